What follows belongs to an exercise in optimizing a design on an open flow for small area, a short achievable clock period and few clock cycles; a production flow would make more cautious choices. In this exercise RTL edits were held to simulation tests only and were not proved equivalent to the original. The runs stand in the order in which they began. Some may have run side by side, so a run need not build on the results above it, and the first need not be the original design. The series may have gaps, and a smaller design here may also do less where the tests do not look.

==> design/flow/design.v <==
package bcpe_pkg;
  localparam int MAX_POINTS = 16;
  localparam int IDX_W      = $clog2(MAX_POINTS);
  localparam int CNT_W      = $clog2(MAX_POINTS + 1);
  localparam int T_W        = 17;
  localparam int PROD_W     = 51;
  localparam logic [T_W-1:0] T_ONE = 17'h10000;
  typedef enum logic [1:0] {
    OP_CLEAR  = 2'd0,
    OP_APPEND = 2'd1,
    OP_EVAL   = 2'd2
  } op_t;
  typedef enum logic [1:0] {
    STAT_OK    = 2'd0,
    STAT_EMPTY = 2'd1,
    STAT_FULL  = 2'd2
  } status_t;
  typedef enum logic [2:0] {
    S_IDLE,
    S_ROW,
    S_DRAIN,
    S_FIN_RD,
    S_FIN_WAIT,
    S_RESP
  } state_t;
  typedef logic [2:0][31:0] pt_t;
  typedef struct packed {
    logic             valid;
    logic [IDX_W-1:0] addr;
    pt_t              a;
    pt_t              b;
  } lerp_req_t;
  typedef struct packed {
    logic             valid;
    logic [IDX_W-1:0] addr;
    pt_t              val;
  } lerp_rsp_t;
endpackage
module bcpe_lerp3 (
  input  logic                        clk,
  input  logic                        rst_n,
  input  bcpe_pkg::lerp_req_t         req,
  input  logic [bcpe_pkg::T_W-1:0]    t,
  output bcpe_pkg::lerp_rsp_t         rsp
);
  localparam int PW = bcpe_pkg::PROD_W;
  logic                                       v_r;
  logic [bcpe_pkg::IDX_W-1:0]                 addr_r;
  logic [95:0]                                a_in, b_in;
  logic [95:0]                                a_r;
  logic [3*PW-1:0]                            prod_r;
  logic [3*PW-1:0]                            prod_nxt;
  logic [95:0]                                sum;
  assign a_in = req.a;
  assign b_in = req.b;
  for (genvar l = 0; l < 3; l++) begin : g_lane
    logic signed [PW-1:0] diff;
    logic signed [PW-1:0] tx;
    logic signed [PW-1:0] prod;
    logic signed [34:0]   q;
    logic signed [34:0]   s;
    assign diff = {{(PW-32){b_in[32*l+31]}}, b_in[32*l +: 32]} -
                  {{(PW-32){a_in[32*l+31]}}, a_in[32*l +: 32]};
    assign tx   = {{(PW-bcpe_pkg::T_W){1'b0}}, t};
    assign prod = diff * tx;
    assign prod_nxt[PW*l +: PW] = prod;
    assign q = prod_r[PW*l+16 +: 35];
    assign s = {{3{a_r[32*l+31]}}, a_r[32*l +: 32]} + q;
    assign sum[32*l +: 32] = s[31:0];
  end
  always_ff @(posedge clk) begin
    if (!rst_n) begin
      v_r <= 1'b0;
    end else begin
      v_r <= req.valid;
    end
  end
  always_ff @(posedge clk) begin
    addr_r <= req.addr;
    a_r    <= a_in;
    prod_r <= prod_nxt;
  end
  assign rsp.valid = v_r;
  assign rsp.addr  = addr_r;
  assign rsp.val   = sum;
endmodule
module bezier_curve_point_evaluator_core (
  input  logic         clk,
  input  logic         rst_n,
  input  logic         in_tvalid,
  output logic         in_tready,
  input  logic [119:0] in_tdata,    
  input  logic [1:0]   in_tuser,    
  output logic         out_tvalid,
  input  logic         out_tready,
  output logic [95:0]  out_tdata,   
  output logic [1:0]   out_tuser    
);
  localparam int IW = bcpe_pkg::IDX_W;
  localparam int CW = bcpe_pkg::CNT_W;
  bcpe_pkg::state_t            state_r, state_nxt;
  logic [CW-1:0]               cnt_r, cnt_nxt;
  logic [CW-1:0]               len_r, len_nxt;
  logic [CW-1:0]               ridx_r, ridx_nxt;
  logic [bcpe_pkg::T_W-1:0]    t_r, t_nxt;
  logic                        use_pts_r, use_pts_nxt;
  bcpe_pkg::pt_t               res_r, res_nxt;
  logic [1:0]                  stat_r, stat_nxt;
  logic                        out_valid_r, out_valid_nxt;
  logic [95:0]                 out_data_r, out_data_nxt;
  logic [1:0]                  out_stat_r, out_stat_nxt;
  logic                        rd_vld_r;
  logic [IW-1:0]               rd_idx_r;
  logic                        rd_src_r;
  bcpe_pkg::pt_t               prev_r;
  bcpe_pkg::pt_t               pts_mem [bcpe_pkg::MAX_POINTS];
  bcpe_pkg::pt_t               wrk_mem [bcpe_pkg::MAX_POINTS];
  bcpe_pkg::pt_t               pts_q, wrk_q, rdata;
  logic [IW-1:0]               raddr;
  logic                        accept;
  logic                        pts_we;
  logic [bcpe_pkg::T_W-1:0]    in_t;
  logic [bcpe_pkg::T_W-1:0]    t_sat;
  logic                        busy;
  bcpe_pkg::lerp_req_t         lerp_req;
  bcpe_pkg::lerp_rsp_t         lerp_rsp;
  assign in_tready = (state_r == bcpe_pkg::S_IDLE);
  assign accept    = in_tvalid && in_tready;
  assign in_t      = in_tdata[16:0];
  assign t_sat     = (in_t > bcpe_pkg::T_ONE) ? bcpe_pkg::T_ONE : in_t;
  assign pts_we    = accept && (in_tuser == bcpe_pkg::OP_APPEND) &&
                     (cnt_r < CW'(bcpe_pkg::MAX_POINTS));
  assign raddr     = (state_r == bcpe_pkg::S_ROW) ? ridx_r[IW-1:0] : '0;
  assign rdata     = rd_src_r ? pts_q : wrk_q;
  assign busy      = rd_vld_r || lerp_rsp.valid;
  always_ff @(posedge clk) begin
    if (pts_we) begin
      pts_mem[cnt_r[IW-1:0]] <= in_tdata[112:17];
    end
    pts_q <= pts_mem[raddr];
  end
  always_ff @(posedge clk) begin
    if (lerp_rsp.valid) begin
      wrk_mem[lerp_rsp.addr] <= lerp_rsp.val;
    end
    wrk_q <= wrk_mem[raddr];
  end
  always_ff @(posedge clk) begin
    if (!rst_n) begin
      rd_vld_r <= 1'b0;
    end else begin
      rd_vld_r <= (state_r == bcpe_pkg::S_ROW);
    end
  end
  always_ff @(posedge clk) begin
    rd_idx_r <= raddr;
    rd_src_r <= use_pts_r;
    if (rd_vld_r) begin
      prev_r <= rdata;
    end
  end
  assign lerp_req.valid = rd_vld_r && (rd_idx_r != '0);
  assign lerp_req.addr  = rd_idx_r - IW'(1);
  assign lerp_req.a     = prev_r;
  assign lerp_req.b     = rdata;
  bcpe_lerp3 u_lerp (
    .clk   (clk),
    .rst_n (rst_n),
    .req   (lerp_req),
    .t     (t_r),
    .rsp   (lerp_rsp)
  );
  always_comb begin
    state_nxt     = state_r;
    cnt_nxt       = cnt_r;
    len_nxt       = len_r;
    ridx_nxt      = ridx_r;
    t_nxt         = t_r;
    use_pts_nxt   = use_pts_r;
    res_nxt       = res_r;
    stat_nxt      = stat_r;
    out_valid_nxt = out_valid_r;
    out_data_nxt  = out_data_r;
    out_stat_nxt  = out_stat_r;
    if (out_valid_r && out_tready) begin
      out_valid_nxt = 1'b0;
    end
    case (state_r)
      bcpe_pkg::S_IDLE: begin
        if (accept) begin
          res_nxt   = '0;
          stat_nxt  = bcpe_pkg::STAT_OK;
          state_nxt = bcpe_pkg::S_RESP;
          case (in_tuser)
            bcpe_pkg::OP_CLEAR: begin
              cnt_nxt = '0;
            end
            bcpe_pkg::OP_APPEND: begin
              if (pts_we) begin
                cnt_nxt = cnt_r + CW'(1);
              end else begin
                stat_nxt = bcpe_pkg::STAT_FULL;
              end
            end
            bcpe_pkg::OP_EVAL: begin
              t_nxt       = t_sat;
              len_nxt     = cnt_r;
              ridx_nxt    = '0;
              use_pts_nxt = 1'b1;
              if (cnt_r == '0) begin
                stat_nxt = bcpe_pkg::STAT_EMPTY;
              end else if (cnt_r == CW'(1)) begin
                state_nxt = bcpe_pkg::S_FIN_RD;
              end else begin
                state_nxt = bcpe_pkg::S_ROW;
              end
            end
            default: begin
            end
          endcase
        end
      end
      bcpe_pkg::S_ROW: begin
        ridx_nxt = ridx_r + CW'(1);
        if (ridx_r == len_r - CW'(1)) begin
          state_nxt = bcpe_pkg::S_DRAIN;
        end
      end
      bcpe_pkg::S_DRAIN: begin
        if (!busy) begin
          use_pts_nxt = 1'b0;
          len_nxt     = len_r - CW'(1);
          ridx_nxt    = '0;
          if (len_r == CW'(2)) begin
            state_nxt = bcpe_pkg::S_FIN_RD;
          end else begin
            state_nxt = bcpe_pkg::S_ROW;
          end
        end
      end
      bcpe_pkg::S_FIN_RD: begin
        state_nxt = bcpe_pkg::S_FIN_WAIT;
      end
      bcpe_pkg::S_FIN_WAIT: begin
        res_nxt   = rdata;
        stat_nxt  = bcpe_pkg::STAT_OK;
        state_nxt = bcpe_pkg::S_RESP;
      end
      bcpe_pkg::S_RESP: begin
        if (!out_valid_r || out_tready) begin
          out_valid_nxt = 1'b1;
          out_data_nxt  = res_r;
          out_stat_nxt  = stat_r;
          state_nxt     = bcpe_pkg::S_IDLE;
        end
      end
      default: begin
        state_nxt = bcpe_pkg::S_IDLE;
      end
    endcase
  end
  always_ff @(posedge clk) begin
    if (!rst_n) begin
      state_r     <= bcpe_pkg::S_IDLE;
      cnt_r       <= '0;
      out_valid_r <= 1'b0;
    end else begin
      state_r     <= state_nxt;
      cnt_r       <= cnt_nxt;
      out_valid_r <= out_valid_nxt;
    end
  end
  always_ff @(posedge clk) begin
    len_r      <= len_nxt;
    ridx_r     <= ridx_nxt;
    t_r        <= t_nxt;
    use_pts_r  <= use_pts_nxt;
    res_r      <= res_nxt;
    stat_r     <= stat_nxt;
    out_data_r <= out_data_nxt;
    out_stat_r <= out_stat_nxt;
  end
  assign out_tvalid = out_valid_r;
  assign out_tdata  = out_data_r;
  assign out_tuser  = out_stat_r;
endmodule
==> design/flow/run.sh <==
#!/bin/bash
# synth_recipe.tcl (not shown) runs the flow's synth.tcl, then flattens the netlist and writes it again
# the make line also repeats each setting of config.mk as NAME=value (left out here)
make -C /OpenROAD-flow-scripts/flow DESIGN_CONFIG=/design/flow/config.mk WORK_HOME=/design/flow/orfs CLKGATE_MAP_FILE= SYNTH_SCRIPT=/design/flow/synth_recipe.tcl finish
==> design/flow/config.mk <==
export PLATFORM = sky130hd
export DESIGN_NAME = bezier_curve_point_evaluator_core
export DESIGN_NICKNAME = bezier_curve_point_evaluator_core
export VERILOG_FILES = /design/flow/design.v
export SDC_FILE = /design/flow/constraint.sdc
export NUM_CORES = 4
export LEC_CHECK = 0
export CAP_MARGIN = 20
export CORE_MARGIN = 2
export CORE_UTILIZATION = 40
export SETUP_SLACK_MARGIN = 0.4
export SLEW_MARGIN = 20
==> design/flow/constraint.sdc <==
create_clock -name core_clock -period 10.5 [get_ports {clk}]
set_input_delay 2.1000 -clock core_clock [delete_from_list [all_inputs] [get_ports {clk}]]
set_output_delay 2.1000 -clock core_clock [all_outputs]
set_load 0.01 [all_outputs]
==> flow_summary.json, run 1 <==
{
  "ys_top_cells_by_area": "edfxtp_1 (49%), fa_1 (15%), nand2_1 (4.7%)",
  "synth_warnings": 2,
  "finClkSkew_ns": 0.0681,
  "finalCritPeriodShare_pct": 93.2,
  "start_util_pct": 40.2,
  "syn2layout_area_growth_pct": 11.6,
  "gp_congestion": 0.851,
  "hpwl_um": 353000,
  "rsz0062_at_grt": "yes",
  "die_w_um": 722,
  "grt_max_degree": 150,
  "outcome": "no timing/DRC/antenna violations",
  "critical-path-max-stage-delay_ns": 0.54,
  "num_rows": 263,
  "antenna_found_initial": 76,
  "drc": 0,
  "synth_top_area_share_pct": 49.3,
  "cp_max_fo": 15,
  "io_buffers": 218,
  "viasPerCell": 5.41,
  "holdCritPathClass": "register to register",
  "synth_top_area_cell": "edfxtp_1",
  "finalCriticalPeriod_ns": 9.78,
  "synth_edf_count": 3392,
  "root_buffer": "clkbuf_16",
  "slew_headroom_pct": 26.9,
  "fin_tns_setup_ns": 0,
  "htree_levels": 5,
  "fillCellCount": 46200,
  "clk-insertion-delay-late_ns": 1.01,
  "arrival_ns": 10.67,
  "cts.sinks": 3796,
  "synth-seq-cells": 3796,
  "drtIter0Drc": 11300,
  "cts.clk_slew.worst_paths_ns": 0.06,
  "die_area_sq_um": 522000,
  "worst_pin_slew_ns": 1.09,
  "syn-num-nets": 19000,
  "start_kind": "register",
  "drt-wirelength-per-cell_um": 24.2,
  "hold_viol": 0,
  "drv_slew": 0,
  "grt-ovfl-total": 0,
  "fp.dieH_um": 722,
  "via_count": 130000,
  "cp_slowest_cell": "fa_1",
  "async_flop_share_pct": 0,
  "synth.avg_cell_area_sq_um": 12.3,
  "core_area_sq_um": 513000,
  "yosysMostFrequentCell": "edfxtp_1",
  "ys_types": 104,
  "max_freq_mhz": 102,
  "finalSetupViolCount": 0,
  "ys.flop_type": "edfxtp_1",
  "tritoncts.num_buffers": 382,
  "synth_cells": 16800,
  "firstDrtPassIters": 6,
  "grt_pass1_wl_um": 859000,
  "final_nets": 19100,
  "netlist_area_sq_um": 206000,
  "drtAntennaViolNets": 0,
  "ioPinCount": 226,
  "drive_above_1_share_pct": 7.59,
  "worstPathRequired_ns": 11.39,
  "routed_wl_um": 581000,
  "synth_commonest_cells": "edfxtp_1 (3392), nand2_1 (2571), inv_1 (2002)",
  "r2r_setup_slack_ns": 0.72,
  "tritoncts": "done",
  "clock_path_buffers": 4,
  "crit_top_cell": "fa_1",
  "max_cap_viol_count": 0,
  "cts_hold_buf": 0,
  "worstSetupPathType": "register to register",
  "grt_usage_pct": 21.9,
  "synth-seq-area-share_pct": 53.3,
  "crit_path_end_kind": "register",
  "grt_pass1_vias": 130000
}
[layout by cell type, fill, tap and decap left out, types with 392 or more instances in the layout]
cell	Yosys	final
nand2_1	2571	2567
ha_1	537	536
dfxtp_1	404	401
fa_1	1548	1548
nor2b_1	539	538
and2_1	831	830
edfxtp_1	3392	3392
inv_1	2002	1999
clkbuf_16	0	392
a211oi_1	434	433
a21oi_1	479	463
a311oi_1	472	471
[layout make-up]
type,instances,area (sq um),share of cell area (%)
repair buffers,594,5710,2.48
clock buffers,572,11000,4.79
multi-input cells,10100,86200,37.4
diodes,20,50.0,0.0217
flip-flops and latches,3796,110000,47.7
clock inverters,145,1470,0.636
inverters,2003,7540,3.27
well taps,6757,8450,3.67
[path summary, 6_finish.rpt]
kind                   start  cells after the start                  to
setup / recovery    rd_src_r                     36  u_lerp.prod_r[148]
hold / removal    prev_r[38]                      0      u_lerp.a_r[38]
setup reg to reg    rd_src_r                     36  u_lerp.prod_r[148]
hold reg to reg   prev_r[38]                      0      u_lerp.a_r[38]
[worst max-delay path, delay by kind of cell (launching register included)]
family | cells | cell delay, ns
and+or+nand+nor | 3 | 0.70
adders and majority gates | 8 | 3.75
buffers and inverters | 6 | 0.66
AOI/OAI and AO/OA | 16 | 3.40
xor gates and xnor gates | 2 | 0.36
DFF | 1 | 0.39
muxes | 1 | 0.39
[timing repair]
| action | 4_1_cts | 5_1_grt |
|---|---|---|
| cloned | 0 | 2 |
| hold endpoints to repair | 0 | 0 |
| gates resized for setup | 1 | 51 |
| setup buffers | 0 | 13 |
| setup endpoints to repair | 2 | 24 |
| pin swaps | 0 | 15 |
[sequential cells by signal, indices dropped and copies added (netlist names), 96 cells and up]
name and count:
out_data_r 96, prev_r 96, pts_mem 1536, pts_q 96
res_r 96, u_lerp.a_r 96, u_lerp.prod_r 96, wrk_mem 1536
wrk_q 96
[metrics by stage]
| stage | area, sq um | utilization (%) | instances | worst slack (ns) | hold WS (ns) |
|---|---|---|---|---|---|
| 3_5_place_dp | 217000 | 42.3 | 23200 | 0.379 | 0.354 |
| 3_3_place_gp | 217000 | 42.3 | 23200 | 0.257 | 0.352 |
| 5_1_grt | 230000 | 44.9 | 23900 | 0.356 | 0.365 |
| 2_1_floorplan | 206000 | - | 16800 | 0.909 | 0.323 |
| 4_1_cts | 230000 | 44.8 | 23900 | 0.467 | 0.340 |
| 6_report | 230000 | 44.9 | 24000 | 0.719 | 0.353 |
[logic make-up (layout without fill, tap and decap cells)]
kind of cell,after synthesis,after routing,share of synthesized area (%)
adders and majority gates,2085,2085,18.3
buffers and inverters,2961,3314,5.41
muxes,487,487,2.67
other,0,20,0
xor gates and xnor gates,292,292,1.25
and+or+nand+nor,4923,4923,11.3
DFF,3796,3796,53.3
AOI/OAI and AO/OA,2283,2283,7.79
[layer usage]
layer,up-vias,part of all wire (%),track usage [%]
met5,-,0.045,0
met4,38,2.4,4.98
met3,761,6.7,2.96
met2,4249,48,36.9
met1,67000,43,30.2
li1,57700,-,-
Testbench counts, summed over its fixed seeds: cycles 96,638.
Power of run 1 is not shown: default switching activity piles up to over one toggle a cycle in this logic, so the estimate is an artifact.
==> inputs of run 2 (changes only) <==
==> design/flow/design.v (replaced) <==
package bcpe_pkg;
  localparam int MAX_POINTS = 16;
  localparam int IDX_W      = $clog2(MAX_POINTS);
  localparam int CNT_W      = $clog2(MAX_POINTS + 1);
  localparam int T_W        = 17;
  localparam int LVL_W      = 4;
  localparam logic [T_W-1:0] T_ONE = 17'h10000;
  localparam logic [1:0] OP_CLEAR  = 2'd0;
  localparam logic [1:0] OP_APPEND = 2'd1;
  localparam logic [1:0] OP_EVAL   = 2'd2;
  localparam logic [1:0] STAT_OK    = 2'd0;
  localparam logic [1:0] STAT_EMPTY = 2'd1;
  localparam logic [1:0] STAT_FULL  = 2'd2;
endpackage
module bcpe_lerp3 (
  input  logic                         clk,
  input  logic                         rst_n,
  input  logic                         in_v,
  input  logic                         in_first,
  input  logic [bcpe_pkg::LVL_W-1:0]   in_rem,
  input  logic [bcpe_pkg::T_W-1:0]     in_t,
  input  logic [95:0]                  in_data,
  output logic                         out_v,
  output logic                         out_first,
  output logic [bcpe_pkg::LVL_W-1:0]   out_rem,
  output logic                         pre_v,       
  output logic [bcpe_pkg::LVL_W-1:0]   pre_rem,
  output logic [bcpe_pkg::T_W-1:0]     out_t,
  output logic [95:0]                  out_data
);
  logic [95:0]                 prev_r;
  logic                        pf_r;
  logic                        pass;
  logic                        emit;
  logic [bcpe_pkg::T_W-1:0]    t_use;
  logic [7:0]                  b_one, b_two, b_neg;
  logic                        b_sel8;
  logic [18:0]                 tb;
  logic                        v1_r, first1_r;
  logic [bcpe_pkg::LVL_W-1:0]  rem1_r;
  logic [bcpe_pkg::T_W-1:0]    t1_r;
  logic [7:0]                  one1_r, two1_r, neg1_r;
  logic                        sel81_r;
  logic [3*33-1:0]             d1_r;
  logic                        v2_r, first2_r;
  logic [bcpe_pkg::LVL_W-1:0]  rem2_r;
  logic [bcpe_pkg::T_W-1:0]    t2_r;
  logic [95:0]                 sh2_r, ch2_r;
  logic [2:0]                  ci2_r;
  logic [3*33-1:0]             d_nxt;
  logic [95:0]                 sh_nxt, ch_nxt;
  logic [2:0]                  ci_nxt;
  assign pass  = (in_rem == '0);
  assign emit  = in_v && (pass || !in_first);
  assign t_use = pass ? '0 : in_t;
  assign tb = {1'b0, t_use, 1'b0};
  for (genvar k = 0; k < 8; k++) begin : g_booth
    assign b_one[k] = tb[2*k+1] ^ tb[2*k];
    assign b_two[k] = (tb[2*k+2] & ~tb[2*k+1] & ~tb[2*k]) | (~tb[2*k+2] & tb[2*k+1] & tb[2*k]);
    assign b_neg[k] = tb[2*k+2];
  end
  assign b_sel8 = t_use[16] | t_use[15];
  for (genvar l = 0; l < 3; l++) begin : g_lane
    logic [32:0]  dd;
    logic [33:0]  dx;
    logic [271:0] x;
    logic [31:0]  r8;
    logic [47:0]  s, c;
    logic [16:0]  lo;
    assign d_nxt[33*l +: 33] = {prev_r[32*l+31], prev_r[32*l +: 32]} -
                               {in_data[32*l+31], in_data[32*l +: 32]};
    assign dd = d1_r[33*l +: 33];
    assign dx = {dd[32], dd};
    for (genvar k = 0; k < 8; k++) begin : g_pp
      logic [33:0] m;
      assign m = ({34{one1_r[k]}} & dx) | ({34{two1_r[k]}} & {dx[32:0], 1'b0});
      assign x[34*k +: 34] = m ^ {34{neg1_r[k]}};
    end
    assign r8 = sel81_r ? dd[31:0] : 32'h0;
    bcpe_csa48 u_csa (
      .x   (x),
      .neg (neg1_r),
      .r8  (r8),
      .a   (prev_r[32*l +: 32]),
      .s   (s),
      .c   (c)
    );
    assign lo = {1'b0, s[15:0]} + {1'b0, c[15:0]};
    assign sh_nxt[32*l +: 32] = s[47:16];
    assign ch_nxt[32*l +: 32] = c[47:16];
    assign ci_nxt[l]          = lo[16];
    assign out_data[32*l +: 32] = sh2_r[32*l +: 32] + ch2_r[32*l +: 32] + {31'h0, ci2_r[l]};
  end
  always_ff @(posedge clk) begin
    if (!rst_n) begin
      v1_r <= 1'b0;
      v2_r <= 1'b0;
    end else begin
      v1_r <= emit;
      v2_r <= v1_r;
    end
  end
  always_ff @(posedge clk) begin
    if (in_v) begin
      prev_r <= in_data;
      pf_r   <= in_first;
    end
    first1_r <= pass ? in_first : pf_r;
    rem1_r   <= pass ? '0 : in_rem - 1'b1;
    t1_r     <= t_use;
    one1_r   <= b_one;
    two1_r   <= b_two;
    neg1_r   <= b_neg;
    sel81_r  <= b_sel8;
    d1_r     <= d_nxt;
    first2_r <= first1_r;
    rem2_r   <= rem1_r;
    t2_r     <= t1_r;
    sh2_r    <= sh_nxt;
    ch2_r    <= ch_nxt;
    ci2_r    <= ci_nxt;
  end
  assign out_v     = v2_r;
  assign out_first = first2_r;
  assign out_rem   = rem2_r;
  assign pre_v     = v1_r;
  assign pre_rem   = rem1_r;
  assign out_t     = t2_r;
endmodule
module bcpe_csa48 (
  input  logic [271:0] x,
  input  logic [7:0]   neg,
  input  logic [31:0]  r8,
  input  logic [31:0]  a,
  output logic [47:0]  s,
  output logic [47:0]  c
);
  logic fc1;
  logic fc2;
  logic fc3;
  logic fc4;
  logic fc5;
  logic fc6;
  logic fc7;
  logic fc8;
  logic fc9;
  logic fc10;
  logic fc11;
  logic fc12;
  logic fc13;
  logic fc14;
  logic fc15;
  logic fc16;
  logic fc17;
  logic fc19;
  logic fc21;
  logic fc25;
  logic fc27;
  logic fc29;
  logic fc30;
  logic fc32;
  logic fc33;
  logic fc35;
  logic fc36;
  logic fc37;
  logic fc38;
  logic fc39;
  logic fc40;
  logic fc41;
  logic fc42;
  logic fc43;
  logic fc44;
  logic fc45;
  logic fc46;
  logic fc47;
  logic fc48;
  logic fc49;
  logic fc50;
  logic fc51;
  logic fc52;
  logic fc53;
  logic fc54;
  logic fc55;
  logic fc56;
  logic fc57;
  logic fc58;
  logic fc59;
  logic fc60;
  logic fc61;
  logic fc62;
  logic fc63;
  logic fc64;
  logic fc65;
  logic fc66;
  logic fc67;
  logic fc68;
  logic fc69;
  logic fc70;
  logic fc71;
  logic fc72;
  logic fc73;
  logic fc74;
  logic fc75;
  logic fc76;
  logic fc77;
  logic fc78;
  logic fc79;
  logic fc80;
  logic fc81;
  logic fc82;
  logic fc83;
  logic fc84;
  logic fc85;
  logic fc86;
  logic fc87;
  logic fc88;
  logic fc89;
  logic fc90;
  logic fc91;
  logic fc92;
  logic fc93;
  logic fc94;
  logic fc95;
  logic fc96;
  logic fc97;
  logic fc98;
  logic fc99;
  logic fc100;
  logic fc101;
  logic fc102;
  logic fc104;
  logic fc105;
  logic fc106;
  logic fc108;
  logic fc112;
  logic fc114;
  logic fc116;
  logic fc117;
  logic fc118;
  logic fc119;
  logic fc120;
  logic fc121;
  logic fc122;
  logic fc123;
  logic fc124;
  logic fc125;
  logic fc126;
  logic fc127;
  logic fc128;
  logic fc129;
  logic fc130;
  logic fc131;
  logic fc132;
  logic fc133;
  logic fc134;
  logic fc135;
  logic fc136;
  logic fc137;
  logic fc138;
  logic fc139;
  logic fc140;
  logic fc141;
  logic fc142;
  logic fc143;
  logic fc144;
  logic fc145;
  logic fc146;
  logic fc147;
  logic fc148;
  logic fc149;
  logic fc150;
  logic fc151;
  logic fc152;
  logic fc153;
  logic fc154;
  logic fc155;
  logic fc156;
  logic fc157;
  logic fc158;
  logic fc159;
  logic fc160;
  logic fc161;
  logic fc162;
  logic fc163;
  logic fc164;
  logic fc165;
  logic fc166;
  logic fc167;
  logic fc168;
  logic fc169;
  logic fc170;
  logic fc171;
  logic fc172;
  logic fc173;
  logic fc174;
  logic fc175;
  logic fc176;
  logic fc177;
  logic fc178;
  logic fc179;
  logic fc180;
  logic fc181;
  logic fc182;
  logic fc183;
  logic fc184;
  logic fc186;
  logic fc190;
  logic fc191;
  logic fc192;
  logic fc193;
  logic fc194;
  logic fc195;
  logic fc196;
  logic fc197;
  logic fc198;
  logic fc199;
  logic fc200;
  logic fc201;
  logic fc202;
  logic fc203;
  logic fc204;
  logic fc205;
  logic fc206;
  logic fc207;
  logic fc208;
  logic fc209;
  logic fc210;
  logic fc211;
  logic fc212;
  logic fc213;
  logic fc214;
  logic fc215;
  logic fc216;
  logic fc217;
  logic fc218;
  logic fc219;
  logic fc220;
  logic fc221;
  logic fc222;
  logic fc223;
  logic fc224;
  logic fc225;
  logic fc226;
  logic fc227;
  logic fc228;
  logic fc229;
  logic fc230;
  logic fc231;
  logic fc234;
  logic fc235;
  logic fc236;
  logic fc237;
  logic fc238;
  logic fc239;
  logic fc240;
  logic fc241;
  logic fc242;
  logic fc243;
  logic fc244;
  logic fc245;
  logic fc246;
  logic fc247;
  logic fc248;
  logic fc249;
  logic fc250;
  logic fc251;
  logic fc252;
  logic fc253;
  logic fc254;
  logic fc255;
  logic fc256;
  logic fc257;
  logic fc258;
  logic fc259;
  logic fc260;
  logic fc261;
  logic fc262;
  logic fc263;
  logic fc264;
  logic fc265;
  logic fc266;
  logic fc267;
  logic fc268;
  logic fc269;
  logic fc270;
  logic fc271;
  logic fc272;
  logic fc273;
  logic fc274;
  logic fc275;
  logic fc276;
  logic fc277;
  logic fs1;
  logic fs2;
  logic fs3;
  logic fs4;
  logic fs5;
  logic fs6;
  logic fs7;
  logic fs8;
  logic fs9;
  logic fs10;
  logic fs11;
  logic fs12;
  logic fs13;
  logic fs14;
  logic fs15;
  logic fs16;
  logic fs17;
  logic fs19;
  logic fs21;
  logic fs25;
  logic fs27;
  logic fs29;
  logic fs30;
  logic fs32;
  logic fs33;
  logic fs35;
  logic fs36;
  logic fs37;
  logic fs38;
  logic fs39;
  logic fs40;
  logic fs41;
  logic fs42;
  logic fs43;
  logic fs44;
  logic fs45;
  logic fs46;
  logic fs47;
  logic fs48;
  logic fs49;
  logic fs50;
  logic fs51;
  logic fs52;
  logic fs53;
  logic fs54;
  logic fs55;
  logic fs56;
  logic fs57;
  logic fs58;
  logic fs59;
  logic fs60;
  logic fs61;
  logic fs62;
  logic fs63;
  logic fs64;
  logic fs65;
  logic fs66;
  logic fs67;
  logic fs68;
  logic fs69;
  logic fs70;
  logic fs71;
  logic fs72;
  logic fs73;
  logic fs74;
  logic fs75;
  logic fs76;
  logic fs77;
  logic fs78;
  logic fs79;
  logic fs80;
  logic fs81;
  logic fs82;
  logic fs83;
  logic fs84;
  logic fs85;
  logic fs86;
  logic fs87;
  logic fs88;
  logic fs89;
  logic fs90;
  logic fs91;
  logic fs92;
  logic fs93;
  logic fs94;
  logic fs95;
  logic fs96;
  logic fs97;
  logic fs98;
  logic fs99;
  logic fs100;
  logic fs101;
  logic fs102;
  logic fs104;
  logic fs105;
  logic fs106;
  logic fs108;
  logic fs112;
  logic fs114;
  logic fs116;
  logic fs117;
  logic fs118;
  logic fs119;
  logic fs120;
  logic fs121;
  logic fs122;
  logic fs123;
  logic fs124;
  logic fs125;
  logic fs126;
  logic fs127;
  logic fs128;
  logic fs129;
  logic fs130;
  logic fs131;
  logic fs132;
  logic fs133;
  logic fs134;
  logic fs135;
  logic fs136;
  logic fs137;
  logic fs138;
  logic fs139;
  logic fs140;
  logic fs141;
  logic fs142;
  logic fs143;
  logic fs144;
  logic fs145;
  logic fs146;
  logic fs147;
  logic fs148;
  logic fs149;
  logic fs150;
  logic fs151;
  logic fs152;
  logic fs153;
  logic fs154;
  logic fs155;
  logic fs156;
  logic fs157;
  logic fs158;
  logic fs159;
  logic fs160;
  logic fs161;
  logic fs162;
  logic fs163;
  logic fs164;
  logic fs165;
  logic fs166;
  logic fs167;
  logic fs168;
  logic fs169;
  logic fs170;
  logic fs171;
  logic fs172;
  logic fs173;
  logic fs174;
  logic fs175;
  logic fs176;
  logic fs177;
  logic fs178;
  logic fs179;
  logic fs180;
  logic fs181;
  logic fs182;
  logic fs183;
  logic fs184;
  logic fs186;
  logic fs190;
  logic fs191;
  logic fs192;
  logic fs193;
  logic fs194;
  logic fs195;
  logic fs196;
  logic fs197;
  logic fs198;
  logic fs199;
  logic fs200;
  logic fs201;
  logic fs202;
  logic fs203;
  logic fs204;
  logic fs205;
  logic fs206;
  logic fs207;
  logic fs208;
  logic fs209;
  logic fs210;
  logic fs211;
  logic fs212;
  logic fs213;
  logic fs214;
  logic fs215;
  logic fs216;
  logic fs217;
  logic fs218;
  logic fs219;
  logic fs220;
  logic fs221;
  logic fs222;
  logic fs223;
  logic fs224;
  logic fs225;
  logic fs226;
  logic fs227;
  logic fs228;
  logic fs229;
  logic fs230;
  logic fs231;
  logic fs234;
  logic fs235;
  logic fs236;
  logic fs237;
  logic fs238;
  logic fs239;
  logic fs240;
  logic fs241;
  logic fs242;
  logic fs243;
  logic fs244;
  logic fs245;
  logic fs246;
  logic fs247;
  logic fs248;
  logic fs249;
  logic fs250;
  logic fs251;
  logic fs252;
  logic fs253;
  logic fs254;
  logic fs255;
  logic fs256;
  logic fs257;
  logic fs258;
  logic fs259;
  logic fs260;
  logic fs261;
  logic fs262;
  logic fs263;
  logic fs264;
  logic fs265;
  logic fs266;
  logic fs267;
  logic fs268;
  logic fs269;
  logic fs270;
  logic fs271;
  logic fs272;
  logic fs273;
  logic fs274;
  logic fs275;
  logic fs276;
  logic fs277;
  logic hc0;
  logic hc18;
  logic hc20;
  logic hc22;
  logic hc23;
  logic hc24;
  logic hc26;
  logic hc28;
  logic hc31;
  logic hc34;
  logic hc103;
  logic hc107;
  logic hc109;
  logic hc110;
  logic hc111;
  logic hc113;
  logic hc115;
  logic hc185;
  logic hc187;
  logic hc188;
  logic hc189;
  logic hc232;
  logic hc233;
  logic hs0;
  logic hs18;
  logic hs20;
  logic hs22;
  logic hs23;
  logic hs24;
  logic hs26;
  logic hs28;
  logic hs31;
  logic hs34;
  logic hs103;
  logic hs107;
  logic hs109;
  logic hs110;
  logic hs111;
  logic hs113;
  logic hs115;
  logic hs185;
  logic hs187;
  logic hs188;
  logic hs189;
  logic hs232;
  logic hs233;
  assign hs0 = x[16] ^ x[48];
  assign hc0 = x[16] & x[48];
  assign fs1 = x[17] ^ x[49] ^ x[81];
  assign fc1 = (x[17] & x[49]) | (x[17] & x[81]) | (x[49] & x[81]);
  assign fs2 = x[18] ^ x[50] ^ x[82];
  assign fc2 = (x[18] & x[50]) | (x[18] & x[82]) | (x[50] & x[82]);
  assign fs3 = x[19] ^ x[51] ^ x[83];
  assign fc3 = (x[19] & x[51]) | (x[19] & x[83]) | (x[51] & x[83]);
  assign fs4 = x[20] ^ x[52] ^ x[84];
  assign fc4 = (x[20] & x[52]) | (x[20] & x[84]) | (x[52] & x[84]);
  assign fs5 = x[21] ^ x[53] ^ x[85];
  assign fc5 = (x[21] & x[53]) | (x[21] & x[85]) | (x[53] & x[85]);
  assign fs6 = x[22] ^ x[54] ^ x[86];
  assign fc6 = (x[22] & x[54]) | (x[22] & x[86]) | (x[54] & x[86]);
  assign fs7 = x[23] ^ x[55] ^ x[87];
  assign fc7 = (x[23] & x[55]) | (x[23] & x[87]) | (x[55] & x[87]);
  assign fs8 = x[24] ^ x[56] ^ x[88];
  assign fc8 = (x[24] & x[56]) | (x[24] & x[88]) | (x[56] & x[88]);
  assign fs9 = x[25] ^ x[57] ^ x[89];
  assign fc9 = (x[25] & x[57]) | (x[25] & x[89]) | (x[57] & x[89]);
  assign fs10 = x[26] ^ x[58] ^ x[90];
  assign fc10 = (x[26] & x[58]) | (x[26] & x[90]) | (x[58] & x[90]);
  assign fs11 = x[27] ^ x[59] ^ x[91];
  assign fc11 = (x[27] & x[59]) | (x[27] & x[91]) | (x[59] & x[91]);
  assign fs12 = x[28] ^ x[60] ^ x[92];
  assign fc12 = (x[28] & x[60]) | (x[28] & x[92]) | (x[60] & x[92]);
  assign fs13 = x[29] ^ x[61] ^ x[93];
  assign fc13 = (x[29] & x[61]) | (x[29] & x[93]) | (x[61] & x[93]);
  assign fs14 = x[30] ^ x[62] ^ x[94];
  assign fc14 = (x[30] & x[62]) | (x[30] & x[94]) | (x[62] & x[94]);
  assign fs15 = x[31] ^ x[63] ^ x[95];
  assign fc15 = (x[31] & x[63]) | (x[31] & x[95]) | (x[63] & x[95]);
  assign fs16 = x[32] ^ x[64] ^ x[96];
  assign fc16 = (x[32] & x[64]) | (x[32] & x[96]) | (x[64] & x[96]);
  assign fs17 = ~x[33] ^ x[65] ^ x[97];
  assign fc17 = (~x[33] & x[65]) | (~x[33] & x[97]) | (x[65] & x[97]);
  assign hs18 = x[129] ^ x[161];
  assign hc18 = x[129] & x[161];
  assign fs19 = x[66] ^ x[98] ^ x[130];
  assign fc19 = (x[66] & x[98]) | (x[66] & x[130]) | (x[98] & x[130]);
  assign hs20 = x[162] ^ x[194];
  assign hc20 = x[162] & x[194];
  assign fs21 = ~x[67] ^ x[99] ^ x[131];
  assign fc21 = (~x[67] & x[99]) | (~x[67] & x[131]) | (x[99] & x[131]);
  assign hs22 = x[100] ^ x[132];
  assign hc22 = x[100] & x[132];
  assign hs23 = x[10] ^ x[42];
  assign hc23 = x[10] & x[42];
  assign hs24 = x[11] ^ x[43];
  assign hc24 = x[11] & x[43];
  assign fs25 = x[12] ^ x[44] ^ x[76];
  assign fc25 = (x[12] & x[44]) | (x[12] & x[76]) | (x[44] & x[76]);
  assign hs26 = x[108] ^ x[140];
  assign hc26 = x[108] & x[140];
  assign fs27 = x[13] ^ x[45] ^ x[77];
  assign fc27 = (x[13] & x[45]) | (x[13] & x[77]) | (x[45] & x[77]);
  assign hs28 = x[109] ^ x[141];
  assign hc28 = x[109] & x[141];
  assign fs29 = x[14] ^ x[46] ^ x[78];
  assign fc29 = (x[14] & x[46]) | (x[14] & x[78]) | (x[46] & x[78]);
  assign fs30 = x[110] ^ x[142] ^ x[174];
  assign fc30 = (x[110] & x[142]) | (x[110] & x[174]) | (x[142] & x[174]);
  assign hs31 = x[206] ^ x[238];
  assign hc31 = x[206] & x[238];
  assign fs32 = x[15] ^ x[47] ^ x[79];
  assign fc32 = (x[15] & x[47]) | (x[15] & x[79]) | (x[47] & x[79]);
  assign fs33 = x[111] ^ x[143] ^ x[175];
  assign fc33 = (x[111] & x[143]) | (x[111] & x[175]) | (x[143] & x[175]);
  assign hs34 = x[207] ^ x[239];
  assign hc34 = x[207] & x[239];
  assign fs35 = x[80] ^ x[112] ^ x[144];
  assign fc35 = (x[80] & x[112]) | (x[80] & x[144]) | (x[112] & x[144]);
  assign fs36 = x[176] ^ x[208] ^ x[240];
  assign fc36 = (x[176] & x[208]) | (x[176] & x[240]) | (x[208] & x[240]);
  assign fs37 = r8[0] ^ a[0] ^ hs0;
  assign fc37 = (r8[0] & a[0]) | (r8[0] & hs0) | (a[0] & hs0);
  assign fs38 = x[113] ^ x[145] ^ x[177];
  assign fc38 = (x[113] & x[145]) | (x[113] & x[177]) | (x[145] & x[177]);
  assign fs39 = x[209] ^ x[241] ^ r8[1];
  assign fc39 = (x[209] & x[241]) | (x[209] & r8[1]) | (x[241] & r8[1]);
  assign fs40 = a[1] ^ fs1 ^ hc0;
  assign fc40 = (a[1] & fs1) | (a[1] & hc0) | (fs1 & hc0);
  assign fs41 = x[114] ^ x[146] ^ x[178];
  assign fc41 = (x[114] & x[146]) | (x[114] & x[178]) | (x[146] & x[178]);
  assign fs42 = x[210] ^ x[242] ^ r8[2];
  assign fc42 = (x[210] & x[242]) | (x[210] & r8[2]) | (x[242] & r8[2]);
  assign fs43 = a[2] ^ fs2 ^ fc1;
  assign fc43 = (a[2] & fs2) | (a[2] & fc1) | (fs2 & fc1);
  assign fs44 = x[115] ^ x[147] ^ x[179];
  assign fc44 = (x[115] & x[147]) | (x[115] & x[179]) | (x[147] & x[179]);
  assign fs45 = x[211] ^ x[243] ^ r8[3];
  assign fc45 = (x[211] & x[243]) | (x[211] & r8[3]) | (x[243] & r8[3]);
  assign fs46 = a[3] ^ fs3 ^ fc2;
  assign fc46 = (a[3] & fs3) | (a[3] & fc2) | (fs3 & fc2);
  assign fs47 = x[116] ^ x[148] ^ x[180];
  assign fc47 = (x[116] & x[148]) | (x[116] & x[180]) | (x[148] & x[180]);
  assign fs48 = x[212] ^ x[244] ^ r8[4];
  assign fc48 = (x[212] & x[244]) | (x[212] & r8[4]) | (x[244] & r8[4]);
  assign fs49 = a[4] ^ fs4 ^ fc3;
  assign fc49 = (a[4] & fs4) | (a[4] & fc3) | (fs4 & fc3);
  assign fs50 = x[117] ^ x[149] ^ x[181];
  assign fc50 = (x[117] & x[149]) | (x[117] & x[181]) | (x[149] & x[181]);
  assign fs51 = x[213] ^ x[245] ^ r8[5];
  assign fc51 = (x[213] & x[245]) | (x[213] & r8[5]) | (x[245] & r8[5]);
  assign fs52 = a[5] ^ fs5 ^ fc4;
  assign fc52 = (a[5] & fs5) | (a[5] & fc4) | (fs5 & fc4);
  assign fs53 = x[118] ^ x[150] ^ x[182];
  assign fc53 = (x[118] & x[150]) | (x[118] & x[182]) | (x[150] & x[182]);
  assign fs54 = x[214] ^ x[246] ^ r8[6];
  assign fc54 = (x[214] & x[246]) | (x[214] & r8[6]) | (x[246] & r8[6]);
  assign fs55 = a[6] ^ fs6 ^ fc5;
  assign fc55 = (a[6] & fs6) | (a[6] & fc5) | (fs6 & fc5);
  assign fs56 = x[119] ^ x[151] ^ x[183];
  assign fc56 = (x[119] & x[151]) | (x[119] & x[183]) | (x[151] & x[183]);
  assign fs57 = x[215] ^ x[247] ^ r8[7];
  assign fc57 = (x[215] & x[247]) | (x[215] & r8[7]) | (x[247] & r8[7]);
  assign fs58 = a[7] ^ fs7 ^ fc6;
  assign fc58 = (a[7] & fs7) | (a[7] & fc6) | (fs7 & fc6);
  assign fs59 = x[120] ^ x[152] ^ x[184];
  assign fc59 = (x[120] & x[152]) | (x[120] & x[184]) | (x[152] & x[184]);
  assign fs60 = x[216] ^ x[248] ^ r8[8];
  assign fc60 = (x[216] & x[248]) | (x[216] & r8[8]) | (x[248] & r8[8]);
  assign fs61 = a[8] ^ fs8 ^ fc7;
  assign fc61 = (a[8] & fs8) | (a[8] & fc7) | (fs8 & fc7);
  assign fs62 = x[121] ^ x[153] ^ x[185];
  assign fc62 = (x[121] & x[153]) | (x[121] & x[185]) | (x[153] & x[185]);
  assign fs63 = x[217] ^ x[249] ^ r8[9];
  assign fc63 = (x[217] & x[249]) | (x[217] & r8[9]) | (x[249] & r8[9]);
  assign fs64 = a[9] ^ fs9 ^ fc8;
  assign fc64 = (a[9] & fs9) | (a[9] & fc8) | (fs9 & fc8);
  assign fs65 = x[122] ^ x[154] ^ x[186];
  assign fc65 = (x[122] & x[154]) | (x[122] & x[186]) | (x[154] & x[186]);
  assign fs66 = x[218] ^ x[250] ^ r8[10];
  assign fc66 = (x[218] & x[250]) | (x[218] & r8[10]) | (x[250] & r8[10]);
  assign fs67 = a[10] ^ fs10 ^ fc9;
  assign fc67 = (a[10] & fs10) | (a[10] & fc9) | (fs10 & fc9);
  assign fs68 = x[123] ^ x[155] ^ x[187];
  assign fc68 = (x[123] & x[155]) | (x[123] & x[187]) | (x[155] & x[187]);
  assign fs69 = x[219] ^ x[251] ^ r8[11];
  assign fc69 = (x[219] & x[251]) | (x[219] & r8[11]) | (x[251] & r8[11]);
  assign fs70 = a[11] ^ fs11 ^ fc10;
  assign fc70 = (a[11] & fs11) | (a[11] & fc10) | (fs11 & fc10);
  assign fs71 = x[124] ^ x[156] ^ x[188];
  assign fc71 = (x[124] & x[156]) | (x[124] & x[188]) | (x[156] & x[188]);
  assign fs72 = x[220] ^ x[252] ^ r8[12];
  assign fc72 = (x[220] & x[252]) | (x[220] & r8[12]) | (x[252] & r8[12]);
  assign fs73 = a[12] ^ fs12 ^ fc11;
  assign fc73 = (a[12] & fs12) | (a[12] & fc11) | (fs12 & fc11);
  assign fs74 = x[125] ^ x[157] ^ x[189];
  assign fc74 = (x[125] & x[157]) | (x[125] & x[189]) | (x[157] & x[189]);
  assign fs75 = x[221] ^ x[253] ^ r8[13];
  assign fc75 = (x[221] & x[253]) | (x[221] & r8[13]) | (x[253] & r8[13]);
  assign fs76 = a[13] ^ fs13 ^ fc12;
  assign fc76 = (a[13] & fs13) | (a[13] & fc12) | (fs13 & fc12);
  assign fs77 = x[126] ^ x[158] ^ x[190];
  assign fc77 = (x[126] & x[158]) | (x[126] & x[190]) | (x[158] & x[190]);
  assign fs78 = x[222] ^ x[254] ^ r8[14];
  assign fc78 = (x[222] & x[254]) | (x[222] & r8[14]) | (x[254] & r8[14]);
  assign fs79 = a[14] ^ fs14 ^ fc13;
  assign fc79 = (a[14] & fs14) | (a[14] & fc13) | (fs14 & fc13);
  assign fs80 = x[127] ^ x[159] ^ x[191];
  assign fc80 = (x[127] & x[159]) | (x[127] & x[191]) | (x[159] & x[191]);
  assign fs81 = x[223] ^ x[255] ^ r8[15];
  assign fc81 = (x[223] & x[255]) | (x[223] & r8[15]) | (x[255] & r8[15]);
  assign fs82 = a[15] ^ fs15 ^ fc14;
  assign fc82 = (a[15] & fs15) | (a[15] & fc14) | (fs15 & fc14);
  assign fs83 = x[128] ^ x[160] ^ x[192];
  assign fc83 = (x[128] & x[160]) | (x[128] & x[192]) | (x[160] & x[192]);
  assign fs84 = x[224] ^ x[256] ^ r8[16];
  assign fc84 = (x[224] & x[256]) | (x[224] & r8[16]) | (x[256] & r8[16]);
  assign fs85 = a[16] ^ fs16 ^ fc15;
  assign fc85 = (a[16] & fs16) | (a[16] & fc15) | (fs16 & fc15);
  assign fs86 = x[193] ^ x[225] ^ x[257];
  assign fc86 = (x[193] & x[225]) | (x[193] & x[257]) | (x[225] & x[257]);
  assign fs87 = ~(r8[17] ^ a[17]);
  assign fc87 = r8[17] | a[17];
  assign fs88 = fs17 ^ hs18 ^ fc16;
  assign fc88 = (fs17 & hs18) | (fs17 & fc16) | (hs18 & fc16);
  assign fs89 = x[226] ^ x[258] ^ r8[18];
  assign fc89 = (x[226] & x[258]) | (x[226] & r8[18]) | (x[258] & r8[18]);
  assign fs90 = ~(a[18] ^ fs19);
  assign fc90 = a[18] | fs19;
  assign fs91 = hs20 ^ fc17 ^ hc18;
  assign fc91 = (hs20 & fc17) | (hs20 & hc18) | (fc17 & hc18);
  assign fs92 = x[163] ^ x[195] ^ x[227];
  assign fc92 = (x[163] & x[195]) | (x[163] & x[227]) | (x[195] & x[227]);
  assign fs93 = x[259] ^ r8[19] ^ a[19];
  assign fc93 = (x[259] & r8[19]) | (x[259] & a[19]) | (r8[19] & a[19]);
  assign fs94 = fs21 ^ fc19 ^ hc20;
  assign fc94 = (fs21 & fc19) | (fs21 & hc20) | (fc19 & hc20);
  assign fs95 = x[164] ^ x[196] ^ x[228];
  assign fc95 = (x[164] & x[196]) | (x[164] & x[228]) | (x[196] & x[228]);
  assign fs96 = x[260] ^ r8[20] ^ a[20];
  assign fc96 = (x[260] & r8[20]) | (x[260] & a[20]) | (r8[20] & a[20]);
  assign fs97 = ~(hs22 ^ fc21);
  assign fc97 = hs22 | fc21;
  assign fs98 = ~x[101] ^ x[133] ^ x[165];
  assign fc98 = (~x[101] & x[133]) | (~x[101] & x[165]) | (x[133] & x[165]);
  assign fs99 = x[197] ^ x[229] ^ x[261];
  assign fc99 = (x[197] & x[229]) | (x[197] & x[261]) | (x[229] & x[261]);
  assign fs100 = r8[21] ^ a[21] ^ hc22;
  assign fc100 = (r8[21] & a[21]) | (r8[21] & hc22) | (a[21] & hc22);
  assign fs101 = x[134] ^ x[166] ^ x[198];
  assign fc101 = (x[134] & x[166]) | (x[134] & x[198]) | (x[166] & x[198]);
  assign fs102 = x[230] ^ x[262] ^ r8[22];
  assign fc102 = (x[230] & x[262]) | (x[230] & r8[22]) | (x[262] & r8[22]);
  assign hs103 = ~a[22];
  assign hc103 = a[22];
  assign fs104 = ~x[135] ^ x[167] ^ x[199];
  assign fc104 = (~x[135] & x[167]) | (~x[135] & x[199]) | (x[167] & x[199]);
  assign fs105 = x[231] ^ x[263] ^ r8[23];
  assign fc105 = (x[231] & x[263]) | (x[231] & r8[23]) | (x[263] & r8[23]);
  assign fs106 = x[168] ^ x[200] ^ x[232];
  assign fc106 = (x[168] & x[200]) | (x[168] & x[232]) | (x[200] & x[232]);
  assign hs107 = x[264] ^ r8[24];
  assign hc107 = x[264] & r8[24];
  assign fs108 = ~x[169] ^ x[201] ^ x[233];
  assign fc108 = (~x[169] & x[201]) | (~x[169] & x[233]) | (x[201] & x[233]);
  assign hs109 = x[202] ^ x[234];
  assign hc109 = x[202] & x[234];
  assign hs110 = x[6] ^ x[38];
  assign hc110 = x[6] & x[38];
  assign hs111 = x[7] ^ x[39];
  assign hc111 = x[7] & x[39];
  assign fs112 = x[8] ^ x[40] ^ x[72];
  assign fc112 = (x[8] & x[40]) | (x[8] & x[72]) | (x[40] & x[72]);
  assign hs113 = x[104] ^ x[136];
  assign hc113 = x[104] & x[136];
  assign fs114 = x[9] ^ x[41] ^ x[73];
  assign fc114 = (x[9] & x[41]) | (x[9] & x[73]) | (x[41] & x[73]);
  assign hs115 = x[105] ^ x[137];
  assign hc115 = x[105] & x[137];
  assign fs116 = x[74] ^ x[106] ^ x[138];
  assign fc116 = (x[74] & x[106]) | (x[74] & x[138]) | (x[106] & x[138]);
  assign fs117 = x[170] ^ neg[5] ^ hs23;
  assign fc117 = (x[170] & neg[5]) | (x[170] & hs23) | (neg[5] & hs23);
  assign fs118 = x[75] ^ x[107] ^ x[139];
  assign fc118 = (x[75] & x[107]) | (x[75] & x[139]) | (x[107] & x[139]);
  assign fs119 = x[171] ^ hs24 ^ hc23;
  assign fc119 = (x[171] & hs24) | (x[171] & hc23) | (hs24 & hc23);
  assign fs120 = x[172] ^ x[204] ^ neg[6];
  assign fc120 = (x[172] & x[204]) | (x[172] & neg[6]) | (x[204] & neg[6]);
  assign fs121 = fs25 ^ hs26 ^ hc24;
  assign fc121 = (fs25 & hs26) | (fs25 & hc24) | (hs26 & hc24);
  assign fs122 = x[173] ^ x[205] ^ fs27;
  assign fc122 = (x[173] & x[205]) | (x[173] & fs27) | (x[205] & fs27);
  assign fs123 = hs28 ^ fc25 ^ hc26;
  assign fc123 = (hs28 & fc25) | (hs28 & hc26) | (fc25 & hc26);
  assign fs124 = neg[7] ^ fs29 ^ fs30;
  assign fc124 = (neg[7] & fs29) | (neg[7] & fs30) | (fs29 & fs30);
  assign fs125 = hs31 ^ fc27 ^ hc28;
  assign fc125 = (hs31 & fc27) | (hs31 & hc28) | (fc27 & hc28);
  assign fs126 = fs32 ^ fs33 ^ hs34;
  assign fc126 = (fs32 & fs33) | (fs32 & hs34) | (fs33 & hs34);
  assign fs127 = fc29 ^ fc30 ^ hc31;
  assign fc127 = (fc29 & fc30) | (fc29 & hc31) | (fc30 & hc31);
  assign fs128 = fs35 ^ fs36 ^ fs37;
  assign fc128 = (fs35 & fs36) | (fs35 & fs37) | (fs36 & fs37);
  assign fs129 = fc32 ^ fc33 ^ hc34;
  assign fc129 = (fc32 & fc33) | (fc32 & hc34) | (fc33 & hc34);
  assign fs130 = fs38 ^ fs39 ^ fs40;
  assign fc130 = (fs38 & fs39) | (fs38 & fs40) | (fs39 & fs40);
  assign fs131 = fc35 ^ fc36 ^ fc37;
  assign fc131 = (fc35 & fc36) | (fc35 & fc37) | (fc36 & fc37);
  assign fs132 = fs41 ^ fs42 ^ fs43;
  assign fc132 = (fs41 & fs42) | (fs41 & fs43) | (fs42 & fs43);
  assign fs133 = fc38 ^ fc39 ^ fc40;
  assign fc133 = (fc38 & fc39) | (fc38 & fc40) | (fc39 & fc40);
  assign fs134 = fs44 ^ fs45 ^ fs46;
  assign fc134 = (fs44 & fs45) | (fs44 & fs46) | (fs45 & fs46);
  assign fs135 = fc41 ^ fc42 ^ fc43;
  assign fc135 = (fc41 & fc42) | (fc41 & fc43) | (fc42 & fc43);
  assign fs136 = fs47 ^ fs48 ^ fs49;
  assign fc136 = (fs47 & fs48) | (fs47 & fs49) | (fs48 & fs49);
  assign fs137 = fc44 ^ fc45 ^ fc46;
  assign fc137 = (fc44 & fc45) | (fc44 & fc46) | (fc45 & fc46);
  assign fs138 = fs50 ^ fs51 ^ fs52;
  assign fc138 = (fs50 & fs51) | (fs50 & fs52) | (fs51 & fs52);
  assign fs139 = fc47 ^ fc48 ^ fc49;
  assign fc139 = (fc47 & fc48) | (fc47 & fc49) | (fc48 & fc49);
  assign fs140 = fs53 ^ fs54 ^ fs55;
  assign fc140 = (fs53 & fs54) | (fs53 & fs55) | (fs54 & fs55);
  assign fs141 = fc50 ^ fc51 ^ fc52;
  assign fc141 = (fc50 & fc51) | (fc50 & fc52) | (fc51 & fc52);
  assign fs142 = fs56 ^ fs57 ^ fs58;
  assign fc142 = (fs56 & fs57) | (fs56 & fs58) | (fs57 & fs58);
  assign fs143 = fc53 ^ fc54 ^ fc55;
  assign fc143 = (fc53 & fc54) | (fc53 & fc55) | (fc54 & fc55);
  assign fs144 = fs59 ^ fs60 ^ fs61;
  assign fc144 = (fs59 & fs60) | (fs59 & fs61) | (fs60 & fs61);
  assign fs145 = fc56 ^ fc57 ^ fc58;
  assign fc145 = (fc56 & fc57) | (fc56 & fc58) | (fc57 & fc58);
  assign fs146 = fs62 ^ fs63 ^ fs64;
  assign fc146 = (fs62 & fs63) | (fs62 & fs64) | (fs63 & fs64);
  assign fs147 = fc59 ^ fc60 ^ fc61;
  assign fc147 = (fc59 & fc60) | (fc59 & fc61) | (fc60 & fc61);
  assign fs148 = fs65 ^ fs66 ^ fs67;
  assign fc148 = (fs65 & fs66) | (fs65 & fs67) | (fs66 & fs67);
  assign fs149 = fc62 ^ fc63 ^ fc64;
  assign fc149 = (fc62 & fc63) | (fc62 & fc64) | (fc63 & fc64);
  assign fs150 = fs68 ^ fs69 ^ fs70;
  assign fc150 = (fs68 & fs69) | (fs68 & fs70) | (fs69 & fs70);
  assign fs151 = fc65 ^ fc66 ^ fc67;
  assign fc151 = (fc65 & fc66) | (fc65 & fc67) | (fc66 & fc67);
  assign fs152 = fs71 ^ fs72 ^ fs73;
  assign fc152 = (fs71 & fs72) | (fs71 & fs73) | (fs72 & fs73);
  assign fs153 = fc68 ^ fc69 ^ fc70;
  assign fc153 = (fc68 & fc69) | (fc68 & fc70) | (fc69 & fc70);
  assign fs154 = fs74 ^ fs75 ^ fs76;
  assign fc154 = (fs74 & fs75) | (fs74 & fs76) | (fs75 & fs76);
  assign fs155 = fc71 ^ fc72 ^ fc73;
  assign fc155 = (fc71 & fc72) | (fc71 & fc73) | (fc72 & fc73);
  assign fs156 = fs77 ^ fs78 ^ fs79;
  assign fc156 = (fs77 & fs78) | (fs77 & fs79) | (fs78 & fs79);
  assign fs157 = fc74 ^ fc75 ^ fc76;
  assign fc157 = (fc74 & fc75) | (fc74 & fc76) | (fc75 & fc76);
  assign fs158 = fs80 ^ fs81 ^ fs82;
  assign fc158 = (fs80 & fs81) | (fs80 & fs82) | (fs81 & fs82);
  assign fs159 = fc77 ^ fc78 ^ fc79;
  assign fc159 = (fc77 & fc78) | (fc77 & fc79) | (fc78 & fc79);
  assign fs160 = fs83 ^ fs84 ^ fs85;
  assign fc160 = (fs83 & fs84) | (fs83 & fs85) | (fs84 & fs85);
  assign fs161 = fc80 ^ fc81 ^ fc82;
  assign fc161 = (fc80 & fc81) | (fc80 & fc82) | (fc81 & fc82);
  assign fs162 = fs86 ^ fs87 ^ fs88;
  assign fc162 = (fs86 & fs87) | (fs86 & fs88) | (fs87 & fs88);
  assign fs163 = fc83 ^ fc84 ^ fc85;
  assign fc163 = (fc83 & fc84) | (fc83 & fc85) | (fc84 & fc85);
  assign fs164 = fs89 ^ fs90 ^ fs91;
  assign fc164 = (fs89 & fs90) | (fs89 & fs91) | (fs90 & fs91);
  assign fs165 = fc86 ^ fc87 ^ fc88;
  assign fc165 = (fc86 & fc87) | (fc86 & fc88) | (fc87 & fc88);
  assign fs166 = fs92 ^ fs93 ^ fs94;
  assign fc166 = (fs92 & fs93) | (fs92 & fs94) | (fs93 & fs94);
  assign fs167 = fc89 ^ fc90 ^ fc91;
  assign fc167 = (fc89 & fc90) | (fc89 & fc91) | (fc90 & fc91);
  assign fs168 = fs95 ^ fs96 ^ fs97;
  assign fc168 = (fs95 & fs96) | (fs95 & fs97) | (fs96 & fs97);
  assign fs169 = fc92 ^ fc93 ^ fc94;
  assign fc169 = (fc92 & fc93) | (fc92 & fc94) | (fc93 & fc94);
  assign fs170 = fs98 ^ fs99 ^ fs100;
  assign fc170 = (fs98 & fs99) | (fs98 & fs100) | (fs99 & fs100);
  assign fs171 = fc95 ^ fc96 ^ fc97;
  assign fc171 = (fc95 & fc96) | (fc95 & fc97) | (fc96 & fc97);
  assign fs172 = fs101 ^ fs102 ^ hs103;
  assign fc172 = (fs101 & fs102) | (fs101 & hs103) | (fs102 & hs103);
  assign fs173 = fc98 ^ fc99 ^ fc100;
  assign fc173 = (fc98 & fc99) | (fc98 & fc100) | (fc99 & fc100);
  assign fs174 = a[23] ^ fs104 ^ fs105;
  assign fc174 = (a[23] & fs104) | (a[23] & fs105) | (fs104 & fs105);
  assign fs175 = fc101 ^ fc102 ^ hc103;
  assign fc175 = (fc101 & fc102) | (fc101 & hc103) | (fc102 & hc103);
  assign fs176 = ~(a[24] ^ fs106);
  assign fc176 = a[24] | fs106;
  assign fs177 = hs107 ^ fc104 ^ fc105;
  assign fc177 = (hs107 & fc104) | (hs107 & fc105) | (fc104 & fc105);
  assign fs178 = x[265] ^ r8[25] ^ a[25];
  assign fc178 = (x[265] & r8[25]) | (x[265] & a[25]) | (r8[25] & a[25]);
  assign fs179 = fs108 ^ fc106 ^ hc107;
  assign fc179 = (fs108 & fc106) | (fs108 & hc107) | (fc106 & hc107);
  assign fs180 = x[266] ^ r8[26] ^ a[26];
  assign fc180 = (x[266] & r8[26]) | (x[266] & a[26]) | (r8[26] & a[26]);
  assign fs181 = ~(hs109 ^ fc108);
  assign fc181 = hs109 | fc108;
  assign fs182 = ~x[203] ^ x[235] ^ x[267];
  assign fc182 = (~x[203] & x[235]) | (~x[203] & x[267]) | (x[235] & x[267]);
  assign fs183 = r8[27] ^ a[27] ^ hc109;
  assign fc183 = (r8[27] & a[27]) | (r8[27] & hc109) | (a[27] & hc109);
  assign fs184 = x[236] ^ x[268] ^ r8[28];
  assign fc184 = (x[236] & x[268]) | (x[236] & r8[28]) | (x[268] & r8[28]);
  assign hs185 = ~a[28];
  assign hc185 = a[28];
  assign fs186 = ~x[237] ^ x[269] ^ r8[29];
  assign fc186 = (~x[237] & x[269]) | (~x[237] & r8[29]) | (x[269] & r8[29]);
  assign hs187 = x[270] ^ r8[30];
  assign hc187 = x[270] & r8[30];
  assign hs188 = x[4] ^ x[36];
  assign hc188 = x[4] & x[36];
  assign hs189 = x[5] ^ x[37];
  assign hc189 = x[5] & x[37];
  assign fs190 = x[70] ^ x[102] ^ neg[3];
  assign fc190 = (x[70] & x[102]) | (x[70] & neg[3]) | (x[102] & neg[3]);
  assign fs191 = x[71] ^ x[103] ^ hs111;
  assign fc191 = (x[71] & x[103]) | (x[71] & hs111) | (x[103] & hs111);
  assign fs192 = neg[4] ^ fs112 ^ hs113;
  assign fc192 = (neg[4] & fs112) | (neg[4] & hs113) | (fs112 & hs113);
  assign fs193 = fs114 ^ hs115 ^ fc112;
  assign fc193 = (fs114 & hs115) | (fs114 & fc112) | (hs115 & fc112);
  assign fs194 = fs116 ^ fs117 ^ fc114;
  assign fc194 = (fs116 & fs117) | (fs116 & fc114) | (fs117 & fc114);
  assign fs195 = fs118 ^ fs119 ^ fc116;
  assign fc195 = (fs118 & fs119) | (fs118 & fc116) | (fs119 & fc116);
  assign fs196 = fs120 ^ fs121 ^ fc118;
  assign fc196 = (fs120 & fs121) | (fs120 & fc118) | (fs121 & fc118);
  assign fs197 = fs122 ^ fs123 ^ fc120;
  assign fc197 = (fs122 & fs123) | (fs122 & fc120) | (fs123 & fc120);
  assign fs198 = fs124 ^ fs125 ^ fc122;
  assign fc198 = (fs124 & fs125) | (fs124 & fc122) | (fs125 & fc122);
  assign fs199 = fs126 ^ fs127 ^ fc124;
  assign fc199 = (fs126 & fs127) | (fs126 & fc124) | (fs127 & fc124);
  assign fs200 = fs128 ^ fs129 ^ fc126;
  assign fc200 = (fs128 & fs129) | (fs128 & fc126) | (fs129 & fc126);
  assign fs201 = fs130 ^ fs131 ^ fc128;
  assign fc201 = (fs130 & fs131) | (fs130 & fc128) | (fs131 & fc128);
  assign fs202 = fs132 ^ fs133 ^ fc130;
  assign fc202 = (fs132 & fs133) | (fs132 & fc130) | (fs133 & fc130);
  assign fs203 = fs134 ^ fs135 ^ fc132;
  assign fc203 = (fs134 & fs135) | (fs134 & fc132) | (fs135 & fc132);
  assign fs204 = fs136 ^ fs137 ^ fc134;
  assign fc204 = (fs136 & fs137) | (fs136 & fc134) | (fs137 & fc134);
  assign fs205 = fs138 ^ fs139 ^ fc136;
  assign fc205 = (fs138 & fs139) | (fs138 & fc136) | (fs139 & fc136);
  assign fs206 = fs140 ^ fs141 ^ fc138;
  assign fc206 = (fs140 & fs141) | (fs140 & fc138) | (fs141 & fc138);
  assign fs207 = fs142 ^ fs143 ^ fc140;
  assign fc207 = (fs142 & fs143) | (fs142 & fc140) | (fs143 & fc140);
  assign fs208 = fs144 ^ fs145 ^ fc142;
  assign fc208 = (fs144 & fs145) | (fs144 & fc142) | (fs145 & fc142);
  assign fs209 = fs146 ^ fs147 ^ fc144;
  assign fc209 = (fs146 & fs147) | (fs146 & fc144) | (fs147 & fc144);
  assign fs210 = fs148 ^ fs149 ^ fc146;
  assign fc210 = (fs148 & fs149) | (fs148 & fc146) | (fs149 & fc146);
  assign fs211 = fs150 ^ fs151 ^ fc148;
  assign fc211 = (fs150 & fs151) | (fs150 & fc148) | (fs151 & fc148);
  assign fs212 = fs152 ^ fs153 ^ fc150;
  assign fc212 = (fs152 & fs153) | (fs152 & fc150) | (fs153 & fc150);
  assign fs213 = fs154 ^ fs155 ^ fc152;
  assign fc213 = (fs154 & fs155) | (fs154 & fc152) | (fs155 & fc152);
  assign fs214 = fs156 ^ fs157 ^ fc154;
  assign fc214 = (fs156 & fs157) | (fs156 & fc154) | (fs157 & fc154);
  assign fs215 = fs158 ^ fs159 ^ fc156;
  assign fc215 = (fs158 & fs159) | (fs158 & fc156) | (fs159 & fc156);
  assign fs216 = fs160 ^ fs161 ^ fc158;
  assign fc216 = (fs160 & fs161) | (fs160 & fc158) | (fs161 & fc158);
  assign fs217 = fs162 ^ fs163 ^ fc160;
  assign fc217 = (fs162 & fs163) | (fs162 & fc160) | (fs163 & fc160);
  assign fs218 = fs164 ^ fs165 ^ fc162;
  assign fc218 = (fs164 & fs165) | (fs164 & fc162) | (fs165 & fc162);
  assign fs219 = fs166 ^ fs167 ^ fc164;
  assign fc219 = (fs166 & fs167) | (fs166 & fc164) | (fs167 & fc164);
  assign fs220 = fs168 ^ fs169 ^ fc166;
  assign fc220 = (fs168 & fs169) | (fs168 & fc166) | (fs169 & fc166);
  assign fs221 = fs170 ^ fs171 ^ fc168;
  assign fc221 = (fs170 & fs171) | (fs170 & fc168) | (fs171 & fc168);
  assign fs222 = fs172 ^ fs173 ^ fc170;
  assign fc222 = (fs172 & fs173) | (fs172 & fc170) | (fs173 & fc170);
  assign fs223 = fs174 ^ fs175 ^ fc172;
  assign fc223 = (fs174 & fs175) | (fs174 & fc172) | (fs175 & fc172);
  assign fs224 = fs176 ^ fs177 ^ fc174;
  assign fc224 = (fs176 & fs177) | (fs176 & fc174) | (fs177 & fc174);
  assign fs225 = fs178 ^ fs179 ^ fc176;
  assign fc225 = (fs178 & fs179) | (fs178 & fc176) | (fs179 & fc176);
  assign fs226 = fs180 ^ fs181 ^ fc178;
  assign fc226 = (fs180 & fs181) | (fs180 & fc178) | (fs181 & fc178);
  assign fs227 = fs182 ^ fs183 ^ fc180;
  assign fc227 = (fs182 & fs183) | (fs182 & fc180) | (fs183 & fc180);
  assign fs228 = fs184 ^ hs185 ^ fc182;
  assign fc228 = (fs184 & hs185) | (fs184 & fc182) | (hs185 & fc182);
  assign fs229 = a[29] ^ fs186 ^ fc184;
  assign fc229 = (a[29] & fs186) | (a[29] & fc184) | (fs186 & fc184);
  assign fs230 = ~(a[30] ^ hs187);
  assign fc230 = a[30] | hs187;
  assign fs231 = ~x[271] ^ r8[31] ^ a[31];
  assign fc231 = (~x[271] & r8[31]) | (~x[271] & a[31]) | (r8[31] & a[31]);
  assign hs232 = x[2] ^ x[34];
  assign hc232 = x[2] & x[34];
  assign hs233 = x[3] ^ x[35];
  assign hc233 = x[3] & x[35];
  assign fs234 = x[68] ^ neg[2] ^ hs188;
  assign fc234 = (x[68] & neg[2]) | (x[68] & hs188) | (neg[2] & hs188);
  assign fs235 = x[69] ^ hs189 ^ hc188;
  assign fc235 = (x[69] & hs189) | (x[69] & hc188) | (hs189 & hc188);
  assign fs236 = hs110 ^ fs190 ^ hc189;
  assign fc236 = (hs110 & fs190) | (hs110 & hc189) | (fs190 & hc189);
  assign fs237 = hc110 ^ fs191 ^ fc190;
  assign fc237 = (hc110 & fs191) | (hc110 & fc190) | (fs191 & fc190);
  assign fs238 = hc111 ^ fs192 ^ fc191;
  assign fc238 = (hc111 & fs192) | (hc111 & fc191) | (fs192 & fc191);
  assign fs239 = hc113 ^ fs193 ^ fc192;
  assign fc239 = (hc113 & fs193) | (hc113 & fc192) | (fs193 & fc192);
  assign fs240 = hc115 ^ fs194 ^ fc193;
  assign fc240 = (hc115 & fs194) | (hc115 & fc193) | (fs194 & fc193);
  assign fs241 = fc117 ^ fs195 ^ fc194;
  assign fc241 = (fc117 & fs195) | (fc117 & fc194) | (fs195 & fc194);
  assign fs242 = fc119 ^ fs196 ^ fc195;
  assign fc242 = (fc119 & fs196) | (fc119 & fc195) | (fs196 & fc195);
  assign fs243 = fc121 ^ fs197 ^ fc196;
  assign fc243 = (fc121 & fs197) | (fc121 & fc196) | (fs197 & fc196);
  assign fs244 = fc123 ^ fs198 ^ fc197;
  assign fc244 = (fc123 & fs198) | (fc123 & fc197) | (fs198 & fc197);
  assign fs245 = fc125 ^ fs199 ^ fc198;
  assign fc245 = (fc125 & fs199) | (fc125 & fc198) | (fs199 & fc198);
  assign fs246 = fc127 ^ fs200 ^ fc199;
  assign fc246 = (fc127 & fs200) | (fc127 & fc199) | (fs200 & fc199);
  assign fs247 = fc129 ^ fs201 ^ fc200;
  assign fc247 = (fc129 & fs201) | (fc129 & fc200) | (fs201 & fc200);
  assign fs248 = fc131 ^ fs202 ^ fc201;
  assign fc248 = (fc131 & fs202) | (fc131 & fc201) | (fs202 & fc201);
  assign fs249 = fc133 ^ fs203 ^ fc202;
  assign fc249 = (fc133 & fs203) | (fc133 & fc202) | (fs203 & fc202);
  assign fs250 = fc135 ^ fs204 ^ fc203;
  assign fc250 = (fc135 & fs204) | (fc135 & fc203) | (fs204 & fc203);
  assign fs251 = fc137 ^ fs205 ^ fc204;
  assign fc251 = (fc137 & fs205) | (fc137 & fc204) | (fs205 & fc204);
  assign fs252 = fc139 ^ fs206 ^ fc205;
  assign fc252 = (fc139 & fs206) | (fc139 & fc205) | (fs206 & fc205);
  assign fs253 = fc141 ^ fs207 ^ fc206;
  assign fc253 = (fc141 & fs207) | (fc141 & fc206) | (fs207 & fc206);
  assign fs254 = fc143 ^ fs208 ^ fc207;
  assign fc254 = (fc143 & fs208) | (fc143 & fc207) | (fs208 & fc207);
  assign fs255 = fc145 ^ fs209 ^ fc208;
  assign fc255 = (fc145 & fs209) | (fc145 & fc208) | (fs209 & fc208);
  assign fs256 = fc147 ^ fs210 ^ fc209;
  assign fc256 = (fc147 & fs210) | (fc147 & fc209) | (fs210 & fc209);
  assign fs257 = fc149 ^ fs211 ^ fc210;
  assign fc257 = (fc149 & fs211) | (fc149 & fc210) | (fs211 & fc210);
  assign fs258 = fc151 ^ fs212 ^ fc211;
  assign fc258 = (fc151 & fs212) | (fc151 & fc211) | (fs212 & fc211);
  assign fs259 = fc153 ^ fs213 ^ fc212;
  assign fc259 = (fc153 & fs213) | (fc153 & fc212) | (fs213 & fc212);
  assign fs260 = fc155 ^ fs214 ^ fc213;
  assign fc260 = (fc155 & fs214) | (fc155 & fc213) | (fs214 & fc213);
  assign fs261 = fc157 ^ fs215 ^ fc214;
  assign fc261 = (fc157 & fs215) | (fc157 & fc214) | (fs215 & fc214);
  assign fs262 = fc159 ^ fs216 ^ fc215;
  assign fc262 = (fc159 & fs216) | (fc159 & fc215) | (fs216 & fc215);
  assign fs263 = fc161 ^ fs217 ^ fc216;
  assign fc263 = (fc161 & fs217) | (fc161 & fc216) | (fs217 & fc216);
  assign fs264 = fc163 ^ fs218 ^ fc217;
  assign fc264 = (fc163 & fs218) | (fc163 & fc217) | (fs218 & fc217);
  assign fs265 = fc165 ^ fs219 ^ fc218;
  assign fc265 = (fc165 & fs219) | (fc165 & fc218) | (fs219 & fc218);
  assign fs266 = fc167 ^ fs220 ^ fc219;
  assign fc266 = (fc167 & fs220) | (fc167 & fc219) | (fs220 & fc219);
  assign fs267 = fc169 ^ fs221 ^ fc220;
  assign fc267 = (fc169 & fs221) | (fc169 & fc220) | (fs221 & fc220);
  assign fs268 = fc171 ^ fs222 ^ fc221;
  assign fc268 = (fc171 & fs222) | (fc171 & fc221) | (fs222 & fc221);
  assign fs269 = fc173 ^ fs223 ^ fc222;
  assign fc269 = (fc173 & fs223) | (fc173 & fc222) | (fs223 & fc222);
  assign fs270 = fc175 ^ fs224 ^ fc223;
  assign fc270 = (fc175 & fs224) | (fc175 & fc223) | (fs224 & fc223);
  assign fs271 = fc177 ^ fs225 ^ fc224;
  assign fc271 = (fc177 & fs225) | (fc177 & fc224) | (fs225 & fc224);
  assign fs272 = fc179 ^ fs226 ^ fc225;
  assign fc272 = (fc179 & fs226) | (fc179 & fc225) | (fs226 & fc225);
  assign fs273 = fc181 ^ fs227 ^ fc226;
  assign fc273 = (fc181 & fs227) | (fc181 & fc226) | (fs227 & fc226);
  assign fs274 = fc183 ^ fs228 ^ fc227;
  assign fc274 = (fc183 & fs228) | (fc183 & fc227) | (fs228 & fc227);
  assign fs275 = hc185 ^ fs229 ^ fc228;
  assign fc275 = (hc185 & fs229) | (hc185 & fc228) | (fs229 & fc228);
  assign fs276 = fc186 ^ fs230 ^ fc229;
  assign fc276 = (fc186 & fs230) | (fc186 & fc229) | (fs230 & fc229);
  assign fs277 = hc187 ^ fs231 ^ fc230;
  assign fc277 = (hc187 & fs231) | (hc187 & fc230) | (fs231 & fc230);
  assign s[0] = x[0];
  assign c[0] = neg[0];
  assign s[1] = x[1];
  assign c[1] = 1'b0;
  assign s[2] = neg[1];
  assign c[2] = hs232;
  assign s[3] = hs233;
  assign c[3] = hc232;
  assign s[4] = fs234;
  assign c[4] = hc233;
  assign s[5] = fs235;
  assign c[5] = fc234;
  assign s[6] = fs236;
  assign c[6] = fc235;
  assign s[7] = fs237;
  assign c[7] = fc236;
  assign s[8] = fs238;
  assign c[8] = fc237;
  assign s[9] = fs239;
  assign c[9] = fc238;
  assign s[10] = fs240;
  assign c[10] = fc239;
  assign s[11] = fs241;
  assign c[11] = fc240;
  assign s[12] = fs242;
  assign c[12] = fc241;
  assign s[13] = fs243;
  assign c[13] = fc242;
  assign s[14] = fs244;
  assign c[14] = fc243;
  assign s[15] = fs245;
  assign c[15] = fc244;
  assign s[16] = fs246;
  assign c[16] = fc245;
  assign s[17] = fs247;
  assign c[17] = fc246;
  assign s[18] = fs248;
  assign c[18] = fc247;
  assign s[19] = fs249;
  assign c[19] = fc248;
  assign s[20] = fs250;
  assign c[20] = fc249;
  assign s[21] = fs251;
  assign c[21] = fc250;
  assign s[22] = fs252;
  assign c[22] = fc251;
  assign s[23] = fs253;
  assign c[23] = fc252;
  assign s[24] = fs254;
  assign c[24] = fc253;
  assign s[25] = fs255;
  assign c[25] = fc254;
  assign s[26] = fs256;
  assign c[26] = fc255;
  assign s[27] = fs257;
  assign c[27] = fc256;
  assign s[28] = fs258;
  assign c[28] = fc257;
  assign s[29] = fs259;
  assign c[29] = fc258;
  assign s[30] = fs260;
  assign c[30] = fc259;
  assign s[31] = fs261;
  assign c[31] = fc260;
  assign s[32] = fs262;
  assign c[32] = fc261;
  assign s[33] = fs263;
  assign c[33] = fc262;
  assign s[34] = fs264;
  assign c[34] = fc263;
  assign s[35] = fs265;
  assign c[35] = fc264;
  assign s[36] = fs266;
  assign c[36] = fc265;
  assign s[37] = fs267;
  assign c[37] = fc266;
  assign s[38] = fs268;
  assign c[38] = fc267;
  assign s[39] = fs269;
  assign c[39] = fc268;
  assign s[40] = fs270;
  assign c[40] = fc269;
  assign s[41] = fs271;
  assign c[41] = fc270;
  assign s[42] = fs272;
  assign c[42] = fc271;
  assign s[43] = fs273;
  assign c[43] = fc272;
  assign s[44] = fs274;
  assign c[44] = fc273;
  assign s[45] = fs275;
  assign c[45] = fc274;
  assign s[46] = fs276;
  assign c[46] = fc275;
  assign s[47] = fs277;
  assign c[47] = fc276;
endmodule
module bezier_curve_point_evaluator_core (
  input  logic         clk,
  input  logic         rst_n,
  input  logic         in_tvalid,
  output logic         in_tready,
  input  logic [119:0] in_tdata,    
  input  logic [1:0]   in_tuser,    
  output logic         out_tvalid,
  input  logic         out_tready,
  output logic [95:0]  out_tdata,   
  output logic [1:0]   out_tuser    
);
  localparam int IW     = bcpe_pkg::IDX_W;
  localparam int CW     = bcpe_pkg::CNT_W;
  localparam int TW     = bcpe_pkg::T_W;
  localparam int LW     = bcpe_pkg::LVL_W;
  localparam int N_STG  = 5;                  
  localparam int DQ_N   = 4;                  
  localparam int DQ_W   = $clog2(DQ_N);
  localparam int TQ_N   = 32;                 
  localparam int TQ_W   = $clog2(TQ_N);
  localparam logic [DQ_W:0] DQ_FULL = DQ_N;
  localparam logic [TQ_W:0] TQ_FULL = TQ_N;
  logic                 in_tready_r;
  logic                 r0_v_r;
  logic [1:0]           r0_op_r;
  logic [TW-1:0]        r0_t_r;
  logic [95:0]          r0_pt_r;
  logic                 accept, issue;
  logic [CW-1:0]        cnt_r, cnt_nxt;
  logic [CW-1:0]        rd_rem_r, rd_rem_nxt;
  logic [IW-1:0]        rd_idx_r;
  logic [IW-1:0]        rd_nidx_r;             
  logic [95:0]          rd_q_r;                
  logic [LW-1:0]        rd_n1_r;
  logic [TW-1:0]        rd_t_r;                
  logic [DQ_W:0]        ev_cnt_r, ev_cnt_nxt;
  logic [CW-1:0]        exp_r, exp_nxt;       
  logic                 fb_v_r, fb_first_r;   
  logic [LW-1:0]        fb_rem_r;
  logic [TW-1:0]        fb_t_r;
  logic [95:0]          fb_data_r;
  logic [TQ_W:0]        tq_cnt_r, tq_cnt_nxt;
  logic [TQ_W-1:0]      tq_wp_r, tq_rp_r;
  logic [2:0]           tq_mem [TQ_N];
  logic [DQ_W:0]        dq_cnt_r;
  logic [DQ_W-1:0]      dq_wp_r, dq_rp_r;
  logic [95:0]          dq_mem [DQ_N];
  logic [95:0]          pts_mem [bcpe_pkg::MAX_POINTS];
  logic                 out_valid_r;
  logic [95:0]          out_data_r;
  logic [1:0]           out_stat_r;
  function automatic logic can_issue(input logic [1:0] op, input logic [CW-1:0] cnt,
                                     input logic [CW-1:0] rd_rem, input logic [DQ_W:0] ev_cnt,
                                     input logic [TQ_W:0] tq_cnt, input logic [CW-1:0] expc,
                                     input logic feed);
    logic ok;
    ok = (tq_cnt != TQ_FULL);
    if (op == bcpe_pkg::OP_EVAL && cnt != '0) begin
      ok = ok && (rd_rem <= CW'(1)) && (ev_cnt != DQ_FULL) &&
           ((expc == '0) || (expc == CW'(1) && feed));
    end
    can_issue = ok;
  endfunction
  assign accept = in_tvalid && in_tready_r;
  assign issue  = r0_v_r && can_issue(r0_op_r, cnt_r, rd_rem_r, ev_cnt_r, tq_cnt_r, exp_r,
                                      fb_feed);
  logic [CW-1:0] exp_n;
  always_comb begin
    if (cnt_r <= CW'(6)) begin
      exp_n = '0;
    end else if (cnt_r <= CW'(11)) begin
      exp_n = cnt_r - CW'(5);
    end else begin
      exp_n = {cnt_r[CW-2:0], 1'b0} - CW'(15);
    end
  end
  logic          is_eval, is_append, is_clear, app_ok, ev_chain;
  logic [2:0]    tok;
  logic [TW-1:0] t_sat;
  assign is_eval   = (r0_op_r == bcpe_pkg::OP_EVAL);
  assign is_append = (r0_op_r == bcpe_pkg::OP_APPEND);
  assign is_clear  = (r0_op_r == bcpe_pkg::OP_CLEAR);
  assign app_ok    = (cnt_r != CW'(bcpe_pkg::MAX_POINTS));
  assign ev_chain  = is_eval && (cnt_r != '0);
  assign t_sat     = (r0_t_r > bcpe_pkg::T_ONE) ? bcpe_pkg::T_ONE : r0_t_r;
  always_comb begin
    tok = {1'b0, bcpe_pkg::STAT_OK};
    if (is_eval) begin
      tok = ev_chain ? {1'b1, bcpe_pkg::STAT_OK} : {1'b0, bcpe_pkg::STAT_EMPTY};
    end else if (is_append && !app_ok) begin
      tok = {1'b0, bcpe_pkg::STAT_FULL};
    end
  end
  logic       out_free, tq_ne, dq_ne, load, tq_pop, dq_pop;
  logic [2:0] tq_head;
  assign out_free = !out_valid_r || out_tready;
  assign tq_ne    = (tq_cnt_r != '0);
  assign dq_ne    = (dq_cnt_r != '0);
  assign tq_head  = tq_mem[tq_rp_r];
  assign load     = out_free && tq_ne && (!tq_head[2] || dq_ne);
  assign tq_pop   = load;
  assign dq_pop   = load && tq_head[2];
  logic              c_v     [N_STG+1];
  logic              c_first [N_STG+1];
  logic [LW-1:0]     c_rem   [N_STG+1];
  logic [TW-1:0]     c_t     [N_STG+1];
  logic [95:0]       c_data  [N_STG+1];
  logic              c_pre_v [N_STG];
  logic [LW-1:0]     c_pre_rem [N_STG];
  logic c_fin, c_back, c_back_pre;
  assign c_fin      = c_v[N_STG] && (c_rem[N_STG] == '0);
  assign c_back     = c_v[N_STG] && (c_rem[N_STG] != '0);
  assign c_back_pre = c_pre_v[N_STG-1] && (c_pre_rem[N_STG-1] != '0);
  logic rd_act, fb_feed;
  assign rd_act     = (rd_rem_r != '0);
  assign fb_feed    = !rd_act && (fb_v_r || c_back);
  assign c_v[0]     = rd_act || fb_feed;
  assign c_first[0] = rd_act ? (rd_idx_r == '0) : (fb_v_r ? fb_first_r : c_first[N_STG]);
  assign c_rem[0]   = rd_act ? rd_n1_r : (fb_v_r ? fb_rem_r : c_rem[N_STG]);
  assign c_t[0]     = rd_act ? rd_t_r : (fb_v_r ? fb_t_r : c_t[N_STG]);
  assign c_data[0]  = rd_act ? rd_q_r : (fb_v_r ? fb_data_r : c_data[N_STG]);
  logic fb_v_nxt;
  assign fb_v_nxt   = c_back && (rd_act || fb_v_r);
  for (genvar k = 0; k < N_STG; k++) begin : g_stg
    bcpe_lerp3 u_stg (
      .clk       (clk),
      .rst_n     (rst_n),
      .in_v      (c_v[k]),
      .in_first  (c_first[k]),
      .in_rem    (c_rem[k]),
      .in_t      (c_t[k]),
      .in_data   (c_data[k]),
      .out_v     (c_v[k+1]),
      .out_first (c_first[k+1]),
      .out_rem   (c_rem[k+1]),
      .pre_v     (c_pre_v[k]),
      .pre_rem   (c_pre_rem[k]),
      .out_t     (c_t[k+1]),
      .out_data  (c_data[k+1])
    );
  end
  always_comb begin
    cnt_nxt    = cnt_r;
    rd_rem_nxt = (rd_rem_r != '0) ? rd_rem_r - CW'(1) : rd_rem_r;
    ev_cnt_nxt = ev_cnt_r;
    tq_cnt_nxt = tq_cnt_r;
    exp_nxt    = fb_feed ? exp_r - CW'(1) : exp_r;
    if (issue) begin
      tq_cnt_nxt = tq_cnt_nxt + 1'b1;
      if (is_clear) begin
        cnt_nxt = '0;
      end else if (is_append && app_ok) begin
        cnt_nxt = cnt_r + CW'(1);
      end else if (ev_chain) begin
        rd_rem_nxt = cnt_r;
        ev_cnt_nxt = ev_cnt_nxt + 1'b1;
        exp_nxt    = exp_n;
      end
    end
    if (tq_pop) tq_cnt_nxt = tq_cnt_nxt - 1'b1;
    if (dq_pop) ev_cnt_nxt = ev_cnt_nxt - 1'b1;
  end
  logic       r0_v_nxt;
  logic [1:0] r0_op_nxt;
  assign r0_v_nxt  = accept || (r0_v_r && !issue);
  assign r0_op_nxt = in_tready_r ? in_tuser : r0_op_r;
  always_ff @(posedge clk) begin
    if (!rst_n) begin
      in_tready_r <= 1'b1;
      r0_v_r      <= 1'b0;
      cnt_r       <= '0;
      rd_rem_r    <= '0;
      ev_cnt_r    <= '0;
      exp_r       <= '0;
      fb_v_r      <= 1'b0;
      tq_cnt_r    <= '0;
      tq_wp_r     <= '0;
      tq_rp_r     <= '0;
      dq_cnt_r    <= '0;
      dq_wp_r     <= '0;
      dq_rp_r     <= '0;
      out_valid_r <= 1'b0;
    end else begin
      in_tready_r <= !r0_v_nxt ||
                     can_issue(r0_op_nxt, cnt_nxt, rd_rem_nxt, ev_cnt_nxt, tq_cnt_nxt,
                               exp_nxt,
                               (rd_rem_nxt == '0) && (fb_v_nxt || c_back_pre));
      r0_v_r      <= r0_v_nxt;
      cnt_r       <= cnt_nxt;
      rd_rem_r    <= rd_rem_nxt;
      ev_cnt_r    <= ev_cnt_nxt;
      exp_r       <= exp_nxt;
      fb_v_r      <= fb_v_nxt;
      tq_cnt_r    <= tq_cnt_nxt;
      if (issue)  tq_wp_r <= tq_wp_r + 1'b1;
      if (tq_pop) tq_rp_r <= tq_rp_r + 1'b1;
      if (c_fin)  dq_wp_r <= dq_wp_r + 1'b1;
      if (dq_pop)     dq_rp_r <= dq_rp_r + 1'b1;
      dq_cnt_r    <= dq_cnt_r + (c_fin ? 1'b1 : 1'b0) - (dq_pop ? 1'b1 : 1'b0);
      if (load) begin
        out_valid_r <= 1'b1;
      end else if (out_tready) begin
        out_valid_r <= 1'b0;
      end
    end
  end
  always_ff @(posedge clk) begin
    if (in_tready_r) begin
      r0_op_r <= in_tuser;
      r0_t_r  <= in_tdata[16:0];
      r0_pt_r <= in_tdata[112:17];
    end
    if (issue && is_append && app_ok) begin
      pts_mem[cnt_r[IW-1:0]] <= r0_pt_r;
    end
    if (issue) begin
      tq_mem[tq_wp_r] <= tok;
    end
    if (issue && ev_chain) begin
      rd_idx_r  <= '0;
      rd_nidx_r <= IW'(1);
      rd_q_r    <= pts_mem[0];
      rd_n1_r   <= LW'(cnt_r - CW'(1));
      rd_t_r    <= bcpe_pkg::T_ONE - t_sat;
    end else begin
      if (rd_rem_r != '0) begin
        rd_idx_r  <= rd_idx_r + 1'b1;
        rd_nidx_r <= rd_nidx_r + 1'b1;
      end
      rd_q_r <= pts_mem[rd_nidx_r];
    end
    if (c_fin) begin
      dq_mem[dq_wp_r] <= c_data[N_STG];
    end
    fb_first_r <= c_first[N_STG];
    fb_rem_r   <= c_rem[N_STG];
    fb_t_r     <= c_t[N_STG];
    fb_data_r  <= c_data[N_STG];
    if (load) begin
      out_data_r <= tq_head[2] ? dq_mem[dq_rp_r] : '0;
      out_stat_r <= tq_head[1:0];
    end
  end
  assign in_tready  = in_tready_r;
  assign out_tvalid = out_valid_r;
  assign out_tdata  = out_data_r;
  assign out_tuser  = out_stat_r;
endmodule
--- a/design/flow/config.mk
+++ b/design/flow/config.mk
@@ -10,3 +10,3 @@
 export CORE_UTILIZATION = 40
-export SETUP_SLACK_MARGIN = 0.4
+export SETUP_SLACK_MARGIN = 5
 export SLEW_MARGIN = 20
==> flow_summary.json, run 2 <==
{
  "finalCriticalPeriod_ns": 5.67,
  "r2r_start": "g_stg[4].u_stg.ci2_r[1]",
  "hold_viol": 0,
  "ys_types": 94,
  "fp.dieH_um": 966,
  "max_cap_viol_count": 0,
  "drtIter0Drc": 28400,
  "start_util_pct": 40.1,
  "clock_path_buffers": 5,
  "grt_usage_pct": 25.6,
  "finalSetupViolCount": 0,
  "synth_top_area_share_pct": 22.2,
  "finalCritPeriodShare_pct": 54.0,
  "ioPinCount": 226,
  "ys_top_cells_by_area": "edfxtp_1 (22%), fa_1 (20%), dfxtp_1 (11%)",
  "cp_slowest_cell": "fa_2",
  "htree_levels": 6,
  "reg2reg_depth": 28,
  "min_delay_worst_endpoint": "g_stg[3].u_stg.rem2_r[1]",
  "worstSetupPathType": "register to register",
  "drtAntennaViolNets": 0,
  "finClkSkew_ns": 0.139,
  "synth_cells": 33700,
  "rsz0062_at_grt": "yes",
  "drc": 0,
  "grt-ovfl-total": 0,
  "synth.avg_cell_area_sq_um": 11.0,
  "drive_above_1_share_pct": 9.28,
  "synth_top_area_cell": "edfxtp_1",
  "netlist_area_sq_um": 370000,
  "cts_hold_buf": 0,
  "core_area_sq_um": 923000,
  "synth_edf_count": 2733,
  "worstPathRequired_ns": 11.56,
  "die_w_um": 966,
  "io_buffers": 218,
  "start_kind": "register",
  "drv_slew": 0,
  "syn-num-nets": 39100,
  "final_cell_mix": "inv_1 (5420), a22oi_1 (3827), fa_1 (3673)",
  "slew_headroom_pct": 14.5,
  "grt_pass1_wl_um": 1790000,
  "ys.flop_type": "edfxtp_1",
  "min_from": "g_stg[3].u_stg.rem1_r[1]",
  "syn2layout_area_growth_pct": 10.2,
  "synth_commonest_cells": "inv_1 (5431), a22oi_1 (3827), fa_1 (3691)",
  "antenna_found_initial": 143,
  "cts.sinks": 4791,
  "yosysMostFrequentCell": "inv_1",
  "synth-seq-cells": 4791,
  "via_count": 259000,
  "largest_reg_flops": 1536,
  "firstDrtPassIters": 7,
  "synth-seq-area-share_pct": 33.3,
  "cp_max_fo": 4,
  "r2r_setup_slack_ns": 4.83,
  "synth_warnings": 14,
  "root_buffer": "clkbuf_16",
  "clk-insertion-delay-late_ns": 1.19,
  "drt-wirelength-per-cell_um": 26.7,
  "grt_max_degree": 148,
  "async_flop_share_pct": 0,
  "hpwl_um": 841000,
  "tritoncts.num_buffers": 571,
  "crit_path_end_kind": "register",
  "critical-path-max-stage-delay_ns": 0.40,
  "die_area_sq_um": 933000,
  "viasPerCell": 5.65,
  "final_nets": 38000,
  "num_rows": 353,
  "holdPathStages": 0,
  "final_common_cell": "inv_1",
  "cts.clk_slew.worst_paths_ns": 0.06,
  "fillCellCount": 84800,
  "fin_tns_setup_ns": 0,
  "tritoncts": "done",
  "worst_pin_slew_ns": 1.28,
  "holdCritPathClass": "register to register",
  "routed_wl_um": 1220000,
  "outcome": "no timing/DRC/antenna violations",
  "gp_congestion": 0.938,
  "max_freq_mhz": 177,
  "arrival_ns": 6.73,
  "grt_pass1_vias": 266000,
  "reg2reg_to": "g_stg[0].u_stg.d1_r[64]"
}
## run 2: cells by family (layout without fill, tap and decap cells)
kind of cell / Yosys count / in the layout / synth area share (%)
DFF: 4791 / 4791 / 33.3
xor gates and xnor gates: 5070 / 5070 / 12.0
muxes: 904 / 904 / 4.55
and+or+nand+nor: 2984 / 2984 / 3.99
other: 0 / 467 / 0
adders and majority gates: 5274 / 5274 / 25.3
buffers and inverters: 8073 / 7377 / 8.20
AOI/OAI and AO/OA: 6640 / 6640 / 12.6
## run 2: routing by layer
layer	vias to the layer above	global-route usage, %	routed length, um
met1	132000	33.4	481000
met5	-	0	288
met3	2683	6.21	119000
met4	44	14.4	76400
li1	111000	-	-
met2	13200	39.2	543000
## run 2: area by class of cell
type | count | area (sq um) | share of cell area (%)
multi-input cells | 20900 | 220000 | 54.0
flip-flops and latches | 4791 | 124000 | 30.4
inverters | 5432 | 20400 | 5.01
clock buffers | 741 | 15700 | 3.84
well taps | 12200 | 15300 | 3.76
repair buffers | 951 | 8740 | 2.14
clock inverters | 253 | 2460 | 0.604
diodes | 467 | 1170 | 0.287
## run 2: timing repair
action                     CTS  global route
setup endpoints to repair  143           113
setup buffers               43            86
pin swaps                   88           193
gates resized for setup    294           351
## run 2: worst max path at each step
stage	cells after the start	end	startpoint
after floorplan	6	pts_mem[11][0]	cnt_r[0]
after global placement	26	g_stg[0].u_stg.d1_r[61]	g_stg[4].u_stg.ci2_r[1]
after detailed placement	26	g_stg[0].u_stg.d1_r[61]	g_stg[4].u_stg.ci2_r[1]
after CTS	28	g_stg[0].u_stg.d1_r[64]	g_stg[4].u_stg.sh2_r[32]
after global routing	28	g_stg[0].u_stg.d1_r[64]	g_stg[4].u_stg.ci2_r[1]
final	28	g_stg[0].u_stg.d1_r[64]	g_stg[4].u_stg.ci2_r[1]
## run 2: stage by stage
step | hold WS [ns] | utilization (%) | setup WS, ns | area [sq um] | cells
floorplan | 0.310 | - | 3.72 | 370000 | 33700
CTS | 0.319 | 43.8 | 4.92 | 404000 | 45200
global placement | 0.310 | 41.6 | 2.78 | 384000 | 44200
detailed placement | 0.312 | 41.6 | 3.06 | 384000 | 44200
global route | 0.327 | 44.2 | 4.58 | 407000 | 45700
finish | 0.317 | 44.2 | 4.83 | 408000 | 45800
## run 2: critical path: cells and delay by family, from the launching register on
kind | cells | cell delay [ns]
adder cells (fa/ha/maj) | 3 | 1.00
AND/OR/NAND/NOR | 4 | 0.35
multiplexers | 1 | 0.30
AO/OA/AOI/OAI | 16 | 3.19
flip-flops | 1 | 0.32
XOR/XNOR | 2 | 0.26
buffers and inverters | 2 | 0.19
Testbench counts for the RTL of run 2, summed over its fixed seeds: cycles 20,300.
Power of run 2 is left out for the same reason.
==> inputs of run 3 (changes only) <==
--- a/design/flow/config.mk
+++ b/design/flow/config.mk
@@ -9,3 +9,4 @@
 export CORE_MARGIN = 2
-export CORE_UTILIZATION = 40
+export CORE_UTILIZATION = 30
+export PLACE_DENSITY = 0.45
 export SETUP_SLACK_MARGIN = 5
==> flow_summary.json, run 3 <==
{
  "finalSetupViolCount": 0,
  "finClkSkew_ns": 0.113,
  "yosysMostFrequentCell": "inv_1",
  "maxUsedRoutingLayer": "met5",
  "max_freq_mhz": 180,
  "firstDrtPassIters": 8,
  "cp_max_fo": 4,
  "min_delay_worst_endpoint": "g_stg[2].u_stg.t2_r[10]",
  "start_util_pct": 30.1,
  "drv_slew": 0,
  "final_cell_mix": "inv_1 (5423), a22oi_1 (3827), fa_1 (3673)",
  "max_cap_viol_count": 0,
  "viasPerCell": 5.09,
  "final_nets": 38100,
  "root_buffer": "clkbuf_16",
  "hold_viol": 0,
  "routed_wl_um": 1300000,
  "finalCriticalPeriod_ns": 5.57,
  "grt_max_degree": 126,
  "netlist_area_sq_um": 370000,
  "drtIter0Drc": 22000,
  "fin_tns_setup_ns": 0,
  "crit_path_end_kind": "register",
  "synth_edf_count": 2733,
  "worst_pin_slew_ns": 1.21,
  "gp_congestion": 0.863,
  "tritoncts.num_buffers": 575,
  "cts_hold_buf": 0,
  "io_buffers": 218,
  "async_flop_share_pct": 0,
  "rsz0062_at_grt": "yes",
  "fp.dieH_um": 1110,
  "ys_top_cells_by_area": "edfxtp_1 (22%), fa_1 (20%), dfxtp_1 (11%)",
  "cp_slowest_cell": "a2111oi_4",
  "hpwl_um": 885000,
  "placed_cells": 48300,
  "start_kind": "register",
  "die_area_sq_um": 1240000,
  "design_area_sq_um": 414000,
  "synth.avg_cell_area_sq_um": 11.0,
  "reg2reg_depth": 27,
  "synth_top_area_cell": "edfxtp_1",
  "r2r_start": "g_stg[4].u_stg.ci2_r[1]",
  "m1WireLength_um": 563000,
  "grt_pass1_wl_um": 1890000,
  "holdPathStages": 0,
  "clk-insertion-delay-late_ns": 1.16,
  "worstSetupPathType": "register to register",
  "final_common_cell": "inv_1",
  "worstPathRequired_ns": 11.53,
  "cts.clk_slew.worst_paths_ns": 0.06,
  "r2r_setup_slack_ns": 4.93,
  "largest_reg_flops": 1536,
  "die_w_um": 1110,
  "place_area_sq_um": 389000,
  "finalCritPeriodShare_pct": 53.0,
  "grt-ovfl-total": 0,
  "antenna_found_initial": 118,
  "fillCellCount": 123000,
  "min_from": "g_stg[2].u_stg.t1_r[10]",
  "holdCritPathClass": "register to register",
  "grt_usage_pct": 20.4,
  "outcome": "no timing/DRC/antenna violations",
  "core_area_sq_um": 1230000,
  "ys_types": 94,
  "critical-path-max-stage-delay_ns": 0.40,
  "cp-startpoint": "g_stg[4].u_stg.ci2_r[1]",
  "cts.sinks": 4791,
  "final_cells": 49800,
  "routed-wl-met2_um": 593000,
  "drc": 0,
  "via_count": 253000,
  "synth_cells": 33700,
  "ys.flop_type": "edfxtp_1",
  "clock_path_buffers": 5,
  "drt-wirelength-per-cell_um": 26.1,
  "synth-seq-area-share_pct": 33.3,
  "grt_pass1_vias": 267000,
  "reg2reg_to": "g_stg[0].u_stg.d1_r[64]",
  "htree_levels": 6,
  "syn-num-nets": 39100,
  "ioPinCount": 226,
  "num_rows": 407,
  "synth_warnings": 14,
  "synth-seq-cells": 4791,
  "arrival_ns": 6.60,
  "synth_top_area_share_pct": 22.2,
  "drtAntennaViolNets": 0,
  "drive_above_1_share_pct": 9.74,
  "slew_headroom_pct": 19.5,
  "tritoncts": "done",
  "wl_met3_um": 86400,
  "syn2layout_area_growth_pct": 11.9,
  "synth_commonest_cells": "inv_1 (5431), a22oi_1 (3827), fa_1 (3691)"
}
[run 3: cell count changes in the layout (fill, tap and decap cells not counted), moves of 17 or more]
| cell | change |
|---|---|
| diode_2 | -186 |
| xnor2_2 | +20 |
| buf_12 | +20 |
| clkbuf_1 | +17 |
| a21oi_2 | +19 |
| clkbuf_8 | +41 |
| xnor2_1 | -28 |
| buf_4 | +31 |
[run 3: layout make-up]
cell class	count	area (sq um)	area share (%)
sequential	4791	124000	29.9
timing repair buffer	1004	9410	2.27
clock inverter	249	2670	0.645
inverter	5432	20400	4.92
clock buffer	804	16400	3.97
tap	16400	20500	4.94
multi-input combinational	20900	220000	53.2
antenna	281	703	0.170
[run 3: metal layers]
metal	global-route usage (%)	up-vias
met2	32.7	9333
met3	3.41	2028
li1	-	111000
met5	0	-
met4	7.97	18
met1	27.7	131000
[run 3: metrics by stage]
stage          worst slack (ns)  hold slack (ns)  utilization [%]
2_1_floorplan              3.72            0.310                -
3_3_place_gp               3.13            0.310             31.7
3_5_place_dp               3.28            0.312             31.7
4_1_cts                    4.80            0.292             33.4
5_1_grt                    4.68            0.308             33.7
6_report                   4.93            0.308             33.7
[run 3: what timing repair did]
action	in CTS	in global routing
setup endpoints to repair	139	110
resized for setup	298	369
setup buffers	85	97
pin swaps	88	214
[run 3: logic make-up (layout without fill, tap and decap cells)]
group                      after synthesis  in the layout  synth area share (%)
AOI/OAI and AO/OA                     6640           6640                  12.6
xor gates and xnor gates              5070           5070                  12.0
adders and majority gates             5274           5274                  25.3
buffers and inverters                 8073           7489                  8.20
DFF                                   4791           4791                  33.3
muxes                                  904            904                  4.55
other                                    0            281                     0
and+or+nand+nor                       2984           2984                  3.99
[run 3: worst max path at each step]
stage                                   end  slack (ns)
floorplan                    pts_mem[11][0]        3.72
global placement    g_stg[0].u_stg.d1_r[64]        3.13
detailed placement  g_stg[0].u_stg.d1_r[64]        3.28
CTS                 g_stg[0].u_stg.d1_r[64]        4.80
global route        g_stg[0].u_stg.d1_r[64]        4.68
finish              g_stg[0].u_stg.d1_r[64]        4.93
[run 3: critical path, delay by kind of cell (launching register included)]
family,cells,cell delay [ns]
AO/OA/AOI/OAI,13,2.65
adder cells (fa/ha/maj),3,0.99
AND/OR/NAND/NOR,6,0.79
flip-flops,1,0.32
multiplexers,1,0.31
XOR/XNOR,2,0.21
buffers and inverters,2,0.19
Power of run 3 is left out for the same reason.
==> inputs of run 4 (changes only) <==
==> design/flow/design.v (replaced) <==
package bcpe_pkg;
  localparam int MAX_POINTS = 16;
  localparam int IDX_W      = $clog2(MAX_POINTS);
  localparam int CNT_W      = $clog2(MAX_POINTS + 1);
  localparam int T_W        = 17;
  localparam int LVL_W      = 4;
  localparam logic [T_W-1:0] T_ONE = 17'h10000;
  localparam logic [1:0] OP_CLEAR  = 2'd0;
  localparam logic [1:0] OP_APPEND = 2'd1;
  localparam logic [1:0] OP_EVAL   = 2'd2;
  localparam logic [1:0] STAT_OK    = 2'd0;
  localparam logic [1:0] STAT_EMPTY = 2'd1;
  localparam logic [1:0] STAT_FULL  = 2'd2;
endpackage
module bcpe_lerp3 (
  input  logic                         clk,
  input  logic                         rst_n,
  input  logic                         in_v,
  input  logic                         in_first,
  input  logic [bcpe_pkg::LVL_W-1:0]   in_rem,
  input  logic [bcpe_pkg::T_W-1:0]     in_t,
  input  logic [95:0]                  in_s,
  input  logic [95:0]                  in_c,
  input  logic [2:0]                   in_k,
  output logic                         out_v,
  output logic                         out_first,
  output logic [bcpe_pkg::LVL_W-1:0]   out_rem,
  output logic                         pre_v,       
  output logic [bcpe_pkg::LVL_W-1:0]   pre_rem,
  output logic [bcpe_pkg::T_W-1:0]     out_t,
  output logic [95:0]                  out_s,
  output logic [95:0]                  out_c,
  output logic [2:0]                   out_k
);
  logic [95:0]                 prev_r;
  logic                        pf_r;
  logic                        pass;
  logic                        emit;
  logic [bcpe_pkg::T_W-1:0]    t_use;
  logic [7:0]                  b_one, b_two, b_neg;
  logic                        b_sel8;
  logic [18:0]                 tb;
  logic                        v1_r, first1_r;
  logic [bcpe_pkg::LVL_W-1:0]  rem1_r;
  logic [bcpe_pkg::T_W-1:0]    t1_r;
  logic [7:0]                  one1_r, two1_r, neg1_r;
  logic [3*33-1:0]             d1_r;
  logic [95:0]                 base1_r;
  logic                        v2_r, first2_r;
  logic [bcpe_pkg::LVL_W-1:0]  rem2_r;
  logic [bcpe_pkg::T_W-1:0]    t2_r;
  logic [95:0]                 s2_r, c2_r;
  logic [2:0]                  k2_r;
  logic [95:0]                 y_in;
  logic [3*33-1:0]             d_nxt;
  logic [95:0]                 base_nxt;
  logic [95:0]                 s_nxt, c_nxt;
  logic [2:0]                  k_nxt;
  assign pass  = (in_rem == '0);
  assign emit  = in_v && (pass || !in_first);
  assign t_use = pass ? '0 : in_t;
  assign tb = {1'b0, t_use, 1'b0};
  for (genvar k = 0; k < 8; k++) begin : g_booth
    assign b_one[k] = tb[2*k+1] ^ tb[2*k];
    assign b_two[k] = (tb[2*k+2] & ~tb[2*k+1] & ~tb[2*k]) | (~tb[2*k+2] & tb[2*k+1] & tb[2*k]);
    assign b_neg[k] = tb[2*k+2];
  end
  assign b_sel8 = t_use[16] | t_use[15];
  for (genvar l = 0; l < 3; l++) begin : g_lane
    logic [31:0]  si, ci, a, b, z;
    logic         ki;
    logic [32:0]  dd;
    logic [33:0]  dx;
    logic [271:0] x;
    logic [47:0]  s, c;
    logic [16:0]  lo;
    assign si = in_s[32*l +: 32];
    assign ci = in_c[32*l +: 32];
    assign ki = in_k[l];
    assign b  = si + ci + {31'h0, ki};
    assign y_in[32*l +: 32] = b;
    assign a  = prev_r[32*l +: 32];
    assign z  = a + ~si + ~ci + {31'h0, ~ki} + 32'h1;
    assign d_nxt[33*l +: 33] = {(a[31] ^ b[31]) ? a[31] : z[31], z};
    assign base_nxt[32*l +: 32] = b_sel8 ? a : b;
    assign dd = d1_r[33*l +: 33];
    assign dx = {dd[32], dd};
    for (genvar k = 0; k < 8; k++) begin : g_pp
      logic [33:0] m;
      assign m = ({34{one1_r[k]}} & dx) | ({34{two1_r[k]}} & {dx[32:0], 1'b0});
      assign x[34*k +: 34] = m ^ {34{neg1_r[k]}};
    end
    bcpe_csa48 u_csa (
      .x   (x),
      .neg (neg1_r),
      .a   (base1_r[32*l +: 32]),
      .s   (s),
      .c   (c)
    );
    assign lo = {1'b0, s[15:0]} + {1'b0, c[15:0]};
    assign s_nxt[32*l +: 32] = s[47:16];
    assign c_nxt[32*l +: 32] = c[47:16];
    assign k_nxt[l]          = lo[16];
  end
  always_ff @(posedge clk) begin
    if (!rst_n) begin
      v1_r <= 1'b0;
      v2_r <= 1'b0;
    end else begin
      v1_r <= emit;
      v2_r <= v1_r;
    end
  end
  always_ff @(posedge clk) begin
    if (in_v) begin
      prev_r <= y_in;
      pf_r   <= in_first;
    end
    first1_r <= pass ? in_first : pf_r;
    rem1_r   <= pass ? '0 : in_rem - 1'b1;
    t1_r     <= t_use;
    one1_r   <= b_one;
    two1_r   <= b_two;
    neg1_r   <= b_neg;
    d1_r     <= d_nxt;
    base1_r  <= base_nxt;
    first2_r <= first1_r;
    rem2_r   <= rem1_r;
    t2_r     <= t1_r;
    s2_r     <= s_nxt;
    c2_r     <= c_nxt;
    k2_r     <= k_nxt;
  end
  assign out_v     = v2_r;
  assign out_first = first2_r;
  assign out_rem   = rem2_r;
  assign pre_v     = v1_r;
  assign pre_rem   = rem1_r;
  assign out_t     = t2_r;
  assign out_s     = s2_r;
  assign out_c     = c2_r;
  assign out_k     = k2_r;
endmodule
module bcpe_csa48 (
  input  logic [271:0] x,
  input  logic [7:0]   neg,
  input  logic [31:0]  a,
  output logic [47:0]  s,
  output logic [47:0]  c
);
  logic fc2;
  logic fc4;
  logic fc6;
  logic fc7;
  logic fc9;
  logic fc10;
  logic fc12;
  logic fc13;
  logic fc14;
  logic fc15;
  logic fc16;
  logic fc17;
  logic fc18;
  logic fc19;
  logic fc20;
  logic fc21;
  logic fc22;
  logic fc23;
  logic fc24;
  logic fc25;
  logic fc26;
  logic fc27;
  logic fc28;
  logic fc29;
  logic fc30;
  logic fc31;
  logic fc32;
  logic fc33;
  logic fc34;
  logic fc35;
  logic fc36;
  logic fc37;
  logic fc38;
  logic fc39;
  logic fc40;
  logic fc41;
  logic fc42;
  logic fc43;
  logic fc44;
  logic fc45;
  logic fc46;
  logic fc47;
  logic fc48;
  logic fc49;
  logic fc50;
  logic fc51;
  logic fc52;
  logic fc53;
  logic fc54;
  logic fc55;
  logic fc56;
  logic fc57;
  logic fc58;
  logic fc59;
  logic fc60;
  logic fc61;
  logic fc62;
  logic fc63;
  logic fc64;
  logic fc65;
  logic fc66;
  logic fc67;
  logic fc68;
  logic fc69;
  logic fc70;
  logic fc71;
  logic fc72;
  logic fc73;
  logic fc75;
  logic fc76;
  logic fc77;
  logic fc79;
  logic fc83;
  logic fc85;
  logic fc87;
  logic fc88;
  logic fc89;
  logic fc90;
  logic fc91;
  logic fc92;
  logic fc93;
  logic fc94;
  logic fc95;
  logic fc96;
  logic fc97;
  logic fc98;
  logic fc99;
  logic fc100;
  logic fc101;
  logic fc102;
  logic fc103;
  logic fc104;
  logic fc105;
  logic fc106;
  logic fc107;
  logic fc108;
  logic fc109;
  logic fc110;
  logic fc111;
  logic fc112;
  logic fc113;
  logic fc114;
  logic fc115;
  logic fc116;
  logic fc117;
  logic fc118;
  logic fc119;
  logic fc120;
  logic fc121;
  logic fc122;
  logic fc123;
  logic fc124;
  logic fc125;
  logic fc126;
  logic fc127;
  logic fc128;
  logic fc129;
  logic fc130;
  logic fc131;
  logic fc132;
  logic fc133;
  logic fc134;
  logic fc135;
  logic fc136;
  logic fc137;
  logic fc138;
  logic fc139;
  logic fc140;
  logic fc141;
  logic fc142;
  logic fc143;
  logic fc144;
  logic fc145;
  logic fc146;
  logic fc147;
  logic fc148;
  logic fc149;
  logic fc150;
  logic fc151;
  logic fc153;
  logic fc157;
  logic fc158;
  logic fc159;
  logic fc160;
  logic fc161;
  logic fc162;
  logic fc163;
  logic fc164;
  logic fc165;
  logic fc166;
  logic fc167;
  logic fc168;
  logic fc169;
  logic fc170;
  logic fc171;
  logic fc172;
  logic fc173;
  logic fc174;
  logic fc175;
  logic fc176;
  logic fc177;
  logic fc178;
  logic fc179;
  logic fc180;
  logic fc181;
  logic fc182;
  logic fc183;
  logic fc184;
  logic fc185;
  logic fc186;
  logic fc187;
  logic fc188;
  logic fc189;
  logic fc190;
  logic fc191;
  logic fc192;
  logic fc193;
  logic fc194;
  logic fc195;
  logic fc196;
  logic fc200;
  logic fc201;
  logic fc202;
  logic fc203;
  logic fc204;
  logic fc205;
  logic fc206;
  logic fc207;
  logic fc208;
  logic fc209;
  logic fc210;
  logic fc211;
  logic fc212;
  logic fc213;
  logic fc214;
  logic fc215;
  logic fc216;
  logic fc217;
  logic fc218;
  logic fc219;
  logic fc220;
  logic fc221;
  logic fc222;
  logic fc223;
  logic fc224;
  logic fc225;
  logic fc226;
  logic fc227;
  logic fc228;
  logic fc229;
  logic fc230;
  logic fc231;
  logic fc232;
  logic fc233;
  logic fc234;
  logic fc235;
  logic fc236;
  logic fc237;
  logic fc238;
  logic fc239;
  logic fc240;
  logic fc241;
  logic fc242;
  logic fc243;
  logic fs2;
  logic fs4;
  logic fs6;
  logic fs7;
  logic fs9;
  logic fs10;
  logic fs12;
  logic fs13;
  logic fs14;
  logic fs15;
  logic fs16;
  logic fs17;
  logic fs18;
  logic fs19;
  logic fs20;
  logic fs21;
  logic fs22;
  logic fs23;
  logic fs24;
  logic fs25;
  logic fs26;
  logic fs27;
  logic fs28;
  logic fs29;
  logic fs30;
  logic fs31;
  logic fs32;
  logic fs33;
  logic fs34;
  logic fs35;
  logic fs36;
  logic fs37;
  logic fs38;
  logic fs39;
  logic fs40;
  logic fs41;
  logic fs42;
  logic fs43;
  logic fs44;
  logic fs45;
  logic fs46;
  logic fs47;
  logic fs48;
  logic fs49;
  logic fs50;
  logic fs51;
  logic fs52;
  logic fs53;
  logic fs54;
  logic fs55;
  logic fs56;
  logic fs57;
  logic fs58;
  logic fs59;
  logic fs60;
  logic fs61;
  logic fs62;
  logic fs63;
  logic fs64;
  logic fs65;
  logic fs66;
  logic fs67;
  logic fs68;
  logic fs69;
  logic fs70;
  logic fs71;
  logic fs72;
  logic fs73;
  logic fs75;
  logic fs76;
  logic fs77;
  logic fs79;
  logic fs83;
  logic fs85;
  logic fs87;
  logic fs88;
  logic fs89;
  logic fs90;
  logic fs91;
  logic fs92;
  logic fs93;
  logic fs94;
  logic fs95;
  logic fs96;
  logic fs97;
  logic fs98;
  logic fs99;
  logic fs100;
  logic fs101;
  logic fs102;
  logic fs103;
  logic fs104;
  logic fs105;
  logic fs106;
  logic fs107;
  logic fs108;
  logic fs109;
  logic fs110;
  logic fs111;
  logic fs112;
  logic fs113;
  logic fs114;
  logic fs115;
  logic fs116;
  logic fs117;
  logic fs118;
  logic fs119;
  logic fs120;
  logic fs121;
  logic fs122;
  logic fs123;
  logic fs124;
  logic fs125;
  logic fs126;
  logic fs127;
  logic fs128;
  logic fs129;
  logic fs130;
  logic fs131;
  logic fs132;
  logic fs133;
  logic fs134;
  logic fs135;
  logic fs136;
  logic fs137;
  logic fs138;
  logic fs139;
  logic fs140;
  logic fs141;
  logic fs142;
  logic fs143;
  logic fs144;
  logic fs145;
  logic fs146;
  logic fs147;
  logic fs148;
  logic fs149;
  logic fs150;
  logic fs151;
  logic fs153;
  logic fs157;
  logic fs158;
  logic fs159;
  logic fs160;
  logic fs161;
  logic fs162;
  logic fs163;
  logic fs164;
  logic fs165;
  logic fs166;
  logic fs167;
  logic fs168;
  logic fs169;
  logic fs170;
  logic fs171;
  logic fs172;
  logic fs173;
  logic fs174;
  logic fs175;
  logic fs176;
  logic fs177;
  logic fs178;
  logic fs179;
  logic fs180;
  logic fs181;
  logic fs182;
  logic fs183;
  logic fs184;
  logic fs185;
  logic fs186;
  logic fs187;
  logic fs188;
  logic fs189;
  logic fs190;
  logic fs191;
  logic fs192;
  logic fs193;
  logic fs194;
  logic fs195;
  logic fs196;
  logic fs200;
  logic fs201;
  logic fs202;
  logic fs203;
  logic fs204;
  logic fs205;
  logic fs206;
  logic fs207;
  logic fs208;
  logic fs209;
  logic fs210;
  logic fs211;
  logic fs212;
  logic fs213;
  logic fs214;
  logic fs215;
  logic fs216;
  logic fs217;
  logic fs218;
  logic fs219;
  logic fs220;
  logic fs221;
  logic fs222;
  logic fs223;
  logic fs224;
  logic fs225;
  logic fs226;
  logic fs227;
  logic fs228;
  logic fs229;
  logic fs230;
  logic fs231;
  logic fs232;
  logic fs233;
  logic fs234;
  logic fs235;
  logic fs236;
  logic fs237;
  logic fs238;
  logic fs239;
  logic fs240;
  logic fs241;
  logic fs242;
  logic fs243;
  logic hc0;
  logic hc1;
  logic hc3;
  logic hc5;
  logic hc8;
  logic hc11;
  logic hc74;
  logic hc78;
  logic hc80;
  logic hc81;
  logic hc82;
  logic hc84;
  logic hc86;
  logic hc152;
  logic hc154;
  logic hc155;
  logic hc156;
  logic hc197;
  logic hc198;
  logic hc199;
  logic hs0;
  logic hs1;
  logic hs3;
  logic hs5;
  logic hs8;
  logic hs11;
  logic hs74;
  logic hs78;
  logic hs80;
  logic hs81;
  logic hs82;
  logic hs84;
  logic hs86;
  logic hs152;
  logic hs154;
  logic hs155;
  logic hs156;
  logic hs197;
  logic hs198;
  logic hs199;
  assign hs0 = x[10] ^ x[42];
  assign hc0 = x[10] & x[42];
  assign hs1 = x[11] ^ x[43];
  assign hc1 = x[11] & x[43];
  assign fs2 = x[12] ^ x[44] ^ x[76];
  assign fc2 = (x[12] & x[44]) | (x[12] & x[76]) | (x[44] & x[76]);
  assign hs3 = x[108] ^ x[140];
  assign hc3 = x[108] & x[140];
  assign fs4 = x[13] ^ x[45] ^ x[77];
  assign fc4 = (x[13] & x[45]) | (x[13] & x[77]) | (x[45] & x[77]);
  assign hs5 = x[109] ^ x[141];
  assign hc5 = x[109] & x[141];
  assign fs6 = x[14] ^ x[46] ^ x[78];
  assign fc6 = (x[14] & x[46]) | (x[14] & x[78]) | (x[46] & x[78]);
  assign fs7 = x[110] ^ x[142] ^ x[174];
  assign fc7 = (x[110] & x[142]) | (x[110] & x[174]) | (x[142] & x[174]);
  assign hs8 = x[206] ^ x[238];
  assign hc8 = x[206] & x[238];
  assign fs9 = x[15] ^ x[47] ^ x[79];
  assign fc9 = (x[15] & x[47]) | (x[15] & x[79]) | (x[47] & x[79]);
  assign fs10 = x[111] ^ x[143] ^ x[175];
  assign fc10 = (x[111] & x[143]) | (x[111] & x[175]) | (x[143] & x[175]);
  assign hs11 = x[207] ^ x[239];
  assign hc11 = x[207] & x[239];
  assign fs12 = x[16] ^ x[48] ^ x[80];
  assign fc12 = (x[16] & x[48]) | (x[16] & x[80]) | (x[48] & x[80]);
  assign fs13 = x[112] ^ x[144] ^ x[176];
  assign fc13 = (x[112] & x[144]) | (x[112] & x[176]) | (x[144] & x[176]);
  assign fs14 = x[208] ^ x[240] ^ a[0];
  assign fc14 = (x[208] & x[240]) | (x[208] & a[0]) | (x[240] & a[0]);
  assign fs15 = x[17] ^ x[49] ^ x[81];
  assign fc15 = (x[17] & x[49]) | (x[17] & x[81]) | (x[49] & x[81]);
  assign fs16 = x[113] ^ x[145] ^ x[177];
  assign fc16 = (x[113] & x[145]) | (x[113] & x[177]) | (x[145] & x[177]);
  assign fs17 = x[209] ^ x[241] ^ a[1];
  assign fc17 = (x[209] & x[241]) | (x[209] & a[1]) | (x[241] & a[1]);
  assign fs18 = x[18] ^ x[50] ^ x[82];
  assign fc18 = (x[18] & x[50]) | (x[18] & x[82]) | (x[50] & x[82]);
  assign fs19 = x[114] ^ x[146] ^ x[178];
  assign fc19 = (x[114] & x[146]) | (x[114] & x[178]) | (x[146] & x[178]);
  assign fs20 = x[210] ^ x[242] ^ a[2];
  assign fc20 = (x[210] & x[242]) | (x[210] & a[2]) | (x[242] & a[2]);
  assign fs21 = x[19] ^ x[51] ^ x[83];
  assign fc21 = (x[19] & x[51]) | (x[19] & x[83]) | (x[51] & x[83]);
  assign fs22 = x[115] ^ x[147] ^ x[179];
  assign fc22 = (x[115] & x[147]) | (x[115] & x[179]) | (x[147] & x[179]);
  assign fs23 = x[211] ^ x[243] ^ a[3];
  assign fc23 = (x[211] & x[243]) | (x[211] & a[3]) | (x[243] & a[3]);
  assign fs24 = x[20] ^ x[52] ^ x[84];
  assign fc24 = (x[20] & x[52]) | (x[20] & x[84]) | (x[52] & x[84]);
  assign fs25 = x[116] ^ x[148] ^ x[180];
  assign fc25 = (x[116] & x[148]) | (x[116] & x[180]) | (x[148] & x[180]);
  assign fs26 = x[212] ^ x[244] ^ a[4];
  assign fc26 = (x[212] & x[244]) | (x[212] & a[4]) | (x[244] & a[4]);
  assign fs27 = x[21] ^ x[53] ^ x[85];
  assign fc27 = (x[21] & x[53]) | (x[21] & x[85]) | (x[53] & x[85]);
  assign fs28 = x[117] ^ x[149] ^ x[181];
  assign fc28 = (x[117] & x[149]) | (x[117] & x[181]) | (x[149] & x[181]);
  assign fs29 = x[213] ^ x[245] ^ a[5];
  assign fc29 = (x[213] & x[245]) | (x[213] & a[5]) | (x[245] & a[5]);
  assign fs30 = x[22] ^ x[54] ^ x[86];
  assign fc30 = (x[22] & x[54]) | (x[22] & x[86]) | (x[54] & x[86]);
  assign fs31 = x[118] ^ x[150] ^ x[182];
  assign fc31 = (x[118] & x[150]) | (x[118] & x[182]) | (x[150] & x[182]);
  assign fs32 = x[214] ^ x[246] ^ a[6];
  assign fc32 = (x[214] & x[246]) | (x[214] & a[6]) | (x[246] & a[6]);
  assign fs33 = x[23] ^ x[55] ^ x[87];
  assign fc33 = (x[23] & x[55]) | (x[23] & x[87]) | (x[55] & x[87]);
  assign fs34 = x[119] ^ x[151] ^ x[183];
  assign fc34 = (x[119] & x[151]) | (x[119] & x[183]) | (x[151] & x[183]);
  assign fs35 = x[215] ^ x[247] ^ a[7];
  assign fc35 = (x[215] & x[247]) | (x[215] & a[7]) | (x[247] & a[7]);
  assign fs36 = x[24] ^ x[56] ^ x[88];
  assign fc36 = (x[24] & x[56]) | (x[24] & x[88]) | (x[56] & x[88]);
  assign fs37 = x[120] ^ x[152] ^ x[184];
  assign fc37 = (x[120] & x[152]) | (x[120] & x[184]) | (x[152] & x[184]);
  assign fs38 = x[216] ^ x[248] ^ a[8];
  assign fc38 = (x[216] & x[248]) | (x[216] & a[8]) | (x[248] & a[8]);
  assign fs39 = x[25] ^ x[57] ^ x[89];
  assign fc39 = (x[25] & x[57]) | (x[25] & x[89]) | (x[57] & x[89]);
  assign fs40 = x[121] ^ x[153] ^ x[185];
  assign fc40 = (x[121] & x[153]) | (x[121] & x[185]) | (x[153] & x[185]);
  assign fs41 = x[217] ^ x[249] ^ a[9];
  assign fc41 = (x[217] & x[249]) | (x[217] & a[9]) | (x[249] & a[9]);
  assign fs42 = x[26] ^ x[58] ^ x[90];
  assign fc42 = (x[26] & x[58]) | (x[26] & x[90]) | (x[58] & x[90]);
  assign fs43 = x[122] ^ x[154] ^ x[186];
  assign fc43 = (x[122] & x[154]) | (x[122] & x[186]) | (x[154] & x[186]);
  assign fs44 = x[218] ^ x[250] ^ a[10];
  assign fc44 = (x[218] & x[250]) | (x[218] & a[10]) | (x[250] & a[10]);
  assign fs45 = x[27] ^ x[59] ^ x[91];
  assign fc45 = (x[27] & x[59]) | (x[27] & x[91]) | (x[59] & x[91]);
  assign fs46 = x[123] ^ x[155] ^ x[187];
  assign fc46 = (x[123] & x[155]) | (x[123] & x[187]) | (x[155] & x[187]);
  assign fs47 = x[219] ^ x[251] ^ a[11];
  assign fc47 = (x[219] & x[251]) | (x[219] & a[11]) | (x[251] & a[11]);
  assign fs48 = x[28] ^ x[60] ^ x[92];
  assign fc48 = (x[28] & x[60]) | (x[28] & x[92]) | (x[60] & x[92]);
  assign fs49 = x[124] ^ x[156] ^ x[188];
  assign fc49 = (x[124] & x[156]) | (x[124] & x[188]) | (x[156] & x[188]);
  assign fs50 = x[220] ^ x[252] ^ a[12];
  assign fc50 = (x[220] & x[252]) | (x[220] & a[12]) | (x[252] & a[12]);
  assign fs51 = x[29] ^ x[61] ^ x[93];
  assign fc51 = (x[29] & x[61]) | (x[29] & x[93]) | (x[61] & x[93]);
  assign fs52 = x[125] ^ x[157] ^ x[189];
  assign fc52 = (x[125] & x[157]) | (x[125] & x[189]) | (x[157] & x[189]);
  assign fs53 = x[221] ^ x[253] ^ a[13];
  assign fc53 = (x[221] & x[253]) | (x[221] & a[13]) | (x[253] & a[13]);
  assign fs54 = x[30] ^ x[62] ^ x[94];
  assign fc54 = (x[30] & x[62]) | (x[30] & x[94]) | (x[62] & x[94]);
  assign fs55 = x[126] ^ x[158] ^ x[190];
  assign fc55 = (x[126] & x[158]) | (x[126] & x[190]) | (x[158] & x[190]);
  assign fs56 = x[222] ^ x[254] ^ a[14];
  assign fc56 = (x[222] & x[254]) | (x[222] & a[14]) | (x[254] & a[14]);
  assign fs57 = x[31] ^ x[63] ^ x[95];
  assign fc57 = (x[31] & x[63]) | (x[31] & x[95]) | (x[63] & x[95]);
  assign fs58 = x[127] ^ x[159] ^ x[191];
  assign fc58 = (x[127] & x[159]) | (x[127] & x[191]) | (x[159] & x[191]);
  assign fs59 = x[223] ^ x[255] ^ a[15];
  assign fc59 = (x[223] & x[255]) | (x[223] & a[15]) | (x[255] & a[15]);
  assign fs60 = x[32] ^ x[64] ^ x[96];
  assign fc60 = (x[32] & x[64]) | (x[32] & x[96]) | (x[64] & x[96]);
  assign fs61 = x[128] ^ x[160] ^ x[192];
  assign fc61 = (x[128] & x[160]) | (x[128] & x[192]) | (x[160] & x[192]);
  assign fs62 = x[224] ^ x[256] ^ a[16];
  assign fc62 = (x[224] & x[256]) | (x[224] & a[16]) | (x[256] & a[16]);
  assign fs63 = x[33] ^ x[65] ^ x[97];
  assign fc63 = (x[33] & x[65]) | (x[33] & x[97]) | (x[65] & x[97]);
  assign fs64 = x[129] ^ x[161] ^ x[193];
  assign fc64 = (x[129] & x[161]) | (x[129] & x[193]) | (x[161] & x[193]);
  assign fs65 = x[225] ^ x[257] ^ a[17];
  assign fc65 = (x[225] & x[257]) | (x[225] & a[17]) | (x[257] & a[17]);
  assign fs66 = x[33] ^ x[66] ^ x[98];
  assign fc66 = (x[33] & x[66]) | (x[33] & x[98]) | (x[66] & x[98]);
  assign fs67 = x[130] ^ x[162] ^ x[194];
  assign fc67 = (x[130] & x[162]) | (x[130] & x[194]) | (x[162] & x[194]);
  assign fs68 = x[226] ^ x[258] ^ a[18];
  assign fc68 = (x[226] & x[258]) | (x[226] & a[18]) | (x[258] & a[18]);
  assign fs69 = ~x[33] ^ ~x[67] ^ x[99];
  assign fc69 = (~x[33] & ~x[67]) | (~x[33] & x[99]) | (~x[67] & x[99]);
  assign fs70 = x[131] ^ x[163] ^ x[195];
  assign fc70 = (x[131] & x[163]) | (x[131] & x[195]) | (x[163] & x[195]);
  assign fs71 = x[227] ^ x[259] ^ a[19];
  assign fc71 = (x[227] & x[259]) | (x[227] & a[19]) | (x[259] & a[19]);
  assign fs72 = x[100] ^ x[132] ^ x[164];
  assign fc72 = (x[100] & x[132]) | (x[100] & x[164]) | (x[132] & x[164]);
  assign fs73 = x[196] ^ x[228] ^ x[260];
  assign fc73 = (x[196] & x[228]) | (x[196] & x[260]) | (x[228] & x[260]);
  assign hs74 = ~a[20];
  assign hc74 = a[20];
  assign fs75 = ~x[101] ^ x[133] ^ x[165];
  assign fc75 = (~x[101] & x[133]) | (~x[101] & x[165]) | (x[133] & x[165]);
  assign fs76 = x[197] ^ x[229] ^ x[261];
  assign fc76 = (x[197] & x[229]) | (x[197] & x[261]) | (x[229] & x[261]);
  assign fs77 = x[134] ^ x[166] ^ x[198];
  assign fc77 = (x[134] & x[166]) | (x[134] & x[198]) | (x[166] & x[198]);
  assign hs78 = x[230] ^ x[262];
  assign hc78 = x[230] & x[262];
  assign fs79 = ~x[135] ^ x[167] ^ x[199];
  assign fc79 = (~x[135] & x[167]) | (~x[135] & x[199]) | (x[167] & x[199]);
  assign hs80 = x[168] ^ x[200];
  assign hc80 = x[168] & x[200];
  assign hs81 = x[6] ^ x[38];
  assign hc81 = x[6] & x[38];
  assign hs82 = x[7] ^ x[39];
  assign hc82 = x[7] & x[39];
  assign fs83 = x[8] ^ x[40] ^ x[72];
  assign fc83 = (x[8] & x[40]) | (x[8] & x[72]) | (x[40] & x[72]);
  assign hs84 = x[104] ^ x[136];
  assign hc84 = x[104] & x[136];
  assign fs85 = x[9] ^ x[41] ^ x[73];
  assign fc85 = (x[9] & x[41]) | (x[9] & x[73]) | (x[41] & x[73]);
  assign hs86 = x[105] ^ x[137];
  assign hc86 = x[105] & x[137];
  assign fs87 = x[74] ^ x[106] ^ x[138];
  assign fc87 = (x[74] & x[106]) | (x[74] & x[138]) | (x[106] & x[138]);
  assign fs88 = x[170] ^ neg[5] ^ hs0;
  assign fc88 = (x[170] & neg[5]) | (x[170] & hs0) | (neg[5] & hs0);
  assign fs89 = x[75] ^ x[107] ^ x[139];
  assign fc89 = (x[75] & x[107]) | (x[75] & x[139]) | (x[107] & x[139]);
  assign fs90 = x[171] ^ hs1 ^ hc0;
  assign fc90 = (x[171] & hs1) | (x[171] & hc0) | (hs1 & hc0);
  assign fs91 = x[172] ^ x[204] ^ neg[6];
  assign fc91 = (x[172] & x[204]) | (x[172] & neg[6]) | (x[204] & neg[6]);
  assign fs92 = fs2 ^ hs3 ^ hc1;
  assign fc92 = (fs2 & hs3) | (fs2 & hc1) | (hs3 & hc1);
  assign fs93 = x[173] ^ x[205] ^ fs4;
  assign fc93 = (x[173] & x[205]) | (x[173] & fs4) | (x[205] & fs4);
  assign fs94 = hs5 ^ fc2 ^ hc3;
  assign fc94 = (hs5 & fc2) | (hs5 & hc3) | (fc2 & hc3);
  assign fs95 = neg[7] ^ fs6 ^ fs7;
  assign fc95 = (neg[7] & fs6) | (neg[7] & fs7) | (fs6 & fs7);
  assign fs96 = hs8 ^ fc4 ^ hc5;
  assign fc96 = (hs8 & fc4) | (hs8 & hc5) | (fc4 & hc5);
  assign fs97 = fs9 ^ fs10 ^ hs11;
  assign fc97 = (fs9 & fs10) | (fs9 & hs11) | (fs10 & hs11);
  assign fs98 = fc6 ^ fc7 ^ hc8;
  assign fc98 = (fc6 & fc7) | (fc6 & hc8) | (fc7 & hc8);
  assign fs99 = fs12 ^ fs13 ^ fs14;
  assign fc99 = (fs12 & fs13) | (fs12 & fs14) | (fs13 & fs14);
  assign fs100 = fc9 ^ fc10 ^ hc11;
  assign fc100 = (fc9 & fc10) | (fc9 & hc11) | (fc10 & hc11);
  assign fs101 = fs15 ^ fs16 ^ fs17;
  assign fc101 = (fs15 & fs16) | (fs15 & fs17) | (fs16 & fs17);
  assign fs102 = fc12 ^ fc13 ^ fc14;
  assign fc102 = (fc12 & fc13) | (fc12 & fc14) | (fc13 & fc14);
  assign fs103 = fs18 ^ fs19 ^ fs20;
  assign fc103 = (fs18 & fs19) | (fs18 & fs20) | (fs19 & fs20);
  assign fs104 = fc15 ^ fc16 ^ fc17;
  assign fc104 = (fc15 & fc16) | (fc15 & fc17) | (fc16 & fc17);
  assign fs105 = fs21 ^ fs22 ^ fs23;
  assign fc105 = (fs21 & fs22) | (fs21 & fs23) | (fs22 & fs23);
  assign fs106 = fc18 ^ fc19 ^ fc20;
  assign fc106 = (fc18 & fc19) | (fc18 & fc20) | (fc19 & fc20);
  assign fs107 = fs24 ^ fs25 ^ fs26;
  assign fc107 = (fs24 & fs25) | (fs24 & fs26) | (fs25 & fs26);
  assign fs108 = fc21 ^ fc22 ^ fc23;
  assign fc108 = (fc21 & fc22) | (fc21 & fc23) | (fc22 & fc23);
  assign fs109 = fs27 ^ fs28 ^ fs29;
  assign fc109 = (fs27 & fs28) | (fs27 & fs29) | (fs28 & fs29);
  assign fs110 = fc24 ^ fc25 ^ fc26;
  assign fc110 = (fc24 & fc25) | (fc24 & fc26) | (fc25 & fc26);
  assign fs111 = fs30 ^ fs31 ^ fs32;
  assign fc111 = (fs30 & fs31) | (fs30 & fs32) | (fs31 & fs32);
  assign fs112 = fc27 ^ fc28 ^ fc29;
  assign fc112 = (fc27 & fc28) | (fc27 & fc29) | (fc28 & fc29);
  assign fs113 = fs33 ^ fs34 ^ fs35;
  assign fc113 = (fs33 & fs34) | (fs33 & fs35) | (fs34 & fs35);
  assign fs114 = fc30 ^ fc31 ^ fc32;
  assign fc114 = (fc30 & fc31) | (fc30 & fc32) | (fc31 & fc32);
  assign fs115 = fs36 ^ fs37 ^ fs38;
  assign fc115 = (fs36 & fs37) | (fs36 & fs38) | (fs37 & fs38);
  assign fs116 = fc33 ^ fc34 ^ fc35;
  assign fc116 = (fc33 & fc34) | (fc33 & fc35) | (fc34 & fc35);
  assign fs117 = fs39 ^ fs40 ^ fs41;
  assign fc117 = (fs39 & fs40) | (fs39 & fs41) | (fs40 & fs41);
  assign fs118 = fc36 ^ fc37 ^ fc38;
  assign fc118 = (fc36 & fc37) | (fc36 & fc38) | (fc37 & fc38);
  assign fs119 = fs42 ^ fs43 ^ fs44;
  assign fc119 = (fs42 & fs43) | (fs42 & fs44) | (fs43 & fs44);
  assign fs120 = fc39 ^ fc40 ^ fc41;
  assign fc120 = (fc39 & fc40) | (fc39 & fc41) | (fc40 & fc41);
  assign fs121 = fs45 ^ fs46 ^ fs47;
  assign fc121 = (fs45 & fs46) | (fs45 & fs47) | (fs46 & fs47);
  assign fs122 = fc42 ^ fc43 ^ fc44;
  assign fc122 = (fc42 & fc43) | (fc42 & fc44) | (fc43 & fc44);
  assign fs123 = fs48 ^ fs49 ^ fs50;
  assign fc123 = (fs48 & fs49) | (fs48 & fs50) | (fs49 & fs50);
  assign fs124 = fc45 ^ fc46 ^ fc47;
  assign fc124 = (fc45 & fc46) | (fc45 & fc47) | (fc46 & fc47);
  assign fs125 = fs51 ^ fs52 ^ fs53;
  assign fc125 = (fs51 & fs52) | (fs51 & fs53) | (fs52 & fs53);
  assign fs126 = fc48 ^ fc49 ^ fc50;
  assign fc126 = (fc48 & fc49) | (fc48 & fc50) | (fc49 & fc50);
  assign fs127 = fs54 ^ fs55 ^ fs56;
  assign fc127 = (fs54 & fs55) | (fs54 & fs56) | (fs55 & fs56);
  assign fs128 = fc51 ^ fc52 ^ fc53;
  assign fc128 = (fc51 & fc52) | (fc51 & fc53) | (fc52 & fc53);
  assign fs129 = fs57 ^ fs58 ^ fs59;
  assign fc129 = (fs57 & fs58) | (fs57 & fs59) | (fs58 & fs59);
  assign fs130 = fc54 ^ fc55 ^ fc56;
  assign fc130 = (fc54 & fc55) | (fc54 & fc56) | (fc55 & fc56);
  assign fs131 = fs60 ^ fs61 ^ fs62;
  assign fc131 = (fs60 & fs61) | (fs60 & fs62) | (fs61 & fs62);
  assign fs132 = fc57 ^ fc58 ^ fc59;
  assign fc132 = (fc57 & fc58) | (fc57 & fc59) | (fc58 & fc59);
  assign fs133 = fs63 ^ fs64 ^ fs65;
  assign fc133 = (fs63 & fs64) | (fs63 & fs65) | (fs64 & fs65);
  assign fs134 = fc60 ^ fc61 ^ fc62;
  assign fc134 = (fc60 & fc61) | (fc60 & fc62) | (fc61 & fc62);
  assign fs135 = fs66 ^ fs67 ^ fs68;
  assign fc135 = (fs66 & fs67) | (fs66 & fs68) | (fs67 & fs68);
  assign fs136 = fc63 ^ fc64 ^ fc65;
  assign fc136 = (fc63 & fc64) | (fc63 & fc65) | (fc64 & fc65);
  assign fs137 = fs69 ^ fs70 ^ fs71;
  assign fc137 = (fs69 & fs70) | (fs69 & fs71) | (fs70 & fs71);
  assign fs138 = fc66 ^ fc67 ^ fc68;
  assign fc138 = (fc66 & fc67) | (fc66 & fc68) | (fc67 & fc68);
  assign fs139 = fs72 ^ fs73 ^ hs74;
  assign fc139 = (fs72 & fs73) | (fs72 & hs74) | (fs73 & hs74);
  assign fs140 = fc69 ^ fc70 ^ fc71;
  assign fc140 = (fc69 & fc70) | (fc69 & fc71) | (fc70 & fc71);
  assign fs141 = a[21] ^ fs75 ^ fs76;
  assign fc141 = (a[21] & fs75) | (a[21] & fs76) | (fs75 & fs76);
  assign fs142 = fc72 ^ fc73 ^ hc74;
  assign fc142 = (fc72 & fc73) | (fc72 & hc74) | (fc73 & hc74);
  assign fs143 = ~(a[22] ^ fs77);
  assign fc143 = a[22] | fs77;
  assign fs144 = hs78 ^ fc75 ^ fc76;
  assign fc144 = (hs78 & fc75) | (hs78 & fc76) | (fc75 & fc76);
  assign fs145 = x[231] ^ x[263] ^ a[23];
  assign fc145 = (x[231] & x[263]) | (x[231] & a[23]) | (x[263] & a[23]);
  assign fs146 = fs79 ^ fc77 ^ hc78;
  assign fc146 = (fs79 & fc77) | (fs79 & hc78) | (fc77 & hc78);
  assign fs147 = x[232] ^ x[264] ^ a[24];
  assign fc147 = (x[232] & x[264]) | (x[232] & a[24]) | (x[264] & a[24]);
  assign fs148 = ~(hs80 ^ fc79);
  assign fc148 = hs80 | fc79;
  assign fs149 = ~x[169] ^ x[201] ^ x[233];
  assign fc149 = (~x[169] & x[201]) | (~x[169] & x[233]) | (x[201] & x[233]);
  assign fs150 = x[265] ^ a[25] ^ hc80;
  assign fc150 = (x[265] & a[25]) | (x[265] & hc80) | (a[25] & hc80);
  assign fs151 = x[202] ^ x[234] ^ x[266];
  assign fc151 = (x[202] & x[234]) | (x[202] & x[266]) | (x[234] & x[266]);
  assign hs152 = ~a[26];
  assign hc152 = a[26];
  assign fs153 = ~x[203] ^ x[235] ^ x[267];
  assign fc153 = (~x[203] & x[235]) | (~x[203] & x[267]) | (x[235] & x[267]);
  assign hs154 = x[236] ^ x[268];
  assign hc154 = x[236] & x[268];
  assign hs155 = x[4] ^ x[36];
  assign hc155 = x[4] & x[36];
  assign hs156 = x[5] ^ x[37];
  assign hc156 = x[5] & x[37];
  assign fs157 = x[70] ^ x[102] ^ neg[3];
  assign fc157 = (x[70] & x[102]) | (x[70] & neg[3]) | (x[102] & neg[3]);
  assign fs158 = x[71] ^ x[103] ^ hs82;
  assign fc158 = (x[71] & x[103]) | (x[71] & hs82) | (x[103] & hs82);
  assign fs159 = neg[4] ^ fs83 ^ hs84;
  assign fc159 = (neg[4] & fs83) | (neg[4] & hs84) | (fs83 & hs84);
  assign fs160 = fs85 ^ hs86 ^ fc83;
  assign fc160 = (fs85 & hs86) | (fs85 & fc83) | (hs86 & fc83);
  assign fs161 = fs87 ^ fs88 ^ fc85;
  assign fc161 = (fs87 & fs88) | (fs87 & fc85) | (fs88 & fc85);
  assign fs162 = fs89 ^ fs90 ^ fc87;
  assign fc162 = (fs89 & fs90) | (fs89 & fc87) | (fs90 & fc87);
  assign fs163 = fs91 ^ fs92 ^ fc89;
  assign fc163 = (fs91 & fs92) | (fs91 & fc89) | (fs92 & fc89);
  assign fs164 = fs93 ^ fs94 ^ fc91;
  assign fc164 = (fs93 & fs94) | (fs93 & fc91) | (fs94 & fc91);
  assign fs165 = fs95 ^ fs96 ^ fc93;
  assign fc165 = (fs95 & fs96) | (fs95 & fc93) | (fs96 & fc93);
  assign fs166 = fs97 ^ fs98 ^ fc95;
  assign fc166 = (fs97 & fs98) | (fs97 & fc95) | (fs98 & fc95);
  assign fs167 = fs99 ^ fs100 ^ fc97;
  assign fc167 = (fs99 & fs100) | (fs99 & fc97) | (fs100 & fc97);
  assign fs168 = fs101 ^ fs102 ^ fc99;
  assign fc168 = (fs101 & fs102) | (fs101 & fc99) | (fs102 & fc99);
  assign fs169 = fs103 ^ fs104 ^ fc101;
  assign fc169 = (fs103 & fs104) | (fs103 & fc101) | (fs104 & fc101);
  assign fs170 = fs105 ^ fs106 ^ fc103;
  assign fc170 = (fs105 & fs106) | (fs105 & fc103) | (fs106 & fc103);
  assign fs171 = fs107 ^ fs108 ^ fc105;
  assign fc171 = (fs107 & fs108) | (fs107 & fc105) | (fs108 & fc105);
  assign fs172 = fs109 ^ fs110 ^ fc107;
  assign fc172 = (fs109 & fs110) | (fs109 & fc107) | (fs110 & fc107);
  assign fs173 = fs111 ^ fs112 ^ fc109;
  assign fc173 = (fs111 & fs112) | (fs111 & fc109) | (fs112 & fc109);
  assign fs174 = fs113 ^ fs114 ^ fc111;
  assign fc174 = (fs113 & fs114) | (fs113 & fc111) | (fs114 & fc111);
  assign fs175 = fs115 ^ fs116 ^ fc113;
  assign fc175 = (fs115 & fs116) | (fs115 & fc113) | (fs116 & fc113);
  assign fs176 = fs117 ^ fs118 ^ fc115;
  assign fc176 = (fs117 & fs118) | (fs117 & fc115) | (fs118 & fc115);
  assign fs177 = fs119 ^ fs120 ^ fc117;
  assign fc177 = (fs119 & fs120) | (fs119 & fc117) | (fs120 & fc117);
  assign fs178 = fs121 ^ fs122 ^ fc119;
  assign fc178 = (fs121 & fs122) | (fs121 & fc119) | (fs122 & fc119);
  assign fs179 = fs123 ^ fs124 ^ fc121;
  assign fc179 = (fs123 & fs124) | (fs123 & fc121) | (fs124 & fc121);
  assign fs180 = fs125 ^ fs126 ^ fc123;
  assign fc180 = (fs125 & fs126) | (fs125 & fc123) | (fs126 & fc123);
  assign fs181 = fs127 ^ fs128 ^ fc125;
  assign fc181 = (fs127 & fs128) | (fs127 & fc125) | (fs128 & fc125);
  assign fs182 = fs129 ^ fs130 ^ fc127;
  assign fc182 = (fs129 & fs130) | (fs129 & fc127) | (fs130 & fc127);
  assign fs183 = fs131 ^ fs132 ^ fc129;
  assign fc183 = (fs131 & fs132) | (fs131 & fc129) | (fs132 & fc129);
  assign fs184 = fs133 ^ fs134 ^ fc131;
  assign fc184 = (fs133 & fs134) | (fs133 & fc131) | (fs134 & fc131);
  assign fs185 = fs135 ^ fs136 ^ fc133;
  assign fc185 = (fs135 & fs136) | (fs135 & fc133) | (fs136 & fc133);
  assign fs186 = fs137 ^ fs138 ^ fc135;
  assign fc186 = (fs137 & fs138) | (fs137 & fc135) | (fs138 & fc135);
  assign fs187 = fs139 ^ fs140 ^ fc137;
  assign fc187 = (fs139 & fs140) | (fs139 & fc137) | (fs140 & fc137);
  assign fs188 = fs141 ^ fs142 ^ fc139;
  assign fc188 = (fs141 & fs142) | (fs141 & fc139) | (fs142 & fc139);
  assign fs189 = fs143 ^ fs144 ^ fc141;
  assign fc189 = (fs143 & fs144) | (fs143 & fc141) | (fs144 & fc141);
  assign fs190 = fs145 ^ fs146 ^ fc143;
  assign fc190 = (fs145 & fs146) | (fs145 & fc143) | (fs146 & fc143);
  assign fs191 = fs147 ^ fs148 ^ fc145;
  assign fc191 = (fs147 & fs148) | (fs147 & fc145) | (fs148 & fc145);
  assign fs192 = fs149 ^ fs150 ^ fc147;
  assign fc192 = (fs149 & fs150) | (fs149 & fc147) | (fs150 & fc147);
  assign fs193 = fs151 ^ hs152 ^ fc149;
  assign fc193 = (fs151 & hs152) | (fs151 & fc149) | (hs152 & fc149);
  assign fs194 = a[27] ^ fs153 ^ fc151;
  assign fc194 = (a[27] & fs153) | (a[27] & fc151) | (fs153 & fc151);
  assign fs195 = ~(a[28] ^ hs154);
  assign fc195 = a[28] | hs154;
  assign fs196 = ~x[237] ^ x[269] ^ a[29];
  assign fc196 = (~x[237] & x[269]) | (~x[237] & a[29]) | (x[269] & a[29]);
  assign hs197 = x[270] ^ a[30];
  assign hc197 = x[270] & a[30];
  assign hs198 = x[2] ^ x[34];
  assign hc198 = x[2] & x[34];
  assign hs199 = x[3] ^ x[35];
  assign hc199 = x[3] & x[35];
  assign fs200 = x[68] ^ neg[2] ^ hs155;
  assign fc200 = (x[68] & neg[2]) | (x[68] & hs155) | (neg[2] & hs155);
  assign fs201 = x[69] ^ hs156 ^ hc155;
  assign fc201 = (x[69] & hs156) | (x[69] & hc155) | (hs156 & hc155);
  assign fs202 = hs81 ^ fs157 ^ hc156;
  assign fc202 = (hs81 & fs157) | (hs81 & hc156) | (fs157 & hc156);
  assign fs203 = hc81 ^ fs158 ^ fc157;
  assign fc203 = (hc81 & fs158) | (hc81 & fc157) | (fs158 & fc157);
  assign fs204 = hc82 ^ fs159 ^ fc158;
  assign fc204 = (hc82 & fs159) | (hc82 & fc158) | (fs159 & fc158);
  assign fs205 = hc84 ^ fs160 ^ fc159;
  assign fc205 = (hc84 & fs160) | (hc84 & fc159) | (fs160 & fc159);
  assign fs206 = hc86 ^ fs161 ^ fc160;
  assign fc206 = (hc86 & fs161) | (hc86 & fc160) | (fs161 & fc160);
  assign fs207 = fc88 ^ fs162 ^ fc161;
  assign fc207 = (fc88 & fs162) | (fc88 & fc161) | (fs162 & fc161);
  assign fs208 = fc90 ^ fs163 ^ fc162;
  assign fc208 = (fc90 & fs163) | (fc90 & fc162) | (fs163 & fc162);
  assign fs209 = fc92 ^ fs164 ^ fc163;
  assign fc209 = (fc92 & fs164) | (fc92 & fc163) | (fs164 & fc163);
  assign fs210 = fc94 ^ fs165 ^ fc164;
  assign fc210 = (fc94 & fs165) | (fc94 & fc164) | (fs165 & fc164);
  assign fs211 = fc96 ^ fs166 ^ fc165;
  assign fc211 = (fc96 & fs166) | (fc96 & fc165) | (fs166 & fc165);
  assign fs212 = fc98 ^ fs167 ^ fc166;
  assign fc212 = (fc98 & fs167) | (fc98 & fc166) | (fs167 & fc166);
  assign fs213 = fc100 ^ fs168 ^ fc167;
  assign fc213 = (fc100 & fs168) | (fc100 & fc167) | (fs168 & fc167);
  assign fs214 = fc102 ^ fs169 ^ fc168;
  assign fc214 = (fc102 & fs169) | (fc102 & fc168) | (fs169 & fc168);
  assign fs215 = fc104 ^ fs170 ^ fc169;
  assign fc215 = (fc104 & fs170) | (fc104 & fc169) | (fs170 & fc169);
  assign fs216 = fc106 ^ fs171 ^ fc170;
  assign fc216 = (fc106 & fs171) | (fc106 & fc170) | (fs171 & fc170);
  assign fs217 = fc108 ^ fs172 ^ fc171;
  assign fc217 = (fc108 & fs172) | (fc108 & fc171) | (fs172 & fc171);
  assign fs218 = fc110 ^ fs173 ^ fc172;
  assign fc218 = (fc110 & fs173) | (fc110 & fc172) | (fs173 & fc172);
  assign fs219 = fc112 ^ fs174 ^ fc173;
  assign fc219 = (fc112 & fs174) | (fc112 & fc173) | (fs174 & fc173);
  assign fs220 = fc114 ^ fs175 ^ fc174;
  assign fc220 = (fc114 & fs175) | (fc114 & fc174) | (fs175 & fc174);
  assign fs221 = fc116 ^ fs176 ^ fc175;
  assign fc221 = (fc116 & fs176) | (fc116 & fc175) | (fs176 & fc175);
  assign fs222 = fc118 ^ fs177 ^ fc176;
  assign fc222 = (fc118 & fs177) | (fc118 & fc176) | (fs177 & fc176);
  assign fs223 = fc120 ^ fs178 ^ fc177;
  assign fc223 = (fc120 & fs178) | (fc120 & fc177) | (fs178 & fc177);
  assign fs224 = fc122 ^ fs179 ^ fc178;
  assign fc224 = (fc122 & fs179) | (fc122 & fc178) | (fs179 & fc178);
  assign fs225 = fc124 ^ fs180 ^ fc179;
  assign fc225 = (fc124 & fs180) | (fc124 & fc179) | (fs180 & fc179);
  assign fs226 = fc126 ^ fs181 ^ fc180;
  assign fc226 = (fc126 & fs181) | (fc126 & fc180) | (fs181 & fc180);
  assign fs227 = fc128 ^ fs182 ^ fc181;
  assign fc227 = (fc128 & fs182) | (fc128 & fc181) | (fs182 & fc181);
  assign fs228 = fc130 ^ fs183 ^ fc182;
  assign fc228 = (fc130 & fs183) | (fc130 & fc182) | (fs183 & fc182);
  assign fs229 = fc132 ^ fs184 ^ fc183;
  assign fc229 = (fc132 & fs184) | (fc132 & fc183) | (fs184 & fc183);
  assign fs230 = fc134 ^ fs185 ^ fc184;
  assign fc230 = (fc134 & fs185) | (fc134 & fc184) | (fs185 & fc184);
  assign fs231 = fc136 ^ fs186 ^ fc185;
  assign fc231 = (fc136 & fs186) | (fc136 & fc185) | (fs186 & fc185);
  assign fs232 = fc138 ^ fs187 ^ fc186;
  assign fc232 = (fc138 & fs187) | (fc138 & fc186) | (fs187 & fc186);
  assign fs233 = fc140 ^ fs188 ^ fc187;
  assign fc233 = (fc140 & fs188) | (fc140 & fc187) | (fs188 & fc187);
  assign fs234 = fc142 ^ fs189 ^ fc188;
  assign fc234 = (fc142 & fs189) | (fc142 & fc188) | (fs189 & fc188);
  assign fs235 = fc144 ^ fs190 ^ fc189;
  assign fc235 = (fc144 & fs190) | (fc144 & fc189) | (fs190 & fc189);
  assign fs236 = fc146 ^ fs191 ^ fc190;
  assign fc236 = (fc146 & fs191) | (fc146 & fc190) | (fs191 & fc190);
  assign fs237 = fc148 ^ fs192 ^ fc191;
  assign fc237 = (fc148 & fs192) | (fc148 & fc191) | (fs192 & fc191);
  assign fs238 = fc150 ^ fs193 ^ fc192;
  assign fc238 = (fc150 & fs193) | (fc150 & fc192) | (fs193 & fc192);
  assign fs239 = hc152 ^ fs194 ^ fc193;
  assign fc239 = (hc152 & fs194) | (hc152 & fc193) | (fs194 & fc193);
  assign fs240 = fc153 ^ fs195 ^ fc194;
  assign fc240 = (fc153 & fs195) | (fc153 & fc194) | (fs195 & fc194);
  assign fs241 = hc154 ^ fs196 ^ fc195;
  assign fc241 = (hc154 & fs196) | (hc154 & fc195) | (fs196 & fc195);
  assign fs242 = ~(hs197 ^ fc196);
  assign fc242 = hs197 | fc196;
  assign fs243 = ~x[271] ^ a[31] ^ hc197;
  assign fc243 = (~x[271] & a[31]) | (~x[271] & hc197) | (a[31] & hc197);
  assign s[0] = x[0];
  assign c[0] = neg[0];
  assign s[1] = x[1];
  assign c[1] = 1'b0;
  assign s[2] = neg[1];
  assign c[2] = hs198;
  assign s[3] = hs199;
  assign c[3] = hc198;
  assign s[4] = fs200;
  assign c[4] = hc199;
  assign s[5] = fs201;
  assign c[5] = fc200;
  assign s[6] = fs202;
  assign c[6] = fc201;
  assign s[7] = fs203;
  assign c[7] = fc202;
  assign s[8] = fs204;
  assign c[8] = fc203;
  assign s[9] = fs205;
  assign c[9] = fc204;
  assign s[10] = fs206;
  assign c[10] = fc205;
  assign s[11] = fs207;
  assign c[11] = fc206;
  assign s[12] = fs208;
  assign c[12] = fc207;
  assign s[13] = fs209;
  assign c[13] = fc208;
  assign s[14] = fs210;
  assign c[14] = fc209;
  assign s[15] = fs211;
  assign c[15] = fc210;
  assign s[16] = fs212;
  assign c[16] = fc211;
  assign s[17] = fs213;
  assign c[17] = fc212;
  assign s[18] = fs214;
  assign c[18] = fc213;
  assign s[19] = fs215;
  assign c[19] = fc214;
  assign s[20] = fs216;
  assign c[20] = fc215;
  assign s[21] = fs217;
  assign c[21] = fc216;
  assign s[22] = fs218;
  assign c[22] = fc217;
  assign s[23] = fs219;
  assign c[23] = fc218;
  assign s[24] = fs220;
  assign c[24] = fc219;
  assign s[25] = fs221;
  assign c[25] = fc220;
  assign s[26] = fs222;
  assign c[26] = fc221;
  assign s[27] = fs223;
  assign c[27] = fc222;
  assign s[28] = fs224;
  assign c[28] = fc223;
  assign s[29] = fs225;
  assign c[29] = fc224;
  assign s[30] = fs226;
  assign c[30] = fc225;
  assign s[31] = fs227;
  assign c[31] = fc226;
  assign s[32] = fs228;
  assign c[32] = fc227;
  assign s[33] = fs229;
  assign c[33] = fc228;
  assign s[34] = fs230;
  assign c[34] = fc229;
  assign s[35] = fs231;
  assign c[35] = fc230;
  assign s[36] = fs232;
  assign c[36] = fc231;
  assign s[37] = fs233;
  assign c[37] = fc232;
  assign s[38] = fs234;
  assign c[38] = fc233;
  assign s[39] = fs235;
  assign c[39] = fc234;
  assign s[40] = fs236;
  assign c[40] = fc235;
  assign s[41] = fs237;
  assign c[41] = fc236;
  assign s[42] = fs238;
  assign c[42] = fc237;
  assign s[43] = fs239;
  assign c[43] = fc238;
  assign s[44] = fs240;
  assign c[44] = fc239;
  assign s[45] = fs241;
  assign c[45] = fc240;
  assign s[46] = fs242;
  assign c[46] = fc241;
  assign s[47] = fs243;
  assign c[47] = fc242;
endmodule
module bezier_curve_point_evaluator_core (
  input  logic         clk,
  input  logic         rst_n,
  input  logic         in_tvalid,
  output logic         in_tready,
  input  logic [119:0] in_tdata,    
  input  logic [1:0]   in_tuser,    
  output logic         out_tvalid,
  input  logic         out_tready,
  output logic [95:0]  out_tdata,   
  output logic [1:0]   out_tuser    
);
  localparam int IW     = bcpe_pkg::IDX_W;
  localparam int CW     = bcpe_pkg::CNT_W;
  localparam int TW     = bcpe_pkg::T_W;
  localparam int LW     = bcpe_pkg::LVL_W;
  localparam int N_STG  = 5;                  
  localparam int DQ_N   = 4;                  
  localparam int DQ_W   = $clog2(DQ_N);
  localparam int TQ_N   = 32;                 
  localparam int TQ_W   = $clog2(TQ_N);
  localparam logic [DQ_W:0] DQ_FULL = DQ_N;
  localparam logic [TQ_W:0] TQ_FULL = TQ_N;
  logic                 in_tready_r;
  logic                 r0_v_r;
  logic [1:0]           r0_op_r;
  logic [TW-1:0]        r0_t_r;
  logic [95:0]          r0_pt_r;
  logic                 accept, issue;
  logic [CW-1:0]        cnt_r, cnt_nxt;
  logic [CW-1:0]        rd_rem_r, rd_rem_nxt;
  logic [IW-1:0]        rd_idx_r;
  logic [IW-1:0]        rd_nidx_r;             
  logic [95:0]          rd_q_r;                
  logic [LW-1:0]        rd_n1_r;
  logic [TW-1:0]        rd_t_r;                
  logic [DQ_W:0]        ev_cnt_r, ev_cnt_nxt;
  logic [CW-1:0]        exp_r, exp_nxt;       
  logic                 fb_v_r, fb_first_r;   
  logic [LW-1:0]        fb_rem_r;
  logic [TW-1:0]        fb_t_r;
  logic [95:0]          fb_data_r;
  logic [TQ_W:0]        tq_cnt_r, tq_cnt_nxt;
  logic [TQ_W-1:0]      tq_wp_r, tq_rp_r;
  logic [2:0]           tq_mem [TQ_N];
  logic [DQ_W:0]        dq_cnt_r;
  logic [DQ_W-1:0]      dq_wp_r, dq_rp_r;
  logic [95:0]          dq_mem [DQ_N];
  logic [95:0]          pts_mem [bcpe_pkg::MAX_POINTS];
  logic                 out_valid_r;
  logic [95:0]          out_data_r;
  logic [1:0]           out_stat_r;
  function automatic logic can_issue(input logic [1:0] op, input logic [CW-1:0] cnt,
                                     input logic [CW-1:0] rd_rem, input logic [DQ_W:0] ev_cnt,
                                     input logic [TQ_W:0] tq_cnt, input logic [CW-1:0] expc,
                                     input logic feed);
    logic ok;
    ok = (tq_cnt != TQ_FULL);
    if (op == bcpe_pkg::OP_EVAL && cnt != '0) begin
      ok = ok && (rd_rem <= CW'(1)) && (ev_cnt != DQ_FULL) &&
           ((expc == '0) || (expc == CW'(1) && feed));
    end
    can_issue = ok;
  endfunction
  assign accept = in_tvalid && in_tready_r;
  assign issue  = r0_v_r && can_issue(r0_op_r, cnt_r, rd_rem_r, ev_cnt_r, tq_cnt_r, exp_r,
                                      fb_feed);
  logic [CW-1:0] exp_n;
  always_comb begin
    if (cnt_r <= CW'(6)) begin
      exp_n = '0;
    end else if (cnt_r <= CW'(11)) begin
      exp_n = cnt_r - CW'(5);
    end else begin
      exp_n = {cnt_r[CW-2:0], 1'b0} - CW'(15);
    end
  end
  logic          is_eval, is_append, is_clear, app_ok, ev_chain;
  logic [2:0]    tok;
  logic [TW-1:0] t_sat;
  assign is_eval   = (r0_op_r == bcpe_pkg::OP_EVAL);
  assign is_append = (r0_op_r == bcpe_pkg::OP_APPEND);
  assign is_clear  = (r0_op_r == bcpe_pkg::OP_CLEAR);
  assign app_ok    = (cnt_r != CW'(bcpe_pkg::MAX_POINTS));
  assign ev_chain  = is_eval && (cnt_r != '0);
  assign t_sat     = (r0_t_r > bcpe_pkg::T_ONE) ? bcpe_pkg::T_ONE : r0_t_r;
  always_comb begin
    tok = {1'b0, bcpe_pkg::STAT_OK};
    if (is_eval) begin
      tok = ev_chain ? {1'b1, bcpe_pkg::STAT_OK} : {1'b0, bcpe_pkg::STAT_EMPTY};
    end else if (is_append && !app_ok) begin
      tok = {1'b0, bcpe_pkg::STAT_FULL};
    end
  end
  logic       out_free, tq_ne, dq_ne, load, tq_pop, dq_pop;
  logic [2:0] tq_head;
  assign out_free = !out_valid_r || out_tready;
  assign tq_ne    = (tq_cnt_r != '0);
  assign dq_ne    = (dq_cnt_r != '0);
  assign tq_head  = tq_mem[tq_rp_r];
  assign load     = out_free && tq_ne && (!tq_head[2] || dq_ne);
  assign tq_pop   = load;
  assign dq_pop   = load && tq_head[2];
  logic              c_v     [N_STG+1];
  logic              c_first [N_STG+1];
  logic [LW-1:0]     c_rem   [N_STG+1];
  logic [TW-1:0]     c_t     [N_STG+1];
  logic [95:0]       c_s     [N_STG+1];     
  logic [95:0]       c_c     [N_STG+1];
  logic [2:0]        c_k     [N_STG+1];
  logic [95:0]       c_y;                     
  logic              c_pre_v [N_STG];
  logic [LW-1:0]     c_pre_rem [N_STG];
  logic c_fin, c_back, c_back_pre;
  assign c_fin      = c_v[N_STG] && (c_rem[N_STG] == '0);
  assign c_back     = c_v[N_STG] && (c_rem[N_STG] != '0);
  assign c_back_pre = c_pre_v[N_STG-1] && (c_pre_rem[N_STG-1] != '0);
  logic rd_act, fb_feed;
  logic rd_act_r, byp_r;                      
  assign rd_act     = rd_act_r;
  assign fb_feed    = !rd_act && (fb_v_r || c_back);
  assign c_v[0]     = rd_act || fb_feed;
  assign c_first[0] = rd_act ? (rd_idx_r == '0) : (fb_v_r ? fb_first_r : c_first[N_STG]);
  assign c_rem[0]   = rd_act ? rd_n1_r : (fb_v_r ? fb_rem_r : c_rem[N_STG]);
  assign c_t[0]     = rd_act ? rd_t_r : (fb_v_r ? fb_t_r : c_t[N_STG]);
  logic sel_byp;
  assign sel_byp    = byp_r;
  for (genvar l = 0; l < 3; l++) begin : g_ring_io
    assign c_y[32*l +: 32] = c_s[N_STG][32*l +: 32] + c_c[N_STG][32*l +: 32] +
                             {31'h0, c_k[N_STG][l]};
    assign c_s[0][32*l +: 32] = sel_byp ? c_s[N_STG][32*l +: 32] :
                                (rd_act ? rd_q_r[32*l +: 32] : fb_data_r[32*l +: 32]);
    assign c_c[0][32*l +: 32] = sel_byp ? c_c[N_STG][32*l +: 32] : 32'h0;
    assign c_k[0][l]          = sel_byp && c_k[N_STG][l];
  end
  logic fb_v_nxt;
  assign fb_v_nxt   = c_back && (rd_act || fb_v_r);
  for (genvar k = 0; k < N_STG; k++) begin : g_stg
    bcpe_lerp3 u_stg (
      .clk       (clk),
      .rst_n     (rst_n),
      .in_v      (c_v[k]),
      .in_first  (c_first[k]),
      .in_rem    (c_rem[k]),
      .in_t      (c_t[k]),
      .in_s      (c_s[k]),
      .in_c      (c_c[k]),
      .in_k      (c_k[k]),
      .out_v     (c_v[k+1]),
      .out_first (c_first[k+1]),
      .out_rem   (c_rem[k+1]),
      .pre_v     (c_pre_v[k]),
      .pre_rem   (c_pre_rem[k]),
      .out_t     (c_t[k+1]),
      .out_s     (c_s[k+1]),
      .out_c     (c_c[k+1]),
      .out_k     (c_k[k+1])
    );
  end
  always_comb begin
    cnt_nxt    = cnt_r;
    rd_rem_nxt = (rd_rem_r != '0) ? rd_rem_r - CW'(1) : rd_rem_r;
    ev_cnt_nxt = ev_cnt_r;
    tq_cnt_nxt = tq_cnt_r;
    exp_nxt    = fb_feed ? exp_r - CW'(1) : exp_r;
    if (issue) begin
      tq_cnt_nxt = tq_cnt_nxt + 1'b1;
      if (is_clear) begin
        cnt_nxt = '0;
      end else if (is_append && app_ok) begin
        cnt_nxt = cnt_r + CW'(1);
      end else if (ev_chain) begin
        rd_rem_nxt = cnt_r;
        ev_cnt_nxt = ev_cnt_nxt + 1'b1;
        exp_nxt    = exp_n;
      end
    end
    if (tq_pop) tq_cnt_nxt = tq_cnt_nxt - 1'b1;
    if (dq_pop) ev_cnt_nxt = ev_cnt_nxt - 1'b1;
  end
  logic       r0_v_nxt;
  logic [1:0] r0_op_nxt;
  assign r0_v_nxt  = accept || (r0_v_r && !issue);
  assign r0_op_nxt = in_tready_r ? in_tuser : r0_op_r;
  always_ff @(posedge clk) begin
    if (!rst_n) begin
      in_tready_r <= 1'b1;
      r0_v_r      <= 1'b0;
      cnt_r       <= '0;
      rd_rem_r    <= '0;
      ev_cnt_r    <= '0;
      exp_r       <= '0;
      fb_v_r      <= 1'b0;
      rd_act_r    <= 1'b0;
      byp_r       <= 1'b1;
      tq_cnt_r    <= '0;
      tq_wp_r     <= '0;
      tq_rp_r     <= '0;
      dq_cnt_r    <= '0;
      dq_wp_r     <= '0;
      dq_rp_r     <= '0;
      out_valid_r <= 1'b0;
    end else begin
      in_tready_r <= !r0_v_nxt ||
                     can_issue(r0_op_nxt, cnt_nxt, rd_rem_nxt, ev_cnt_nxt, tq_cnt_nxt,
                               exp_nxt,
                               (rd_rem_nxt == '0) && (fb_v_nxt || c_back_pre));
      r0_v_r      <= r0_v_nxt;
      cnt_r       <= cnt_nxt;
      rd_rem_r    <= rd_rem_nxt;
      ev_cnt_r    <= ev_cnt_nxt;
      exp_r       <= exp_nxt;
      fb_v_r      <= fb_v_nxt;
      rd_act_r    <= (rd_rem_nxt != '0);
      byp_r       <= (rd_rem_nxt == '0) && !fb_v_nxt;
      tq_cnt_r    <= tq_cnt_nxt;
      if (issue)  tq_wp_r <= tq_wp_r + 1'b1;
      if (tq_pop) tq_rp_r <= tq_rp_r + 1'b1;
      if (c_fin)  dq_wp_r <= dq_wp_r + 1'b1;
      if (dq_pop)     dq_rp_r <= dq_rp_r + 1'b1;
      dq_cnt_r    <= dq_cnt_r + (c_fin ? 1'b1 : 1'b0) - (dq_pop ? 1'b1 : 1'b0);
      if (load) begin
        out_valid_r <= 1'b1;
      end else if (out_tready) begin
        out_valid_r <= 1'b0;
      end
    end
  end
  always_ff @(posedge clk) begin
    if (in_tready_r) begin
      r0_op_r <= in_tuser;
      r0_t_r  <= in_tdata[16:0];
      r0_pt_r <= in_tdata[112:17];
    end
    if (issue && is_append && app_ok) begin
      pts_mem[cnt_r[IW-1:0]] <= r0_pt_r;
    end
    if (issue) begin
      tq_mem[tq_wp_r] <= tok;
    end
    if (issue && ev_chain) begin
      rd_idx_r  <= '0;
      rd_nidx_r <= IW'(1);
      rd_q_r    <= pts_mem[0];
      rd_n1_r   <= LW'(cnt_r - CW'(1));
      rd_t_r    <= bcpe_pkg::T_ONE - t_sat;
    end else begin
      if (rd_rem_r != '0) begin
        rd_idx_r  <= rd_idx_r + 1'b1;
        rd_nidx_r <= rd_nidx_r + 1'b1;
      end
      rd_q_r <= pts_mem[rd_nidx_r];
    end
    if (c_fin) begin
      dq_mem[dq_wp_r] <= c_y;
    end
    fb_first_r <= c_first[N_STG];
    fb_rem_r   <= c_rem[N_STG];
    fb_t_r     <= c_t[N_STG];
    fb_data_r  <= c_y;
    if (load) begin
      out_data_r <= tq_head[2] ? dq_mem[dq_rp_r] : '0;
      out_stat_r <= tq_head[1:0];
    end
  end
  assign in_tready  = in_tready_r;
  assign out_tvalid = out_valid_r;
  assign out_tdata  = out_data_r;
  assign out_tuser  = out_stat_r;
endmodule
==> flow_summary.json, run 4 <==
{
  "core_area_sq_um": 1290000,
  "synth_comb_area_leader": "adder cells",
  "final_nets": 39800,
  "synth_top_area_cell": "edfxtp_1",
  "grt_max_degree": 119,
  "synth_commonest_cells": "inv_1 (4653), a22oi_1 (3831), fa_1 (3742)",
  "outcome": "no timing/DRC/antenna violations",
  "gp_congestion": 0.894,
  "synth-seq-cells": 5268,
  "drt-wirelength-per-cell_um": 28.0,
  "critical-path-max-stage-delay_ns": 0.91,
  "finalCriticalPeriod_ns": 5.41,
  "viasPerCell": 5.13,
  "grt_usage_pct": 21.8,
  "worstPathRequired_ns": 11.48,
  "grt_pass1_wl_um": 2080000,
  "finClkSkew_ns": 0.128,
  "final_common_cell": "inv_1",
  "synth_xor_area_share_pct": 11.5,
  "syn-num-nets": 41000,
  "r2r_setup_slack_ns": 5.09,
  "finalSetupViolCount": 0,
  "via_count": 268000,
  "max_cap_viol_count": 0,
  "synth_warnings": 18,
  "hold_viol": 0,
  "netlist_area_sq_um": 389000,
  "crit_path_end_kind": "register",
  "yosysMostFrequentCell": "inv_1",
  "cp-startpoint": "g_stg[4].u_stg.one1_r[5]",
  "clock_path_buffers": 5,
  "synth-compound-area-share_pct": 12.5,
  "async_flop_share_pct": 0,
  "syn2layout_area_growth_pct": 10.9,
  "reg2reg_depth": 14,
  "cts.clk_slew.worst_paths_ns": 0.06,
  "die_w_um": 1140,
  "worst_pin_slew_ns": 1.43,
  "crit_family": "adder cells",
  "root_buffer": "clkbuf_16",
  "tritoncts.num_buffers": 626,
  "num_rows": 418,
  "reg2reg_to": "g_stg[4].u_stg.k2_r[1]",
  "ys_types": 91,
  "drive_above_1_share_pct": 7.97,
  "io_buffers": 218,
  "drtIter0Drc": 25600,
  "synth_cells": 35100,
  "die_area_sq_um": 1310000,
  "cp.buffers_inverters": 4,
  "drv_slew": 0,
  "worstPathCellList": "buf_6, a22oi_1, xor2_1, fa_1, inv_1, fa_1, inv_1, fa_1, fa_1, inv_1, ha_1, a221o_1, a41oi_1, o21ai_0",
  "drc": 0,
  "arrival_ns": 6.39,
  "firstDrtPassIters": 8,
  "synth.avg_cell_area_sq_um": 11.1,
  "fin_tns_setup_ns": 0,
  "endpoint": "g_stg[4].u_stg.k2_r[1]",
  "synth_simple_gate_area_share_pct": 4.22,
  "ys_top_cells_by_area": "edfxtp_1 (21%), fa_1 (19%), dfxtp_1 (13%)",
  "start_kind": "register",
  "holdPathStages": 0,
  "max_freq_mhz": 185,
  "rsz0062_at_grt": "yes",
  "synthAdderAreaFrac_pct": 25.8,
  "cts_hold_buf": 0,
  "drtAntennaViolNets": 0,
  "grt_pass1_vias": 279000,
  "tritoncts": "done",
  "routed_wl_um": 1460000,
  "ioPinCount": 226,
  "antenna_found_initial": 209,
  "min_from": "g_stg[3].u_stg.t1_r[4]",
  "cp.depth": 14,
  "synth-seq-area-share_pct": 34.1,
  "synth_edf_count": 2733,
  "clk-insertion-delay-late_ns": 1.20,
  "htree_levels": 6,
  "start_util_pct": 30.1,
  "crit_top_cell": "fa_1",
  "cp_slowest_cell": "dfxtp_4",
  "synth_top_area_share_pct": 21.1,
  "fp.dieH_um": 1140,
  "finalCritPeriodShare_pct": 51.5,
  "hpwl_um": 1040000,
  "slew_headroom_pct": 3.97,
  "worstSetupPathType": "register to register",
  "cts.sinks": 5268,
  "final_cell_mix": "inv_1 (4653), a22oi_1 (3831), fa_1 (3742)",
  "holdCritPathClass": "register to register",
  "synthMuxAreaShare_pct": 4.82,
  "cp_max_fo": 44,
  "largest_reg_flops": 1536,
  "grt-ovfl-total": 0,
  "ys.flop_type": "edfxtp_1",
  "r2r_start": "g_stg[4].u_stg.one1_r[5]"
}
## run 4: changes by cell type after synthesis, moves of 51 or more
cell     previous run  this run
xnor2_1          3058      3137
dfxtp_1          2058      2535
nor2_1            764       818
o21a_1            191       298
fa_1             3691      3742
ha_1             1583      2033
and2_1            379       137
mux2_2            162       301
inv_1            5431      4653
nor2b_1           311       255
nand2_1           707      1632
a21oi_1           854       915
## run 4: per-stage QoR
step           hold WS (ns)  util, %  setup WS (ns)  instance area [sq um]  cells
2_1_floorplan         0.310        -           3.99                 389000  35100
3_3_place_gp          0.310     31.5           4.62                 408000  50400
3_5_place_dp          0.312     31.5           4.61                 408000  50400
4_1_cts               0.322     33.2           4.94                 430000  51600
5_1_grt               0.312     33.3           4.91                 431000  52000
6_report              0.319     33.3           5.09                 431000  52200
## run 4: cells by family (layout without fill, tap and decap cells)
family,after synthesis,count (layout)
simple gates,3642,3642
xor+xnor,5112,5112
flops,5268,5268
buf+inv,7315,6588
fa+ha+maj,5780,5780
compound gates,6912,6912
other cells,0,579
mux,1079,1079
## run 4: metal layers
metal	vias up	routed length, um	GRT usage [%]	part of all wire, %
li1	116000	-	-	-
met5	-	307	0	0.021
met3	2564	101000	4.08	6.9
met1	139000	608000	28.5	42
met4	48	102000	13.3	7.0
met2	10700	649000	33.6	44
## run 4: area by class of cell
type,instances,area [sq um]
well taps,17200,21500
inverters,4654,17500
flip-flops and latches,5268,133000
diodes,579,1450
repair buffers,781,7230
clock inverters,316,3620
multi-input cells,22500,229000
fillers,130000,863000
clock buffers,837,17600
## run 4: what timing repair did
action                     CTS  global route
resized for setup           17            18
setup endpoints to repair   34            54
setup buffers                1            19
cloned                       2             0
pin swaps                    0             1
## run 4: worst min path at each step
| stage | end | slack, ns |
|---|---|---|
| floorplan | g_stg[0].u_stg.first2_r | 0.31 |
| global placement | g_stg[2].u_stg.first2_r | 0.31 |
| detailed placement | g_stg[4].u_stg.t2_r[14] | 0.31 |
| CTS | g_stg[3].u_stg.t2_r[4] | 0.32 |
| global route | g_stg[2].u_stg.t2_r[2] | 0.31 |
| finish | g_stg[3].u_stg.t2_r[4] | 0.32 |
## run 4: worst reg2reg max path: stages, from the launching register on
cell and delay (ns):
dfxtp_4 0.91, buf_6 0.66, a22oi_1 0.22, xor2_1 0.21
fa_1 0.57, inv_1 0.05, fa_1 0.50, inv_1 0.06
fa_1 0.48, fa_1 0.52, inv_1 0.04, ha_1 0.31
a221o_1 0.32, a41oi_1 0.24, o21ai_0 0.16
Testbench counts for the RTL of run 4, summed over its fixed seeds: cycles 20,300.
Power of run 4 is left out for the same reason.

-- static timing again, ports no longer ideal --
In the flow no input, the clock included, has a driving cell. The finished layouts below were timed again as built, in two steps. Step 1: set_driving_cell puts a clkbuf_16 on clk and a buf_2 on each other input, an assumption about the parent block. Step 2 moves the port delays by t, midway between the first and last clock arrival at a register: inputs arrive t later, outputs are due t later. That takes back most of the time a late clock gives input paths. Three values: ideal ports, drivers, drivers and shift; two values: the first two.
run	t (ns)	slack for setup (ns)	hold WS [ns]	worst setup path after step 2
run 1	1.089	0.719 / 0.719 / 0.719	0.353 / 0.353 / 0.353	register to register
run 2	1.239	4.835 / 4.835 / 4.835	0.317 / 0.317 / 0.317	register to register
run 3	1.269	4.932 / 4.932 / 4.932	0.308 / 0.308 / 0.308	register to register
run 4	1.307	5.093 / 5.093 / 5.093	0.319 / 0.319 / 0.319	register to register
After both steps every run listed still meets setup and hold.
